Source: an optimization exercise on an open RTL-to-GDS flow (aim: small area). Production flows keep margins and buffers that such runs may drop.
Where RTL was checked, it was by simulation tests only, not by an equivalence proof against the original.
Order is by start time. A run may have started before the one above it ended, and the first run may already hold edits.
Some runs may be left out. An edit can pass the tests and still lose a function that they never use.
Only the layout flow was run in run 4; the RTL was not checked for function there.
Power figures rest on the tool's default switching activity, not on a simulated workload. No driver is modelled on the clock port, so clocking that relies on it looks cheaper here than on a real chip.

==> design.v <==
package regfile_pkg;
    localparam int DEF_DATA_W = 32;
    localparam int DEF_ADDR_W = 5;
    localparam int REG_ZERO   = 0;
    localparam int RP_BUS_MAX = 256;
    localparam int FIELD_MAX  = 64;
    function automatic logic [FIELD_MAX-1:0] port_field(
        input logic [RP_BUS_MAX-1:0] bus,
        input int                    k,
        input int                    w
    );
        logic [RP_BUS_MAX-1:0] shifted;
        shifted = bus >> (k * w);
        port_field = shifted[FIELD_MAX-1:0] & ((FIELD_MAX'(1) << w) - FIELD_MAX'(1));
    endfunction
endpackage
import regfile_pkg::*;
module regfile_scoreboard
#(
    parameter int ADDR_W = DEF_ADDR_W
) (
    input  logic                    clk,
    input  logic                    reset_n,
    input  logic                    we,
    input  logic [ADDR_W-1:0]       wa,
    input  logic                    rsv_req,
    input  logic [ADDR_W-1:0]       rsv_addr,
    output logic                    rsv_ok,
    output logic [(1<<ADDR_W)-1:0]  busy,
    output logic [ADDR_W:0]         busy_cnt
);
    localparam int DEPTH = 1 << ADDR_W;
    localparam logic [ADDR_W:0]   CNT_ONE = (ADDR_W+1)'(1);
    localparam logic [ADDR_W-1:0] ZERO_A  = ADDR_W'(REG_ZERO);
    logic [DEPTH-1:0] busy_reg;
    logic [DEPTH-1:0] busy_next;
    logic [ADDR_W:0]  cnt_reg;
    logic [ADDR_W:0]  cnt_next;
    logic             wr_clear;
    assign rsv_ok   = rsv_req && (rsv_addr != ZERO_A) && !busy_reg[rsv_addr];
    assign wr_clear = we && (wa != ZERO_A) && busy_reg[wa];
    genvar gi;
    generate
        for (gi = 0; gi < DEPTH; gi++) begin : g_busy
            assign busy_next[gi] =
                (busy_reg[gi] && !(wr_clear && (wa == ADDR_W'(gi)))) ||
                (rsv_ok && (rsv_addr == ADDR_W'(gi)));
        end
    endgenerate
    always_comb begin
        cnt_next = cnt_reg;
        if (rsv_ok && !wr_clear)
            cnt_next = cnt_reg + CNT_ONE;
        else if (!rsv_ok && wr_clear)
            cnt_next = cnt_reg - CNT_ONE;
    end
    always_ff @(posedge clk) begin
        if (!reset_n) begin
            busy_reg <= '0;
            cnt_reg  <= '0;
        end else begin
            busy_reg <= busy_next;
            cnt_reg  <= cnt_next;
        end
    end
    assign busy     = busy_reg;
    assign busy_cnt = cnt_reg;
endmodule
import regfile_pkg::*;
module regfile_mp
#(
    parameter int DATA_W = DEF_DATA_W,
    parameter int ADDR_W = DEF_ADDR_W,
    parameter int NUM_RD = 2
) (
    input  logic                     clk,
    input  logic                     reset_n,
    input  logic                     we,
    input  logic [ADDR_W-1:0]        wa,
    input  logic [DATA_W-1:0]        wd,
    input  logic [NUM_RD*ADDR_W-1:0] ra,
    output logic [NUM_RD*DATA_W-1:0] rd,
    output logic [NUM_RD-1:0]        rd_busy,
    input  logic                     rsv_req,
    input  logic [ADDR_W-1:0]        rsv_addr,
    output logic                     rsv_ok,
    output logic [ADDR_W:0]          busy_cnt
);
    localparam int DEPTH = 1 << ADDR_W;
    localparam logic [ADDR_W-1:0] ZERO_A = ADDR_W'(REG_ZERO);
    logic [DATA_W-1:0]     mem_reg [DEPTH];
    logic [DEPTH-1:0]      busy_vec;
    logic [RP_BUS_MAX-1:0] ra_ext;
    assign ra_ext = RP_BUS_MAX'(ra);
    regfile_scoreboard #(
        .ADDR_W (ADDR_W)
    ) u_scoreboard (
        .clk      (clk),
        .reset_n  (reset_n),
        .we       (we),
        .wa       (wa),
        .rsv_req  (rsv_req),
        .rsv_addr (rsv_addr),
        .rsv_ok   (rsv_ok),
        .busy     (busy_vec),
        .busy_cnt (busy_cnt)
    );
    always_ff @(posedge clk) begin
        if (!reset_n) begin
            for (int i = 0; i < DEPTH; i++)
                mem_reg[i] <= '0;
        end else if (we && (wa != ZERO_A)) begin
            mem_reg[wa] <= wd;
        end
    end
    genvar gi;
    generate
        for (gi = 0; gi < NUM_RD; gi++) begin : g_rd
            logic [FIELD_MAX-1:0] ra_field;
            logic [ADDR_W-1:0]    ra_k;
            logic [DATA_W-1:0]    stored;
            assign ra_field = FIELD_MAX'(ra_ext[gi*ADDR_W +: ADDR_W]);
            assign ra_k     = ra_field[ADDR_W-1:0];
            assign stored   = (ra_k == ZERO_A) ? '0 : mem_reg[ra_k];
            assign rd[gi*DATA_W +: DATA_W] = stored;
            assign rd_busy[gi] = busy_vec[ra_k];
        end
    endgenerate
endmodule
==> run.sh <==
#!/bin/bash
# synth_recipe.tcl (not shown) runs the flow's synth.tcl, then flattens the netlist and writes it again
# the make line also repeats each setting of config.mk as NAME=value (left out here)
make -C /OpenROAD-flow-scripts/flow DESIGN_CONFIG=/design/flow/config.mk WORK_HOME=/design/flow/orfs CLKGATE_MAP_FILE= SYNTH_SCRIPT=/design/flow/synth_recipe.tcl finish
==> config.mk <==
export PLATFORM = sky130hd
export DESIGN_NAME = regfile_mp
export DESIGN_NICKNAME = regfile_mp
export VERILOG_FILES = /design/flow/design.v
export SDC_FILE = /design/flow/constraint.sdc
export NUM_CORES = 8
export LEC_CHECK = 0
export CAP_MARGIN = 20
export CORE_MARGIN = 2
export CORE_UTILIZATION = 40
export SLEW_MARGIN = 20
==> constraint.sdc <==
create_clock -name core_clock -period 6.0 [get_ports {clk}]
set_input_delay 1.2000 -clock core_clock [delete_from_list [all_inputs] [get_ports {clk}]]
set_output_delay 1.2000 -clock core_clock [all_outputs]
set_load 0.01 [all_outputs]
==> reports/results.tsv, run 1 <==
metric	value	unit
result of the run	complete, no violations	
commonest cells in the netlist	sky130_fd_sc_hd__edfxtp_1 (1024), sky130_fd_sc_hd__and2_1 (995), sky130_fd_sc_hd__mux4_2 (591)	
most common cell in the netlist	sky130_fd_sc_hd__edfxtp_1	
cells taking the most area after synthesis	sky130_fd_sc_hd__edfxtp_1 (54%), sky130_fd_sc_hd__mux4_2 (23%), sky130_fd_sc_hd__and2_1 (11%)	
total count of hold-check failures in the final report	0	
area taken by multi-input logic gates	0.0245	mm2
ys async rst share	0	%
WP data required	4.80	ns
crit path setup slack, layout	0.807	ns
number of slew-limit violations in the final report	0	
maximum number of pins on one net before global-route repair	93	
number of rows in the core area	138	
number of setup violations in the final report	0	
H-tree depth	3	
total number of clock tree sinks	1062	
critical path type	in -> out	
growth of design area from synthesis to finish	14.6	%
fraction of synthesized cell area taken by the top area cell type	53.7	%
achievable clock frequency	0.193	GHz
drc violations	0	
global-route wire length before repair	278000	um
Sequential Power Share	46.4	%
final worst hold slack	0.558	ns
Longest Clk Path Bufs	3	
Max Clock Skew	0.00879	ns
maximum fanout along the worst path	37	
count of unique library cells instantiated by Yosys	58	
dominant synthesized flop cell	sky130_fd_sc_hd__edfxtp_1	
number of flops mapped to enable cells by yosys	1024	
leak pwr	0.0223	uW
detail-routed net length per standard cell	34.7	um
worst min-delay path category	reg -> reg	
overflow left after global routing	0	
Setup TNS	0	ns
post-synth top area cell	sky130_fd_sc_hd__edfxtp_1	
routed vias/inst	6.17	
post-route fraction of the period consumed by the critical path	86.5	%
Data arrival, critical path	3.99	ns
final layout net count	3754	
slew at the pin closest to its max-slew limit	1.15	ns
number of antenna violations at the first check in global routing	17	
clock edge transition at the registers on the reported setup and hold paths	0.06	ns
count of antenna-violating nets left after detailed routing	0	
average size of a mapped cell	15.7	um2
post-synthesis cell count	3639	
floorplan die width	382	um
Clock power frac	40.8	%
fill cell count	12000	
share of power burned in combinational logic	12.8	%
area occupied by registers	0.0315	mm2
CTS tree	built	
initial standard-cell utilization of the core	40.4	%
internal power consumption	14200	uW
Port Buffers	128	
crit path launch type	input port	
headroom to the max-slew limit	23.0	%
number of CTS-inserted buffers	117	
share of layout cells above drive strength 1	27.9	%
flip-flop count of the largest register after layout	1024	
number of warnings reported in the yosys synthesis log	2	
Pre-Repair DR Iteration Count	5	
max cap viols	0	
clock latency on the worst-skew pair	0.73	ns
Detailed Route WL	197000	um
y dimension of the die	382	um
kind of capture point of the worst setup path	primary output	
sequential-to-total area share from yosys stat	55.0	%
Place WS	0.759	ns
half-perimeter wire length after placement	120000	um
number of cells in the design after placement	5461	
largest voltage drop on the vdd net	0.000228	V
post-CTS setup repair buffer count	0	
Ports	129	
Post-CTS Hold Buffers	0	
count of non-filler cells in the finished layout	5685	
RSZ-0062 raised after global routing	false	
CTS resizes	0	
core footprint	0.142	mm2
P per Cell Area	287	mW/mm2
number of global-route vias before repair	35800	
starting DRC count in detailed routing	4531	
switching power summed over all nets	4680	uW
area of the die	0.146	mm2
Switching Share	24.8	%
total routing resource utilization after global routing	27.1	%
via count	35100	
Placer Congestion	0.854	
root buffer cell	sky130_fd_sc_hd__clkbuf_16	
min Tclk post-route	5.19	ns
post-synthesis sequential element count	1062	
area of the mapped netlist	0.0573	mm2
## power by group through the flow
stage / sequential (uW) / combinational [uW] / clock [uW]
4_1_cts: 8740 / 2410 / 7740
3_3_place_gp: 8870 / 2400 / 0
6_report: 8740 / 2410 / 7690
3_5_place_dp: 8890 / 2400 / 0
5_1_grt: 8790 / 2510 / 8040
2_1_floorplan: 8830 / 1470 / 0
## layout by cell type, fill, tap and decap left out, types with 22 or more instances in the layout
master,count
sky130_fd_sc_hd__edfxtp_1,1024
sky130_fd_sc_hd__and2_1,995
sky130_fd_sc_hd__mux4_2,591
sky130_fd_sc_hd__clkbuf_16,118
sky130_fd_sc_hd__buf_4,115
sky130_fd_sc_hd__clkdlybuf4s50_1,114
sky130_fd_sc_hd__mux2i_1,112
sky130_fd_sc_hd__nand2_1,90
sky130_fd_sc_hd__buf_12,50
sky130_fd_sc_hd__mux2_2,38
sky130_fd_sc_hd__dfxtp_1,38
sky130_fd_sc_hd__o22ai_1,37
sky130_fd_sc_hd__a21o_1,33
sky130_fd_sc_hd__conb_1,32
sky130_fd_sc_hd__o211ai_1,30
sky130_fd_sc_hd__a21oi_1,27
sky130_fd_sc_hd__nor2_1,25
sky130_fd_sc_hd__clkinv_1,24
sky130_fd_sc_hd__clkinv_2,23
sky130_fd_sc_hd__nor2_4,22
## kinds of logic after synthesis
group	share of synthesized area (%)
compound gates	2.47
xor+xnor	0.0306
fa+ha+maj	0.166
buf+inv	3.16
flops	55.0
mux	26.5
other cells	0.00655
simple gates	12.6
## path summary, 6_finish.rpt
path                                  start                  endpoint  slack [ns]  cells past startpoint
setup reg to reg  u_scoreboard.busy_reg[26]   u_scoreboard.cnt_reg[5]        2.47                     12
hold reg to reg    u_scoreboard.busy_reg[0]  u_scoreboard.busy_reg[0]        0.56                      1
setup / recovery                      ra[0]                    rd[26]        0.81                      7
hold / removal     u_scoreboard.busy_reg[0]  u_scoreboard.busy_reg[0]        0.56                      1
## layer usage
layer / routed length, um / track usage, % / vias up
met5: 7 / 0 / -
met1: 78000 / 36.7 / 18600
met2: 95200 / 44.4 / 1870
li1: - / - / 14200
met4: 7820 / 10.2 / 2
met3: 16100 / 4.06 / 366
## stage by stage
| stage | power [uW] | cell area [um2] | util (%) |
|---|---|---|---|
| after detailed placement | 11300 | 61600 | 43.4 |
| after CTS | 18900 | 65600 | 46.3 |
| after floorplan | 10300 | 57400 | - |
| final | 18800 | 65600 | 46.3 |
| after global routing | 19300 | 65600 | 46.3 |
| after global placement | 11300 | 61600 | 43.4 |
## cell type report
type	count	area share (%)
antenna	6	0.0229
inverter	6	0.0343
timing repair buffer	292	4.80
tap	1890	3.60
multi-input combinational	2212	37.4
clock buffer	134	4.61
clock inverter	83	1.53
sequential	1062	48.0
## critical path, cell delays in order
cell,delay [ns]
sky130_fd_sc_hd__buf_8,0.23
sky130_fd_sc_hd__buf_12,0.36
sky130_fd_sc_hd__buf_4,0.35
sky130_fd_sc_hd__mux4_1,0.60
sky130_fd_sc_hd__mux4_2,0.48
sky130_fd_sc_hd__a21o_1,0.23
sky130_fd_sc_hd__clkdlybuf4s50_1,0.49
==> run 2: changes to the inputs <==
==> design.v (replaced) <==
package regfile_pkg;
    localparam int DEF_DATA_W = 32;
    localparam int DEF_ADDR_W = 5;
    localparam int REG_ZERO   = 0;
endpackage
module rf_o22ai (input logic a1, a2, b1, b2, output logic y);
    assign y = ~((a1 | a2) & (b1 | b2));
endmodule
module rf_a222oi (input logic a1, a2, b1, b2, c1, c2, output logic y);
    assign y = ~((a1 & a2) | (b1 & b2) | (c1 & c2));
endmodule
module rf_nand2 (input logic a, b, output logic y);
    assign y = ~(a & b);
endmodule
module rf_nand3 (input logic a, b, c, output logic y);
    assign y = ~(a & b & c);
endmodule
module rf_nand4 (input logic a, b, c, d, output logic y);
    assign y = ~(a & b & c & d);
endmodule
module rf_mux2i (input logic a0, a1, s, output logic y);
    assign y = ~(s ? a1 : a0);
endmodule
module rf_or3 (input logic a, b, c, output logic y);
    assign y = a | b | c;
endmodule
module rf_xor2 (input logic a, b, output logic y);
    assign y = a ^ b;
endmodule
module rf_xnor2 (input logic a, b, output logic y);
    assign y = ~(a ^ b);
endmodule
module rf_sel31 (input logic [31:1] sel, input logic [31:1] d, output logic y);
    logic [10:0] t;
    logic [2:0]  u;
    genvar g;
    generate
        for (g = 0; g < 10; g++) begin : g_l1
            rf_a222oi u_a (.a1(sel[3*g+1]), .a2(d[3*g+1]),
                           .b1(sel[3*g+2]), .b2(d[3*g+2]),
                           .c1(sel[3*g+3]), .c2(d[3*g+3]), .y(t[g]));
        end
    endgenerate
    rf_nand2 u_n31 (.a(sel[31]), .b(d[31]), .y(t[10]));
    rf_nand4 u_u0 (.a(t[0]), .b(t[1]), .c(t[2]), .d(t[3]), .y(u[0]));
    rf_nand4 u_u1 (.a(t[4]), .b(t[5]), .c(t[6]), .d(t[7]), .y(u[1]));
    rf_nand3 u_u2 (.a(t[8]), .b(t[9]), .c(t[10]), .y(u[2]));
    rf_or3   u_y  (.a(u[0]), .b(u[1]), .c(u[2]), .y(y));
endmodule
import regfile_pkg::*;
module regfile_scoreboard
#(
    parameter int ADDR_W = DEF_ADDR_W
) (
    input  logic                    clk,
    input  logic                    reset_n,
    input  logic [(1<<ADDR_W)-1:1]  wsel,
    input  logic                    rsv_req,
    input  logic [ADDR_W-1:0]       rsv_addr,
    output logic                    rsv_ok,
    output logic [(1<<ADDR_W)-1:1]  free,
    output logic [ADDR_W:0]         busy_cnt
);
    localparam int DEPTH = 1 << ADDR_W;
    logic [DEPTH-1:1] free_reg;
    logic [DEPTH-1:1] free_next;
    logic [DEPTH-1:1] rreq;
    logic [ADDR_W:0]  cnt_reg;
    logic             wr_free, wr_any, wr_clear;
    genvar gi;
    generate
        for (gi = 1; gi < DEPTH; gi++) begin : g_busy
            logic keep, take;
            assign rreq[gi] = rsv_req && (rsv_addr == ADDR_W'(gi));
            assign keep = reset_n && !wsel[gi];
            assign take = reset_n && rreq[gi];
            rf_mux2i u_nx (.a0(keep), .a1(take), .s(free_reg[gi]), .y(free_next[gi]));
        end
    endgenerate
    rf_sel31 u_rok (.sel(rreq), .d(free_reg), .y(rsv_ok));
    rf_sel31 u_wfr (.sel(wsel), .d(free_reg), .y(wr_free));
    assign wr_any   = |wsel;
    assign wr_clear = wr_any && !wr_free;
    always_ff @(posedge clk) begin
        free_reg <= free_next;
        if (!reset_n)
            cnt_reg <= '0;
        else if (rsv_ok != wr_clear)
            cnt_reg <= rsv_ok ? cnt_reg + 1'b1 : cnt_reg - 1'b1;
    end
    assign free     = free_reg;
    assign busy_cnt = cnt_reg;
endmodule
import regfile_pkg::*;
module regfile_mp
#(
    parameter int DATA_W = DEF_DATA_W,
    parameter int ADDR_W = DEF_ADDR_W,
    parameter int NUM_RD = 2
) (
    input  logic                     clk,
    input  logic                     reset_n,
    input  logic                     we,
    input  logic [ADDR_W-1:0]        wa,
    input  logic [DATA_W-1:0]        wd,
    input  logic [NUM_RD*ADDR_W-1:0] ra,
    output logic [NUM_RD*DATA_W-1:0] rd,
    output logic [NUM_RD-1:0]        rd_busy,
    input  logic                     rsv_req,
    input  logic [ADDR_W-1:0]        rsv_addr,
    output logic                     rsv_ok,
    output logic [ADDR_W:0]          busy_cnt
);
    localparam int DEPTH = 1 << ADDR_W;
    logic                phase;
    logic [DATA_W-1:0]   nwp;
    logic [DEPTH-1:1]    wsel;
    logic [DEPTH-1:1]    free_vec;
    logic [DATA_W-1:0]   col [DEPTH-1:1];    
    always_ff @(posedge clk)
        phase <= reset_n && !phase;
    regfile_scoreboard #(
        .ADDR_W (ADDR_W)
    ) u_scoreboard (
        .clk      (clk),
        .reset_n  (reset_n),
        .wsel     (wsel),
        .rsv_req  (rsv_req),
        .rsv_addr (rsv_addr),
        .rsv_ok   (rsv_ok),
        .free     (free_vec),
        .busy_cnt (busy_cnt)
    );
    genvar gi, gj, gk;
    generate
        for (gj = 0; gj < DATA_W; gj++) begin : g_col
            rf_xor2 u_nwp (.a(wd[gj]), .b(phase), .y(nwp[gj]));
        end
        for (gi = 1; gi < DEPTH; gi++) begin : g_row
            logic              sel, nsel;
            logic [DATA_W-1:0] q, d;
            assign wsel[gi] = we && (wa == ADDR_W'(gi));
            assign sel      = wsel[gi] || !reset_n;
            assign nsel     = !(wsel[gi] && reset_n);
            for (gj = 0; gj < DATA_W; gj++) begin : g_bit
                rf_o22ai u_d (.a1(q[gj]), .a2(sel), .b1(nsel), .b2(nwp[gj]), .y(d[gj]));
            end
            always_ff @(posedge clk)
                q <= d;
            assign col[gi] = q;
        end
        for (gk = 0; gk < NUM_RD; gk++) begin : g_rd
            logic [ADDR_W-1:0] ra_k;
            logic [DEPTH-1:1]  rsel;
            logic              flip, nz, free_sel;
            assign ra_k = ra[gk*ADDR_W +: ADDR_W];
            for (gi = 1; gi < DEPTH; gi++) begin : g_dec
                assign rsel[gi] = (ra_k == ADDR_W'(gi));
            end
            assign nz   = (ra_k != '0);
            assign flip = phase && nz;
            for (gj = 0; gj < DATA_W; gj++) begin : g_bit
                logic [DEPTH-1:1] dcol;
                logic             m;
                for (gi = 1; gi < DEPTH; gi++) begin : g_tap
                    assign dcol[gi] = col[gi][gj];
                end
                rf_sel31 u_sel (.sel(rsel), .d(dcol), .y(m));
                rf_xor2  u_out (.a(m), .b(flip), .y(rd[gk*DATA_W + gj]));
            end
            rf_sel31 u_bsel (.sel(rsel), .d(free_vec), .y(free_sel));
            assign rd_busy[gk] = nz && !free_sel;
        end
    endgenerate
endmodule
--- a/config.mk
+++ b/config.mk
@@ -11 +11,2 @@
 export SLEW_MARGIN = 20
+export SYNTH_HIERARCHICAL = 1
==> run 2 against run 1 <==
Now fails the layout checks on setup timing. Synthesized cell count decreased by 1.2%. Global-route usage increased by 11 points. Die area decreased by 32%. Sequential share of layout area decreased by 6.7 points. First-iteration DRC count increased to 2.5 times the previous value. Largest power group unchanged.
==> reports/results.tsv, run 2 <==
metric	value	unit	change
final layout net count	4171		+11%
count of unique library cells instantiated by Yosys	50		-14%
Worst Hold Path Cells	1		unchanged
total routing resource utilization after global routing	38.4	%	+11 points
half-perimeter wire length after placement	119000	um	-0.35%
commonest cells in the netlist	sky130_fd_sc_hd__dfxtp_1 (1030), sky130_fd_sc_hd__o22ai_1 (992), sky130_fd_sc_hd__a222oi_1 (680)		
most frequent standard cell in the layout excluding fill and tap cells	sky130_fd_sc_hd__dfxtp_1		
cells taking the most area after synthesis	sky130_fd_sc_hd__dfxtp_1 (53%), sky130_fd_sc_hd__a222oi_1 (17%), sky130_fd_sc_hd__o22ai_1 (16%)		
Longest Clk Path Bufs	3		unchanged
critical path cell sequence	clkdlybuf4s50_1 -> buf_4 -> or3_4 -> nor2_2 -> a222oi_1 -> nand4_1 -> buf_4 -> or3_1 -> xor2_1 -> clkdlybuf4s50_1		
starting DRC count in detailed routing	11500		+150%
CTS tree	built		
y dimension of the die	316	um	-17%
core footprint	0.0966	mm2	-32%
Detailed Route WL	205000	um	+4.2%
number of setup violations in the final report	21		+21
count of antenna-violating nets left after detailed routing	0		unchanged
via count	43900		+25%
P per Cell Area	348	mW/mm2	+21%
drc violations	0		unchanged
total count of hold-check failures in the final report	0		unchanged
clock edge transition at the registers on the reported setup and hold paths	0.06	ns	about the same
Place WS	-0.193	ns	-0.953 ns
max cap viols	0		unchanged
maximum cell stage delay along the critical path	1.08	ns	+0.48 ns
number of flops mapped to enable cells by yosys	0		-100%
worst reg-to-reg path cell count	10		-2
maximum number of pins on one net before global-route repair	75		-19%
achievable clock frequency	0.162	GHz	-16%
result of the run	finished with violations		
number of CTS-inserted buffers	105		-10%
min Tclk post-route	6.17	ns	+0.975 ns
overflow left after global routing	0		unchanged
floorplan die width	316	um	-17%
total number of clock tree sinks	1030		-3.0%
area of the mapped netlist	0.0389	mm2	-32%
crit path max-delay cell type	sky130_fd_sc_hd__nor2_2		
routed vias/inst	8.01		+30%
sequential-to-total area share from yosys stat	53.0	%	-2.0 points
reg-to-reg setup timing slack	2.56	ns	+0.09 ns
final worst hold slack	0.467	ns	-0.0915 ns
post-synthesis cell count	3595		-1.2%
most common cell in the netlist	sky130_fd_sc_hd__dfxtp_1		
commonest cells after routing, fill and taps aside	sky130_fd_sc_hd__dfxtp_1 (1029), sky130_fd_sc_hd__o22ai_1 (992), sky130_fd_sc_hd__a222oi_1 (680), sky130_fd_sc_hd__buf_4 (241), sky130_fd_sc_hd__nand4_1 (142)		
fill cell count	8636		-28%
leak pwr	0.0180	uW	-20%
H-tree depth	3		unchanged
startpoint of the lowest-slack register-to-register path	u_scoreboard.free_reg[1]		
root buffer cell	sky130_fd_sc_hd__clkbuf_16		
Ports	129		unchanged
detail-routed net length per standard cell	37.5	um	+8.1%
fraction of synthesized cell area taken by the top area cell type	53.0	%	-0.70 points
post-synth top area cell	sky130_fd_sc_hd__dfxtp_1		
Port Buffers	128		unchanged
reg2reg end	u_scoreboard.cnt_reg[5]		
kind of capture point of the worst setup path	primary output		
critical path type	in -> out		
WP data required	4.80	ns	about the same
launch point of the critical path	ra[8]		
Max Clock Skew	0.0382	ns	+0.0294 ns
number of global-route vias before repair	40400		+13%
initial standard-cell utilization of the core	40.3	%	-0.10 points
Data arrival, critical path	4.97	ns	+0.98 ns
number of rows in the core area	114		-17%
ys async rst share	0	%	unchanged
flip-flop count of the largest register after layout	992		-3.1%
slew at the pin closest to its max-slew limit	1.39	ns	+0.237 ns
layout check failures	setup timing		
Post-CTS Hold Buffers	0		unchanged
worst min-delay path category	reg -> reg		
number of antenna violations at the first check in global routing	10		-7
crit path setup slack, layout	-0.168	ns	-0.975 ns
Placer Congestion	0.966		+13%
clock latency on the worst-skew pair	0.70	ns	-0.03 ns
Setup crit end	rd[35]		
number of slew-limit violations in the final report	0		unchanged
post-route fraction of the period consumed by the critical path	103	%	+16 points
global-route wire length before repair	282000	um	+1.4%
average size of a mapped cell	10.8	um2	-31%
area of the die	0.0998	mm2	-32%
post-synthesis sequential element count	1030		-3.0%
share of layout cells above drive strength 1	16.1	%	-12 points
largest voltage drop on the vdd net	0.000287	V	+26%
maximum fanout along the worst path	15		-59%
growth of design area from synthesis to finish	28.5	%	
number of warnings reported in the yosys synthesis log	9		+7
RSZ-0062 raised after global routing	true		
headroom to the max-slew limit	7.34	%	-16 points
crit path launch type	input port		
Pre-Repair DR Iteration Count	15		+10
dominant synthesized flop cell	sky130_fd_sc_hd__dfxtp_1		
[run 2: metal layers]
| layer | GRT usage (%) | routed length (um) | part of all wire [%] |
|---|---|---|---|
| met1 | 49.8 | 72500 | 35 |
| met2 | 52.6 | 80300 | 39 |
| met3 | 15.3 | 36200 | 18 |
| met4 | 24.3 | 16200 | 7.9 |
| met5 | 0.710 | 217 | 0.11 |
[run 2: layout make-up]
type	instances	area [um2]	area share, %
antenna	6	15.0	0.0300
tap	1276	1600	3.19
inverter	4	15.0	0.0300
clock inverter	34	467	0.934
timing repair buffer	429	4370	8.74
multi-input combinational	2540	19700	39.4
clock buffer	161	3210	6.42
sequential	1030	20600	41.3
[run 2: cells by family after synthesis]
family / after synthesis / synth area share, %
buffers and inverters: 41 / 0.453
xor gates and xnor gates: 98 / 2.23
muxes: 37 / 0.952
DFF: 1030 / 53.0
and+or+nand+nor: 664 / 9.01
adders and majority gates: 5 / 0.180
AOI/OAI and AO/OA: 1720 / 34.2
[run 2: timing repair]
item,in CTS,in global routing
hold endpoints to repair,0,0
pin swaps,10,20
setup buffers,3,26
setup endpoints to repair,34,48
gates resized for setup,4,16
cloned,7,9
[run 2: critical path, delay by kind of cell]
family                    cells  cell delay [ns]
AOI/OAI and AO/OA             1             0.22
and+or+nand+nor               4             1.89
xor gates and xnor gates      1             0.17
buffers and inverters         4             1.47
[run 2: where the power goes]
group / leakage (uW) / total, uW / internal (uW) / switching, uW
clock network: 0.00180 / 6950 / 4070 / 2870
registers: 0.00863 / 7860 / 7410 / 447
logic: 0.00752 / 2590 / 1050 / 1540
total: 0.0180 / 17400 / 12500 / 4860
[run 2: how the worst min path moves through the flow]
stage	slack, ns	start	to
final	0.47	g_row[23].q[22]	g_row[23].q[22]
after global routing	0.48	g_row[8].q[12]	g_row[8].q[12]
after CTS	0.47	g_row[17].q[15]	g_row[17].q[15]
after detailed placement	0.46	g_row[31].q[29]	g_row[31].q[29]
after global placement	0.45	g_row[4].q[8]	g_row[4].q[8]
after floorplan	0.44	g_row[10].q[0]	g_row[10].q[0]
[run 2: stage by stage]
step | utilization (%) | instance area (um2) | power (uW) | setup TNS, ns | std cells
detailed placement | 47.3 | 45700 | 10400 | -1.48 | 5229
global route | 51.7 | 50000 | 17800 | -0.138 | 5475
CTS | 51.2 | 49500 | 17200 | 0 | 5434
global placement | 47.1 | 45500 | 10400 | -1.59 | 5220
finish | 51.8 | 50000 | 17400 | -1.52 | 5480
floorplan | - | 38900 | 9110 | 0 | 3595
[run 2: modules after synthesis (local to each module, per instance), excerpt]
| module | times used | cell area (um2) |
|---|---|---|
| regfile_mp | 1 | 21100 |
| rf_a222oi | 680 | 10.0 |
| rf_mux2i | 31 | 10.0 |
| rf_xor2 | 96 | 8.76 |
| rf_nand4 | 136 | 6.26 |
| rf_o22ai | 992 | 6.26 |
| rf_or3 | 68 | 6.26 |
| rf_nand3 | 68 | 5.00 |
| rf_nand2 | 68 | 3.75 |
==> run 3: changes to the inputs <==
--- a/config.mk
+++ b/config.mk
@@ -9,3 +9,3 @@
 export CORE_MARGIN = 2
-export CORE_UTILIZATION = 40
+export CORE_UTILIZATION = 70
 export SLEW_MARGIN = 20
==> run 3 against run 2 <==
The run now fails in global routing. Synthesized cell count is the same. Synthesized area did not move.
==> reports/results.tsv, run 3 <==
metric	value	unit	change
area fraction in compound gates after synthesis	34.2	%	unchanged
stage where the flow stopped	global routing		
H-tree depth	3		unchanged
Worst EP post-GRT repair	rd[37]		
total routing resource utilization after global routing	79.1	%	
maximum number of pins on one net before global-route repair	60		
Post-CTS Hold Buffers	0		unchanged
Ports	129		unchanged
floorplan die width	240	um	-24%
number of flops mapped to enable cells by yosys	0		unchanged
number of rows in the core area	86		-25%
number of antenna violations at the first check in global routing	26		
total number of clock tree sinks	1030		unchanged
post-synthesis sequential element count	1030		unchanged
fraction of synthesized cell area taken by the top area cell type	53.0	%	unchanged
count of unique library cells instantiated by Yosys	50		unchanged
overflow left after global routing	5		
simple logic cell fraction of the synthesized area	9.01	%	unchanged
area of the mapped netlist	0.0389	mm2	unchanged
main combinational cell family by area after synthesis	compound AO/OA/AOI/OAI gates		
Worst-path end type	top-level output		
number of CTS-inserted buffers	98		-6.7%
root buffer cell	sky130_fd_sc_hd__clkbuf_16		
Port Buffers	128		unchanged
post-synthesis share of cell area spent on full adders, half adders and majority gates	0.180	%	unchanged
number of warnings reported in the yosys synthesis log	9		unchanged
post-synth top area cell	sky130_fd_sc_hd__dfxtp_1		
Longest Clk Path Bufs	3		unchanged
most common cell in the netlist	sky130_fd_sc_hd__dfxtp_1		
number of cells in the design after placement	4682		-10%
initial standard-cell utilization of the core	70.8	%	+30 points
result of the run	did not finish		
half-perimeter wire length after placement	117000	um	-1.9%
ys async rst share	0	%	unchanged
dominant synthesized flop cell	sky130_fd_sc_hd__dfxtp_1		
share of the synthesized netlist area taken by xor and xnor gates	2.23	%	unchanged
sequential-to-total area share from yosys stat	53.0	%	unchanged
first error message	[ERROR GRT-0232] Routing congestion too high. Check the congestion heatmap in the GUI.		
average size of a mapped cell	10.8	um2	unchanged
commonest cells in the netlist	sky130_fd_sc_hd__dfxtp_1 (1030), sky130_fd_sc_hd__o22ai_1 (992), sky130_fd_sc_hd__a222oi_1 (680)		
Placer Congestion	1.10		+14%
multiplexer fraction of the synthesized cell area	0.952	%	unchanged
y dimension of the die	240	um	-24%
post-synthesis cell count	3595		unchanged
cells taking the most area after synthesis	sky130_fd_sc_hd__dfxtp_1 (53%), sky130_fd_sc_hd__a222oi_1 (17%), sky130_fd_sc_hd__o22ai_1 (16%)		
==> run 3: cell counts after synthesis <==
No cell type changed its count.
==> run 3: logic make-up after synthesis <==
family / after synthesis
compound gates: 1720
flops: 1030
simple gates: 664
xor+xnor: 98
buf+inv: 41
mux: 37
fa+ha+maj: 5
==> run 3: routing by layer <==
layer,GRT overflow,track usage [%]
met3,0,68.3
met4,1,70.2
met1,0,82.6
met5,0,48.8
met2,4,90.4
==> run 3: power by group through the flow <==
stage          clock [uW]  combinational (uW)  sequential (uW)
4_1_cts              6480                2420             7880
3_5_place_dp            0                2380             8000
3_3_place_gp            0                2280             7930
2_1_floorplan           0                1230             7880
==> run 3: per-module statistics from Yosys (local to each module, per instance), a selection <==
module | flip-flops and latches | cells inside
rf_mux2i | 0 | 1
rf_xor2 | 0 | 1
rf_or3 | 0 | 1
rf_o22ai | 0 | 1
rf_nand4 | 0 | 1
rf_nand3 | 0 | 1
rf_a222oi | 0 | 1
regfile_mp | 993 | 1228
rf_nand2 | 0 | 1
==> run 3: worst min-delay path by stage <==
stage / startpoint / endpoint / slack (ns) / depth (start not counted)
floorplan: g_row[10].q[0] / g_row[10].q[0] / 0.44 / 1
global placement: g_row[4].q[12] / g_row[4].q[12] / 0.45 / 1
detailed placement: g_row[31].q[25] / g_row[31].q[25] / 0.46 / 1
CTS: g_row[2].q[29] / g_row[2].q[29] / 0.47 / 1
==> run 3: metrics by stage <==
step                      setup WS, ns  hold slack (ns)  cell area [um2]  TNS, ns  util (%)
after floorplan                   1.30            0.442            38900        0         -
after global placement          -0.118            0.449            44200   -0.118      80.4
after detailed placement        -0.162            0.459            44300   -0.221      80.6
after CTS                      -0.0553            0.469            47800   -0.179      86.9
==> run 3: timing repair <==
| item | 4_1_cts |
|---|---|
| setup endpoints to repair | 5 |
| gates resized for setup | 1 |
| pin swaps | 9 |
| setup buffers | 4 |
| gates cloned | 4 |
==> run 4: changes to the inputs <==
--- a/design.v
+++ b/design.v
@@ -11,2 +11,5 @@
 endmodule
+module rf_inv (input logic a, output logic y);
+    assign y = ~a;
+endmodule
 module rf_nand2 (input logic a, b, output logic y);
@@ -20,13 +23,13 @@
 endmodule
+module rf_or3 (input logic a, b, c, output logic y);
+    assign y = a | b | c;
+endmodule
+module rf_xor2 (input logic a, b, output logic y);
+    assign y = a ^ b;
+endmodule
+module rf_xnor2 (input logic a, b, output logic y);
+    assign y = ~(a ^ b);
+endmodule
 module rf_mux2i (input logic a0, a1, s, output logic y);
     assign y = ~(s ? a1 : a0);
-endmodule
-module rf_or3 (input logic a, b, c, output logic y);
-    assign y = a | b | c;
-endmodule
-module rf_xor2 (input logic a, b, output logic y);
-    assign y = a ^ b;
-endmodule
-module rf_xnor2 (input logic a, b, output logic y);
-    assign y = ~(a ^ b);
 endmodule
@@ -48,2 +51,12 @@
     rf_or3   u_y  (.a(u[0]), .b(u[1]), .c(u[2]), .y(y));
+endmodule
+module rf_dec31 (input logic [3:0] pa, input logic [7:0] pb, output logic [31:1] sel);
+    genvar g;
+    generate
+        for (g = 1; g < 32; g++) begin : g_s
+            logic n;
+            rf_nand2 u_n (.a(pa[g % 4]), .b(pb[g / 4]), .y(n));
+            rf_inv   u_i (.a(n), .y(sel[g]));
+        end
+    endgenerate
 endmodule
@@ -56,3 +69,3 @@
     input  logic                    reset_n,
-    input  logic [(1<<ADDR_W)-1:1]  wsel,
+    input  logic [(1<<ADDR_W)-1:1]  sel,
     input  logic                    rsv_req,
@@ -60,3 +73,3 @@
     output logic                    rsv_ok,
-    output logic [(1<<ADDR_W)-1:1]  free,
+    output logic [(1<<ADDR_W)-1:1]  busy,
     output logic [ADDR_W:0]         busy_cnt
@@ -64,7 +77,15 @@
     localparam int DEPTH = 1 << ADDR_W;
-    logic [DEPTH-1:1] free_reg;
-    logic [DEPTH-1:1] free_next;
-    logic [DEPTH-1:1] rreq;
+    logic [DEPTH-1:1] busy_reg;
+    logic [DEPTH-1:1] busy_next;
+    logic [DEPTH-1:1] rq;
+    logic [3:0]       qa;
+    logic [7:0]       qb;
     logic [ADDR_W:0]  cnt_reg;
-    logic             wr_free, wr_any, wr_clear;
+    logic             rsv_hit, wr_clear;
+    for (genvar j = 0; j < 4; j++) begin : g_qa
+        assign qa[j] = rsv_req && (rsv_addr[1:0] == 2'(j));
+    end
+    for (genvar k = 0; k < 8; k++) begin : g_qb
+        assign qb[k] = (rsv_addr[4:2] == 3'(k));
+    end
     genvar gi;
@@ -72,15 +93,13 @@
         for (gi = 1; gi < DEPTH; gi++) begin : g_busy
-            logic keep, take;
-            assign rreq[gi] = rsv_req && (rsv_addr == ADDR_W'(gi));
-            assign keep = reset_n && !wsel[gi];
-            assign take = reset_n && rreq[gi];
-            rf_mux2i u_nx (.a0(keep), .a1(take), .s(free_reg[gi]), .y(free_next[gi]));
-        end
-    endgenerate
-    rf_sel31 u_rok (.sel(rreq), .d(free_reg), .y(rsv_ok));
-    rf_sel31 u_wfr (.sel(wsel), .d(free_reg), .y(wr_free));
-    assign wr_any   = |wsel;
-    assign wr_clear = wr_any && !wr_free;
+            logic ntake;
+            assign rq[gi] = qa[gi % 4] && qb[gi / 4];
+            assign ntake  = !(reset_n && rq[gi]);
+            rf_mux2i u_nx (.a0(ntake), .a1(sel[gi]), .s(busy_reg[gi]), .y(busy_next[gi]));
+        end
+    endgenerate
+    rf_sel31 u_rhit (.sel(rq), .d(busy_reg), .y(rsv_hit));
+    rf_sel31 u_wclr (.sel(sel), .d(busy_reg), .y(wr_clear));
+    assign rsv_ok = rsv_req && (rsv_addr != '0) && !rsv_hit;
     always_ff @(posedge clk) begin
-        free_reg <= free_next;
+        busy_reg <= busy_next;
         if (!reset_n)
@@ -90,3 +109,3 @@
     end
-    assign free     = free_reg;
+    assign busy     = busy_reg;
     assign busy_cnt = cnt_reg;
@@ -116,7 +135,20 @@
     logic [DATA_W-1:0]   nwp;
-    logic [DEPTH-1:1]    wsel;
-    logic [DEPTH-1:1]    free_vec;
+    logic [DEPTH-1:1]    sel;
+    logic [DEPTH-1:1]    busy_vec;
     logic [DATA_W-1:0]   col [DEPTH-1:1];    
+    logic [3:0]          sa, na;
+    logic [7:0]          sb, wb;
     always_ff @(posedge clk)
         phase <= reset_n && !phase;
+    for (genvar j = 0; j < 4; j++) begin : g_wa
+        logic hit;
+        assign hit   = we && (wa[1:0] == 2'(j));
+        assign sa[j] = hit || !reset_n;
+        assign na[j] = hit && reset_n;
+    end
+    for (genvar k = 0; k < 8; k++) begin : g_wb
+        assign wb[k] = (wa[4:2] == 3'(k));
+        assign sb[k] = wb[k] || !reset_n;
+    end
+    rf_dec31 u_wdec (.pa(sa), .pb(sb), .sel(sel));
     regfile_scoreboard #(
@@ -126,3 +158,3 @@
         .reset_n  (reset_n),
-        .wsel     (wsel),
+        .sel      (sel),
         .rsv_req  (rsv_req),
@@ -130,3 +162,3 @@
         .rsv_ok   (rsv_ok),
-        .free     (free_vec),
+        .busy     (busy_vec),
         .busy_cnt (busy_cnt)
@@ -136,12 +168,12 @@
         for (gj = 0; gj < DATA_W; gj++) begin : g_col
-            rf_xor2 u_nwp (.a(wd[gj]), .b(phase), .y(nwp[gj]));
+            logic y;
+            rf_xnor2 u_x (.a(wd[gj]), .b(phase), .y(y));
+            rf_inv   u_i (.a(y), .y(nwp[gj]));
         end
         for (gi = 1; gi < DEPTH; gi++) begin : g_row
-            logic              sel, nsel;
+            logic              nsel;
             logic [DATA_W-1:0] q, d;
-            assign wsel[gi] = we && (wa == ADDR_W'(gi));
-            assign sel      = wsel[gi] || !reset_n;
-            assign nsel     = !(wsel[gi] && reset_n);
+            rf_nand2 u_ns (.a(na[gi % 4]), .b(wb[gi / 4]), .y(nsel));
             for (gj = 0; gj < DATA_W; gj++) begin : g_bit
-                rf_o22ai u_d (.a1(q[gj]), .a2(sel), .b1(nsel), .b2(nwp[gj]), .y(d[gj]));
+                rf_o22ai u_d (.a1(q[gj]), .a2(sel[gi]), .b1(nsel), .b2(nwp[gj]), .y(d[gj]));
             end
@@ -153,10 +185,15 @@
             logic [ADDR_W-1:0] ra_k;
+            logic [3:0]        pa;
+            logic [7:0]        pb;
             logic [DEPTH-1:1]  rsel;
-            logic              flip, nz, free_sel;
+            logic              flip;
             assign ra_k = ra[gk*ADDR_W +: ADDR_W];
-            for (gi = 1; gi < DEPTH; gi++) begin : g_dec
-                assign rsel[gi] = (ra_k == ADDR_W'(gi));
-            end
-            assign nz   = (ra_k != '0);
-            assign flip = phase && nz;
+            for (genvar j = 0; j < 4; j++) begin : g_pa
+                assign pa[j] = (ra_k[1:0] == 2'(j));
+            end
+            for (genvar k = 0; k < 8; k++) begin : g_pb
+                assign pb[k] = (ra_k[4:2] == 3'(k));
+            end
+            rf_dec31 u_rdec (.pa(pa), .pb(pb), .sel(rsel));
+            assign flip = phase && (ra_k != '0);
             for (gj = 0; gj < DATA_W; gj++) begin : g_bit
@@ -170,6 +207,5 @@
             end
-            rf_sel31 u_bsel (.sel(rsel), .d(free_vec), .y(free_sel));
-            assign rd_busy[gk] = nz && !free_sel;
-        end
-    endgenerate
-endmodule
+            rf_sel31 u_bsel (.sel(rsel), .d(busy_vec), .y(rd_busy[gk]));
+        end
+    endgenerate
+endmodule
--- a/config.mk
+++ b/config.mk
@@ -9,3 +9,5 @@
 export CORE_MARGIN = 2
-export CORE_UTILIZATION = 70
+export CORE_UTILIZATION = 40
+export CTS_BUF_LIST = sky130_fd_sc_hd__clkbuf_4 sky130_fd_sc_hd__clkbuf_8
+export CTS_CLUSTER_SIZE = 20
 export SLEW_MARGIN = 20
==> run 4 against run 3 <==
Now fails the layout checks on setup timing. Synthesized area decreased by 0.37%. Synthesized cell count is 0.72% higher.
==> reports/results.tsv, run 4 <==
metric	value	unit	change
result of the run	finished with violations		
layout check failures	setup timing		
sequential-to-total area share from yosys stat	53.2	%	+0.20 points
Max Clock Skew	0.0306	ns	
H-tree depth	4		+1
floorplan die width	315	um	+32%
worst min-delay path category	reg -> reg		
largest voltage drop on the vdd net	0.000258	V	
number of cells in the design after placement	5237		+12%
slew at the pin closest to its max-slew limit	1.27	ns	
ys async rst share	0	%	unchanged
number of flops mapped to enable cells by yosys	0		unchanged
routed vias/inst	7.73		
average size of a mapped cell	10.7	um2	-1.1%
final cell utilization of the core	49.4	%	
most frequent standard cell in the layout excluding fill and tap cells	sky130_fd_sc_hd__dfxtp_1		
Detailed Route WL	201000	um	
count of unique library cells instantiated by Yosys	42		-16%
fill cell count	9075		
Data arrival, critical path	4.84	ns	
Placer Congestion	0.947		-14%
total routing resource utilization after global routing	38.6	%	
critical path type	in -> out		
critical path cell sequence	clkdlybuf4s50_1 -> and2_2 -> nand2_1 -> inv_1 -> buf_12 -> a222oi_1 -> nand4_1 -> or3_4 -> xor2_1 -> clkdlybuf4s50_1		
number of warnings reported in the yosys synthesis log	9		unchanged
Pre-Repair DR Iteration Count	14		
crit path setup slack, layout	-0.0404	ns	
clock latency on the worst-skew pair	0.88	ns	
crit path launch type	input port		
core footprint	0.0964	mm2	
final worst hold slack	0.467	ns	
post-synthesis sequential element count	1030		unchanged
number of setup violations in the final report	1		
dominant synthesized flop cell	sky130_fd_sc_hd__dfxtp_1		
global-route wire length before repair	281000	um	
number of CTS-inserted buffers	167		+70%
post-CTS setup repair buffer count	0		-4
detail-routed net length per standard cell	36.2	um	
growth of design area from synthesis to finish	22.9	%	
count of non-filler cells in the finished layout	5546		
starting DRC count in detailed routing	10000		
most common cell in the netlist	sky130_fd_sc_hd__dfxtp_1		
number of global-route vias before repair	40300		
Port Buffers	128		unchanged
max cap viols	0		
commonest cells after routing, fill and taps aside	sky130_fd_sc_hd__dfxtp_1 (1029), sky130_fd_sc_hd__o22ai_1 (992), sky130_fd_sc_hd__a222oi_1 (680), sky130_fd_sc_hd__nand2_1 (233), sky130_fd_sc_hd__clkbuf_8 (199)		
maximum cell stage delay along the critical path	0.71	ns	
maximum number of pins on one net before global-route repair	34		
cells taking the most area after synthesis	sky130_fd_sc_hd__dfxtp_1 (53%), sky130_fd_sc_hd__a222oi_1 (18%), sky130_fd_sc_hd__o22ai_1 (16%)		
CTS tree	built		
post-route fraction of the period consumed by the critical path	101	%	
post-synth top area cell	sky130_fd_sc_hd__dfxtp_1		
area of the die	0.0994	mm2	
via count	42900		
flip-flop count of the largest register after layout	992		
half-perimeter wire length after placement	112000	um	-4.4%
root buffer cell	sky130_fd_sc_hd__clkbuf_8		
most common cell type on the critical path	sky130_fd_sc_hd__clkdlybuf4s50_1		
Post-CTS Hold Buffers	0		unchanged
RSZ-0062 raised after global routing	false		
commonest cells in the netlist	sky130_fd_sc_hd__dfxtp_1 (1030), sky130_fd_sc_hd__o22ai_1 (992), sky130_fd_sc_hd__a222oi_1 (680)		
fraction of synthesized cell area taken by the top area cell type	53.2	%	+0.20 points
post-synthesis cell count	3621		+0.72%
drc violations	0		
maximum fanout along the worst path	33		
total count of hold-check failures in the final report	0		
number of slew-limit violations in the final report	0		
headroom to the max-slew limit	14.7	%	
area of the mapped netlist	0.0388	mm2	-0.37%
clock edge transition at the registers on the reported setup and hold paths	0.05	ns	
total power draw	18000	uW	
count of antenna-violating nets left after detailed routing	0		
number of rows in the core area	114		+33%
Longest Clk Path Bufs	3		unchanged
final layout net count	4193		
y dimension of the die	315	um	+32%
crit path max-delay cell type	sky130_fd_sc_hd__nand4_1		
initial standard-cell utilization of the core	40.2	%	-31 points
share of layout cells above drive strength 1	12.8	%	
achievable clock frequency	0.166	GHz	
P per Cell Area	378	mW/mm2	
total number of clock tree sinks	1030		unchanged
overflow left after global routing	0		
number of antenna violations at the first check in global routing	13		
kind of capture point of the worst setup path	primary output		
leak pwr	0.0179	uW	
Ports	129		unchanged
min Tclk post-route	6.04	ns	
WP data required	4.80	ns	
run 4: cell types whose count changed after synthesis, sizes merged, moves of 7 or more:
cell | before | now
and3b | 0 | 7
clkbuf | 29 | 3
inv | 4 | 130
nand2 | 86 | 241
nand3 | 109 | 73
nor2 | 161 | 48
nor2b | 35 | 5
nor3b | 1 | 9
nor4 | 7 | 0
o21ai | 35 | 8
xnor2 | 2 | 33
xor2 | 96 | 65
run 4: worst paths after layout:
kind / depth (start not counted) / endpoint / slack (ns) / startpoint
setup / recovery: 10 / rd[43] / -0.04 / ra[5]
hold / removal: 1 / g_row[31].q[30] / 0.47 / g_row[31].q[30]
setup reg to reg: 12 / u_scoreboard.cnt_reg[5] / 2.46 / u_scoreboard.busy_reg[1]
hold reg to reg: 1 / g_row[31].q[30] / 0.47 / g_row[31].q[30]
run 4: worst max-delay path: cells and delay by family:
| family | cells | cell delay, ns |
|---|---|---|
| simple gates | 4 | 1.76 |
| buf+inv | 4 | 1.33 |
| compound gates | 1 | 0.37 |
| xor+xnor | 1 | 0.14 |
run 4: what timing repair did:
action	CTS	global route
endpoints found under the hold margin	0	0
resized for setup	0	4
setup endpoints to repair	0	1
run 4: metrics by stage:
stage	area (um2)	worst slack (ns)	TNS, ns
2_1_floorplan	38800	0.976	0
3_3_place_gp	44000	0.144	0
3_5_place_dp	44000	0.206	0
4_1_cts	47500	0.192	0
5_1_grt	47600	0.00625	0
6_report	47600	-0.0404	-0.0404
run 4: logic make-up (layout without fill, tap and decap cells):
group                    after synthesis  count (layout)  synth area share (%)
buffers and inverters                137             779                  1.34
multiplexers                          37              37                 0.955
AO/OA/AOI/OAI                       1693            1693                  34.0
XOR/XNOR                              98              98                  2.26
other                                  0               7                     0
flip-flops                          1030            1030                  53.2
adder cells (fa/ha/maj)                5               5                 0.181
AND/OR/NAND/NOR                      621             621                  8.11
run 4: per-module statistics from Yosys, one instance, submodules excluded, a selection:
module / area (um2) / cells inside
rf_xnor2: 8.76 / 1
regfile_mp: 20300 / 1057
rf_inv: 3.75 / 1
rf_nand3: 5.00 / 1
rf_o22ai: 6.26 / 1
rf_a222oi: 10.0 / 1
rf_xor2: 8.76 / 1
rf_mux2i: 10.0 / 1
rf_nand4: 6.26 / 1
rf_or3: 6.26 / 1
rf_nand2: 3.75 / 1
run 4: cell type report:
| class | count | area (um2) | area share [%] |
|---|---|---|---|
| sequential | 1030 | 20600 | 43.3 |
| multi-input combinational | 2454 | 17700 | 37.1 |
| timing repair buffer | 349 | 3730 | 7.83 |
| clock buffer | 254 | 3150 | 6.62 |
| tap | 1276 | 1600 | 3.35 |
| inverter | 130 | 488 | 1.02 |
| clock inverter | 46 | 345 | 0.725 |
| antenna | 7 | 17.5 | 0.0368 |
run 4: metal layers:
layer / GRT usage [%] / vias up / routed length (um)
li1: - / 17300 / -
met1: 47.9 / 20500 / 70700
met2: 54.0 / 4014 / 80100
met3: 14.6 / 1078 / 32000
met4: 29.3 / 14 / 17700
met5: 0 / - / 169
run 4: power by group:
| group | internal (uW) | switching (uW) |
|---|---|---|
| Clock | 3460 | 2960 |
| Combinational | 1210 | 1710 |
| Sequential | 7860 | 780 |
==> run 5: changes to the inputs <==
--- a/design.v
+++ b/design.v
@@ -23,4 +23,4 @@
 endmodule
-module rf_or3 (input logic a, b, c, output logic y);
-    assign y = a | b | c;
+module rf_nor2 (input logic a, b, output logic y);
+    assign y = ~(a | b);
 endmodule
@@ -37,3 +37,4 @@
     logic [10:0] t;
-    logic [2:0]  u;
+    logic [1:0]  u;
+    logic        w;
     genvar g;
@@ -49,6 +50,7 @@
     rf_nand4 u_u1 (.a(t[4]), .b(t[5]), .c(t[6]), .d(t[7]), .y(u[1]));
-    rf_nand3 u_u2 (.a(t[8]), .b(t[9]), .c(t[10]), .y(u[2]));
-    rf_or3   u_y  (.a(u[0]), .b(u[1]), .c(u[2]), .y(y));
-endmodule
-module rf_dec31 (input logic [3:0] pa, input logic [7:0] pb, output logic [31:1] sel);
+    rf_nor2  u_w  (.a(u[0]), .b(u[1]), .y(w));
+    rf_nand4 u_y  (.a(w), .b(t[8]), .c(t[9]), .d(t[10]), .y(y));
+endmodule
+module rf_dec31 (input logic [3:0] pa, input logic [7:0] pb,
+                 output logic [31:1] sel_lo, output logic [31:1] sel_hi);
     genvar g;
@@ -57,4 +59,18 @@
             logic n;
-            rf_nand2 u_n (.a(pa[g % 4]), .b(pb[g / 4]), .y(n));
-            rf_inv   u_i (.a(n), .y(sel[g]));
+            rf_nand2 u_n  (.a(pa[g % 4]), .b(pb[g / 4]), .y(n));
+            rf_inv   u_il (.a(n), .y(sel_lo[g]));
+            rf_inv   u_ih (.a(n), .y(sel_hi[g]));
+        end
+    endgenerate
+endmodule
+module rf_dec31w (input logic [3:0] pa, input logic [7:0] pb,
+                  output logic [31:1] sel_lo,   output logic [31:1] sel_hi,
+                  output logic [31:1] sel_n_lo, output logic [31:1] sel_n_hi);
+    genvar g;
+    generate
+        for (g = 1; g < 32; g++) begin : g_s
+            rf_nand2 u_nl (.a(pa[g % 4]), .b(pb[g / 4]), .y(sel_n_lo[g]));
+            rf_nand2 u_nh (.a(pa[g % 4]), .b(pb[g / 4]), .y(sel_n_hi[g]));
+            rf_inv   u_il (.a(sel_n_lo[g]), .y(sel_lo[g]));
+            rf_inv   u_ih (.a(sel_n_hi[g]), .y(sel_hi[g]));
         end
@@ -133,22 +149,24 @@
     localparam int DEPTH = 1 << ADDR_W;
+    localparam int HALF  = DATA_W / 2;
     logic                phase;
-    logic [DATA_W-1:0]   nwp;
-    logic [DEPTH-1:1]    sel;
+    logic [1:0]          phase_n;
+    logic [DATA_W-1:0]   nwp_lo, nwp_hi;         
+    logic [DEPTH-1:1]    sel_lo, sel_hi;         
+    logic [DEPTH-1:1]    nsel_lo, nsel_hi;
     logic [DEPTH-1:1]    busy_vec;
-    logic [DATA_W-1:0]   col [DEPTH-1:1];    
-    logic [3:0]          sa, na;
-    logic [7:0]          sb, wb;
+    logic [DATA_W-1:0]   col [DEPTH-1:1];        
+    logic [3:0]          sa;
+    logic [7:0]          sb;
     always_ff @(posedge clk)
         phase <= reset_n && !phase;
+    rf_inv u_ph0 (.a(phase), .y(phase_n[0]));
+    rf_inv u_ph1 (.a(phase), .y(phase_n[1]));
     for (genvar j = 0; j < 4; j++) begin : g_wa
-        logic hit;
-        assign hit   = we && (wa[1:0] == 2'(j));
-        assign sa[j] = hit || !reset_n;
-        assign na[j] = hit && reset_n;
+        assign sa[j] = (we && (wa[1:0] == 2'(j))) || !reset_n;
     end
     for (genvar k = 0; k < 8; k++) begin : g_wb
-        assign wb[k] = (wa[4:2] == 3'(k));
-        assign sb[k] = wb[k] || !reset_n;
-    end
-    rf_dec31 u_wdec (.pa(sa), .pb(sb), .sel(sel));
+        assign sb[k] = (wa[4:2] == 3'(k)) || !reset_n;
+    end
+    rf_dec31w u_wdec (.pa(sa), .pb(sb), .sel_lo(sel_lo), .sel_hi(sel_hi),
+                     .sel_n_lo(nsel_lo), .sel_n_hi(nsel_hi));
     regfile_scoreboard #(
@@ -158,3 +176,3 @@
         .reset_n  (reset_n),
-        .sel      (sel),
+        .sel      (sel_hi),
         .rsv_req  (rsv_req),
@@ -169,11 +187,15 @@
             logic y;
-            rf_xnor2 u_x (.a(wd[gj]), .b(phase), .y(y));
-            rf_inv   u_i (.a(y), .y(nwp[gj]));
+            rf_xor2  u_x  (.a(wd[gj]), .b(phase_n[gj / HALF]), .y(y));
+            rf_nand2 u_nl (.a(y), .b(reset_n), .y(nwp_lo[gj]));
+            rf_nand2 u_nh (.a(y), .b(reset_n), .y(nwp_hi[gj]));
         end
         for (gi = 1; gi < DEPTH; gi++) begin : g_row
-            logic              nsel;
-            logic [DATA_W-1:0] q, d;
-            rf_nand2 u_ns (.a(na[gi % 4]), .b(wb[gi / 4]), .y(nsel));
+            logic [DATA_W-1:0] q, d, nwp;
+            assign nwp = (gi < DEPTH / 2) ? nwp_lo : nwp_hi;
             for (gj = 0; gj < DATA_W; gj++) begin : g_bit
-                rf_o22ai u_d (.a1(q[gj]), .a2(sel[gi]), .b1(nsel), .b2(nwp[gj]), .y(d[gj]));
+                if (gj < HALF) begin : g_lo
+                    rf_o22ai u_d (.a1(q[gj]), .a2(sel_lo[gi]), .b1(nsel_lo[gi]), .b2(nwp[gj]), .y(d[gj]));
+                end else begin : g_hi
+                    rf_o22ai u_d (.a1(q[gj]), .a2(sel_hi[gi]), .b1(nsel_hi[gi]), .b2(nwp[gj]), .y(d[gj]));
+                end
             end
@@ -187,4 +209,5 @@
             logic [7:0]        pb;
-            logic [DEPTH-1:1]  rsel;
-            logic              flip;
+            logic [DEPTH-1:1]  rsel_lo, rsel_hi;
+            logic              flip_n;
+            logic [1:0]        flip;
             assign ra_k = ra[gk*ADDR_W +: ADDR_W];
@@ -196,4 +219,6 @@
             end
-            rf_dec31 u_rdec (.pa(pa), .pb(pb), .sel(rsel));
-            assign flip = phase && (ra_k != '0);
+            rf_dec31 u_rdec (.pa(pa), .pb(pb), .sel_lo(rsel_lo), .sel_hi(rsel_hi));
+            rf_nand2 u_fn (.a(phase), .b(ra_k != '0), .y(flip_n));
+            rf_inv   u_f0 (.a(flip_n), .y(flip[0]));
+            rf_inv   u_f1 (.a(flip_n), .y(flip[1]));
             for (gj = 0; gj < DATA_W; gj++) begin : g_bit
@@ -204,8 +229,8 @@
                 end
-                rf_sel31 u_sel (.sel(rsel), .d(dcol), .y(m));
-                rf_xor2  u_out (.a(m), .b(flip), .y(rd[gk*DATA_W + gj]));
-            end
-            rf_sel31 u_bsel (.sel(rsel), .d(busy_vec), .y(rd_busy[gk]));
-        end
-    endgenerate
-endmodule
+                rf_sel31 u_sel (.sel(gj < HALF ? rsel_lo : rsel_hi), .d(dcol), .y(m));
+                rf_xor2  u_out (.a(m), .b(flip[gj / HALF]), .y(rd[gk*DATA_W + gj]));
+            end
+            rf_sel31 u_bsel (.sel(rsel_hi), .d(busy_vec), .y(rd_busy[gk]));
+        end
+    endgenerate
+endmodule
==> flow/run.sh (new file) <==
#!/bin/bash
# Own layout flow: the standard flow (standard.sh) with two changes after
# synthesis, which itself runs unchanged:
#  - port buffers use buf_1 instead of the slow clkdlybuf4s50_1 delay cell;
#  - clock tree synthesis inserts no dummy loads and uses clkbuf_16 leaf
#    buffers on clusters of up to 25 sinks.
# Each tool's output goes to a log file of its own in this folder.
set -euo pipefail
bash standard.sh synth > synth.log 2>&1
export BUFFER_PORTS_ARGS="-buffer_cell sky130_fd_sc_hd__buf_1"
export CTS_ARGS="-sink_clustering_enable -repair_clock_nets -dont_use_dummy_load -buf_list {sky130_fd_sc_hd__clkbuf_16} -sink_clustering_size 25 -sink_clustering_max_diameter 100"
bash standard.sh > layout.log 2>&1
==> standard.sh (new file) <==
#!/bin/bash
# synth_recipe.tcl (not shown) runs the flow's synth.tcl, then flattens the netlist and writes it again
# the make line also repeats each setting of config.mk as NAME=value (left out here)
make -C /OpenROAD-flow-scripts/flow DESIGN_CONFIG=/design/flow/config.mk WORK_HOME=/design/flow/orfs CLKGATE_MAP_FILE= SYNTH_SCRIPT=/design/flow/synth_recipe.tcl "${@:-finish}"
--- a/config.mk
+++ b/config.mk
@@ -10,4 +10,2 @@
 export CORE_UTILIZATION = 40
-export CTS_BUF_LIST = sky130_fd_sc_hd__clkbuf_4 sky130_fd_sc_hd__clkbuf_8
-export CTS_CLUSTER_SIZE = 20
 export SLEW_MARGIN = 20
removed: run.sh
==> run 5 against run 4 <==
Now clean on timing, DRC and antenna. Maximum frequency up 5.6%. Sequential power increased by 5.2%. Die area rose by 0.84%. Synthesized area rose by 0.85%. Largest cell class unchanged. Count of clock-buffer cells in the layout fell by 207. Critical path depth up 1. Worst hold slack improved by 0.0056 ns. Critical endpoint is now rd[51]. Final area fell by 8.9%. Register-to-register slack better by 0.07 ns. Highest routed layer unchanged. Largest power group unchanged. Sequential share of layout area is 4.2 points higher.
==> reports/results.tsv, run 5 <==
metric	value	unit	change
final layout net count	4112		-1.9%
Longest Clk Path Bufs	3		unchanged
y dimension of the die	317	um	+0.42%
Placer Congestion	1.00		+6.1%
maximum fanout along the worst path	11		-67%
average size of a mapped cell	10.5	um2	-2.4%
commonest cells in the netlist	sky130_fd_sc_hd__dfxtp_1 (1030), sky130_fd_sc_hd__o22ai_1 (992), sky130_fd_sc_hd__a222oi_1 (680)		
count of unique library cells instantiated by Yosys	42		unchanged
Ports	129		unchanged
Pre-Repair DR Iteration Count	17		+3
floorplan die width	317	um	+0.42%
number of antenna violations at the first check in global routing	10		-3
critical path type	in -> out		
total count of hold-check failures in the final report	0		unchanged
crit path launch type	input port		
leak pwr	0.0162	uW	-9.4%
CTS tree	built		
achievable clock frequency	0.175	GHz	+5.6%
initial standard-cell utilization of the core	40.4	%	+0.22 points
sequential-to-total area share from yosys stat	52.7	%	-0.45 points
number of rows in the core area	114		unchanged
number of global-route vias before repair	37300		-7.4%
drc violations	0		unchanged
total number of clock tree sinks	1030		unchanged
most common cell in the netlist	sky130_fd_sc_hd__dfxtp_1		
growth of design area from synthesis to finish	11.0	%	
worst min-delay path category	reg -> reg		
area of the mapped netlist	0.0391	mm2	+0.85%
clock edge transition at the registers on the reported setup and hold paths	0.10	ns	+0.05 ns
count of antenna-violating nets left after detailed routing	0		unchanged
Max Clock Skew	0.0493	ns	+0.0188 ns
number of flops mapped to enable cells by yosys	0		unchanged
flip-flop count of the largest register after layout	992		unchanged
kind of capture point of the worst setup path	primary output		
post-CTS setup repair buffer count	0		unchanged
maximum number of pins on one net before global-route repair	45		+32%
core footprint	0.0967	mm2	+0.30%
largest voltage drop on the vdd net	0.000236	V	-8.5%
clock latency on the worst-skew pair	0.66	ns	-0.22 ns
max cap viols	0		unchanged
CTS resizes	0		unchanged
fraction of synthesized cell area taken by the top area cell type	52.7	%	-0.45 points
routed vias/inst	7.72		about the same
number of warnings reported in the yosys synthesis log	10		+1
detail-routed net length per standard cell	34.3	um	-5.2%
number of CTS-inserted buffers	47		-72%
Setup TNS	0	ns	+0.0404 ns
Data arrival, critical path	4.52	ns	-0.32 ns
WP data required	4.80	ns	about the same
starting DRC count in detailed routing	9703		-3.4%
global-route wire length before repair	259000	um	-8.0%
post-synthesis cell count	3740		+3.3%
slew at the pin closest to its max-slew limit	1.15	ns	-0.129 ns
Post-CTS Hold Buffers	0		unchanged
cells taking the most area after synthesis	sky130_fd_sc_hd__dfxtp_1 (53%), sky130_fd_sc_hd__a222oi_1 (17%), sky130_fd_sc_hd__o22ai_1 (16%)		
post-route fraction of the period consumed by the critical path	95.4	%	-5.3 points
dominant synthesized flop cell	sky130_fd_sc_hd__dfxtp_1		
final cell utilization of the core	44.9	%	-4.5 points
number of setup violations in the final report	0		-1
share of layout cells above drive strength 1	5.06	%	-7.8 points
H-tree depth	2		-2
ys async rst share	0	%	unchanged
post-synth top area cell	sky130_fd_sc_hd__dfxtp_1		
commonest cells after routing, fill and taps aside	sky130_fd_sc_hd__dfxtp_1 (1030), sky130_fd_sc_hd__o22ai_1 (992), sky130_fd_sc_hd__a222oi_1 (680), sky130_fd_sc_hd__nand2_1 (308), sky130_fd_sc_hd__nand4_1 (206)		
post-synthesis sequential element count	1030		unchanged
headroom to the max-slew limit	23.2	%	+8.4 points
total routing resource utilization after global routing	34.4	%	-4.2 points
result of the run	complete, no violations		
P per Cell Area	361	mW/mm2	-4.4%
area of the die	0.100	mm2	+0.84%
root buffer cell	sky130_fd_sc_hd__clkbuf_16		
most frequent standard cell in the layout excluding fill and tap cells	sky130_fd_sc_hd__dfxtp_1		
number of slew-limit violations in the final report	0		unchanged
Port Buffers	128		unchanged
overflow left after global routing	0		unchanged
via count	41100		-4.0%
Detailed Route WL	183000	um	-9.0%
min Tclk post-route	5.72	ns	-0.318 ns
half-perimeter wire length after placement	122000	um	+9.1%
RSZ-0062 raised after global routing	false		
run 5: changes by cell type in the layout (fill, tap and decap cells not counted), sizes merged, moves of 5 or more:
cell,before,now
buf,221,267
nand4,138,206
nand2,241,308
clkdlybuf4s50,128,0
diode,7,2
xor2,65,97
xnor2,33,1
inv,133,194
nand3,73,4
or3,69,1
nor2,48,111
clkbuf,254,48
clkinv,35,3
clkinvlp,6,0
run 5: stage by stage:
stage / total power (uW) / std cells / setup WS (ns) / hold slack, ns / area [um2]
after floorplan: 10700 / 3740 / 1.79 / 0.442 / 39100
after global placement: 11900 / 5278 / 0.637 / 0.449 / 42200
after detailed placement: 12000 / 5278 / 0.623 / 0.456 / 42200
after CTS: 15500 / 5325 / 0.620 / 0.473 / 43400
after global routing: 16200 / 5325 / 0.360 / 0.487 / 43400
final: 15700 / 5327 / 0.278 / 0.472 / 43400
run 5: area by class of cell:
| cell class | count | area (um2) |
|---|---|---|
| Antenna cell | 2 | 5.00 |
| Multi-Input combinational cell | 2507 | 17700 |
| Clock buffer | 47 | 1180 |
| Fill cell | 9359 | 53300 |
| Sequential cell | 1030 | 20600 |
| Tap cell | 1276 | 1600 |
| Inverter | 197 | 739 |
| Timing Repair Buffer | 268 | 1540 |
run 5: cell families (layout without fill, tap and decap cells):
kind of cell,after synthesis,count (layout),share of synthesized area [%]
mux,37,37,0.947
simple gates,671,671,8.21
flops,1030,1030,52.7
other cells,0,2,0
xor+xnor,98,98,2.24
buf+inv,203,512,1.96
compound gates,1696,1696,33.7
fa+ha+maj,5,5,0.179
run 5: Yosys stat by module, one instance, submodules excluded, excerpt:
module | cells inside | copies in the design | flip-flops and latches | area (um2)
rf_nand4 | 1 | 204 | 0 | 6.26
rf_o22ai | 1 | 992 | 0 | 6.26
rf_a222oi | 1 | 680 | 0 | 10.0
regfile_mp | 1043 | 1 | 993 | 20200
rf_inv | 1 | 192 | 0 | 3.75
rf_nand2 | 1 | 258 | 0 | 3.75
rf_mux2i | 1 | 31 | 0 | 10.0
rf_xor2 | 1 | 96 | 0 | 8.76
rf_nor2 | 1 | 68 | 0 | 3.75
run 5: metal layers:
| layer | GRT usage [%] | wire [um] |
|---|---|---|
| met1 | 46.1 | 71100 |
| met2 | 48.8 | 74000 |
| met3 | 14.7 | 29500 |
| met4 | 13.2 | 8040 |
| met5 | 0.331 | 124 |
run 5: worst paths after layout:
| path | start | slack (ns) | endpoint | depth (start not counted) |
|---|---|---|---|---|
| setup / recovery | ra[8] | 0.28 | rd[51] | 11 |
| setup reg to reg | phase | 2.53 | g_row[28].q[27] | 4 |
| hold / removal | g_row[29].q[2] | 0.47 | g_row[29].q[2] | 1 |
| hold reg to reg | g_row[29].q[2] | 0.47 | g_row[29].q[2] | 1 |
run 5: critical path, stage by stage:
cell	delay, ns
sky130_fd_sc_hd__buf_1	0.40
sky130_fd_sc_hd__nor3_2	0.14
sky130_fd_sc_hd__nand2_1	0.16
sky130_fd_sc_hd__inv_1	0.35
sky130_fd_sc_hd__buf_4	0.32
sky130_fd_sc_hd__a222oi_1	0.38
sky130_fd_sc_hd__nand4_1	0.43
sky130_fd_sc_hd__nor2_1	0.37
sky130_fd_sc_hd__nand4_1	0.30
sky130_fd_sc_hd__xor2_1	0.26
sky130_fd_sc_hd__buf_1	0.19
run 5: power by group:
group | internal (uW) | leakage, uW | switching [uW] | total (uW)
registers | 8090 | 0.00867 | 994 | 9090
logic | 1060 | 0.00697 | 1900 | 2960
clock network | 1410 | 0.000579 | 2210 | 3620
total | 10600 | 0.0162 | 5100 | 15700
==> run 6: changes to the inputs <==
==> run.sh (new file) <==
#!/bin/bash
# synth_recipe.tcl (not shown) runs the flow's synth.tcl, then flattens the netlist and writes it again
# the make line also repeats each setting of config.mk as NAME=value (left out here)
make -C /OpenROAD-flow-scripts/flow DESIGN_CONFIG=/design/flow/config.mk WORK_HOME=/design/flow/orfs CLKGATE_MAP_FILE= SYNTH_SCRIPT=/design/flow/synth_recipe.tcl finish
--- a/config.mk
+++ b/config.mk
@@ -10,2 +10,5 @@
 export CORE_UTILIZATION = 40
+export CTS_BUF_LIST = sky130_fd_sc_hd__clkbuf_16
+export CTS_CLUSTER_DIAMETER = 100
+export CTS_CLUSTER_SIZE = 25
 export SLEW_MARGIN = 20
removed: flow/run.sh
removed: standard.sh
==> run 6 against run 5 <==
Critical endpoint is now rd[12]. Largest power group unchanged. Largest cell class unchanged. Clock skew shrank 0.017 ns. The layout now fails its checks (setup timing). Worst hold slack gained 0.0011 ns. Global-route usage shrank 0.60 points. Setup slack lost 0.29 ns. Critical path type unchanged.
==> reports/results.tsv, run 6 <==
metric	value	unit	change
half-perimeter wire length after placement	122000	um	-0.27%
Post-CTS Hold Buffers	0		unchanged
share of power burned in combinational logic	20.1	%	+1.2 points
Sequential Power Share	56.6	%	-1.4 points
growth of design area from synthesis to finish	17.4	%	
drc violations	0		unchanged
floorplan die width	317	um	unchanged
post-synthesis sequential element count	1030		unchanged
headroom to the max-slew limit	25.3	%	+2.1 points
Worst Hold Path Cells	1		unchanged
count of unique library cells instantiated by Yosys	42		unchanged
H-tree depth	2		unchanged
clock edge transition at the registers on the reported setup and hold paths	0.10	ns	about the same
ys async rst share	0	%	unchanged
Pre-Repair DR Iteration Count	12		-5
crit path max-delay cell type	sky130_fd_sc_hd__clkdlybuf4s50_1		
global-route wire length before repair	255000	um	-1.4%
kind of capture point of the worst setup path	primary output		
max cap viols	0		unchanged
Ports	129		unchanged
count of antenna-violating nets left after detailed routing	0		unchanged
post-synthesis cell count	3740		unchanged
starting DRC count in detailed routing	9821		+1.2%
sequential-to-total area share from yosys stat	52.7	%	unchanged
area taken by multi-input logic gates	0.0178	mm2	+0.29%
Switching Share	31.9	%	-0.65 points
final layout net count	4277		+4.0%
routed vias/inst	7.58		-1.9%
number of rows in the core area	114		unchanged
area of the die	0.100	mm2	unchanged
maximum fanout along the worst path	7		-4
commonest cells in the netlist	sky130_fd_sc_hd__dfxtp_1 (1030), sky130_fd_sc_hd__o22ai_1 (992), sky130_fd_sc_hd__a222oi_1 (680)		
Max Clock Skew	0.0327	ns	-0.0167 ns
result of the run	finished with violations		
reg2reg end	u_scoreboard.cnt_reg[5]		
fraction of synthesized cell area taken by the top area cell type	52.7	%	unchanged
largest voltage drop on the vdd net	0.000220	V	-6.9%
Placer Congestion	0.945		-6.0%
y dimension of the die	317	um	unchanged
root buffer cell	sky130_fd_sc_hd__clkbuf_16		
number of antenna violations at the first check in global routing	5		-5
min Tclk post-route	6.01	ns	+0.289 ns
worst reg-to-reg path cell count	12		+8
cells taking the most area after synthesis	sky130_fd_sc_hd__dfxtp_1 (53%), sky130_fd_sc_hd__a222oi_1 (17%), sky130_fd_sc_hd__o22ai_1 (16%)		
total count of hold-check failures in the final report	0		unchanged
number of global-route vias before repair	36900		-1.1%
number of setup violations in the final report	1		+1
layout check failures	setup timing		
Longest Clk Path Bufs	3		unchanged
fill cell count	9278		-0.87%
average size of a mapped cell	10.5	um2	unchanged
area occupied by registers	0.0206	mm2	unchanged
final cell utilization of the core	47.5	%	+2.6 points
Port Buffers	128		unchanged
crit path launch type	input port		
post-synth top area cell	sky130_fd_sc_hd__dfxtp_1		
area of the mapped netlist	0.0391	mm2	unchanged
Detailed Route WL	179000	um	-2.1%
endpoint of the worst hold path	g_row[31].q[31]		
reg-to-reg setup timing slack	2.67	ns	+0.14 ns
number of warnings reported in the yosys synthesis log	10		unchanged
P per Cell Area	349	mW/mm2	-3.4%
share of layout cells above drive strength 1	9.34	%	+4.3 points
Data arrival, critical path	4.81	ns	+0.29 ns
post-route fraction of the period consumed by the critical path	100	%	+4.8 points
Setup TNS	-0.0113	ns	-0.0113 ns
slew at the pin closest to its max-slew limit	1.12	ns	-0.0261 ns
CTS tree	built		
startpoint of the lowest-slack register-to-register path	u_scoreboard.busy_reg[13]		
flip-flop count of the largest register after layout	992		unchanged
most frequent standard cell in the layout excluding fill and tap cells	sky130_fd_sc_hd__dfxtp_1		
maximum number of pins on one net before global-route repair	66		+47%
via count	41600		+1.2%
worst min-delay path category	reg -> reg		
worst hold path startpoint	g_row[31].q[31]		
# diodes	0		-2
total number of clock tree sinks	1030		unchanged
clock latency on the worst-skew pair	0.66	ns	about the same
critical path cell sequence	clkdlybuf4s50_1 -> nor2_1 -> buf_4 -> nand2_1 -> inv_1 -> buf_4 -> a222oi_1 -> nand4_1 -> nor2_1 -> nand4_1 -> xor2_1 -> clkdlybuf4s50_1		
Clock power frac	23.3	%	+0.2 points
switching power summed over all nets	5110	uW	+0.20%
critical path type	in -> out		
core footprint	0.0967	mm2	unchanged
launch point of the critical path	ra[1]		
commonest cells after routing, fill and taps aside	sky130_fd_sc_hd__dfxtp_1 (1030), sky130_fd_sc_hd__o22ai_1 (992), sky130_fd_sc_hd__a222oi_1 (680), sky130_fd_sc_hd__nand2_1 (306), sky130_fd_sc_hd__buf_4 (279)		
maximum cell stage delay along the critical path	0.56	ns	+0.13 ns
overflow left after global routing	0		unchanged
number of slew-limit violations in the final report	0		unchanged
total power draw	16000	uW	+2.3%
WP data required	4.80	ns	about the same
total routing resource utilization after global routing	33.8	%	-0.60 points
number of flops mapped to enable cells by yosys	0		unchanged
achievable clock frequency	0.166	GHz	-4.8%
detail-routed net length per standard cell	32.6	um	-5.1%
internal power consumption	10900	uW	+3.2%
dominant synthesized flop cell	sky130_fd_sc_hd__dfxtp_1		
leak pwr	0.0175	uW	+8.2%
RSZ-0062 raised after global routing	false		
Place WS	0.000859	ns	-0.622 ns
number of CTS-inserted buffers	47		unchanged
initial standard-cell utilization of the core	40.4	%	unchanged
most common cell in the netlist	sky130_fd_sc_hd__dfxtp_1		
crit path setup slack, layout	-0.0113	ns	-0.289 ns
## run 6: layout make-up
| cell class | count | share of cell area [%] |
|---|---|---|
| timing repair buffer | 433 | 8.52 |
| clock buffer | 49 | 2.67 |
| multi-input combinational | 2507 | 38.7 |
| sequential | 1030 | 44.9 |
| inverter | 197 | 1.65 |
| tap | 1276 | 3.48 |
| clock inverter | 3 | 0.0572 |
## run 6: what timing repair did
item                                    in CTS  in global routing
endpoints found under the setup margin       1                 48
pin swaps                                    0                  7
setup buffers                                0                 10
gates resized for setup                      1                 24
## run 6: power groups by stage
stage	sequential, uW	combinational [uW]	clock [uW]
after floorplan	8930	1750	0
after global placement	9130	3040	0
after detailed placement	9150	3100	0
after CTS	9010	3100	3740
after global routing	9200	3370	3960
final	9060	3220	3730
## run 6: cells by family after synthesis
group                      Yosys count  synth area share, %
and+or+nand+nor                    671                 8.21
buffers and inverters              203                 1.96
xor gates and xnor gates            98                 2.24
DFF                               1030                 52.7
AOI/OAI and AO/OA                 1696                 33.7
adders and majority gates            5                0.179
muxes                               37                0.947
## run 6: how the worst max path moves through the flow
stage	slack (ns)	cells past startpoint	to
5_1_grt	0.003	12	rd[62]
3_5_place_dp	0.0009	11	rd[52]
2_1_floorplan	1.79	11	u_scoreboard.cnt_reg[5]
4_1_cts	0.002	11	rd[53]
6_report	-0.01	12	rd[12]
3_3_place_gp	0.03	11	rd[52]
## run 6: metrics by stage
stage                     hold WS (ns)  std cells  instance area, um2
final                            0.473       5495               45900
after global routing             0.485       5495               45900
after CTS                        0.474       5485               45700
after detailed placement         0.459       5433               44500
after global placement           0.449       5433               44500
after floorplan                  0.442       3740               39100
## run 6: per-layer routing
metal,track usage (%),wire length [um],part of all wire (%)
met5,0,49,0.027
met4,10.4,6550,3.7
met3,9.72,26500,15
met2,48.7,73700,41
met1,48.6,72100,40
## run 6: critical path, delay by kind of cell
kind | cells | cell delay (ns)
buffers and inverters | 5 | 1.79
and+or+nand+nor | 5 | 1.13
AOI/OAI and AO/OA | 1 | 0.53
xor gates and xnor gates | 1 | 0.16
## run 6: Yosys stat by module, one instance, submodules excluded, a selection
module      flip-flops and latches  times used  cells inside
rf_o22ai                         0         992             1
rf_inv                           0         192             1
rf_xor2                          0          96             1
rf_nor2                          0          68             1
rf_mux2i                         0          31             1
rf_a222oi                        0         680             1
rf_nand2                         0         258             1
regfile_mp                     993           1          1043
rf_nand4                         0         204             1
==> run 7: changes to the inputs <==
--- a/design.v
+++ b/design.v
@@ -23,2 +23,5 @@
 endmodule
+module rf_or2 (input logic a, b, output logic y);
+    assign y = a | b;
+endmodule
 module rf_nor2 (input logic a, b, output logic y);
@@ -53,4 +56,3 @@
 endmodule
-module rf_dec31 (input logic [3:0] pa, input logic [7:0] pb,
-                 output logic [31:1] sel_lo, output logic [31:1] sel_hi);
+module rf_dec31 (input logic [3:0] pa, input logic [7:0] pb, output logic [31:1] sel);
     genvar g;
@@ -59,11 +61,9 @@
             logic n;
-            rf_nand2 u_n  (.a(pa[g % 4]), .b(pb[g / 4]), .y(n));
-            rf_inv   u_il (.a(n), .y(sel_lo[g]));
-            rf_inv   u_ih (.a(n), .y(sel_hi[g]));
-        end
-    endgenerate
-endmodule
-module rf_dec31w (input logic [3:0] pa, input logic [7:0] pb,
-                  output logic [31:1] sel_lo,   output logic [31:1] sel_hi,
-                  output logic [31:1] sel_n_lo, output logic [31:1] sel_n_hi);
+            rf_nand2 u_n (.a(pa[g % 4]), .b(pb[g / 4]), .y(n));
+            rf_inv   u_i (.a(n), .y(sel[g]));
+        end
+    endgenerate
+endmodule
+module rf_dec31w (input logic [3:0] pa_n, input logic [7:0] pb_n,
+                  output logic [31:1] sel, output logic [31:1] sel_n);
     genvar g;
@@ -71,6 +71,4 @@
         for (g = 1; g < 32; g++) begin : g_s
-            rf_nand2 u_nl (.a(pa[g % 4]), .b(pb[g / 4]), .y(sel_n_lo[g]));
-            rf_nand2 u_nh (.a(pa[g % 4]), .b(pb[g / 4]), .y(sel_n_hi[g]));
-            rf_inv   u_il (.a(sel_n_lo[g]), .y(sel_lo[g]));
-            rf_inv   u_ih (.a(sel_n_hi[g]), .y(sel_hi[g]));
+            rf_or2 u_n (.a(pa_n[g % 4]), .b(pb_n[g / 4]), .y(sel_n[g]));
+            rf_inv u_i (.a(sel_n[g]), .y(sel[g]));
         end
@@ -151,10 +149,9 @@
     logic                phase;
-    logic [1:0]          phase_n;
-    logic [DATA_W-1:0]   nwp_lo, nwp_hi;         
-    logic [DEPTH-1:1]    sel_lo, sel_hi;         
-    logic [DEPTH-1:1]    nsel_lo, nsel_hi;
+    logic [1:0]          phase_n, rst;
+    logic [DATA_W-1:0]   nwp;
+    logic [DEPTH-1:1]    sel, nsel;
     logic [DEPTH-1:1]    busy_vec;
     logic [DATA_W-1:0]   col [DEPTH-1:1];        
-    logic [3:0]          sa;
-    logic [7:0]          sb;
+    logic [3:0]          sa_n;
+    logic [7:0]          sb_n;
     always_ff @(posedge clk)
@@ -163,10 +160,11 @@
     rf_inv u_ph1 (.a(phase), .y(phase_n[1]));
+    rf_inv u_rs0 (.a(reset_n), .y(rst[0]));
+    rf_inv u_rs1 (.a(reset_n), .y(rst[1]));
     for (genvar j = 0; j < 4; j++) begin : g_wa
-        assign sa[j] = (we && (wa[1:0] == 2'(j))) || !reset_n;
+        assign sa_n[j] = !(we && (wa[1:0] == 2'(j))) && reset_n;
     end
     for (genvar k = 0; k < 8; k++) begin : g_wb
-        assign sb[k] = (wa[4:2] == 3'(k)) || !reset_n;
-    end
-    rf_dec31w u_wdec (.pa(sa), .pb(sb), .sel_lo(sel_lo), .sel_hi(sel_hi),
-                     .sel_n_lo(nsel_lo), .sel_n_hi(nsel_hi));
+        assign sb_n[k] = (wa[4:2] != 3'(k)) && reset_n;
+    end
+    rf_dec31w u_wdec (.pa_n(sa_n), .pb_n(sb_n), .sel(sel), .sel_n(nsel));
     regfile_scoreboard #(
@@ -176,3 +174,3 @@
         .reset_n  (reset_n),
-        .sel      (sel_hi),
+        .sel      (sel),
         .rsv_req  (rsv_req),
@@ -187,15 +185,9 @@
             logic y;
-            rf_xor2  u_x  (.a(wd[gj]), .b(phase_n[gj / HALF]), .y(y));
-            rf_nand2 u_nl (.a(y), .b(reset_n), .y(nwp_lo[gj]));
-            rf_nand2 u_nh (.a(y), .b(reset_n), .y(nwp_hi[gj]));
+            rf_xnor2 u_x (.a(wd[gj]), .b(phase_n[gj / HALF]), .y(y));
+            rf_or2   u_o (.a(y), .b(rst[gj / HALF]), .y(nwp[gj]));
         end
         for (gi = 1; gi < DEPTH; gi++) begin : g_row
-            logic [DATA_W-1:0] q, d, nwp;
-            assign nwp = (gi < DEPTH / 2) ? nwp_lo : nwp_hi;
+            logic [DATA_W-1:0] q, d;
             for (gj = 0; gj < DATA_W; gj++) begin : g_bit
-                if (gj < HALF) begin : g_lo
-                    rf_o22ai u_d (.a1(q[gj]), .a2(sel_lo[gi]), .b1(nsel_lo[gi]), .b2(nwp[gj]), .y(d[gj]));
-                end else begin : g_hi
-                    rf_o22ai u_d (.a1(q[gj]), .a2(sel_hi[gi]), .b1(nsel_hi[gi]), .b2(nwp[gj]), .y(d[gj]));
-                end
+                rf_o22ai u_d (.a1(q[gj]), .a2(sel[gi]), .b1(nsel[gi]), .b2(nwp[gj]), .y(d[gj]));
             end
@@ -209,3 +201,3 @@
             logic [7:0]        pb;
-            logic [DEPTH-1:1]  rsel_lo, rsel_hi;
+            logic [DEPTH-1:1]  rsel;
             logic              flip_n;
@@ -219,3 +211,3 @@
             end
-            rf_dec31 u_rdec (.pa(pa), .pb(pb), .sel_lo(rsel_lo), .sel_hi(rsel_hi));
+            rf_dec31 u_rdec (.pa(pa), .pb(pb), .sel(rsel));
             rf_nand2 u_fn (.a(phase), .b(ra_k != '0), .y(flip_n));
@@ -229,8 +221,8 @@
                 end
-                rf_sel31 u_sel (.sel(gj < HALF ? rsel_lo : rsel_hi), .d(dcol), .y(m));
+                rf_sel31 u_sel (.sel(rsel), .d(dcol), .y(m));
                 rf_xor2  u_out (.a(m), .b(flip[gj / HALF]), .y(rd[gk*DATA_W + gj]));
             end
-            rf_sel31 u_bsel (.sel(rsel_hi), .d(busy_vec), .y(rd_busy[gk]));
-        end
-    endgenerate
-endmodule
+            rf_sel31 u_bsel (.sel(rsel), .d(busy_vec), .y(rd_busy[gk]));
+        end
+    endgenerate
+endmodule
==> flow/run.sh (new file) <==
#!/bin/bash
# Own layout flow: the standard flow (standard.sh) with these changes after
# synthesis, which itself runs unchanged:
#  - combinational cells are swapped for the stronger cell of the same
#    footprint and area (inv_1 -> inv_2, ...), see upsize.tcl;
#  - port buffers use buf_1 instead of the slow clkdlybuf4s50_1 delay cell;
#  - clock tree synthesis inserts no dummy loads and uses clkbuf_16 leaf
#    buffers on clusters of up to 25 sinks.
# Each tool's output goes to a log file of its own in this folder.
set -euo pipefail
bash standard.sh synth > synth.log 2>&1
RES=orfs/results/sky130hd/regfile_mp/base
UPSIZE_ODB=$RES/1_synth.odb openroad -no_init -exit flow/upsize.tcl > upsize.log 2>&1
touch $RES/1_synth.sdc
export BUFFER_PORTS_ARGS="-buffer_cell sky130_fd_sc_hd__buf_1"
export CTS_ARGS="-sink_clustering_enable -repair_clock_nets -dont_use_dummy_load -buf_list {sky130_fd_sc_hd__clkbuf_16} -sink_clustering_size 25 -sink_clustering_max_diameter 100"
bash standard.sh > layout.log 2>&1
==> flow/upsize.tcl (new file) <==
# Swap each combinational cell for the stronger cell of the same footprint
# and the same area (inv_1 -> inv_2, or2_1 -> or2_2, ...). Registers and
# every other cell are left as synthesis made them.
set swaps {
  inv_1 inv_2  or2_0 or2_2  or2_1 or2_2  and2_0 and2_1  mux2_1 mux2_2
  o21ai_0 o21ai_1  a21boi_0 a21boi_1  a21bo_1 a21bo_2  a31o_1 a31o_2
  and4bb_1 and4bb_2  o211a_1 o211a_2  o21ba_1 o21ba_2  o221a_1 o221a_2
  o311ai_0 o311ai_1  or3b_1 or3b_2  or4b_1 or4b_2
}
set odb $::env(UPSIZE_ODB)
read_db $odb
set db [ord::get_db]
set n 0
foreach {from to} $swaps {
  set m [$db findMaster sky130_fd_sc_hd__$to]
  foreach inst [[ord::get_db_block] getInsts] {
    if {[[$inst getMaster] getName] eq "sky130_fd_sc_hd__$from"} {
      $inst swapMaster $m
      incr n
    }
  }
}
puts "upsize: swapped $n cells"
write_db $odb
==> standard.sh (new file) <==
#!/bin/bash
# synth_recipe.tcl (not shown) runs the flow's synth.tcl, then flattens the netlist and writes it again
# the make line also repeats each setting of config.mk as NAME=value (left out here)
make -C /OpenROAD-flow-scripts/flow DESIGN_CONFIG=/design/flow/config.mk WORK_HOME=/design/flow/orfs CLKGATE_MAP_FILE= SYNTH_SCRIPT=/design/flow/synth_recipe.tcl "${@:-finish}"
--- a/config.mk
+++ b/config.mk
@@ -10,5 +10,2 @@
 export CORE_UTILIZATION = 40
-export CTS_BUF_LIST = sky130_fd_sc_hd__clkbuf_16
-export CTS_CLUSTER_DIAMETER = 100
-export CTS_CLUSTER_SIZE = 25
 export SLEW_MARGIN = 20
removed: run.sh
==> run 7 against run 6 <==
The run now finishes clean. Combinational power shrank 6.5%. Register-to-register slack gained 0.05 ns. First-iteration DRC count shrank 1.0%. Critical path depth shrank 1. Critical endpoint is now rd[5]. Largest cell class unchanged. Highest routed layer unchanged.
==> reports/results.tsv, run 7 <==
metric	value	unit	change
core footprint	0.0963	mm2	-0.44%
crit path max-delay cell type	sky130_fd_sc_hd__nor2_1		
dominant synthesized flop cell	sky130_fd_sc_hd__dfxtp_1		
Max Clock Skew	0.0585	ns	+0.0258 ns
maximum number of pins on one net before global-route repair	35		-47%
Switching Share	32.7	%	+0.80 points
post-route fraction of the period consumed by the critical path	94.6	%	-5.6 points
RSZ-0062 raised after global routing	false		
fill cell count	9293		+0.16%
Sequential Power Share	57.8	%	+1.2 points
commonest cells after routing, fill and taps aside	sky130_fd_sc_hd__dfxtp_1 (1030), sky130_fd_sc_hd__o22ai_1 (992), sky130_fd_sc_hd__a222oi_1 (680), sky130_fd_sc_hd__nand4_1 (205), sky130_fd_sc_hd__nand2_1 (178)		
flip-flop count of the largest register after layout	992		unchanged
WP data required	4.80	ns	about the same
Placer Congestion	1.05		+11%
via count	41400		-0.55%
initial standard-cell utilization of the core	40.2	%	-0.24 points
area of the mapped netlist	0.0387	mm2	-1.0%
number of flops mapped to enable cells by yosys	0		unchanged
H-tree depth	2		unchanged
share of layout cells above drive strength 1	9.58	%	+0.24 points
commonest cells in the netlist	sky130_fd_sc_hd__dfxtp_1 (1030), sky130_fd_sc_hd__o22ai_1 (992), sky130_fd_sc_hd__a222oi_1 (680)		
post-synth top area cell	sky130_fd_sc_hd__dfxtp_1		
switching power summed over all nets	5140	uW	+0.53%
root buffer cell	sky130_fd_sc_hd__clkbuf_16		
most frequent standard cell in the layout excluding fill and tap cells	sky130_fd_sc_hd__dfxtp_1		
half-perimeter wire length after placement	111000	um	-9.2%
growth of design area from synthesis to finish	11.2	%	
number of warnings reported in the yosys synthesis log	10		unchanged
share of power burned in combinational logic	19.1	%	-1.0 points
startpoint of the lowest-slack register-to-register path	u_scoreboard.busy_reg[22]		
number of antenna violations at the first check in global routing	13		+8
CTS resizes	0		-1
Ports	129		unchanged
post-CTS setup repair buffer count	0		unchanged
starting DRC count in detailed routing	9723		-1.0%
maximum fanout along the worst path	23		+16
drc violations	0		unchanged
achievable clock frequency	0.176	GHz	+5.9%
total count of hold-check failures in the final report	0		unchanged
CTS tree	built		
leak pwr	0.0150	uW	-14%
total routing resource utilization after global routing	35.7	%	+1.9 points
crit path launch type	input port		
result of the run	complete, no violations		
Clock power frac	23.1	%	-0.2 points
placement-stage cell area	0.0418	mm2	-5.9%
sequential-to-total area share from yosys stat	53.3	%	+0.55 points
final design instance area without fill	0.0430	mm2	-6.3%
internal power consumption	10600	uW	-3.1%
worst hold path startpoint	g_row[17].q[30]		
Port Buffers	128		unchanged
Data arrival, critical path	4.47	ns	-0.34 ns
min Tclk post-route	5.67	ns	-0.337 ns
kind of capture point of the worst setup path	primary output		
final worst hold slack	0.474	ns	+0.000652 ns
number of rows in the core area	114		unchanged
max cap viols	0		unchanged
clock latency on the worst-skew pair	0.66	ns	about the same
count of antenna-violating nets left after detailed routing	0		unchanged
ys async rst share	0	%	unchanged
total number of clock tree sinks	1030		unchanged
Setup TNS	0	ns	+0.0113 ns
largest voltage drop on the vdd net	0.000218	V	-0.80%
critical path cell sequence	buf_1 -> and3b_1 -> nand2_1 -> inv_2 -> buf_4 -> a222oi_1 -> nand4_1 -> nor2_1 -> nand4_1 -> xor2_1 -> buf_1		
routed vias/inst	7.99		+5.5%
Post-CTS Hold Buffers	0		unchanged
most common cell in the netlist	sky130_fd_sc_hd__dfxtp_1		
number of global-route vias before repair	38400		+3.8%
fraction of synthesized cell area taken by the top area cell type	53.3	%	+0.55 points
slew at the pin closest to its max-slew limit	1.08	ns	-0.0374 ns
floorplan die width	315	um	-0.51%
overflow left after global routing	0		unchanged
Longest Clk Path Bufs	3		unchanged
headroom to the max-slew limit	27.7	%	+2.5 points
number of setup violations in the final report	0		-1
P per Cell Area	365	mW/mm2	+4.6%
detail-routed net length per standard cell	36.1	um	+11%
number of slew-limit violations in the final report	0		unchanged
global-route wire length before repair	264000	um	+3.5%
Detailed Route WL	187000	um	+4.7%
maximum cell stage delay along the critical path	0.53	ns	-0.03 ns
final layout net count	3958		-7.5%
worst min-delay path category	reg -> reg		
critical path type	in -> out		
post-synthesis cell count	3586		-4.1%
post-synthesis sequential element count	1030		unchanged
number of CTS-inserted buffers	47		unchanged
area of the die	0.0992	mm2	-1.0%
count of unique library cells instantiated by Yosys	47		+12%
cells taking the most area after synthesis	sky130_fd_sc_hd__dfxtp_1 (53%), sky130_fd_sc_hd__a222oi_1 (18%), sky130_fd_sc_hd__o22ai_1 (16%)		
launch point of the critical path	ra[3]		
average size of a mapped cell	10.8	um2	+3.2%
clock edge transition at the registers on the reported setup and hold paths	0.10	ns	about the same
y dimension of the die	315	um	-0.51%
Pre-Repair DR Iteration Count	14		+2
run 7: final timing paths:
kind / to / slack (ns) / cells after the start
worst max register to register: u_scoreboard.cnt_reg[5] / 2.72 / 12
worst max-delay path: rd[5] / 0.33 / 11
worst min register to register: g_row[17].q[30] / 0.47 / 1
worst min-delay path: g_row[17].q[30] / 0.47 / 1
run 7: modules after synthesis (local to each module, per instance), a selection:
module	cells inside	flip-flops and latches	cell area, um2	copies in the design
regfile_mp	1041	993	20200	1
rf_a222oi	1	0	10.0	680
rf_inv	1	0	3.75	101
rf_mux2i	1	0	10.0	31
rf_nand2	1	0	3.75	132
rf_nand4	1	0	6.26	204
rf_nor2	1	0	3.75	68
rf_o22ai	1	0	6.26	992
rf_or2	1	0	6.26	63
rf_xnor2	1	0	8.76	32
rf_xor2	1	0	8.76	64
run 7: logic make-up after synthesis:
| logic type | synth area share (%) |
|---|---|
| buf+inv | 1.14 |
| fa+ha+maj | 0.181 |
| compound gates | 34.1 |
| mux | 0.957 |
| simple gates | 8.05 |
| flops | 53.3 |
| xor+xnor | 2.27 |
run 7: critical path, delay by kind of cell:
kind	cells	cell delay (ns)
AOI/OAI and AO/OA	1	0.36
and+or+nand+nor	5	1.59
xor gates and xnor gates	1	0.18
buffers and inverters	4	1.11
run 7: power groups by stage:
stage	clock (uW)	sequential (uW)	combinational (uW)
2_1_floorplan	0	8930	1760
5_1_grt	3830	9220	3100
4_1_cts	3610	9020	2860
3_5_place_dp	0	9170	2860
3_3_place_gp	0	9150	2800
6_report	3620	9080	3010
run 7: metrics by stage:
stage | setup slack [ns] | std cells | total power [uW] | utilization, %
global placement | 0.657 | 5124 | 11900 | 43.4
finish | 0.326 | 5181 | 15700 | 44.7
global route | 0.252 | 5174 | 16200 | 44.7
CTS | 0.673 | 5171 | 15500 | 44.7
floorplan | 2.03 | 3586 | 10700 | -
detailed placement | 0.673 | 5124 | 12000 | 43.4
run 7: final cells by class:
type	instances	area [um2]	area share [%]
tap	1276	1600	3.71
clock buffer	47	1180	2.73
sequential	1030	20600	47.9
timing repair buffer	268	1570	3.65
inverter	110	413	0.960
antenna	10	25.0	0.0582
multi-input combinational	2440	17600	41.0
run 7: routing by layer:
metal	wire length, um	global-route usage, %
met4	11500	17.9
met3	30800	14.3
met1	68000	45.6
met5	175	0.629
met2	76800	51.7
==> run 8: changes to the inputs <==
--- a/config.mk
+++ b/config.mk
@@ -10,2 +10,3 @@
 export CORE_UTILIZATION = 40
+export GPL_TIMING_DRIVEN = 0
 export SLEW_MARGIN = 20
==> run 8 against run 7 <==
The layout now fails its checks (setup timing). Worst hold slack got worse by 0.0045 ns. Clock power about the same. Critical path depth increased by 1. Sequential share of layout area increased by 1.2 points. Global-route usage decreased by 0.88 points. Clock skew decreased by 0.036 ns. Synthesized cell count unchanged. Non-clock buffer count decreased by 135. Highest routed layer unchanged.
==> reports/results.tsv, run 8 <==
metric	value	unit	change
Ports	129		unchanged
Setup TNS	-0.620	ns	-0.620 ns
area of the die	0.0992	mm2	unchanged
crit path max-delay cell type	sky130_fd_sc_hd__or2_2		
most frequent standard cell in the layout excluding fill and tap cells	sky130_fd_sc_hd__dfxtp_1		
placement-stage cell area	0.0408	mm2	-2.5%
kind of capture point of the worst setup path	register		
crit path setup slack, layout	-0.170	ns	-0.496 ns
number of warnings reported in the yosys synthesis log	10		unchanged
maximum cell stage delay along the critical path	1.06	ns	+0.53 ns
most common cell in the netlist	sky130_fd_sc_hd__dfxtp_1		
commonest cells after routing, fill and taps aside	sky130_fd_sc_hd__dfxtp_1 (1030), sky130_fd_sc_hd__o22ai_1 (992), sky130_fd_sc_hd__a222oi_1 (680), sky130_fd_sc_hd__nand4_1 (205), sky130_fd_sc_hd__nand2_1 (178)		
Placer Congestion	0.875		-17%
post-synthesis sequential element count	1030		unchanged
CTS tree	built		
maximum fanout along the worst path	34		+48%
post-route fraction of the period consumed by the critical path	103	%	+8.3 points
final layout net count	3823		-3.4%
Worst Hold Path Cells	1		unchanged
ys async rst share	0	%	unchanged
Longest Clk Path Bufs	3		unchanged
y dimension of the die	315	um	unchanged
final worst hold slack	0.469	ns	-0.00447 ns
starting DRC count in detailed routing	8835		-9.1%
detail-routed net length per standard cell	36.3	um	+0.55%
instance count on the critical path	12		+1
average size of a mapped cell	10.8	um2	unchanged
P per Cell Area	372	mW/mm2	+2.0%
H-tree depth	2		unchanged
largest voltage drop on the vdd net	0.000207	V	-5.2%
flip-flop count of the largest register after layout	992		unchanged
routed vias/inst	7.99		about the same
worst reg-to-reg path cell count	12		unchanged
clock latency on the worst-skew pair	0.64	ns	-0.02 ns
headroom to the max-slew limit	12.9	%	-15 points
area of the mapped netlist	0.0387	mm2	unchanged
final design instance area without fill	0.0420	mm2	-2.5%
clock edge transition at the registers on the reported setup and hold paths	0.10	ns	about the same
total count of hold-check failures in the final report	0		unchanged
root buffer cell	sky130_fd_sc_hd__clkbuf_16		
sequential-to-total area share from yosys stat	53.3	%	unchanged
Max Clock Skew	0.0224	ns	-0.0361 ns
number of global-route vias before repair	37200		-3.1%
achievable clock frequency	0.162	GHz	-8.0%
WP data required	6.58	ns	+1.78 ns
Detailed Route WL	183000	um	-2.1%
number of rows in the core area	114		unchanged
via count	40300		-2.7%
growth of design area from synthesis to finish	8.46	%	
launch point of the critical path	reset_n		
largest delay contributor family on the critical path	compound AO/OA/AOI/OAI gates		
worst min-delay path category	reg -> reg		
post-synth top area cell	sky130_fd_sc_hd__dfxtp_1		
critical path cell sequence	buf_1 -> inv_2 -> a31oi_1 -> or2_2 -> inv_2 -> a222oi_1 -> nand4_1 -> nor2_1 -> nand4_1 -> a211oi_1 -> o2bb2ai_1 -> mux2i_1		
number of slew-limit violations in the final report	0		unchanged
dominant synthesized flop cell	sky130_fd_sc_hd__dfxtp_1		
slew at the pin closest to its max-slew limit	1.31	ns	+0.225 ns
number of setup violations in the final report	6		+6
fraction of synthesized cell area taken by the top area cell type	53.3	%	unchanged
crit path launch type	input port		
overflow left after global routing	0		unchanged
critical path type	in -> reg		
count of unique library cells instantiated by Yosys	47		unchanged
number of flops mapped to enable cells by yosys	0		unchanged
number of CTS-inserted buffers	47		unchanged
drc violations	0		unchanged
half-perimeter wire length after placement	98700	um	-11%
post-synthesis cell count	3586		unchanged
buffers and inverters on the worst path	3		-1
number of antenna violations at the first check in global routing	13		unchanged
max cap viols	0		unchanged
maximum number of pins on one net before global-route repair	35		unchanged
global-route wire length before repair	257000	um	-2.8%
total number of clock tree sinks	1030		unchanged
core footprint	0.0963	mm2	unchanged
Pre-Repair DR Iteration Count	14		unchanged
cells taking the most area after synthesis	sky130_fd_sc_hd__dfxtp_1 (53%), sky130_fd_sc_hd__a222oi_1 (18%), sky130_fd_sc_hd__o22ai_1 (16%)		
total routing resource utilization after global routing	34.8	%	-0.88 points
min Tclk post-route	6.17	ns	+0.496 ns
result of the run	finished with violations		
floorplan die width	315	um	unchanged
worst hold path startpoint	g_row[2].q[24]		
Port Buffers	127		-0.78%
commonest cells in the netlist	sky130_fd_sc_hd__dfxtp_1 (1030), sky130_fd_sc_hd__o22ai_1 (992), sky130_fd_sc_hd__a222oi_1 (680)		
startpoint of the lowest-slack register-to-register path	u_scoreboard.busy_reg[10]		
Data arrival, critical path	6.75	ns	+2.28 ns
Post-CTS Hold Buffers	0		unchanged
leak pwr	0.0143	uW	-4.7%
layout check failures	setup timing		
RSZ-0062 raised after global routing	false		
initial standard-cell utilization of the core	40.2	%	unchanged
share of layout cells above drive strength 1	6.30	%	-3.3 points
post-CTS setup repair buffer count	0		unchanged
count of antenna-violating nets left after detailed routing	0		unchanged
CTS resizes	0		unchanged
[run 8: logic make-up after synthesis]
logic type                 Yosys count  synth area share (%)
AOI/OAI and AO/OA                 1696                  34.1
xor gates and xnor gates            98                  2.27
adders and majority gates            5                 0.181
buffers and inverters              116                  1.14
DFF                               1030                  53.3
muxes                               37                 0.957
and+or+nand+nor                    604                  8.05
[run 8: power breakdown]
part,internal [uW],switching [uW],leakage [uW]
clock,1410,2220,0.000579
combinational,1020,1950,0.00508
sequential,8090,931,0.00867
total,10500,5090,0.0143
[run 8: worst paths after layout]
check             slack, ns                      end
hold / removal         0.47           g_row[2].q[24]
setup reg to reg       2.86  u_scoreboard.cnt_reg[5]
setup / recovery      -0.17  u_scoreboard.cnt_reg[5]
hold reg to reg        0.47           g_row[2].q[24]
[run 8: area by class of cell]
type	instances	area (um2)
clock buffers	47	1180
multi-input cells	2440	17600
inverters	110	413
plain buffers	6	27.5
well taps	1276	1600
flip-flops and latches	1030	20600
diodes	6	15.0
fillers	9382	54300
repair buffers	127	477
[run 8: modules after synthesis (local to each module, per instance), excerpt]
module | cells inside | times used | area, um2 | flip-flops and latches
rf_or2 | 1 | 63 | 6.26 | 0
rf_nor2 | 1 | 68 | 3.75 | 0
rf_xnor2 | 1 | 32 | 8.76 | 0
rf_nand4 | 1 | 204 | 6.26 | 0
rf_mux2i | 1 | 31 | 10.0 | 0
rf_o22ai | 1 | 992 | 6.26 | 0
rf_inv | 1 | 101 | 3.75 | 0
rf_nand2 | 1 | 132 | 3.75 | 0
rf_a222oi | 1 | 680 | 10.0 | 0
[run 8: stage by stage]
stage | total power, uW | utilization (%) | setup WS, ns | std cells
after floorplan | 10700 | - | 2.03 | 3586
after global placement | 11800 | 42.3 | -0.349 | 4989
after detailed placement | 11900 | 42.3 | -0.438 | 4989
after CTS | 15400 | 43.6 | 0.220 | 5036
after global routing | 16100 | 43.6 | 0.0117 | 5039
final | 15600 | 43.6 | -0.170 | 5042
[run 8: layer usage]
metal / track usage (%) / part of all wire (%) / vias to the layer above
met3: 13.3 / 16 / 743
met4: 15.9 / 5.4 / 14
met1: 44.6 / 36 / 19700
li1: - / - / 16400
met5: 0 / 0.087 / -
met2: 51.6 / 42 / 3414
==> run 9: changes to the inputs <==
==> design.v: back to that of run 5 <==
==> run.sh (new file) <==
#!/bin/bash
# synth_recipe.tcl (not shown) runs the flow's synth.tcl, then flattens the netlist and writes it again
# the make line also repeats each setting of config.mk as NAME=value (left out here)
make -C /OpenROAD-flow-scripts/flow DESIGN_CONFIG=/design/flow/config.mk WORK_HOME=/design/flow/orfs CLKGATE_MAP_FILE= SYNTH_SCRIPT=/design/flow/synth_recipe.tcl finish
--- a/config.mk
+++ b/config.mk
@@ -10,3 +10,6 @@
 export CORE_UTILIZATION = 40
-export GPL_TIMING_DRIVEN = 0
+export CTS_BUF_LIST = sky130_fd_sc_hd__clkbuf_16
+export CTS_CLUSTER_DIAMETER = 100
+export CTS_CLUSTER_SIZE = 25
+export SETUP_SLACK_MARGIN = 0.2
 export SLEW_MARGIN = 20
removed: flow/run.sh
removed: flow/upsize.tcl
removed: standard.sh
==> run 9 against run 8 <==
Now clean on timing, DRC and antenna. Global-route usage fell by 0.94 points. Sequential power barely moved. Count of clock-buffer cells in the layout rose by 2. Routed wire length fell by 2.1%. Die area rose by 1.0%. Critical endpoint is now rd[56]. Largest cell class unchanged.
==> reports/results.tsv, run 9 <==
metric	value	unit	change
result of the run	complete, no violations		
number of flops mapped to enable cells by yosys	0		unchanged
clock latency on the worst-skew pair	0.66	ns	+0.02 ns
count of antenna-violating nets left after detailed routing	0		unchanged
growth of design area from synthesis to finish	18.5	%	
fill cell count	9269		-1.2%
launch point of the critical path	ra[6]		
slew at the pin closest to its max-slew limit	1.12	ns	-0.188 ns
post-synthesis cell count	3740		+4.3%
CTS tree	built		
Setup crit end	rd[56]		
final layout net count	4302		+13%
RSZ-0062 raised after global routing	true		
total routing resource utilization after global routing	33.8	%	-0.94 points
maximum number of pins on one net before global-route repair	66		+89%
ys async rst share	0	%	unchanged
share of layout cells above drive strength 1	10.9	%	+4.6 points
drc violations	0		unchanged
number of warnings reported in the yosys synthesis log	10		unchanged
total count of hold-check failures in the final report	0		unchanged
number of rows in the core area	114		unchanged
post-route fraction of the period consumed by the critical path	97.6	%	-5.2 points
Post-CTS Hold Buffers	0		unchanged
switching power summed over all nets	5120	uW	+0.47%
internal power consumption	10900	uW	+3.7%
maximum fanout along the worst path	16		-53%
worst reg-to-reg path cell count	12		unchanged
floorplan die width	317	um	+0.51%
kind of capture point of the worst setup path	primary output		
routed vias/inst	7.54		-5.6%
root buffer cell	sky130_fd_sc_hd__clkbuf_16		
headroom to the max-slew limit	24.9	%	+12 points
number of global-route vias before repair	37000		-0.42%
min Tclk post-route	5.86	ns	-0.315 ns
total power draw	16000	uW	+2.6%
commonest cells after routing, fill and taps aside	sky130_fd_sc_hd__dfxtp_1 (1030), sky130_fd_sc_hd__o22ai_1 (992), sky130_fd_sc_hd__a222oi_1 (680), sky130_fd_sc_hd__nand2_1 (299), sky130_fd_sc_hd__buf_4 (297)		
commonest cells in the netlist	sky130_fd_sc_hd__dfxtp_1 (1030), sky130_fd_sc_hd__o22ai_1 (992), sky130_fd_sc_hd__a222oi_1 (680)		
sequential-to-total area share from yosys stat	52.7	%	-0.55 points
maximum cell stage delay along the critical path	0.57	ns	-0.49 ns
critical path type	in -> out		
starting DRC count in detailed routing	9647		+9.2%
crit path setup slack, layout	0.145	ns	+0.315 ns
global-route wire length before repair	255000	um	-0.44%
total number of clock tree sinks	1030		unchanged
most common cell in the netlist	sky130_fd_sc_hd__dfxtp_1		
reg2reg end	u_scoreboard.cnt_reg[4]		
crit path launch type	input port		
Sequential Power Share	56.5	%	-1.3 points
fraction of synthesized cell area taken by the top area cell type	52.7	%	-0.55 points
Pre-Repair DR Iteration Count	13		-1
cells taking the most area after synthesis	sky130_fd_sc_hd__dfxtp_1 (53%), sky130_fd_sc_hd__a222oi_1 (17%), sky130_fd_sc_hd__o22ai_1 (16%)		
Clock power frac	23.3	%	about the same
average size of a mapped cell	10.5	um2	-3.1%
Detailed Route WL	179000	um	-2.1%
WP data required	4.80	ns	-1.78 ns
half-perimeter wire length after placement	122000	um	+24%
H-tree depth	2		unchanged
number of antenna violations at the first check in global routing	4		-9
number of slew-limit violations in the final report	0		unchanged
clock edge transition at the registers on the reported setup and hold paths	0.10	ns	about the same
via count	41700		+3.4%
post-synthesis sequential element count	1030		unchanged
largest delay contributor family on the critical path	buffers and inverters		
worst min-delay path category	reg -> reg		
P per Cell Area	346	mW/mm2	-7.1%
Ports	129		unchanged
y dimension of the die	317	um	+0.51%
number of setup violations in the final report	0		-6
most frequent standard cell in the layout excluding fill and tap cells	sky130_fd_sc_hd__dfxtp_1		
critical path cell sequence	clkdlybuf4s50_1 -> and2_2 -> buf_4 -> nand2_1 -> inv_1 -> buf_4 -> a222oi_1 -> nand4_1 -> nor2_1 -> nand4_1 -> xor2_1 -> clkdlybuf4s50_1		
Max Clock Skew	0.0262	ns	+0.00380 ns
Setup TNS	0	ns	+0.620 ns
largest voltage drop on the vdd net	0.000220	V	+6.3%
initial standard-cell utilization of the core	40.4	%	+0.24 points
Port Buffers	128		+0.79%
count of unique library cells instantiated by Yosys	42		-11%
Switching Share	31.9	%	-0.68 points
detail-routed net length per standard cell	32.5	um	-11%
flip-flop count of the largest register after layout	992		unchanged
area of the die	0.100	mm2	+1.0%
leak pwr	0.0177	uW	+24%
Data arrival, critical path	4.66	ns	-2.09 ns
crit path max-delay cell type	sky130_fd_sc_hd__clkdlybuf4s50_1		
area of the mapped netlist	0.0391	mm2	+1.0%
core footprint	0.0967	mm2	+0.44%
max cap viols	0		unchanged
overflow left after global routing	0		unchanged
achievable clock frequency	0.171	GHz	+5.4%
startpoint of the lowest-slack register-to-register path	u_scoreboard.busy_reg[7]		
number of CTS-inserted buffers	47		unchanged
instance count on the critical path	12		unchanged
Placer Congestion	0.945		+7.9%
post-synth top area cell	sky130_fd_sc_hd__dfxtp_1		
share of power burned in combinational logic	20.2	%	+1.2 points
Longest Clk Path Bufs	3		unchanged
dominant synthesized flop cell	sky130_fd_sc_hd__dfxtp_1		
Place WS	0.000859	ns	+0.439 ns
buffers and inverters on the worst path	5		+2
reg-to-reg setup timing slack	2.70	ns	-0.16 ns
## run 9: cell types whose count changed after synthesis, moves of 5 or more
cell / change
sky130_fd_sc_hd__or2_1: -63
sky130_fd_sc_hd__a31oi_1: -6
sky130_fd_sc_hd__o31a_1: -5
sky130_fd_sc_hd__inv_1: +88
sky130_fd_sc_hd__xor2_1: +33
sky130_fd_sc_hd__o21ai_0: +9
sky130_fd_sc_hd__nand2_1: +130
sky130_fd_sc_hd__xnor2_1: -33
## run 9: layer usage
metal / up-vias / part of all wire, % / track usage (%)
met1: 20500 / 40 / 48.5
met4: 4 / 3.6 / 10.2
met5: - / 0.013 / 0
met3: 467 / 15 / 9.74
li1: 17500 / - / -
met2: 3266 / 41 / 49.0
## run 9: metrics by stage
| step | area (um2) | utilization (%) | std cells | hold slack, ns |
|---|---|---|---|---|
| after global placement | 44500 | 46.0 | 5433 | 0.449 |
| after floorplan | 39100 | - | 3740 | 0.442 |
| after detailed placement | 44500 | 46.0 | 5433 | 0.459 |
| after CTS | 45900 | 47.4 | 5494 | 0.474 |
| after global routing | 46300 | 47.9 | 5521 | 0.485 |
| final | 46300 | 47.9 | 5523 | 0.474 |
## run 9: logic make-up after synthesis
family	after synthesis	share of synthesized area, %
AOI/OAI and AO/OA	1696	33.7
xor gates and xnor gates	98	2.24
adders and majority gates	5	0.179
buffers and inverters	203	1.96
DFF	1030	52.7
muxes	37	0.947
and+or+nand+nor	671	8.21
## run 9: worst min-delay path by stage
stage | start | endpoint | slack (ns) | cells past startpoint
after global routing | g_row[29].q[15] | g_row[29].q[15] | 0.49 | 1
after floorplan | g_row[10].q[0] | g_row[10].q[0] | 0.44 | 1
after global placement | g_row[13].q[6] | g_row[13].q[6] | 0.45 | 1
after detailed placement | g_row[1].q[8] | g_row[1].q[8] | 0.46 | 1
after CTS | g_row[2].q[11] | g_row[2].q[11] | 0.47 | 1
final | g_row[29].q[14] | g_row[29].q[14] | 0.47 | 1
## run 9: cell type report
class	count	area [um2]	share of cell area (%)
tap	1276	1600	3.45
clock inverter	3	26.3	0.0567
timing repair buffer	458	4180	9.03
clock buffer	49	1230	2.65
sequential	1030	20600	44.5
multi-input combinational	2507	17900	38.6
antenna	3	7.51	0.0162
inverter	197	811	1.75
## run 9: per-module statistics from Yosys (local to each module, per instance), a selection
module,cells inside,flops+latches,cell area (um2),times used
rf_o22ai,1,0,6.26,992
rf_nand4,1,0,6.26,204
regfile_mp,1043,993,20200,1
rf_inv,1,0,3.75,192
rf_nand2,1,0,3.75,258
rf_nor2,1,0,3.75,68
rf_mux2i,1,0,10.0,31
rf_xor2,1,0,8.76,96
## run 9: power groups by stage
stage	Clock [uW]	Sequential, uW	Combinational, uW
finish	3730	9060	3240
global placement	0	9130	3040
CTS	3740	9010	3110
detailed placement	0	9150	3100
global route	3960	9200	3390
floorplan	0	8930	1750
## run 9: repair_timing
action                     CTS  global route
setup endpoints to repair   37            64
setup buffers                9            26
pin swaps                    4            60
resized for setup           14            73
gates cloned                 0             0
==> run 10: changes to the inputs <==
--- a/design.v
+++ b/design.v
@@ -23,2 +23,5 @@
 endmodule
+module rf_or2 (input logic a, b, output logic y);
+    assign y = a | b;
+endmodule
 module rf_nor2 (input logic a, b, output logic y);
@@ -53,4 +56,3 @@
 endmodule
-module rf_dec31 (input logic [3:0] pa, input logic [7:0] pb,
-                 output logic [31:1] sel_lo, output logic [31:1] sel_hi);
+module rf_dec31 (input logic [3:0] pa, input logic [7:0] pb, output logic [31:1] sel);
     genvar g;
@@ -59,11 +61,9 @@
             logic n;
-            rf_nand2 u_n  (.a(pa[g % 4]), .b(pb[g / 4]), .y(n));
-            rf_inv   u_il (.a(n), .y(sel_lo[g]));
-            rf_inv   u_ih (.a(n), .y(sel_hi[g]));
-        end
-    endgenerate
-endmodule
-module rf_dec31w (input logic [3:0] pa, input logic [7:0] pb,
-                  output logic [31:1] sel_lo,   output logic [31:1] sel_hi,
-                  output logic [31:1] sel_n_lo, output logic [31:1] sel_n_hi);
+            rf_nand2 u_n (.a(pa[g % 4]), .b(pb[g / 4]), .y(n));
+            rf_inv   u_i (.a(n), .y(sel[g]));
+        end
+    endgenerate
+endmodule
+module rf_dec31w (input logic [3:0] pa_n, input logic [7:0] pb_n,
+                  output logic [31:1] sel, output logic [31:1] sel_n);
     genvar g;
@@ -71,6 +71,4 @@
         for (g = 1; g < 32; g++) begin : g_s
-            rf_nand2 u_nl (.a(pa[g % 4]), .b(pb[g / 4]), .y(sel_n_lo[g]));
-            rf_nand2 u_nh (.a(pa[g % 4]), .b(pb[g / 4]), .y(sel_n_hi[g]));
-            rf_inv   u_il (.a(sel_n_lo[g]), .y(sel_lo[g]));
-            rf_inv   u_ih (.a(sel_n_hi[g]), .y(sel_hi[g]));
+            rf_or2 u_n (.a(pa_n[g % 4]), .b(pb_n[g / 4]), .y(sel_n[g]));
+            rf_inv u_i (.a(sel_n[g]), .y(sel[g]));
         end
@@ -85,3 +83,4 @@
     input  logic                    reset_n,
-    input  logic [(1<<ADDR_W)-1:1]  sel,
+    input  logic                    we,
+    input  logic [ADDR_W-1:0]       wa,
     input  logic                    rsv_req,
@@ -96,2 +95,3 @@
     logic [DEPTH-1:1] rq;
+    logic [DEPTH-1:1] sel;    
     logic [3:0]       qa;
@@ -110,3 +110,4 @@
             logic ntake;
-            assign rq[gi] = qa[gi % 4] && qb[gi / 4];
+            assign rq[gi]  = qa[gi % 4] && qb[gi / 4];
+            assign sel[gi] = (we && wa == ADDR_W'(gi)) || !reset_n;
             assign ntake  = !(reset_n && rq[gi]);
@@ -151,10 +152,9 @@
     logic                phase;
-    logic [1:0]          phase_n;
-    logic [DATA_W-1:0]   nwp_lo, nwp_hi;         
-    logic [DEPTH-1:1]    sel_lo, sel_hi;         
-    logic [DEPTH-1:1]    nsel_lo, nsel_hi;
+    logic [1:0]          phase_n, rst;
+    logic [DATA_W-1:0]   nwp;
+    logic [DEPTH-1:1]    sel, nsel;
     logic [DEPTH-1:1]    busy_vec;
     logic [DATA_W-1:0]   col [DEPTH-1:1];        
-    logic [3:0]          sa;
-    logic [7:0]          sb;
+    logic [3:0]          sa_n;
+    logic [7:0]          sb_n;
     always_ff @(posedge clk)
@@ -163,10 +163,11 @@
     rf_inv u_ph1 (.a(phase), .y(phase_n[1]));
+    rf_inv u_rs0 (.a(reset_n), .y(rst[0]));
+    rf_inv u_rs1 (.a(reset_n), .y(rst[1]));
     for (genvar j = 0; j < 4; j++) begin : g_wa
-        assign sa[j] = (we && (wa[1:0] == 2'(j))) || !reset_n;
+        assign sa_n[j] = !(we && (wa[1:0] == 2'(j))) && reset_n;
     end
     for (genvar k = 0; k < 8; k++) begin : g_wb
-        assign sb[k] = (wa[4:2] == 3'(k)) || !reset_n;
-    end
-    rf_dec31w u_wdec (.pa(sa), .pb(sb), .sel_lo(sel_lo), .sel_hi(sel_hi),
-                     .sel_n_lo(nsel_lo), .sel_n_hi(nsel_hi));
+        assign sb_n[k] = (wa[4:2] != 3'(k)) && reset_n;
+    end
+    rf_dec31w u_wdec (.pa_n(sa_n), .pb_n(sb_n), .sel(sel), .sel_n(nsel));
     regfile_scoreboard #(
@@ -176,3 +177,4 @@
         .reset_n  (reset_n),
-        .sel      (sel_hi),
+        .we       (we),
+        .wa       (wa),
         .rsv_req  (rsv_req),
@@ -187,15 +189,9 @@
             logic y;
-            rf_xor2  u_x  (.a(wd[gj]), .b(phase_n[gj / HALF]), .y(y));
-            rf_nand2 u_nl (.a(y), .b(reset_n), .y(nwp_lo[gj]));
-            rf_nand2 u_nh (.a(y), .b(reset_n), .y(nwp_hi[gj]));
+            rf_xnor2 u_x (.a(wd[gj]), .b(phase_n[gj / HALF]), .y(y));
+            rf_or2   u_o (.a(y), .b(rst[gj / HALF]), .y(nwp[gj]));
         end
         for (gi = 1; gi < DEPTH; gi++) begin : g_row
-            logic [DATA_W-1:0] q, d, nwp;
-            assign nwp = (gi < DEPTH / 2) ? nwp_lo : nwp_hi;
+            logic [DATA_W-1:0] q, d;
             for (gj = 0; gj < DATA_W; gj++) begin : g_bit
-                if (gj < HALF) begin : g_lo
-                    rf_o22ai u_d (.a1(q[gj]), .a2(sel_lo[gi]), .b1(nsel_lo[gi]), .b2(nwp[gj]), .y(d[gj]));
-                end else begin : g_hi
-                    rf_o22ai u_d (.a1(q[gj]), .a2(sel_hi[gi]), .b1(nsel_hi[gi]), .b2(nwp[gj]), .y(d[gj]));
-                end
+                rf_o22ai u_d (.a1(q[gj]), .a2(sel[gi]), .b1(nsel[gi]), .b2(nwp[gj]), .y(d[gj]));
             end
@@ -209,3 +205,3 @@
             logic [7:0]        pb;
-            logic [DEPTH-1:1]  rsel_lo, rsel_hi;
+            logic [DEPTH-1:1]  rsel;
             logic              flip_n;
@@ -219,3 +215,3 @@
             end
-            rf_dec31 u_rdec (.pa(pa), .pb(pb), .sel_lo(rsel_lo), .sel_hi(rsel_hi));
+            rf_dec31 u_rdec (.pa(pa), .pb(pb), .sel(rsel));
             rf_nand2 u_fn (.a(phase), .b(ra_k != '0), .y(flip_n));
@@ -229,8 +225,8 @@
                 end
-                rf_sel31 u_sel (.sel(gj < HALF ? rsel_lo : rsel_hi), .d(dcol), .y(m));
+                rf_sel31 u_sel (.sel(rsel), .d(dcol), .y(m));
                 rf_xor2  u_out (.a(m), .b(flip[gj / HALF]), .y(rd[gk*DATA_W + gj]));
             end
-            rf_sel31 u_bsel (.sel(rsel_hi), .d(busy_vec), .y(rd_busy[gk]));
-        end
-    endgenerate
-endmodule
+            rf_sel31 u_bsel (.sel(rsel), .d(busy_vec), .y(rd_busy[gk]));
+        end
+    endgenerate
+endmodule
==> flow/run.sh (new file) <==
#!/bin/bash
# Own layout flow: the standard flow (standard.sh) with these changes after
# synthesis, which itself runs unchanged:
#  - combinational cells are swapped for the stronger cell of the same
#    footprint and area (inv_1 -> inv_2, ...), see upsize.tcl;
#  - port buffers use buf_1 instead of the slow clkdlybuf4s50_1 delay cell;
#  - clock tree synthesis inserts no dummy loads and uses clkbuf_16 leaf
#    buffers on clusters of up to 25 sinks.
# Each tool's output goes to a log file of its own in this folder.
set -euo pipefail
bash standard.sh synth > synth.log 2>&1
RES=orfs/results/sky130hd/regfile_mp/base
UPSIZE_ODB=$RES/1_synth.odb openroad -no_init -exit flow/upsize.tcl > upsize.log 2>&1
touch $RES/1_synth.sdc
export BUFFER_PORTS_ARGS="-buffer_cell sky130_fd_sc_hd__buf_1"
export CTS_ARGS="-sink_clustering_enable -repair_clock_nets -dont_use_dummy_load -buf_list {sky130_fd_sc_hd__clkbuf_16} -sink_clustering_size 25 -sink_clustering_max_diameter 100"
bash standard.sh > layout.log 2>&1
==> flow/upsize.tcl (new file) <==
# Swap each combinational cell for the stronger cell of the same footprint
# and the same area (inv_1 -> inv_2, or2_1 -> or2_2, ...). Registers and
# every other cell are left as synthesis made them.
set swaps {
  inv_1 inv_2  or2_0 or2_2  or2_1 or2_2  and2_0 and2_1  mux2_1 mux2_2
  o21ai_0 o21ai_1  a21boi_0 a21boi_1  a21bo_1 a21bo_2  a31o_1 a31o_2
  and4bb_1 and4bb_2  o211a_1 o211a_2  o21ba_1 o21ba_2  o221a_1 o221a_2
  o311ai_0 o311ai_1  or3b_1 or3b_2  or4b_1 or4b_2
}
set odb $::env(UPSIZE_ODB)
read_db $odb
set db [ord::get_db]
set n 0
foreach {from to} $swaps {
  set m [$db findMaster sky130_fd_sc_hd__$to]
  foreach inst [[ord::get_db_block] getInsts] {
    if {[[$inst getMaster] getName] eq "sky130_fd_sc_hd__$from"} {
      $inst swapMaster $m
      incr n
    }
  }
}
puts "upsize: swapped $n cells"
write_db $odb
==> standard.sh (new file) <==
#!/bin/bash
# synth_recipe.tcl (not shown) runs the flow's synth.tcl, then flattens the netlist and writes it again
# the make line also repeats each setting of config.mk as NAME=value (left out here)
make -C /OpenROAD-flow-scripts/flow DESIGN_CONFIG=/design/flow/config.mk WORK_HOME=/design/flow/orfs CLKGATE_MAP_FILE= SYNTH_SCRIPT=/design/flow/synth_recipe.tcl "${@:-finish}"
--- a/config.mk
+++ b/config.mk
@@ -10,6 +10,4 @@
 export CORE_UTILIZATION = 40
-export CTS_BUF_LIST = sky130_fd_sc_hd__clkbuf_16
-export CTS_CLUSTER_DIAMETER = 100
-export CTS_CLUSTER_SIZE = 25
-export SETUP_SLACK_MARGIN = 0.2
+export GPL_TIMING_DRIVEN = 0
+export SETUP_SLACK_MARGIN = 0.3
 export SLEW_MARGIN = 20
removed: run.sh
==> run 10 against run 9 <==
Still clean. Sequential share of layout area grew 4.3 points. Setup slack gained 0.051 ns. Total power shrank 2.5%. Clock power shrank 1%. Final cell count shrank 7.7%. Worst hold slack lost 0.0030 ns. Synthesized cell count shrank 2.8%. Routed wire length grew 5.5%. Critical endpoint is now rd[4]. Largest power group unchanged.
==> reports/results.tsv, run 10 <==
metric	value	unit	change
average size of a mapped cell	10.7	um2	+2.4%
Clock power frac	23.5	%	+0.2 points
buffers and inverters on the worst path	3		-2
dominant synthesized flop cell	sky130_fd_sc_hd__dfxtp_1		
largest voltage drop on the vdd net	0.000225	V	+2.5%
max cap viols	0		unchanged
number of antenna violations at the first check in global routing	15		+11
worst hold path startpoint	g_row[2].q[26]		
Setup TNS	0	ns	unchanged
crit path setup slack, layout	0.196	ns	+0.0512 ns
area of the die	0.0999	mm2	-0.39%
half-perimeter wire length after placement	98000	um	-20%
Sequential Power Share	57.7	%	+1.2 points
launch point of the critical path	ra[1]		
main combinational cell family by area after synthesis	compound AO/OA/AOI/OAI gates		
drc violations	0		unchanged
count of antenna-violating nets left after detailed routing	0		unchanged
switching power summed over all nets	5080	uW	-0.70%
achievable clock frequency	0.172	GHz	+0.88%
count of unique library cells instantiated by Yosys	44		+4.8%
result of the run	complete, no violations		
Ports	129		unchanged
y dimension of the die	316	um	-0.19%
met3 routed WL	31600	um	+20%
commonest cells after routing, fill and taps aside	sky130_fd_sc_hd__dfxtp_1 (1030), sky130_fd_sc_hd__o22ai_1 (992), sky130_fd_sc_hd__a222oi_1 (680), sky130_fd_sc_hd__nand4_1 (207), sky130_fd_sc_hd__nand2_1 (182)		
floorplan die width	316	um	-0.19%
startpoint of the lowest-slack register-to-register path	u_scoreboard.busy_reg[13]		
met1 wire length	69400	um	-4.2%
root buffer cell	sky130_fd_sc_hd__clkbuf_16		
Placer Congestion	0.926		-1.9%
number of global-route vias before repair	38000		+2.5%
clock latency on the worst-skew pair	0.68	ns	+0.02 ns
Detailed Route WL	189000	um	+5.5%
P per Cell Area	369	mW/mm2	+6.8%
headroom to the max-slew limit	12.7	%	-12 points
total routing resource utilization after global routing	35.8	%	+2.0 points
post-route fraction of the period consumed by the critical path	96.7	%	-0.85 points
number of setup violations in the final report	0		unchanged
share of the synthesized netlist area taken by xor and xnor gates	2.25	%	+0.0089 points
via count	40900		-1.8%
share of layout cells above drive strength 1	6.16	%	-4.7 points
initial standard-cell utilization of the core	40.3	%	-0.10 points
crit path max-delay cell type	sky130_fd_sc_hd__inv_2		
number of cells in the design after placement	5041		-7.2%
ys async rst share	0	%	unchanged
area of the mapped netlist	0.0389	mm2	-0.39%
multiplexer fraction of the synthesized cell area	0.951	%	+0.0037 points
leak pwr	0.0144	uW	-19%
commonest cells in the netlist	sky130_fd_sc_hd__dfxtp_1 (1030), sky130_fd_sc_hd__o22ai_1 (992), sky130_fd_sc_hd__a222oi_1 (680)		
growth of design area from synthesis to finish	8.62	%	
share of power burned in combinational logic	18.7	%	-1.5 points
post-CTS setup repair buffer count	0		-9
post-synth top area cell	sky130_fd_sc_hd__dfxtp_1		
routed vias/inst	8.03		+6.4%
RSZ-0062 raised after global routing	true		
core footprint	0.0966	mm2	-0.15%
largest delay contributor family on the critical path	buffers and inverters		
overflow left after global routing	0		unchanged
post-synthesis sequential element count	1030		unchanged
Switching Share	32.5	%	+0.59 points
post-synthesis share of cell area spent on full adders, half adders and majority gates	0.180	%	+0.00071 points
post-synthesis cell count	3637		-2.8%
critical path cell sequence	buf_1 -> nor2b_1 -> nand2_1 -> inv_2 -> a222oi_1 -> nand4_1 -> nor2_1 -> nand4_1 -> xor2_1 -> buf_1		
worst min-delay path category	reg -> reg		
Longest Clk Path Bufs	3		unchanged
met2 wire len	77600	um	+4.8%
total count of hold-check failures in the final report	0		unchanged
global-route wire length before repair	264000	um	+3.3%
internal power consumption	10500	uW	-3.3%
final layout net count	3878		-9.9%
maximum cell stage delay along the critical path	0.87	ns	+0.30 ns
detail-routed net length per standard cell	37.2	um	+14%
most frequent standard cell in the layout excluding fill and tap cells	sky130_fd_sc_hd__dfxtp_1		
maximum fanout along the worst path	33		+17
number of slew-limit violations in the final report	0		unchanged
number of rows in the core area	114		unchanged
maximum number of pins on one net before global-route repair	34		-48%
most common cell in the netlist	sky130_fd_sc_hd__dfxtp_1		
number of CTS-inserted buffers	48		+2.1%
starting DRC count in detailed routing	9058		-6.1%
CTS tree	built		
number of warnings reported in the yosys synthesis log	10		unchanged
min Tclk post-route	5.80	ns	-0.0512 ns
final worst hold slack	0.472	ns	-0.00296 ns
simple logic cell fraction of the synthesized area	8.24	%	+0.026 points
H-tree depth	2		unchanged
fill cell count	9388		+1.3%
area fraction in compound gates after synthesis	34.3	%	+0.56 points
Port Buffers	128		unchanged
fraction of synthesized cell area taken by the top area cell type	53.0	%	+0.21 points
slew at the pin closest to its max-slew limit	1.31	ns	+0.190 ns
sequential-to-total area share from yosys stat	53.0	%	+0.21 points
crit path launch type	input port		
flip-flop count of the largest register after layout	992		unchanged
number of flops mapped to enable cells by yosys	0		unchanged
clock edge transition at the registers on the reported setup and hold paths	0.07	ns	-0.03 ns
kind of capture point of the worst setup path	primary output		
critical path type	in -> out		
Pre-Repair DR Iteration Count	14		+1
Max Clock Skew	0.0317	ns	+0.00552 ns
count of non-filler cells in the finished layout	5096		-7.7%
total number of clock tree sinks	1030		unchanged
final cell utilization of the core	43.8	%	-4.1 points
cells taking the most area after synthesis	sky130_fd_sc_hd__dfxtp_1 (53%), sky130_fd_sc_hd__a222oi_1 (17%), sky130_fd_sc_hd__o22ai_1 (16%)		
Place WS	0.531	ns	+0.530 ns
WP data required	4.80	ns	about the same
Data arrival, critical path	4.60	ns	-0.06 ns
highest metal layer used by the detailed router	met5		
[run 10: worst paths after layout]
kind                              to  slack [ns]  depth (start not counted)
max                            rd[4]        0.20                         10
min                   g_row[2].q[26]        0.47                          1
max reg2reg  u_scoreboard.cnt_reg[4]        2.88                         12
min reg2reg           g_row[2].q[26]        0.47                          1
[run 10: modules after synthesis, one instance, submodules excluded, excerpt]
| module | cells inside | times used | flip-flops and latches | area (um2) |
|---|---|---|---|---|
| rf_a222oi | 1 | 680 | 0 | 10.0 |
| rf_nand4 | 1 | 204 | 0 | 6.26 |
| rf_xor2 | 1 | 64 | 0 | 8.76 |
| rf_o22ai | 1 | 992 | 0 | 6.26 |
| rf_nor2 | 1 | 68 | 0 | 3.75 |
| rf_xnor2 | 1 | 32 | 0 | 8.76 |
| rf_mux2i | 1 | 31 | 0 | 10.0 |
| rf_inv | 1 | 101 | 0 | 3.75 |
| rf_or2 | 1 | 63 | 0 | 6.26 |
| regfile_mp | 1041 | 1 | 993 | 20200 |
| rf_nand2 | 1 | 132 | 0 | 3.75 |
[run 10: cell families (layout without fill, tap and decap cells)]
| family | Yosys count | count (layout) |
|---|---|---|
| muxes | 37 | 37 |
| xor gates and xnor gates | 98 | 98 |
| adders and majority gates | 5 | 5 |
| other | 0 | 5 |
| buffers and inverters | 118 | 296 |
| AOI/OAI and AO/OA | 1726 | 1726 |
| DFF | 1030 | 1030 |
| and+or+nand+nor | 623 | 623 |
[run 10: metal layers]
layer	global-route usage [%]	vias up
li1	-	16600
met1	46.1	19900
met2	51.1	3569
met3	15.1	789
met4	18.2	16
met5	0	-
[run 10: power by group through the flow]
| stage | combinational (uW) | sequential (uW) | clock, uW |
|---|---|---|---|
| global placement | 2710 | 9080 | 0 |
| CTS | 2770 | 8970 | 3680 |
| global route | 3020 | 9170 | 3920 |
| detailed placement | 2780 | 9120 | 0 |
| finish | 2930 | 9020 | 3680 |
| floorplan | 1750 | 8920 | 0 |
[run 10: area by class of cell]
class                           instances  area (um2)  area share [%]
Timing Repair Buffer                  130         528            1.25
Inverter                              108         420           0.994
Sequential cell                      1030       20600            48.8
Clock buffer                           48        1200            2.84
Tap cell                             1276        1600            3.77
Antenna cell                            5        12.5          0.0296
Buffer                                 10        42.5           0.101
Multi-Input combinational cell       2489       17900            42.3
[run 10: timing repair]
action                     4_1_cts  5_1_grt
hold buffers                     0        0
setup endpoints to repair        0        3
resized for setup                0       12
[run 10: metrics by stage]
stage                     cell area (um2)  total power (uW)
after CTS                           42200             15400
after floorplan                     38900             10700
final                               42300             15600
after detailed placement            41000             11900
after global routing                42300             16100
after global placement              41000             11800
==> run 11: changes to the inputs <==
--- a/config.mk
+++ b/config.mk
@@ -11,3 +11,3 @@
 export GPL_TIMING_DRIVEN = 0
-export SETUP_SLACK_MARGIN = 0.3
+export SETUP_SLACK_MARGIN = 0.5
 export SLEW_MARGIN = 20
==> run 11 against run 10 <==
Sequential share of layout area decreased by 0.069 points. Sequential cell count unchanged. Clock skew decreased by 0.00072 ns. Routed wire length decreased by 0.12%. Combinational power about the same. Synthesized cell count unchanged. Final cell count unchanged.
==> reports/results.tsv, run 11 <==
metric	value	unit	change
result of the run	complete, no violations		
CTS tree	built		
growth of design area from synthesis to finish	8.78	%	
ys async rst share	0	%	unchanged
core footprint	0.0966	mm2	unchanged
total count of hold-check failures in the final report	0		unchanged
Setup TNS	0	ns	unchanged
total power draw	15600	uW	about the same
commonest cells after routing, fill and taps aside	sky130_fd_sc_hd__dfxtp_1 (1030), sky130_fd_sc_hd__o22ai_1 (992), sky130_fd_sc_hd__a222oi_1 (680), sky130_fd_sc_hd__nand4_1 (207), sky130_fd_sc_hd__nand2_1 (182)		
H-tree depth	2		unchanged
min Tclk post-route	5.61	ns	-0.192 ns
Detailed Route WL	189000	um	-0.12%
commonest cells in the netlist	sky130_fd_sc_hd__dfxtp_1 (1030), sky130_fd_sc_hd__o22ai_1 (992), sky130_fd_sc_hd__a222oi_1 (680)		
WP data required	4.80	ns	about the same
Worst Hold Path Cells	1		unchanged
post-synthesis cell count	3637		unchanged
largest voltage drop on the vdd net	0.000225	V	about the same
clock edge transition at the registers on the reported setup and hold paths	0.10	ns	+0.03 ns
share of layout cells above drive strength 1	6.19	%	+0.026 points
global-route wire length before repair	264000	um	unchanged
endpoint of the worst hold path	g_row[30].q[13]		
Placer Congestion	0.926		unchanged
number of warnings reported in the yosys synthesis log	10		unchanged
number of antenna violations at the first check in global routing	15		unchanged
worst min-delay path category	reg -> reg		
total number of clock tree sinks	1030		unchanged
crit path launch type	input port		
Ports	129		unchanged
initial standard-cell utilization of the core	40.3	%	unchanged
RSZ-0062 raised after global routing	true		
flip-flop count of the largest register after layout	992		unchanged
root buffer cell	sky130_fd_sc_hd__clkbuf_16		
headroom to the max-slew limit	13.5	%	+0.84 points
Longest Clk Path Bufs	3		unchanged
post-synth top area cell	sky130_fd_sc_hd__dfxtp_1		
post-route fraction of the period consumed by the critical path	93.5	%	-3.2 points
via count	41000		+0.22%
leak pwr	0.0144	uW	about the same
share of power burned in combinational logic	18.8	%	about the same
number of rows in the core area	114		unchanged
kind of capture point of the worst setup path	primary output		
post-synthesis sequential element count	1030		unchanged
maximum fanout along the worst path	33		unchanged
total routing resource utilization after global routing	35.8	%	unchanged
reg-to-reg setup timing slack	2.88	ns	about the same
most common cell in the netlist	sky130_fd_sc_hd__dfxtp_1		
post-CTS setup repair buffer count	0		unchanged
Port Buffers	128		unchanged
P per Cell Area	369	mW/mm2	-0.13%
starting DRC count in detailed routing	9490		+4.8%
overflow left after global routing	0		unchanged
drc violations	0		unchanged
Sequential Power Share	57.7	%	about the same
number of slew-limit violations in the final report	0		unchanged
average size of a mapped cell	10.7	um2	unchanged
fraction of synthesized cell area taken by the top area cell type	53.0	%	unchanged
maximum number of pins on one net before global-route repair	34		unchanged
Switching Share	32.5	%	about the same
internal power consumption	10500	uW	about the same
max cap viols	0		unchanged
number of global-route vias before repair	38000		unchanged
final cell utilization of the core	43.9	%	+0.062 points
area of the mapped netlist	0.0389	mm2	unchanged
half-perimeter wire length after placement	98000	um	unchanged
clock latency on the worst-skew pair	0.68	ns	about the same
startpoint of the lowest-slack register-to-register path	u_scoreboard.busy_reg[13]		
most frequent standard cell in the layout excluding fill and tap cells	sky130_fd_sc_hd__dfxtp_1		
dominant synthesized flop cell	sky130_fd_sc_hd__dfxtp_1		
switching power summed over all nets	5080	uW	about the same
count of unique library cells instantiated by Yosys	44		unchanged
Max Clock Skew	0.0310	ns	-0.000721 ns
count of antenna-violating nets left after detailed routing	0		unchanged
detail-routed net length per standard cell	37.1	um	-0.12%
achievable clock frequency	0.178	GHz	+3.4%
routed vias/inst	8.05		+0.22%
worst hold path startpoint	g_row[30].q[13]		
number of flops mapped to enable cells by yosys	0		unchanged
Data arrival, critical path	4.41	ns	-0.19 ns
Pre-Repair DR Iteration Count	13		-1
critical path type	in -> out		
worst reg-to-reg path cell count	12		unchanged
slew at the pin closest to its max-slew limit	1.30	ns	-0.0126 ns
floorplan die width	316	um	unchanged
Clock power frac	23.5	%	about the same
area of the die	0.0999	mm2	unchanged
sequential-to-total area share from yosys stat	53.0	%	unchanged
y dimension of the die	316	um	unchanged
Post-CTS Hold Buffers	0		unchanged
number of setup violations in the final report	0		unchanged
final layout net count	3878		unchanged
cells taking the most area after synthesis	sky130_fd_sc_hd__dfxtp_1 (53%), sky130_fd_sc_hd__a222oi_1 (17%), sky130_fd_sc_hd__o22ai_1 (16%)		
number of CTS-inserted buffers	48		unchanged
reg2reg end	u_scoreboard.cnt_reg[4]		
==> run 11: cell counts after synthesis <==
No cell type changed its count.
==> run 11: worst max-delay path, stage by stage <==
cell	delay [ns]
sky130_fd_sc_hd__buf_1	0.32
sky130_fd_sc_hd__and2_1	0.41
sky130_fd_sc_hd__nand2_1	0.11
sky130_fd_sc_hd__inv_2	0.81
sky130_fd_sc_hd__a222oi_1	0.24
sky130_fd_sc_hd__nand4_1	0.32
sky130_fd_sc_hd__nor2_1	0.09
sky130_fd_sc_hd__nand4_1	0.11
sky130_fd_sc_hd__xor2_1	0.56
sky130_fd_sc_hd__buf_1	0.22
==> run 11: area by class of cell <==
| class | count | area, um2 |
|---|---|---|
| fillers | 9389 | 54200 |
| flip-flops and latches | 1030 | 20600 |
| multi-input cells | 2489 | 17900 |
| well taps | 1276 | 1600 |
| clock buffers | 48 | 1200 |
| repair buffers | 130 | 528 |
| inverters | 108 | 478 |
| plain buffers | 10 | 42.5 |
| diodes | 5 | 12.5 |
==> run 11: repair_timing <==
item                                    CTS  global route
endpoints found under the setup margin    0            25
endpoints found under the hold margin     0             0
gates resized for setup                   0            59
==> run 11: logic make-up (layout without fill, tap and decap cells) <==
family / after synthesis / count (layout) / synth area share (%)
muxes: 37 / 37 / 0.951
AOI/OAI and AO/OA: 1726 / 1726 / 34.3
other: 0 / 5 / 0
adders and majority gates: 5 / 5 / 0.180
and+or+nand+nor: 623 / 623 / 8.24
buffers and inverters: 118 / 296 / 1.15
xor gates and xnor gates: 98 / 98 / 2.25
DFF: 1030 / 1030 / 53.0
==> run 11: power by group through the flow <==
stage | registers [uW] | logic, uW | clock network, uW
after global placement | 9080 | 2710 | 0
after floorplan | 8920 | 1750 | 0
after global routing | 9170 | 3030 | 3920
after CTS | 8970 | 2770 | 3680
after detailed placement | 9120 | 2780 | 0
final | 9020 | 2930 | 3680
==> run 11: through the flow <==
step	hold WS (ns)	setup slack, ns	std cells	cell area [um2]
global placement	0.450	0.534	5041	41000
floorplan	0.442	1.99	3637	38900
CTS	0.471	0.528	5089	42200
detailed placement	0.459	0.531	5041	41000
finish	0.472	0.388	5096	42400
global route	0.486	0.396	5091	42300
==> run 11: metal layers <==
metal	up-vias	routed length (um)	global-route usage [%]
met3	800	31900	15.1
met4	16	10600	18.2
li1	16600	-	-
met2	3691	77400	51.1
met1	19900	69100	46.1
met5	-	192	0
==> run 11: Yosys stat by module (local to each module, per instance), excerpt <==
module	times used	flops+latches
regfile_mp	1	993
rf_inv	101	0
rf_mux2i	31	0
rf_nand2	132	0
rf_nand4	204	0
rf_nor2	68	0
rf_or2	63	0
rf_xnor2	32	0
==> run 11: how the worst max path moves through the flow <==
stage	depth (start not counted)	end	from	slack, ns
finish	10	rd[4]	ra[0]	0.39
global route	10	rd[4]	ra[1]	0.40
CTS	10	rd[4]	ra[0]	0.53
detailed placement	10	rd[4]	ra[1]	0.53
global placement	10	rd[4]	ra[0]	0.53
floorplan	15	u_scoreboard.cnt_reg[4]	rsv_addr[4]	1.99
==> run 12: changes to the inputs <==
--- a/config.mk
+++ b/config.mk
@@ -9,5 +9,5 @@
 export CORE_MARGIN = 2
-export CORE_UTILIZATION = 40
+export CORE_UTILIZATION = 50
 export GPL_TIMING_DRIVEN = 0
-export SETUP_SLACK_MARGIN = 0.5
+export SETUP_SLACK_MARGIN = 0.3
 export SLEW_MARGIN = 20
==> run 12 against run 11 <==
Global-route usage grew 9.5 points. Worst hold slack gained 0.0016 ns. Clock skew is essentially flat. Register-to-register slack lost 0.11 ns. Non-clock buffer count is the same. Critical path type unchanged. Critical endpoint is now rd[20]. Highest routed layer unchanged.
==> reports/results.tsv, run 12 <==
metric	value	unit	change
number of antenna violations at the first check in global routing	14		-1
post-synth top area cell	sky130_fd_sc_hd__dfxtp_1		
via count	42500		+3.5%
post-synthesis cell count	3637		unchanged
drc violations	0		unchanged
sequential-to-total area share from yosys stat	53.0	%	unchanged
starting DRC count in detailed routing	10300		+8.3%
achievable clock frequency	0.176	GHz	-1.0%
RSZ-0062 raised after global routing	false		
headroom to the max-slew limit	10.3	%	-3.2 points
routed vias/inst	8.73		+8.5%
Longest Clk Path Bufs	3		unchanged
largest voltage drop on the vdd net	0.000261	V	+16%
most common cell in the netlist	sky130_fd_sc_hd__dfxtp_1		
core footprint	0.0773	mm2	-20%
fill cell count	6865		-27%
growth of design area from synthesis to finish	7.81	%	
dominant synthesized flop cell	sky130_fd_sc_hd__dfxtp_1		
average size of a mapped cell	10.7	um2	unchanged
slew at the pin closest to its max-slew limit	1.35	ns	+0.0483 ns
Detailed Route WL	194000	um	+2.8%
area fraction in compound gates after synthesis	34.3	%	unchanged
number of global-route vias before repair	40800		+7.5%
total count of hold-check failures in the final report	0		unchanged
Setup TNS	0	ns	unchanged
kind of capture point of the worst setup path	primary output		
half-perimeter wire length after placement	103000	um	+5.0%
main combinational cell family by area after synthesis	compound AO/OA/AOI/OAI gates		
result of the run	complete, no violations		
worst min-delay path category	reg -> reg		
count of antenna-violating nets left after detailed routing	0		unchanged
reg-to-reg setup timing slack	2.77	ns	-0.11 ns
y dimension of the die	283	um	-10%
critical path cell sequence	buf_1 -> nor3b_1 -> nand2_1 -> inv_2 -> a222oi_1 -> nand4_1 -> nor2_1 -> nand4_1 -> xor2_1 -> buf_1		
cells taking the most area after synthesis	sky130_fd_sc_hd__dfxtp_1 (53%), sky130_fd_sc_hd__a222oi_1 (17%), sky130_fd_sc_hd__o22ai_1 (16%)		
maximum cell stage delay along the critical path	0.78	ns	-0.03 ns
post-synthesis share of cell area spent on full adders, half adders and majority gates	0.180	%	unchanged
final worst hold slack	0.474	ns	+0.00161 ns
share of the synthesized netlist area taken by xor and xnor gates	2.25	%	unchanged
number of warnings reported in the yosys synthesis log	10		unchanged
number of CTS-inserted buffers	47		-2.1%
max cap viols	0		unchanged
min Tclk post-route	5.67	ns	+0.0575 ns
WP data required	4.80	ns	about the same
area of the mapped netlist	0.0389	mm2	unchanged
total routing resource utilization after global routing	45.3	%	+9.5 points
CTS resizes	0		unchanged
Pre-Repair DR Iteration Count	15		+2
Ports	129		unchanged
post-route fraction of the period consumed by the critical path	94.5	%	+0.96 points
crit path launch type	input port		
commonest cells after routing, fill and taps aside	sky130_fd_sc_hd__dfxtp_1 (1030), sky130_fd_sc_hd__o22ai_1 (992), sky130_fd_sc_hd__a222oi_1 (680), sky130_fd_sc_hd__nand4_1 (207), sky130_fd_sc_hd__nand2_1 (182)		
final layout net count	3877		-0.026%
H-tree depth	2		unchanged
post-synthesis sequential element count	1030		unchanged
floorplan die width	283	um	-10%
P per Cell Area	373	mW/mm2	+0.99%
count of non-filler cells in the finished layout	4861		-4.6%
flip-flop count of the largest register after layout	992		unchanged
multiplexer fraction of the synthesized cell area	0.951	%	unchanged
number of cells in the design after placement	4806		-4.7%
maximum number of pins on one net before global-route repair	34		unchanged
total number of clock tree sinks	1030		unchanged
simple logic cell fraction of the synthesized area	8.24	%	unchanged
area of the die	0.0801	mm2	-20%
worst hold path startpoint	g_row[3].q[7]		
fraction of synthesized cell area taken by the top area cell type	53.0	%	unchanged
leak pwr	0.0144	uW	about the same
initial standard-cell utilization of the core	50.3	%	+10 points
Max Clock Skew	0.0309	ns	-0.000110 ns
Data arrival, critical path	4.47	ns	+0.06 ns
overflow left after global routing	0		unchanged
number of setup violations in the final report	0		unchanged
count of unique library cells instantiated by Yosys	44		unchanged
Post-CTS Hold Buffers	0		unchanged
number of flops mapped to enable cells by yosys	0		unchanged
Placer Congestion	0.895		-3.4%
ys async rst share	0	%	unchanged
number of rows in the core area	102		-11%
detail-routed net length per standard cell	40.0	um	+7.8%
post-CTS setup repair buffer count	0		unchanged
crit path max-delay cell type	sky130_fd_sc_hd__inv_2		
launch point of the critical path	ra[2]		
root buffer cell	sky130_fd_sc_hd__clkbuf_16		
startpoint of the lowest-slack register-to-register path	u_scoreboard.busy_reg[1]		
commonest cells in the netlist	sky130_fd_sc_hd__dfxtp_1 (1030), sky130_fd_sc_hd__o22ai_1 (992), sky130_fd_sc_hd__a222oi_1 (680)		
number of slew-limit violations in the final report	0		unchanged
share of layout cells above drive strength 1	6.14	%	-0.051 points
critical path type	in -> out		
most frequent standard cell in the layout excluding fill and tap cells	sky130_fd_sc_hd__dfxtp_1		
Port Buffers	128		unchanged
clock edge transition at the registers on the reported setup and hold paths	0.06	ns	-0.04 ns
maximum fanout along the worst path	33		unchanged
clock latency on the worst-skew pair	0.65	ns	-0.03 ns
CTS tree	built		
global-route wire length before repair	273000	um	+3.7%
[run 12: cell count changes in the layout (fill, tap and decap cells not counted), sizes merged]
cell / change
clkbuf: -1
diode: +2
[run 12: per-layer routing]
metal  track usage, %  vias to the layer above  share of wire, %
li1                 -                    16600                 -
met1             56.2                    20500                35
met2             64.4                     4203                40
met3             20.4                     1056                18
met4             27.1                       24               6.8
met5            0.536                        -              0.21
[run 12: path summary, 6_finish.rpt]
path	end	cells past startpoint
setup / recovery	rd[20]	10
hold / removal	g_row[3].q[7]	1
setup reg to reg	u_scoreboard.cnt_reg[4]	12
hold reg to reg	g_row[3].q[7]	1
[run 12: final cells by class]
| cell class | instances | area [um2] | area share (%) |
|---|---|---|---|
| Antenna cell | 7 | 17.5 | 0.0417 |
| Buffer | 10 | 42.5 | 0.101 |
| Clock buffer | 47 | 1180 | 2.80 |
| Inverter | 108 | 410 | 0.978 |
| Multi-Input combinational cell | 2489 | 17900 | 42.6 |
| Sequential cell | 1030 | 20600 | 49.1 |
| Tap cell | 1040 | 1300 | 3.10 |
| Timing Repair Buffer | 130 | 528 | 1.26 |
[run 12: Yosys stat by module, one instance, submodules excluded, excerpt]
module,times used,cells
regfile_mp,1,1041
rf_a222oi,680,1
rf_mux2i,31,1
rf_nand2,132,1
rf_nand4,204,1
rf_o22ai,992,1
rf_or2,63,1
[run 12: critical path, delay by kind of cell]
kind,cells,cell delay [ns]
AO/OA/AOI/OAI,1,0.31
XOR/XNOR,1,0.55
buffers and inverters,3,1.26
AND/OR/NAND/NOR,5,1.13
[run 12: stage by stage]
step,utilization (%),area (um2),power (uW),worst slack [ns]
global route,54.3,42000,16100,0.290
detailed placement,52.7,40800,11900,0.626
CTS,54.2,41900,15400,0.606
global placement,52.7,40700,11700,0.722
floorplan,-,38900,10700,1.99
finish,54.3,42000,15600,0.331
[run 12: kinds of logic after synthesis]
logic type / after synthesis
AOI/OAI and AO/OA: 1726
DFF: 1030
buffers and inverters: 118
and+or+nand+nor: 623
adders and majority gates: 5
muxes: 37
xor gates and xnor gates: 98
[run 12: where the power goes]
group | total (uW) | internal, uW | switching [uW] | leakage, uW
Sequential | 9060 | 8090 | 966 | 0.00867
Combinational | 2970 | 1020 | 1950 | 0.00516
Clock | 3610 | 1410 | 2210 | 0.000579
==> run 13: changes to the inputs <==
--- a/flow/run.sh
+++ b/flow/run.sh
@@ -7,3 +7,3 @@
 #  - clock tree synthesis inserts no dummy loads and uses clkbuf_16 leaf
-#    buffers on clusters of up to 25 sinks.
+#    buffers on clusters of up to 30 sinks.
 # Each tool's output goes to a log file of its own in this folder.
@@ -15,3 +15,3 @@
 export BUFFER_PORTS_ARGS="-buffer_cell sky130_fd_sc_hd__buf_1"
-export CTS_ARGS="-sink_clustering_enable -repair_clock_nets -dont_use_dummy_load -buf_list {sky130_fd_sc_hd__clkbuf_16} -sink_clustering_size 25 -sink_clustering_max_diameter 100"
+export CTS_ARGS="-sink_clustering_enable -repair_clock_nets -dont_use_dummy_load -buf_list {sky130_fd_sc_hd__clkbuf_16} -sink_clustering_size 30 -sink_clustering_max_diameter 100"
 bash standard.sh > layout.log 2>&1
==> run 13 against run 12 <==
Sequential share of layout area is 0.23 points higher. Still clean. Die area stayed put. Count of clock-buffer cells in the layout is 7 lower. Clock power is 6.6% lower. Register-to-register slack better by 0.07 ns. Via count is 0.34% higher. Final cell count is 0.14% lower. Total power is 1.5% lower. Highest routed layer unchanged. Sequential power hardly changed.
==> reports/results.tsv, run 13 <==
metric	value	unit	change
H-tree depth	2		unchanged
clock latency on the worst-skew pair	0.63	ns	-0.02 ns
worst hold path startpoint	g_row[31].q[11]		
result of the run	complete, no violations		
commonest cells in the netlist	sky130_fd_sc_hd__dfxtp_1 (1030), sky130_fd_sc_hd__o22ai_1 (992), sky130_fd_sc_hd__a222oi_1 (680)		
area of the mapped netlist	0.0389	mm2	unchanged
reg2reg end	u_scoreboard.cnt_reg[4]		
largest voltage drop on the vdd net	0.000228	V	-13%
via count	42600		+0.34%
post-synthesis sequential element count	1030		unchanged
critical path type	in -> out		
post-synthesis cell count	3637		unchanged
Data arrival, critical path	4.53	ns	+0.06 ns
area of the die	0.0801	mm2	unchanged
maximum fanout along the worst path	33		unchanged
worst reg-to-reg path cell count	12		unchanged
headroom to the max-slew limit	10.1	%	-0.25 points
min Tclk post-route	5.73	ns	+0.0610 ns
fraction of synthesized cell area taken by the top area cell type	53.0	%	unchanged
post-synth top area cell	sky130_fd_sc_hd__dfxtp_1		
initial standard-cell utilization of the core	50.3	%	unchanged
Setup TNS	0	ns	unchanged
number of flops mapped to enable cells by yosys	0		unchanged
clock edge transition at the registers on the reported setup and hold paths	0.08	ns	+0.02 ns
number of antenna violations at the first check in global routing	13		-1
number of CTS-inserted buffers	40		-15%
number of slew-limit violations in the final report	0		unchanged
starting DRC count in detailed routing	10900		+6.1%
post-CTS setup repair buffer count	0		unchanged
number of setup violations in the final report	0		unchanged
commonest cells after routing, fill and taps aside	sky130_fd_sc_hd__dfxtp_1 (1030), sky130_fd_sc_hd__o22ai_1 (992), sky130_fd_sc_hd__a222oi_1 (680), sky130_fd_sc_hd__nand4_1 (207), sky130_fd_sc_hd__nand2_1 (182)		
post-route fraction of the period consumed by the critical path	95.5	%	+1.0 points
total power draw	15400	uW	-1.5%
count of antenna-violating nets left after detailed routing	0		unchanged
number of global-route vias before repair	40700		-0.18%
most frequent standard cell in the layout excluding fill and tap cells	sky130_fd_sc_hd__dfxtp_1		
sequential-to-total area share from yosys stat	53.0	%	unchanged
max cap viols	0		unchanged
Placer Congestion	0.895		unchanged
kind of capture point of the worst setup path	primary output		
floorplan die width	283	um	unchanged
half-perimeter wire length after placement	103000	um	unchanged
achievable clock frequency	0.175	GHz	-1.1%
number of rows in the core area	102		unchanged
total routing resource utilization after global routing	45.3	%	about the same
dominant synthesized flop cell	sky130_fd_sc_hd__dfxtp_1		
Max Clock Skew	0.0360	ns	+0.00508 ns
Pre-Repair DR Iteration Count	14		-1
root buffer cell	sky130_fd_sc_hd__clkbuf_16		
Setup crit end	rd[20]		
RSZ-0062 raised after global routing	false		
worst min-delay path category	reg -> reg		
slew at the pin closest to its max-slew limit	1.35	ns	+0.00372 ns
Detailed Route WL	194000	um	about the same
routed vias/inst	8.78		+0.49%
startpoint of the lowest-slack register-to-register path	u_scoreboard.busy_reg[13]		
core footprint	0.0773	mm2	unchanged
P per Cell Area	369	mW/mm2	-1.1%
maximum number of pins on one net before global-route repair	34		unchanged
CTS tree	built		
WP data required	4.80	ns	about the same
ys async rst share	0	%	unchanged
Longest Clk Path Bufs	3		unchanged
y dimension of the die	283	um	unchanged
total number of clock tree sinks	1030		unchanged
flip-flop count of the largest register after layout	992		unchanged
drc violations	0		unchanged
detail-routed net length per standard cell	40.0	um	about the same
count of unique library cells instantiated by Yosys	44		unchanged
number of warnings reported in the yosys synthesis log	10		unchanged
total count of hold-check failures in the final report	0		unchanged
Ports	129		unchanged
growth of design area from synthesis to finish	7.31	%	
crit path launch type	input port		
average size of a mapped cell	10.7	um2	unchanged
share of layout cells above drive strength 1	5.94	%	-0.20 points
most common cell in the netlist	sky130_fd_sc_hd__dfxtp_1		
CTS resizes	0		unchanged
reg-to-reg setup timing slack	2.84	ns	+0.07 ns
global-route wire length before repair	273000	um	about the same
leak pwr	0.0143	uW	-0.66%
Port Buffers	128		unchanged
overflow left after global routing	0		unchanged
final layout net count	3869		-0.21%
cells taking the most area after synthesis	sky130_fd_sc_hd__dfxtp_1 (53%), sky130_fd_sc_hd__a222oi_1 (17%), sky130_fd_sc_hd__o22ai_1 (16%)		
launch point of the critical path	ra[1]		
Post-CTS Hold Buffers	0		unchanged
-- run 13: cell counts after synthesis --
Identical to the previous run, type by type.
-- run 13: power breakdown --
group          switching, uW  internal [uW]
Clock                   2160           1210
Sequential               966           8090
Combinational           1960           1020
Total                   5080          10300
-- run 13: worst min-delay path by stage --
| stage | slack (ns) | to | cells after the start |
|---|---|---|---|
| after detailed placement | 0.46 | g_row[19].q[1] | 1 |
| after global placement | 0.45 | g_row[19].q[9] | 1 |
| after global routing | 0.49 | g_row[20].q[28] | 1 |
| after CTS | 0.48 | g_row[28].q[7] | 1 |
| final | 0.48 | g_row[31].q[11] | 1 |
| after floorplan | 0.44 | g_row[10].q[0] | 1 |
-- run 13: cells by family after synthesis --
kind of cell | count (synthesis) | share of synthesized area [%]
adders and majority gates | 5 | 0.180
buffers and inverters | 118 | 1.15
muxes | 37 | 0.951
and+or+nand+nor | 623 | 8.24
AOI/OAI and AO/OA | 1726 | 34.3
DFF | 1030 | 53.0
xor gates and xnor gates | 98 | 2.25
-- run 13: routing by layer --
layer,GRT usage [%],part of all wire (%)
met5,1.67,0.14
met4,26.3,6.7
met3,20.1,18
met2,64.7,41
met1,56.3,35
-- run 13: Yosys stat by module (local to each module, per instance), a selection --
module | copies in the design | cells | cell area (um2) | flip-flops and latches
rf_mux2i | 31 | 1 | 10.0 | 0
rf_a222oi | 680 | 1 | 10.0 | 0
rf_xor2 | 64 | 1 | 8.76 | 0
rf_o22ai | 992 | 1 | 6.26 | 0
rf_nand4 | 204 | 1 | 6.26 | 0
rf_or2 | 63 | 1 | 6.26 | 0
rf_inv | 101 | 1 | 3.75 | 0
rf_nor2 | 68 | 1 | 3.75 | 0
-- run 13: metrics by stage --
step                      std cells  instance area [um2]  hold slack (ns)  setup slack (ns)  util, %
after global placement         4805                40700            0.448             0.722     52.7
after floorplan                3637                38900            0.442              1.99        -
after detailed placement       4806                40800            0.459             0.626     52.7
final                          4854                41800            0.475             0.270     54.0
after global routing           4847                41800            0.487             0.312     54.0
after CTS                      4846                41800            0.476             0.622     54.0
-- run 13: cell type report --
cell class                 instances  area (um2)
timing repair buffer             129         508
inverter                         108         407
antenna                            8        20.0
fill                            6881       35600
multi-input combinational       2489       17900
buffer                            10        42.5
sequential                      1030       20600
tap                             1040        1300
clock buffer                      40        1000
-- run 13: critical path: stages --
cell and delay (ns):
sky130_fd_sc_hd__buf_1 0.16, sky130_fd_sc_hd__nor2b_1 0.56, sky130_fd_sc_hd__nand2_1 0.16, sky130_fd_sc_hd__inv_2 0.80
sky130_fd_sc_hd__a222oi_1 0.29, sky130_fd_sc_hd__nand4_1 0.33, sky130_fd_sc_hd__nor2_1 0.10, sky130_fd_sc_hd__nand4_1 0.11
sky130_fd_sc_hd__xor2_1 0.57, sky130_fd_sc_hd__buf_1 0.21
==> run 14: changes to the inputs <==
--- a/flow/run.sh
+++ b/flow/run.sh
@@ -7,3 +7,3 @@
 #  - clock tree synthesis inserts no dummy loads and uses clkbuf_16 leaf
-#    buffers on clusters of up to 30 sinks.
+#    buffers on clusters of up to 25 sinks.
 # Each tool's output goes to a log file of its own in this folder.
@@ -15,3 +15,3 @@
 export BUFFER_PORTS_ARGS="-buffer_cell sky130_fd_sc_hd__buf_1"
-export CTS_ARGS="-sink_clustering_enable -repair_clock_nets -dont_use_dummy_load -buf_list {sky130_fd_sc_hd__clkbuf_16} -sink_clustering_size 30 -sink_clustering_max_diameter 100"
+export CTS_ARGS="-sink_clustering_enable -repair_clock_nets -dont_use_dummy_load -buf_list {sky130_fd_sc_hd__clkbuf_16} -sink_clustering_size 25 -sink_clustering_max_diameter 100"
 bash standard.sh > layout.log 2>&1
--- a/config.mk
+++ b/config.mk
@@ -9,3 +9,3 @@
 export CORE_MARGIN = 2
-export CORE_UTILIZATION = 50
+export CORE_UTILIZATION = 60
 export GPL_TIMING_DRIVEN = 0
==> run 14 against run 13 <==
Still clean. Worst hold slack lost 0.0018 ns. Global-route usage grew 7.1 points. Register-to-register slack gained 0.10 ns. Routed wire length shrank 4.8%. Total power grew 1.3%. Core utilization grew 11 points. Clock power grew 6%.
==> reports/results.tsv, run 14 <==
metric	value	unit	change
starting DRC count in detailed routing	11000		+1.0%
most frequent standard cell in the layout excluding fill and tap cells	sky130_fd_sc_hd__dfxtp_1		
growth of design area from synthesis to finish	7.14	%	
commonest cells after routing, fill and taps aside	sky130_fd_sc_hd__dfxtp_1 (1030), sky130_fd_sc_hd__o22ai_1 (992), sky130_fd_sc_hd__a222oi_1 (680), sky130_fd_sc_hd__nand4_1 (207), sky130_fd_sc_hd__nand2_1 (182)		
Port Buffers	128		unchanged
Max Clock Skew	0.0354	ns	-0.000534 ns
drc violations	0		unchanged
launch point of the critical path	ra[0]		
largest delay contributor family on the critical path	simple AND/OR/NAND/NOR gates		
global-route wire length before repair	262000	um	-4.0%
result of the run	complete, no violations		
area occupied by registers	0.0206	mm2	unchanged
crit path launch type	input port		
critical path type	in -> out		
fraction of synthesized cell area taken by the top area cell type	53.0	%	unchanged
number of rows in the core area	93		-8.8%
buffers and inverters on the worst path	3		unchanged
Data arrival, critical path	4.36	ns	-0.17 ns
total number of clock tree sinks	1030		unchanged
area of the die	0.0670	mm2	-16%
dominant synthesized flop cell	sky130_fd_sc_hd__dfxtp_1		
initial standard-cell utilization of the core	60.5	%	+10 points
most common cell in the netlist	sky130_fd_sc_hd__dfxtp_1		
worst reg-to-reg path cell count	12		unchanged
number of cells in the design after placement	4620		-3.9%
flip-flop count of the largest register after layout	992		unchanged
half-perimeter wire length after placement	98000	um	-4.8%
share of layout cells above drive strength 1	6.11	%	+0.17 points
P per Cell Area	374	mW/mm2	+1.4%
total routing resource utilization after global routing	52.4	%	+7.1 points
H-tree depth	2		unchanged
post-route fraction of the period consumed by the critical path	92.7	%	-2.8 points
Post-CTS Hold Buffers	0		unchanged
number of warnings reported in the yosys synthesis log	10		unchanged
endpoint of the worst hold path	g_row[8].q[27]		
clock edge transition at the registers on the reported setup and hold paths	0.09	ns	about the same
Pre-Repair DR Iteration Count	14		unchanged
WP data required	4.80	ns	about the same
maximum fanout along the worst path	33		unchanged
Placer Congestion	0.950		+6.2%
post-synthesis cell count	3637		unchanged
fill cell count	5139		-25%
area of the mapped netlist	0.0389	mm2	unchanged
reg2reg end	u_scoreboard.cnt_reg[4]		
average size of a mapped cell	10.7	um2	unchanged
sequential-to-total area share from yosys stat	53.0	%	unchanged
leak pwr	0.0144	uW	+0.57%
cells taking the most area after synthesis	sky130_fd_sc_hd__dfxtp_1 (53%), sky130_fd_sc_hd__a222oi_1 (17%), sky130_fd_sc_hd__o22ai_1 (16%)		
Ports	129		unchanged
max cap viols	0		unchanged
via count	43000		+0.92%
headroom to the max-slew limit	8.63	%	-1.5 points
min Tclk post-route	5.56	ns	-0.171 ns
floorplan die width	259	um	-8.6%
number of setup violations in the final report	0		unchanged
reg-to-reg setup timing slack	2.94	ns	+0.10 ns
CTS resizes	0		unchanged
post-synth top area cell	sky130_fd_sc_hd__dfxtp_1		
clock latency on the worst-skew pair	0.66	ns	+0.03 ns
root buffer cell	sky130_fd_sc_hd__clkbuf_16		
post-synthesis sequential element count	1030		unchanged
routed vias/inst	9.20		+4.8%
maximum number of pins on one net before global-route repair	34		unchanged
Worst Hold Path Cells	1		unchanged
startpoint of the lowest-slack register-to-register path	u_scoreboard.busy_reg[13]		
post-CTS setup repair buffer count	0		unchanged
slew at the pin closest to its max-slew limit	1.37	ns	+0.0218 ns
kind of capture point of the worst setup path	primary output		
critical path cell sequence	buf_1 -> nor2b_1 -> nand2_1 -> inv_2 -> a222oi_1 -> nand4_1 -> nor2_1 -> nand4_1 -> xor2_1 -> buf_1		
detail-routed net length per standard cell	39.6	um	-1.2%
count of non-filler cells in the finished layout	4675		-3.7%
core footprint	0.0643	mm2	-17%
y dimension of the die	259	um	-8.6%
final layout net count	3876		+0.18%
worst hold path startpoint	g_row[8].q[27]		
area taken by multi-input logic gates	0.0179	mm2	about the same
number of slew-limit violations in the final report	0		unchanged
overflow left after global routing	0		unchanged
RSZ-0062 raised after global routing	false		
maximum cell stage delay along the critical path	0.78	ns	-0.02 ns
Detailed Route WL	185000	um	-4.8%
achievable clock frequency	0.180	GHz	+3.1%
number of global-route vias before repair	41000		+0.64%
crit path max-delay cell type	sky130_fd_sc_hd__inv_2		
largest voltage drop on the vdd net	0.000277	V	+22%
number of antenna violations at the first check in global routing	13		unchanged
count of antenna-violating nets left after detailed routing	0		unchanged
number of CTS-inserted buffers	47		+18%
ys async rst share	0	%	unchanged
Setup TNS	0	ns	unchanged
Longest Clk Path Bufs	3		unchanged
number of flops mapped to enable cells by yosys	0		unchanged
count of unique library cells instantiated by Yosys	44		unchanged
commonest cells in the netlist	sky130_fd_sc_hd__dfxtp_1 (1030), sky130_fd_sc_hd__o22ai_1 (992), sky130_fd_sc_hd__a222oi_1 (680)		
worst min-delay path category	reg -> reg		
CTS tree	built		
total count of hold-check failures in the final report	0		unchanged
-- run 14: cell count changes in the layout (fill, tap and decap cells not counted), sizes merged --
cell	before	now
clkbuf	46	53
clkinv	1	2
diode	8	7
inv	107	106
-- run 14: worst max path at each step --
stage | to | cells after the start
after floorplan | u_scoreboard.cnt_reg[4] | 15
after global placement | rd[35] | 10
after detailed placement | rd[3] | 10
after CTS | rd[3] | 10
after global routing | rd[56] | 10
final | rd[22] | 10
-- run 14: cell type report --
class,instances,area share (%)
Buffer,10,0.102
Inverter,108,0.978
Antenna cell,7,0.0420
Clock buffer,47,2.82
Tap cell,855,2.56
Sequential cell,1030,49.4
Multi-Input combinational cell,2489,42.9
Timing Repair Buffer,129,1.22
-- run 14: report_power, final --
part,internal (uW),leakage [uW],switching [uW],total [uW]
combinational,1010,0.00515,1940,2950
sequential,8090,0.00867,979,9070
clock,1410,0.000579,2170,3570
total,10500,0.0144,5090,15600
-- run 14: stage by stage --
step,power (uW),cell area [um2],setup WS [ns],utilization (%),hold slack (ns)
finish,15600,41700,0.440,64.8,0.474
global route,16000,41700,0.509,64.8,0.489
CTS,15300,41700,0.779,64.7,0.474
detailed placement,11900,40500,0.773,62.9,0.458
global placement,11600,40500,0.833,62.9,0.449
floorplan,10700,38900,1.99,-,0.442
-- run 14: worst reg2reg max path, delay by kind of cell (launching register included) --
| kind | cells | cell delay (ns) |
|---|---|---|
| buf+inv | 1 | 0.12 |
| simple gates | 5 | 0.72 |
| flops | 1 | 0.42 |
| fa+ha+maj | 1 | 0.47 |
| compound gates | 4 | 1.13 |
| mux | 1 | 0.08 |
-- run 14: modules after synthesis (local to each module, per instance), a selection --
module / cell area (um2) / cells inside / copies in the design
regfile_mp: 20200 / 1041 / 1
rf_a222oi: 10.0 / 1 / 680
rf_mux2i: 10.0 / 1 / 31
rf_xnor2: 8.76 / 1 / 32
rf_xor2: 8.76 / 1 / 64
rf_nand4: 6.26 / 1 / 204
rf_o22ai: 6.26 / 1 / 992
rf_or2: 6.26 / 1 / 63
rf_inv: 3.75 / 1 / 101
rf_nand2: 3.75 / 1 / 132
rf_nor2: 3.75 / 1 / 68
-- run 14: cells by family after synthesis --
| family | Yosys count | share of synthesized area [%] |
|---|---|---|
| AO/OA/AOI/OAI | 1726 | 34.3 |
| XOR/XNOR | 98 | 2.25 |
| adder cells (fa/ha/maj) | 5 | 0.180 |
| buffers and inverters | 118 | 1.15 |
| flip-flops | 1030 | 53.0 |
| multiplexers | 37 | 0.951 |
| AND/OR/NAND/NOR | 623 | 8.24 |
-- run 14: layer usage --
metal  part of all wire (%)  track usage [%]  vias up
met5                   0.17             2.92        -
met2                     39             72.7     4686
met1                     33             62.9    20300
met4                    8.4             33.0       18
met3                     20             27.9     1326
li1                       -                -    16600
==> run 15: changes to the inputs <==
--- a/config.mk
+++ b/config.mk
@@ -9,3 +9,3 @@
 export CORE_MARGIN = 2
-export CORE_UTILIZATION = 60
+export CORE_UTILIZATION = 55
 export GPL_TIMING_DRIVEN = 0
==> run 15 against run 14 <==
Critical endpoint is now rd[60]. Critical path depth unchanged. Total power grew 0.18%. Count of clock-buffer cells in the layout is the same. Clock skew is 0.0027 ns lower. Setup slack got worse by 0.12 ns. Global-route usage down 3.6 points. Die area grew 8.9%.
==> reports/results.tsv, run 15 <==
metric	value	unit	change
largest delay contributor family on the critical path	buffers and inverters		
startpoint of the lowest-slack register-to-register path	u_scoreboard.busy_reg[1]		
kind of capture point of the worst setup path	primary output		
CTS resizes	0		unchanged
main combinational cell family by area after synthesis	compound AO/OA/AOI/OAI gates		
fill cell count	5953		+16%
Data arrival, critical path	4.48	ns	+0.12 ns
min Tclk post-route	5.68	ns	+0.119 ns
H-tree depth	2		unchanged
commonest cells in the netlist	sky130_fd_sc_hd__dfxtp_1 (1030), sky130_fd_sc_hd__o22ai_1 (992), sky130_fd_sc_hd__a222oi_1 (680)		
total routing resource utilization after global routing	48.8	%	-3.6 points
maximum cell stage delay along the critical path	0.84	ns	+0.06 ns
clock edge transition at the registers on the reported setup and hold paths	0.09	ns	about the same
Clock power frac	23.0	%	about the same
worst min-delay path category	reg -> reg		
average size of a mapped cell	10.7	um2	unchanged
post-route fraction of the period consumed by the critical path	94.6	%	+2.0 points
number of flops mapped to enable cells by yosys	0		unchanged
number of cells in the design after placement	4705		+1.8%
CTS tree	built		
Pre-Repair DR Iteration Count	22		+8
number of setup violations in the final report	0		unchanged
starting DRC count in detailed routing	11500		+4.8%
dominant synthesized flop cell	sky130_fd_sc_hd__dfxtp_1		
flip-flop count of the largest register after layout	992		unchanged
fraction of synthesized cell area taken by the top area cell type	53.0	%	unchanged
crit path max-delay cell type	sky130_fd_sc_hd__inv_2		
area fraction in compound gates after synthesis	34.3	%	unchanged
area of the mapped netlist	0.0389	mm2	unchanged
critical path type	in -> out		
total number of clock tree sinks	1030		unchanged
Longest Clk Path Bufs	3		unchanged
number of slew-limit violations in the final report	0		unchanged
buffers and inverters on the worst path	3		unchanged
total power draw	15600	uW	+0.18%
share of the synthesized netlist area taken by xor and xnor gates	2.25	%	unchanged
leak pwr	0.0144	uW	about the same
share of layout cells above drive strength 1	6.09	%	-0.025 points
most common cell in the netlist	sky130_fd_sc_hd__dfxtp_1		
Setup crit end	rd[60]		
maximum number of pins on one net before global-route repair	34		unchanged
number of rows in the core area	97		+4.3%
number of warnings reported in the yosys synthesis log	10		unchanged
post-synthesis share of cell area spent on full adders, half adders and majority gates	0.180	%	unchanged
routed vias/inst	9.01		-2.0%
crit path launch type	input port		
total count of hold-check failures in the final report	0		unchanged
multiplexer fraction of the synthesized cell area	0.951	%	unchanged
final worst hold slack	0.473	ns	-0.000945 ns
Post-CTS Hold Buffers	0		unchanged
area of the die	0.0729	mm2	+8.9%
Setup TNS	0	ns	unchanged
slew at the pin closest to its max-slew limit	1.31	ns	-0.0602 ns
number of CTS-inserted buffers	47		unchanged
growth of design area from synthesis to finish	7.38	%	
maximum fanout along the worst path	33		unchanged
RSZ-0062 raised after global routing	false		
max cap viols	0		unchanged
commonest cells after routing, fill and taps aside	sky130_fd_sc_hd__dfxtp_1 (1030), sky130_fd_sc_hd__o22ai_1 (992), sky130_fd_sc_hd__a222oi_1 (680), sky130_fd_sc_hd__nand4_1 (207), sky130_fd_sc_hd__nand2_1 (182)		
largest voltage drop on the vdd net	0.000235	V	-15%
WP data required	4.80	ns	about the same
number of global-route vias before repair	40500		-1.2%
critical path cell sequence	buf_1 -> nor3b_1 -> nand2_1 -> inv_2 -> a222oi_1 -> nand4_1 -> nor2_1 -> nand4_1 -> xor2_1 -> buf_1		
post-CTS setup repair buffer count	0		unchanged
Detailed Route WL	190000	um	+2.7%
Placer Congestion	0.927		-2.4%
post-synthesis cell count	3637		unchanged
headroom to the max-slew limit	12.6	%	+4.0 points
result of the run	complete, no violations		
count of non-filler cells in the finished layout	4763		+1.9%
sequential-to-total area share from yosys stat	53.0	%	unchanged
number of antenna violations at the first check in global routing	21		+8
internal power consumption	10500	uW	about the same
ys async rst share	0	%	unchanged
achievable clock frequency	0.176	GHz	-2.1%
cells taking the most area after synthesis	sky130_fd_sc_hd__dfxtp_1 (53%), sky130_fd_sc_hd__a222oi_1 (17%), sky130_fd_sc_hd__o22ai_1 (16%)		
most frequent standard cell in the layout excluding fill and tap cells	sky130_fd_sc_hd__dfxtp_1		
via count	42900		-0.19%
launch point of the critical path	ra[8]		
Sequential Power Share	58.0	%	-0.2 points
floorplan die width	270	um	+4.4%
reg-to-reg setup timing slack	2.85	ns	-0.09 ns
simple logic cell fraction of the synthesized area	8.24	%	unchanged
share of power burned in combinational logic	19.0	%	about the same
worst reg-to-reg path cell count	12		unchanged
post-synthesis sequential element count	1030		unchanged
clock latency on the worst-skew pair	0.66	ns	about the same
overflow left after global routing	0		unchanged
detail-routed net length per standard cell	39.9	um	+0.84%
instance count on the critical path	10		unchanged
core footprint	0.0700	mm2	+8.8%
P per Cell Area	374	mW/mm2	about the same
Switching Share	32.7	%	+0.11 points
root buffer cell	sky130_fd_sc_hd__clkbuf_16		
half-perimeter wire length after placement	101000	um	+2.8%
y dimension of the die	270	um	+4.4%
Ports	129		unchanged
count of antenna-violating nets left after detailed routing	0		unchanged
switching power summed over all nets	5110	uW	+0.53%
initial standard-cell utilization of the core	55.6	%	-4.9 points
Port Buffers	128		unchanged
reg2reg end	u_scoreboard.cnt_reg[4]		
drc violations	0		unchanged
count of unique library cells instantiated by Yosys	44		unchanged
final layout net count	3875		-0.026%
global-route wire length before repair	267000	um	+1.8%
post-synth top area cell	sky130_fd_sc_hd__dfxtp_1		
Max Clock Skew	0.0327	ns	-0.00273 ns
-- run 15: power groups by stage --
| stage | combinational, uW | clock (uW) | sequential [uW] |
|---|---|---|---|
| 2_1_floorplan | 1750 | 0 | 8920 |
| 3_3_place_gp | 2660 | 0 | 9020 |
| 3_5_place_dp | 2770 | 0 | 9160 |
| 4_1_cts | 2770 | 3560 | 9000 |
| 5_1_grt | 3020 | 3790 | 9190 |
| 6_report | 2970 | 3600 | 9060 |
-- run 15: cell families (layout without fill, tap and decap cells) --
kind of cell	count (synthesis)	after routing
XOR/XNOR	98	98
multiplexers	37	37
AO/OA/AOI/OAI	1726	1726
other	0	11
AND/OR/NAND/NOR	623	623
adder cells (fa/ha/maj)	5	5
flip-flops	1030	1030
buffers and inverters	118	293
-- run 15: how the worst min path moves through the flow --
stage / startpoint / end / cells after the start
after detailed placement: g_row[4].q[17] / g_row[4].q[17] / 1
final: g_row[8].q[25] / g_row[8].q[25] / 1
after global placement: g_row[13].q[30] / g_row[13].q[30] / 1
after CTS: g_row[10].q[22] / g_row[10].q[22] / 1
after global routing: g_row[20].q[20] / g_row[20].q[20] / 1
after floorplan: g_row[10].q[0] / g_row[10].q[0] / 1
-- run 15: layer usage --
layer / track usage (%) / share of wire [%]
met3: 23.9 / 20
met5: 2.11 / 0.20
met2: 67.7 / 39
met1: 60.8 / 34
met4: 28.6 / 7.2
-- run 15: final cells by class --
cell class                      instances  area, um2  share of cell area [%]
Inverter                              108        405                   0.970
Buffer                                 10       42.5                   0.102
Tap cell                              940       1180                    2.81
Antenna cell                           11       27.5                  0.0658
Sequential cell                      1030      20600                    49.3
Clock buffer                           47       1180                    2.81
Multi-Input combinational cell       2489      17900                    42.8
Timing Repair Buffer                  128        480                    1.15
-- run 15: per-module statistics from Yosys (local to each module, per instance), excerpt --
| module | cell area, um2 | cells | times used | flops+latches |
|---|---|---|---|---|
| regfile_mp | 20200 | 1041 | 1 | 993 |
| rf_a222oi | 10.0 | 1 | 680 | 0 |
| rf_inv | 3.75 | 1 | 101 | 0 |
| rf_mux2i | 10.0 | 1 | 31 | 0 |
| rf_nand2 | 3.75 | 1 | 132 | 0 |
| rf_nand4 | 6.26 | 1 | 204 | 0 |
| rf_nor2 | 3.75 | 1 | 68 | 0 |
| rf_o22ai | 6.26 | 1 | 992 | 0 |
| rf_or2 | 6.26 | 1 | 63 | 0 |
| rf_xnor2 | 8.76 | 1 | 32 | 0 |
| rf_xor2 | 8.76 | 1 | 64 | 0 |
-- run 15: per-stage QoR --
stage / area, um2 / setup WS, ns / utilization (%)
6_report: 41800 / 0.322 / 59.7
5_1_grt: 41800 / 0.433 / 59.7
4_1_cts: 41800 / 0.715 / 59.7
3_5_place_dp: 40600 / 0.737 / 58.0
3_3_place_gp: 40600 / 0.881 / 58.0
2_1_floorplan: 38900 / 1.99 / -

[separate check: timing with driven ports]
The flow's constraints put no driver on any port. The routed layouts listed below were extracted and timed again, unchanged, in two steps. Step 1, drivers: a clkbuf_16 drives clk and a buf_2 each remaining input, both assumed. Step 2 moves the port delays by t, midway between the first and last clock arrival at a register: inputs arrive t later, outputs are due t later. That takes back most of the time a late clock gives input paths. Three values: ideal, step 1, step 2; two values: the first two.
run | t, ns | setup WS [ns] | worst hold slack (ns)
run 1 | 0.818 | 0.807 / 0.758 / 0.628 | 0.558 / 0.558 / 0.558
run 2 | 0.760 | -0.168 / -0.209 / -0.209 | 0.467 / 0.467 / 0.467
run 4 | 0.923 | -0.040 / -0.127 / -0.127 | 0.467 / 0.467 / 0.467
run 5 | 0.688 | 0.278 / 0.249 / 0.249 | 0.472 / 0.472 / 0.472
run 6 | 0.714 | -0.011 / -0.114 / -0.114 | 0.473 / 0.473 / 0.473
run 7 | 0.704 | 0.326 / 0.177 / 0.177 | 0.474 / 0.474 / 0.474
run 8 | 0.712 | -0.170 / -0.126 / -0.838 | 0.469 / 0.469 / 0.469
run 9 | 0.716 | 0.145 / 0.105 / 0.105 | 0.474 / 0.474 / 0.474
run 10 | 0.728 | 0.196 / 0.171 / 0.171 | 0.472 / 0.472 / 0.472
run 11 | 0.727 | 0.388 / 0.300 / 0.300 | 0.472 / 0.472 / 0.472
run 12 | 0.712 | 0.331 / 0.202 / 0.202 | 0.474 / 0.474 / 0.474
run 13 | 0.692 | 0.270 / 0.138 / 0.138 | 0.475 / 0.475 / 0.475
run 14 | 0.702 | 0.440 / 0.329 / 0.329 | 0.474 / 0.474 / 0.474
run 15 | 0.713 | 0.322 / 0.195 / 0.195 | 0.473 / 0.473 / 0.473
The setup slack of run 8, which loses most, moves by +0.044 ns with the drivers and by -0.668 ns with both steps.
